From an optimization exercise on the open Yosys and OpenROAD flow, aimed at small area, a short achievable clock period and few clock cycles per item; shortcuts taken in it are not production practice. Where RTL was checked, it was by simulation tests only, not by an equivalence proof against the original. Order is by start time. A run may have started before the one above it ended, and the first run may already hold edits. The series may have gaps, and a smaller design here may also do less where the tests do not look. No functional check of the RTL was part of runs 2 and 5 to 8. Power is estimated from default activity; no workload was simulated.

File: design.v
package sha1md_pkg;
  localparam logic [1:0] BSEL_IN   = 2'd0;
  localparam logic [1:0] BSEL_MARK = 2'd1;
  localparam logic [1:0] BSEL_ZERO = 2'd2;
  localparam logic [1:0] BSEL_LEN  = 2'd3;
  localparam logic [1:0] FN_CH   = 2'd0;
  localparam logic [1:0] FN_PAR1 = 2'd1;
  localparam logic [1:0] FN_MAJ  = 2'd2;
  localparam logic [1:0] FN_PAR3 = 2'd3;
  localparam logic [7:0] PAD_MARK_BYTE = 8'h80;
  typedef struct packed {
    logic       put;         
    logic [1:0] bsel;        
    logic       start;       
    logic       round;       
    logic [1:0] fn;          
    logic       add;         
    logic       out_shift;   
    logic [2:0] out_idx;     
    logic       clear;       
  } sha1md_cmd_t;
  typedef struct packed {
    logic pos_last;      
    logic pos_pre_len;   
  } sha1md_sts_t;
  function automatic logic [31:0] init_word(input logic [2:0] idx);
    logic [31:0] w;
    case (idx)
      3'd0:    w = 32'h67452301;
      3'd1:    w = 32'hefcdab89;
      3'd2:    w = 32'h98badcfe;
      3'd3:    w = 32'h10325476;
      3'd4:    w = 32'hc3d2e1f0;
      default: w = 32'h0;
    endcase
    init_word = w;
  endfunction
  function automatic logic [31:0] k_const(input logic [1:0] fn);
    logic [31:0] k;
    case (fn)
      FN_CH:   k = 32'h5A827999;
      FN_PAR1: k = 32'h6ED9EBA1;
      FN_MAJ:  k = 32'h8F1BBCDC;
      FN_PAR3: k = 32'hCA62C1D6;
      default: k = 32'h0;
    endcase
    k_const = k;
  endfunction
  function automatic logic [31:0] f_func(input logic [1:0] fn, input logic [31:0] b,
                                         input logic [31:0] c, input logic [31:0] d);
    logic [31:0] f;
    case (fn)
      FN_CH:   f = (b & c) | (~b & d);
      FN_MAJ:  f = (b & c) | (b & d) | (c & d);
      FN_PAR1: f = b ^ c ^ d;
      FN_PAR3: f = b ^ c ^ d;
      default: f = 32'h0;
    endcase
    f_func = f;
  endfunction
endpackage
module sha1md_ctrl (
  input  logic        clk,
  input  logic        rst_n,
  input  logic        in_valid,
  input  logic        in_has_byte,
  input  logic        in_end_of_message,
  output logic        in_stall,
  output logic        out_valid,
  input  logic        out_stall,
  output logic [2:0]  out_word_index,
  output logic        out_final_word,
  input  sha1md_pkg::sha1md_sts_t sts,
  output sha1md_pkg::sha1md_cmd_t cmd
);
  localparam logic [2:0] ST_IDLE  = 3'd0;
  localparam logic [2:0] ST_ROUND = 3'd1;
  localparam logic [2:0] ST_ADD   = 3'd2;
  localparam logic [2:0] ST_MARK  = 3'd3;
  localparam logic [2:0] ST_ZERO  = 3'd4;
  localparam logic [2:0] ST_LEN   = 3'd5;
  localparam logic [2:0] ST_OUT   = 3'd6;
  localparam logic [6:0] LAST_ROUND = 7'd79;
  localparam logic [2:0] LAST_WORD  = 3'd4;
  logic [2:0] state_r, state_nxt;
  logic [2:0] ret_r, ret_nxt;
  logic [6:0] rnd_r, rnd_nxt;
  logic [2:0] idx_r, idx_nxt;
  assign in_stall       = (state_r != ST_IDLE);
  assign out_valid      = (state_r == ST_OUT);
  assign out_word_index = idx_r;
  assign out_final_word = (idx_r == LAST_WORD);
  always_comb begin
    cmd       = '0;
    state_nxt = state_r;
    ret_nxt   = ret_r;
    rnd_nxt   = rnd_r;
    idx_nxt   = idx_r;
    if (rnd_r < 7'd20)      cmd.fn = sha1md_pkg::FN_CH;
    else if (rnd_r < 7'd40) cmd.fn = sha1md_pkg::FN_PAR1;
    else if (rnd_r < 7'd60) cmd.fn = sha1md_pkg::FN_MAJ;
    else                    cmd.fn = sha1md_pkg::FN_PAR3;
    case (state_r)
      ST_IDLE: begin
        if (in_valid) begin
          cmd.put  = in_has_byte;
          cmd.bsel = sha1md_pkg::BSEL_IN;
          if (in_has_byte && sts.pos_last) begin
            cmd.start = 1'b1;
            state_nxt = ST_ROUND;
            ret_nxt   = in_end_of_message ? ST_MARK : ST_IDLE;
          end else if (in_end_of_message) begin
            state_nxt = ST_MARK;
          end
        end
      end
      ST_ROUND: begin
        cmd.round = 1'b1;
        if (rnd_r == LAST_ROUND) begin
          rnd_nxt   = '0;
          state_nxt = ST_ADD;
        end else begin
          rnd_nxt = rnd_r + 7'd1;
        end
      end
      ST_ADD: begin
        cmd.add   = 1'b1;
        state_nxt = ret_r;
      end
      ST_MARK, ST_ZERO: begin
        cmd.put  = 1'b1;
        cmd.bsel = (state_r == ST_MARK) ? sha1md_pkg::BSEL_MARK : sha1md_pkg::BSEL_ZERO;
        if (sts.pos_last) begin
          cmd.start = 1'b1;
          state_nxt = ST_ROUND;
          ret_nxt   = ST_ZERO;
        end else if (sts.pos_pre_len) begin
          state_nxt = ST_LEN;
        end else begin
          state_nxt = ST_ZERO;
        end
      end
      ST_LEN: begin
        cmd.put  = 1'b1;
        cmd.bsel = sha1md_pkg::BSEL_LEN;
        if (sts.pos_last) begin
          cmd.start = 1'b1;
          state_nxt = ST_ROUND;
          ret_nxt   = ST_OUT;
        end
      end
      ST_OUT: begin
        if (!out_stall) begin
          cmd.out_shift = 1'b1;
          cmd.out_idx   = idx_r;
          if (idx_r == LAST_WORD) begin
            cmd.clear = 1'b1;
            idx_nxt   = '0;
            state_nxt = ST_IDLE;
          end else begin
            idx_nxt = idx_r + 3'd1;
          end
        end
      end
      default: begin
        state_nxt = ST_IDLE;
      end
    endcase
  end
  always_ff @(posedge clk) begin
    if (!rst_n) begin
      state_r <= ST_IDLE;
      ret_r   <= ST_IDLE;
      rnd_r   <= '0;
      idx_r   <= '0;
    end else begin
      state_r <= state_nxt;
      ret_r   <= ret_nxt;
      rnd_r   <= rnd_nxt;
      idx_r   <= idx_nxt;
    end
  end
endmodule
module sha1md_dp (
  input  logic        clk,
  input  logic        rst_n,
  input  sha1md_pkg::sha1md_cmd_t cmd,
  input  logic [7:0]  in_data_byte,
  output sha1md_pkg::sha1md_sts_t sts,
  output logic [31:0] digest_word
);
  logic [5:0]  pos_r;
  logic [63:0] len_r;
  logic [23:0] acc_r;
  logic [31:0] sched_r [16];
  logic [31:0] v_r     [5];
  logic [31:0] chain_r [5];
  logic [7:0]  byte_val;
  logic [31:0] w_mix, w_new, t_val;
  always_comb begin
    case (cmd.bsel)
      sha1md_pkg::BSEL_IN:   byte_val = in_data_byte;
      sha1md_pkg::BSEL_MARK: byte_val = sha1md_pkg::PAD_MARK_BYTE;
      sha1md_pkg::BSEL_ZERO: byte_val = 8'h00;
      sha1md_pkg::BSEL_LEN:  byte_val = len_r[63:56];
      default:   byte_val = 8'h00;
    endcase
  end
  assign w_mix = sched_r[13] ^ sched_r[8] ^ sched_r[2] ^ sched_r[0];
  assign w_new = {w_mix[30:0], w_mix[31]};
  assign t_val = {v_r[0][26:0], v_r[0][31:27]} + sha1md_pkg::f_func(cmd.fn, v_r[1], v_r[2], v_r[3])
               + v_r[4] + sha1md_pkg::k_const(cmd.fn) + sched_r[0];
  assign sts.pos_last    = (pos_r == 6'd63);
  assign sts.pos_pre_len = (pos_r == 6'd55);
  assign digest_word     = chain_r[0];
  always_ff @(posedge clk) begin
    if (!rst_n) begin
      pos_r <= '0;
      len_r <= '0;
      for (int i = 0; i < 5; i++) chain_r[i] <= sha1md_pkg::init_word(3'(i));
    end else begin
      if (cmd.clear) begin
        pos_r <= '0;
        len_r <= '0;
      end else if (cmd.put) begin
        pos_r <= pos_r + 6'd1;
        if (cmd.bsel == sha1md_pkg::BSEL_IN) len_r <= len_r + 64'd8;
        else if (cmd.bsel == sha1md_pkg::BSEL_LEN) len_r <= {len_r[55:0], 8'h00};
      end
      if (cmd.add) begin
        for (int i = 0; i < 5; i++) chain_r[i] <= chain_r[i] + v_r[i];
      end else if (cmd.out_shift) begin
        for (int i = 0; i < 4; i++) chain_r[i] <= chain_r[i+1];
        chain_r[4] <= sha1md_pkg::init_word(cmd.out_idx);
      end
    end
  end
  always_ff @(posedge clk) begin
    if (cmd.put) begin
      acc_r <= {acc_r[15:0], byte_val};
      if (pos_r[1:0] == 2'd3) begin
        for (int i = 0; i < 15; i++) sched_r[i] <= sched_r[i+1];
        sched_r[15] <= {acc_r, byte_val};
      end
    end else if (cmd.round) begin
      for (int i = 0; i < 15; i++) sched_r[i] <= sched_r[i+1];
      sched_r[15] <= w_new;
    end
    if (cmd.start) begin
      for (int i = 0; i < 5; i++) v_r[i] <= chain_r[i];
    end else if (cmd.round) begin
      v_r[4] <= v_r[3];
      v_r[3] <= v_r[2];
      v_r[2] <= {v_r[1][1:0], v_r[1][31:2]};
      v_r[1] <= v_r[0];
      v_r[0] <= t_val;
    end
  end
endmodule
module sha1_message_digest (
  input  logic        clk,
  input  logic        rst_n,
  input  logic        in_valid,
  output logic        in_stall,
  input  logic [7:0]  in_data_byte,
  input  logic        in_has_byte,
  input  logic        in_end_of_message,
  output logic        out_valid,
  input  logic        out_stall,
  output logic [31:0] out_digest_word,
  output logic [2:0]  out_word_index,
  output logic        out_final_word
);
  sha1md_pkg::sha1md_cmd_t cmd;   
  sha1md_pkg::sha1md_sts_t sts;   
  sha1md_ctrl u_ctrl (
    .clk               (clk),
    .rst_n             (rst_n),
    .in_valid          (in_valid),
    .in_has_byte       (in_has_byte),
    .in_end_of_message (in_end_of_message),
    .in_stall          (in_stall),
    .out_valid         (out_valid),
    .out_stall         (out_stall),
    .out_word_index    (out_word_index),
    .out_final_word    (out_final_word),
    .sts               (sts),
    .cmd               (cmd)
  );
  sha1md_dp u_dp (
    .clk          (clk),
    .rst_n        (rst_n),
    .cmd          (cmd),
    .in_data_byte (in_data_byte),
    .sts          (sts),
    .digest_word  (out_digest_word)
  );
endmodule
File: run.sh
#!/bin/bash
# synth_recipe.tcl (not shown) runs the flow's synth.tcl, then flattens the netlist and writes it again
# the make line also repeats each setting of config.mk as NAME=value (left out here)
make -C /OpenROAD-flow-scripts/flow DESIGN_CONFIG=/design/flow/config.mk WORK_HOME=/design/flow/orfs CLKGATE_MAP_FILE= SYNTH_SCRIPT=/design/flow/synth_recipe.tcl finish
File: config.mk
export PLATFORM = sky130hd
export DESIGN_NAME = sha1_message_digest
export DESIGN_NICKNAME = sha1_message_digest
export VERILOG_FILES = /design/flow/design.v
export SDC_FILE = /design/flow/constraint.sdc
export NUM_CORES = 4
export LEC_CHECK = 0
export CAP_MARGIN = 20
export CORE_MARGIN = 2
export CORE_UTILIZATION = 45
export PLACE_DENSITY = 0.6
export SLEW_MARGIN = 20
File: constraint.sdc
create_clock -name core_clock -period 7.5 [get_ports {clk}]
set_input_delay 1.5000 -clock core_clock [delete_from_list [all_inputs] [get_ports {clk}]]
set_output_delay 1.5000 -clock core_clock [all_outputs]
set_load 0.01 [all_outputs]
==> impl.org, run 1 <==
** Synth
- Synthesized instance count :: 4418
- Sequential cell area fraction in the yosys report :: 53.3%
- When the netlist entered floorplanning its net count stood at 4760.
- Most instantiated flip-flop cell in the synthesis netlist :: edfxtp_1
- The synthesized netlist devotes 4.76% of its cell area to XOR and XNOR gates.
- Synthesized area per cell :: 10.9 um2
- Share of flip-flops with an asynchronous set or reset :: 0%
- Measured against the total synthesized area, the mux share comes to 1.13%.
- Total standard cell area after synthesis :: 48400 um2
- Yosys printed 5 warnings.
- Number of distinct library cells after synthesis :: 94
- Synthesis-stage register bit count :: 939
- Main combinational cell family by area after synthesis :: compound AO/OA/AOI/OAI gates
- Dominant cell type by area after synthesis :: edfxtp_1
- The synthesized netlist devotes 12.5% of its cell area to simple gates.
- The synthesized netlist devotes 10.4% of its cell area to adder and majority cells.
- After synthesis, the largest area contributor takes up 43.2% of total cell area.
- Number of synthesized flops with an enable pin :: 696
- Compound-cell area share of the yosys netlist :: 14.9%
- In the post-synthesis netlist, the biggest area contributors are edfxtp_1 43%, dfxtp_1 10%, nand2_1 5.8%.

** Clocking
- Clock latency on the worst-skew pair, taken at its later pin, is 700 ps.
- Counting the buffers created by CTS gives 99.
- The number of hold buffers added after CTS was 0.
- Counting every sink on the clock net gives 939.
- Gates resized, CTS repair :: 0
- Clock-pin slew was measured on the worst setup and hold paths at 60 ps.
- TritonCTS clock tree :: done
- The tree is rooted in a clkbuf_16.
- Counting along the longest clock path gives a buffer depth of 3.
- Buffers added to address setup during post-CTS repair amount to 0.
- CTS H-tree lvls :: 3

** Setup path
- Worst Setup End Kind :: flip-flop
- STA classifies the critical path startpoint as a flip-flop.
- STA puts the critical path data required time at 7900 ps.
- STA puts the critical path data arrival time at 6770 ps.
- Along the worst path, the maximum fanout reaches 51.
- The critical path is of the flip-flop to flip-flop type.

** Timing
- In this run the tightest slew margin relative to its limit is 26.9%.
- Final number of hold-violating endpoints :: 0
- Setup TNS Final :: 0 ps
- Number of setup violations in the final report :: 0
- Post-route worst setup slack :: 1130 ps
- The worst path needs 6370 ps of the cycle, external delays included.
- Total count of max-transition violations in the final report :: 0
- Worst hold margin :: 405 ps
- Maximum frequency from static timing analysis :: 157 MHz
- Setup repair after global routing left no endpoint under its margin.
- For the final database, setup skew stands at 25.5 ps.
- Portion of the clock cycle consumed by the worst path in the final layout :: 84.9%
- Slew of the pin with the lowest slew margin :: 1090 ps

** Place
- Total half-perimeter wirelength after legalization and detailed placement :: 93800 um
- I/O Buffers :: 51
- Before CTS, the worst setup slack after placement is 1170 ps.
- The congestion estimate from routability-driven global placement came to 0.949.
- In this run the cell area measured after placement is 50300 um2.

** Cells and area
- Multi-input gate area in the final layout :: 21300 um2
- Cells with a size suffix above 1 make up 5.71% of the layout.
- Leading cell type in the layout, fill and taps excluded :: nand2_1
- The final layout contains 4757 nets.
- Leaving out fill and tap cells, the most frequent cells in the layout are 742 x nand2_1, 696 x edfxtp_1, 325 x a21oi_1, 243 x dfxtp_1, 218 x nor2_1.
- Sequential cell area :: 25800 um2
- The number of antenna diodes in the final layout is 0.
- Final design area excluding fillers :: 53600 um2
- Filler Cells Inserted :: 9578
- Area overhead of the layout relative to synthesis :: 10.8%

** Status
- The flow ran to the end and the layout has no timing, DRC or antenna violations.

** Global route
- Initial antenna violation count :: 2
- The via count of the first global-routing pass is 32100.
- For this run the aggregate overflow at the end of global routing stands at 0.
- Wire length of the first global-routing pass :: 201000 um
- Entering global routing, the biggest net connects 169 pins.
- Overall Global Routing Usage :: 23.8%

** Routing
- The final route contains 33900 vias.
- Via density :: 5.75
- Total routed wirelength :: 134000 um
- Iteration-0 DRC count of the detailed router :: 3101
- Final routed wire length divided by cell count :: 22.6 um
- Length of the first detailed-routing pass in iterations :: 6
- Remaining routing DRC violations :: 0
- In this run the remaining antenna-violating nets after routing total 0.

** Floorplan
- Initial cell density of the core :: 45.2%
- The die is 332 um wide.
- During I/O placement, the number of pins put on the boundary was 52.
- Core Rows :: 120
- The floorplan step set the die height to 332 um.
- The floorplan step defined a die boundary enclosing 110000 um2.
- The region available for standard cell placement spans 107000 um2.

** Flow run
- Max_cap viols :: 0

** Min path
- Classification of the worst-slack hold path :: flip-flop to flip-flop
stage by stage:
stage / util, % / cells
after floorplan: - / 4418
after global placement: 47.1 / 5716
after detailed placement: 47.1 / 5717
after CTS: 50.1 / 5903
after global routing: 50.1 / 5903
final: 50.1 / 5903
synth_stat cells, types with 15 or more instances:
library cell	n
buf_2	37
o2111ai_1	19
nand4_1	43
a221o_1	18
mux2i_1	40
nor2b_1	33
o211a_1	22
a22oi_1	15
a21oi_1	327
and3_1	32
nand3_1	114
dfxtp_1	243
xor2_1	70
a31oi_1	28
o21a_1	29
o22ai_1	34
fa_1	125
o221ai_1	21
o21ai_0	206
a211oi_1	49
o31ai_1	24
a21o_1	101
nor2_1	219
xnor2_1	193
nor3_1	35
nand2b_1	31
o21ai_1	37
clkbuf_1	139
edfxtp_1	696
a221oi_1	27
inv_1	170
o21bai_1	19
or3_1	17
ha_1	203
nand2_1	745
buf_1	20
o211ai_1	33
worst max-delay path, stage by stage, from the launching register on:
cell and delay [ps]:
dfxtp_1 420, inv_1 100, maj3_1 370, a221o_1 690
inv_1 240, ha_2 200, buf_4 440, a221o_1 190
o21ai_0 110, fa_1 520, inv_1 40, ha_1 320
nor2b_1 140, o21a_1 200, o21ai_1 180, a21oi_1 120
o221ai_1 380, o21ai_0 300, a221oi_1 580, o21ai_0 230
xnor2_1 190, a21oi_1 80
layout make-up:
| class | instances | area share, % |
|---|---|---|
| tap | 1403 | 3.28 |
| multi-input combinational | 3109 | 39.7 |
| timing repair buffer | 94 | 1.71 |
| sequential | 939 | 48.1 |
| inverter | 172 | 1.21 |
| clock inverter | 61 | 1.03 |
| clock buffer | 125 | 4.98 |
path summary, 6_finish.rpt:
kind                           start                  to  slack, ps  depth (start not counted)
setup / recovery     u_ctrl.rnd_r[5]     u_dp.v_r[0][29]       1130                         21
hold / removal    u_dp.sched_r[6][0]  u_dp.sched_r[5][0]        400                          0
setup reg to reg     u_ctrl.rnd_r[5]     u_dp.v_r[0][29]       1130                         21
hold reg to reg   u_dp.sched_r[6][0]  u_dp.sched_r[5][0]        400                          0
state kept, by name (all words and copies together), names as in the netlist:
signal,count
u_ctrl.idx_r,3
u_ctrl.ret_r,3
u_ctrl.rnd_r,7
u_ctrl.state_r,3
u_dp.acc_r,24
u_dp.chain_r,160
u_dp.len_r,61
u_dp.pos_r,6
u_dp.sched_r,512
u_dp.v_r,160
per-layer routing:
| layer | vias to the layer above | track usage [%] | share of wire (%) |
|---|---|---|---|
| li1 | 16100 | - | - |
| met1 | 16600 | 34.8 | 46 |
| met2 | 1025 | 36.7 | 45 |
| met3 | 216 | 3.66 | 6.7 |
| met4 | 4 | 7.07 | 2.9 |
| met5 | - | 0 | 0.017 |
cell families (layout without fill, tap and decap cells):
logic type      count (synthesis)  after routing
compound gates               1110           1110
flops                         939            939
mux                            53             53
xor+xnor                      263            263
fa+ha+maj                     329            329
simple gates                 1354           1354
buf+inv                       370            452
Testbench counts, summed over its fixed seeds: cycles 111,742, bytes 40,857.
Power of run 1 is not shown: the default activity estimate is doubtful for this run.
==> run 2, diff against run 1 <==
==> design.v (replaced) <==
package sha1md_pkg;
  localparam logic [31:0] IV0 = 32'h67452301;
  localparam logic [31:0] IV1 = 32'hefcdab89;
  localparam logic [31:0] IV2 = 32'h98badcfe;
  localparam logic [31:0] IV3 = 32'h10325476;
  localparam logic [31:0] IV4 = 32'hc3d2e1f0;
  localparam logic [31:0] K0 = 32'h5A827999;
  localparam logic [31:0] K1 = 32'h6ED9EBA1;
  localparam logic [31:0] K2 = 32'h8F1BBCDC;
  localparam logic [31:0] K3 = 32'hCA62C1D6;
  function automatic logic [31:0] rotl(input logic [31:0] x, input integer n);
    rotl = (x << n) | (x >> (32 - n));
  endfunction
endpackage
module sha1_message_digest (
  input  logic        clk,
  input  logic        rst_n,
  input  logic        in_valid,
  output logic        in_stall,
  input  logic [7:0]  in_data_byte,
  input  logic        in_has_byte,
  input  logic        in_end_of_message,
  output logic        out_valid,
  input  logic        out_stall,
  output logic [31:0] out_digest_word,
  output logic [2:0]  out_word_index,
  output logic        out_final_word
);
  localparam logic [1:0] M_MSG  = 2'd0;    
  localparam logic [1:0] M_MARK = 2'd1;    
  localparam logic [1:0] M_PAD  = 2'd2;    
  localparam logic [6:0] S_FADD = 7'd0;
  localparam logic [6:0] S_ADD  = 7'd5;
  localparam logic [6:0] S_STRM = 7'd6;
  localparam logic [6:0] S_LAST = 7'd90;
  logic        ir_v, ir_h, ir_e;
  logic [7:0]  ir_d;
  logic        stall_r;
  logic [1:0]  mode_r;
  logic        mfirst_r;
  logic [1:0]  bcnt_r;
  logic [23:0] acc_r;
  logic [5:0]  pos_r;
  logic [54:0] blk_r;
  logic        late_r;
  logic [4:0]  wcnt_r;
  logic        w0_r, w16_r;
  logic [6:0]  s_r;
  logic        f_le4, f_le8, f_le9, f_ge11, f_ge24, f_ge25, f_is4, f_is8, f_is9, f_is90;
  logic signed [4:0] dd_r;
  logic        dd0_r, ddp_r, ddm1_r;
  logic        bfirst_r, bfinal_r, addiv_r;
  logic        obusy_r;
  logic [4:0]  ooh_r;    
  logic        fch_r, fpar_r, fmaj_r;
  logic [1:0]  ksel_r;
  logic [31:0] win  [16];
  logic [31:0] u    [5];
  logic [31:0] ring [5];
  logic [31:0] q_r, r_r;
  function automatic logic [31:0] iv_word(input logic [2:0] k);
    case (k)
      3'd0:    iv_word = sha1md_pkg::IV0;
      3'd1:    iv_word = sha1md_pkg::IV1;
      3'd2:    iv_word = sha1md_pkg::IV2;
      3'd3:    iv_word = sha1md_pkg::IV3;
      default: iv_word = sha1md_pkg::IV4;
    endcase
  endfunction
  logic take, step_go, doadd, blkadd, word_ok, wok_next, msg_mode, byte_src, byte_go, consume;
  logic pad_go, word_go, comp_shift, len_lo_go;
  logic [7:0] bval;
  logic [31:0] padw, word_in;
  assign in_stall = stall_r;
  assign take     = in_valid & ~stall_r;
  assign doadd   = f_le4 | (f_le9 & ~bfirst_r);
  assign blkadd  = ~bfirst_r & addiv_r & obusy_r;
  assign step_go = (f_le8 | f_ge25 | dd0_r) & ~(doadd & addiv_r & obusy_r);
  assign word_ok = ~w16_r & (w0_r | ddp_r | (dd0_r & ~(f_is9 & blkadd)));
  assign wok_next = word_ok | f_is90 | (ddm1_r & step_go & ~(f_is8 & blkadd));
  assign msg_mode = (mode_r == M_MSG);
  assign byte_src = msg_mode ? (ir_v & ir_h) : (mode_r == M_MARK);
  assign bval     = msg_mode ? ir_d : (mfirst_r ? 8'h80 : 8'h00);
  assign byte_go  = byte_src & ((bcnt_r != 2'd3) | word_ok);
  assign consume  = msg_mode & ir_v & (~ir_h | (bcnt_r != 2'd3) | word_ok);
  assign pad_go   = (mode_r == M_PAD) & word_ok;
  assign word_go  = (byte_go & (bcnt_r == 2'd3)) | pad_go;
  assign len_lo_go = pad_go & ~late_r & (wcnt_r == 5'd15);
  assign comp_shift = step_go & f_ge24;
  always_comb begin
    padw = 32'h0;
    if (!late_r && wcnt_r == 5'd14) padw = blk_r[54:23];
    if (!late_r && wcnt_r == 5'd15) padw = {blk_r[22:0], pos_r, 3'b000};
  end
  assign word_in = (mode_r == M_PAD) ? padw : {acc_r, bval};
  logic        ir_v_n, ir_h_n, stall_n;
  logic [1:0]  mode_n, bcnt_n;
  logic [4:0]  wcnt_n;
  logic [6:0]  s_n;
  logic signed [4:0] dd_n;
  logic        bfirst_n, addiv_n, obusy_n;
  always_comb begin
    ir_v_n = take | (ir_v & ~consume);
    ir_h_n = take ? in_has_byte : ir_h;
    mode_n = mode_r;
    if (msg_mode && consume && ir_e) mode_n = M_MARK;
    if (mode_r == M_MARK && byte_go && bcnt_r == 2'd3) mode_n = M_PAD;
    if (len_lo_go) mode_n = M_MSG;
    bcnt_n = bcnt_r + {1'b0, byte_go};
    s_n      = s_r;
    wcnt_n   = wcnt_r + {4'd0, word_go};
    bfirst_n = bfirst_r;
    addiv_n  = addiv_r;
    dd_n     = dd_r;
    if (step_go && !word_go && !ddp_r) dd_n = dd_r + 5'sd1;
    if (!step_go && word_go) dd_n = dd_r - 5'sd1;
    if (step_go) begin
      if (f_is90) begin
        s_n      = bfinal_r ? S_FADD : S_ADD;
        wcnt_n   = 5'd0;
        bfirst_n = bfinal_r;
        addiv_n  = bfirst_r;
        dd_n     = bfinal_r ? -5'sd8 : -5'sd3;
      end else if (f_is4) begin
        s_n  = S_STRM;
        dd_n = dd_r + (word_go ? 5'sd1 : 5'sd2);
      end else begin
        s_n = s_r + 7'd1;
      end
    end
    obusy_n = obusy_r;
    if (obusy_r && !out_stall && ooh_r[4]) obusy_n = 1'b0;
    if (step_go && f_is4) obusy_n = 1'b1;
    stall_n = ir_v_n & ~((mode_n == M_MSG) & (~ir_h_n | (bcnt_n != 2'd3) | wok_next));
  end
  always_ff @(posedge clk) begin
    if (!rst_n) begin
      ir_v     <= 1'b0;
      stall_r  <= 1'b0;
      mode_r   <= M_MSG;
      bcnt_r   <= 2'd0;
      pos_r    <= 6'd0;
      blk_r    <= '0;
      late_r   <= 1'b0;
      wcnt_r   <= 5'd0;
      w0_r     <= 1'b1;
      w16_r    <= 1'b0;
      s_r      <= S_STRM;
      f_le4    <= 1'b0;
      f_le8    <= 1'b1;
      f_le9    <= 1'b1;
      f_ge11   <= 1'b0;
      f_ge24   <= 1'b0;
      f_ge25   <= 1'b0;
      f_is4    <= 1'b0;
      f_is8    <= 1'b0;
      f_is9    <= 1'b0;
      f_is90   <= 1'b0;
      dd_r     <= -5'sd2;
      dd0_r    <= 1'b0;
      ddp_r    <= 1'b0;
      ddm1_r   <= 1'b0;
      bfirst_r <= 1'b1;
      bfinal_r <= 1'b0;
      addiv_r  <= 1'b0;
      obusy_r  <= 1'b0;
      ooh_r    <= 5'b00001;
    end else begin
      ir_v     <= ir_v_n;
      stall_r  <= stall_n;
      mode_r   <= mode_n;
      bcnt_r   <= bcnt_n;
      wcnt_r   <= wcnt_n;
      w0_r     <= (wcnt_n == 5'd0);
      w16_r    <= (wcnt_n == 5'd16);
      s_r      <= s_n;
      f_le4    <= (s_n <= 7'd4);
      f_le8    <= (s_n <= 7'd8);
      f_le9    <= (s_n <= 7'd9);
      f_ge11   <= (s_n >= 7'd11);
      f_ge24   <= (s_n >= 7'd24);
      f_ge25   <= (s_n >= 7'd25);
      f_is4    <= (s_n == 7'd4);
      f_is8    <= (s_n == 7'd8);
      f_is9    <= (s_n == 7'd9);
      f_is90   <= (s_n == S_LAST);
      dd_r     <= dd_n;
      dd0_r    <= (dd_n == 5'sd0);
      ddp_r    <= (dd_n > 5'sd0);
      ddm1_r   <= (dd_n == -5'sd1);
      bfirst_r <= bfirst_n;
      addiv_r  <= addiv_n;
      obusy_r  <= obusy_n;
      if (msg_mode && consume && ir_h) begin
        pos_r <= pos_r + 6'd1;
        if (pos_r == 6'd63) blk_r <= blk_r + 55'd1;
      end
      if (len_lo_go) begin
        pos_r    <= 6'd0;
        blk_r    <= '0;
        bfinal_r <= 1'b1;
      end
      if (mode_r == M_MARK && byte_go && bcnt_r == 2'd3) late_r <= (wcnt_r >= 5'd14);
      if (step_go && f_is90) begin
        bfinal_r <= 1'b0;
        late_r   <= 1'b0;
      end
      if (obusy_r && !out_stall) ooh_r <= {ooh_r[3:0], ooh_r[4]};
      if (step_go && f_is4) ooh_r <= 5'b00001;
    end
  end
  always_ff @(posedge clk) begin
    if (take) begin
      ir_d <= in_data_byte;
      ir_h <= in_has_byte;
      ir_e <= in_end_of_message;
    end
    if (msg_mode && consume && ir_e) mfirst_r <= 1'b1;
    else if (byte_go) mfirst_r <= 1'b0;
    if (byte_go) acc_r <= {acc_r[15:0], bval};
    fch_r  <= (s_n <= 7'd29);
    fmaj_r <= (s_n >= 7'd50) & (s_n <= 7'd69);
    fpar_r <= ~((s_n <= 7'd29) | ((s_n >= 7'd50) & (s_n <= 7'd69)));
    ksel_r <= (s_n <= 7'd28) ? 2'd0 : (s_n <= 7'd48) ? 2'd1 : (s_n <= 7'd68) ? 2'd2 : 2'd3;
  end
  logic [31:0] wmix, wnew;
  assign wmix = win[13] ^ win[8] ^ win[2] ^ win[0];
  assign wnew = {wmix[30:0], wmix[31]};
  always_ff @(posedge clk) begin
    if (comp_shift || word_go) begin
      for (int i = 0; i < 15; i++) win[i] <= win[i+1];
      win[15] <= comp_shift ? wnew : word_in;
    end
  end
  logic [31:0] t_val, u1r, u2r, fval, q_nxt, r_nxt, kval;
  assign u1r   = {u[1][1:0], u[1][31:2]};
  assign u2r   = {u[2][1:0], u[2][31:2]};
  assign t_val = {u[0][26:0], u[0][31:27]} + q_r;
  assign fval  = ({32{fch_r}}  & ((u[0] & u1r) | (~u[0] & u2r)))
               | ({32{fpar_r}} & (u[0] ^ u1r ^ u2r))
               | ({32{fmaj_r}} & ((u[0] & u1r) | (u[0] & u2r) | (u1r & u2r)));
  assign q_nxt = fval + r_r;
  always_comb begin
    case (ksel_r)
      2'd0:    kval = sha1md_pkg::K0;
      2'd1:    kval = sha1md_pkg::K1;
      2'd2:    kval = sha1md_pkg::K2;
      default: kval = sha1md_pkg::K3;
    endcase
  end
  assign r_nxt = u2r + kval + win[15];
  logic [2:0]  addk;
  logic [31:0] add_a, add_b, sum, ivs, rs, strm;
  assign addk  = (s_r <= 7'd4) ? 3'(7'd4 - s_r) : 3'(7'd9 - s_r);
  assign add_a = addiv_r ? iv_word(addk) : ring[0];
  assign add_b = (addk >= 3'd2) ? {u[4][1:0], u[4][31:2]} : u[4];
  assign sum   = add_a + add_b;
  always_comb begin
    case (s_r)
      7'd6:    ivs = {sha1md_pkg::IV4[29:0], sha1md_pkg::IV4[31:30]};
      7'd7:    ivs = {sha1md_pkg::IV3[29:0], sha1md_pkg::IV3[31:30]};
      7'd8:    ivs = {sha1md_pkg::IV2[29:0], sha1md_pkg::IV2[31:30]};
      7'd9:    ivs = sha1md_pkg::IV1;
      default: ivs = sha1md_pkg::IV0;
    endcase
  end
  assign rs   = (s_r <= 7'd8) ? {ring[4][29:0], ring[4][31:30]} : ring[4];
  assign strm = bfirst_r ? ivs : rs;
  always_ff @(posedge clk) begin
    if (step_go) begin
      u[0] <= f_ge11 ? t_val : strm;
      for (int i = 1; i < 5; i++) u[i] <= u[i-1];
      q_r <= q_nxt;
      r_r <= r_nxt;
      if (doadd) begin
        for (int i = 0; i < 4; i++) ring[i] <= ring[i+1];
        ring[4] <= sum;
      end
    end
  end
  assign out_valid      = obusy_r;
  assign out_word_index = {ooh_r[4], ooh_r[3] | ooh_r[2], ooh_r[3] | ooh_r[1]};
  assign out_final_word = ooh_r[4];
  assign out_digest_word = ({32{ooh_r[0]}} & ring[4]) | ({32{ooh_r[1]}} & ring[3])
                         | ({32{ooh_r[2]}} & ring[2]) | ({32{ooh_r[3]}} & ring[1])
                         | ({32{ooh_r[4]}} & ring[0]);
endmodule
--- a/config.mk
+++ b/config.mk
@@ -9,4 +9,5 @@
 export CORE_MARGIN = 2
 export CORE_UTILIZATION = 45
 export PLACE_DENSITY = 0.6
+export SETUP_SLACK_MARGIN = 4.5
 export SLEW_MARGIN = 20
==> run 2 against run 1 <==
- die area decreased by 5.1%
- synthesized cell count is 26% lower
- clock-buffer cell count up 12
- global-route usage fell by 1.7 points
- critical path depth is 9 lower
- hold slack improved by 4.7 ps
- highest routed layer is now met4
==> impl.org, run 2 <==
** Status
- The run finished with no timing, DRC or antenna violations.

** Routing
- In this run the remaining antenna-violating nets after routing total 0.
- After detailed routing, the average wire length per cell comes to 23.5 um.
- The first routing iteration left 3033 violations.
- Remaining routing DRC violations :: 0
- Length of the first detailed-routing pass in iterations :: 7
- Routed vias :: 29200
- The routed design has 120000 um of wire.
- After detailed routing, the number of vias per cell comes to 5.71.

** Synth
- Yosys attributes the largest share of cell area to edfxtp_1 61%, dfxtp_1 5.1%, ha_1 4.0%.
- The number of nets handed over by synthesis was 3489.
- Summed over its instances, the top area cell type makes up 60.8% of the synthesized netlist area.
- The synthesized design contains 929 enable-type register cells.
- Dominant cell type by area after synthesis :: edfxtp_1
- Yosys warning count :: 4
- edfxtp_1 is the most common cell in the netlist.
- In the synthesized netlist, the cells that appear most often are 929 x edfxtp_1, 197 x nand2_1, 185 x xnor2_1, 177 x inv_1, 169 x nor2_1.
- Total standard cell area after synthesis :: 45900 um2
- A synthesized cell averages 14.0 um2.
- Among all flip-flop cells after synthesis, the most frequent one is edfxtp_1.
- Share of flip-flops with an asynchronous set or reset :: 0%
- After technology mapping, the gate count stands at 3265.
- Number of distinct library cells after synthesis :: 83
- In this run, synthesis produced a sequential element count of 1045.
- Sequential cell area fraction in the yosys report :: 65.9%

** Setup path
- The worst setup path is captured at a flip-flop.
- Endpoint required time on the critical path :: 7990 ps
- Among cell families on the critical path, the largest total delay comes from compound AO/OA/AOI/OAI gates.
- Worst EP arrival :: 4740 ps
- Along the worst path, the maximum fanout reaches 6.
- The critical path is of the flip-flop to flip-flop type.
- FF-to-FF Start :: ksel_r[0]
- Worst Setup Start Kind :: flip-flop
- Worst path bufs/invs :: 0
- Library cell contributing the largest single delay on the critical path :: fa_1
- The most critical setup path has its startpoint at ksel_r[0].
- Delay of the slowest cell on the worst path :: 480 ps
- Critical Path, Cell by Cell :: ha_2 > fa_1 > ha_1 > o21ai_0 > or2_2 > a31oi_4 > o22ai_4 > a2111o_1 > o21ba_4 > o211ai_1 > a2111oi_2 > a311oi_1

** Timing
- Static timing analysis puts the maximum clock frequency at 235 MHz.
- The number of failing hold endpoints at the final stage is 0.
- Portion of the clock cycle consumed by the worst path in the final layout :: 56.7%
- Number of setup violations in the final report :: 0
- Post-layout min period :: 4250 ps
- Measured against its own limit, the worst slew margin works out to 30.4%.
- Setup repair after global routing could not meet its margin everywhere.
- Post-route worst setup slack :: 3250 ps
- Setup TNS Final :: 0 ps
- Maximum clock skew at final layout :: 28.6 ps
- At the pin with the least slew margin, the transition time is 1040 ps.
- The number of max-slew violations in the final report is 0.

** Floorplan
- Die height :: 323 um
- In this run the horizontal extent of the chip is 323 um.
- In this run the core area contains 117 standard-cell rows.
- Number of top-level pins :: 52
- Floorplan core area :: 101000 um2
- Initial cell density of the core :: 45.2%
- Area enclosed by the die boundary :: 104000 um2

** Power and ir drop
- For this design the static power due to leakage is 0.0207 uW.
- In this run the power density over the cells is 474 nW/um2.
- Overall power consumption after layout is estimated at 27100 uW.
- Worst ir drop on vdd :: 207 uV

** Min path
- In this run the worst hold path is classified as flip-flop to flip-flop.
- Critical hold path startpoint :: win[14][6]

** Global route
- Vias in the first global route :: 28000
- In the global route stage, overall resource usage came out at 22.2%.
- Busiest metal layer after global routing :: met1
- The first global-routing pass estimated 175000 um of wire.
- Routing usage on met2 :: 33.0%
- Summed over all layers, the global routing overflow is 0.
- In the global route stage, met3 resource usage came out at 3.58%.
- Global-route met1 utilization :: 33.6%
- Entering global routing, the biggest net connects 115 pins.
- Initial antenna violation count :: 0

** Place
- The congestion estimate from routability-driven global placement came to 0.924.
- Worst slack after detailed placement :: 1710 ps
- Detailed placement ended at an HPWL of 73600 um.
- I/O Buffers :: 51

** Cells and area
- In the final design database the tool counted 3872 nets.
- In the layout the commonest cells are 929 x edfxtp_1, 199 x buf_4, 181 x nand2_1, 177 x xnor2_1, 166 x inv_1.
- The repair_antennas step left the layout with diodes totalling 0.
- The register with the most flip-flops in the layout has 512 of them.
- Most flops, register :: win
- The largest registers in the layout are win x512, ring x160, u x160.
- Fraction of layout instances using a drive strength above 1 :: 26.5%
- Filler Cells Inserted :: 7919
- Area overhead of the layout relative to synthesis :: 24.8%
- Leading cell type in the layout, fill and taps excluded :: edfxtp_1

** Clocking
- CTS built an H-tree with a depth of 3.
- Clock tree synthesis inserted a total of 109 buffers.
- TritonCTS clock tree :: done
- Clock Latency Late Sink :: 700 ps
- Buffer levels on the longest clock path :: 3
- The tree built by TritonCTS fans out to 1045 sinks.
- Post-cts hold buffer count :: 0
- After clock tree synthesis, the clock-pin slew on the worst setup and hold paths is 60 ps.
- The cell sitting at the root of the clock tree is a clkbuf_16.

** Flow run
- Across the run, the number of max-cap violations was 0.
## run 2: cell type report
cell class	count	area, um2	share of cell area (%)
Clock buffer	137	2930	5.11
Clock inverter	65	828	1.45
Inverter	179	708	1.24
Multi-Input combinational cell	1945	17100	30.0
Sequential cell	1045	30300	52.9
Tap cell	1368	1710	2.99
Timing Repair Buffer	367	3640	6.36
Timing Repair inverter	1	8.76	0.0153
## run 2: final timing paths
kind / slack [ps] / end / cells after the start
setup reg to reg: 3250 / r_r[31] / 12
hold / removal: 410 / win[13][6] / 0
setup / recovery: 3250 / r_r[31] / 12
hold reg to reg: 410 / win[13][6] / 0
## run 2: logic make-up (layout without fill, tap and decap cells)
logic type | after synthesis | in the layout | synth area share (%)
flip-flops | 1045 | 1045 | 65.9
AO/OA/AOI/OAI | 724 | 726 | 10.7
AND/OR/NAND/NOR | 656 | 658 | 7.01
buffers and inverters | 279 | 749 | 2.33
XOR/XNOR | 240 | 240 | 4.58
adder cells (fa/ha/maj) | 210 | 210 | 6.78
multiplexers | 111 | 111 | 2.67
## run 2: worst reg2reg max path, delay by kind of cell (launching register included)
family / cells / cell delay (ps)
flops: 1 / 470
compound gates: 8 / 1960
simple gates: 1 / 330
fa+ha+maj: 3 / 1300
## run 2: power breakdown
group	internal [uW]	leakage (uW)	switching, uW
Combinational	5990	0.00923	6640
Clock	3300	0.00180	2340
Sequential	7950	0.00965	920
Total	17200	0.0207	9900
## run 2: routing by layer
layer	vias to the layer above	part of all wire, %
li1	13200	-
met1	14800	46
met2	1024	45
met3	197	6.6
met4	0	2.4
met5	-	0
## run 2: through the flow
stage | utilization (%) | hold WS, ps | instance area (um2) | instances
after floorplan | - | 400 | 45900 | 3265
after global placement | 47.3 | 400 | 48000 | 4615
after detailed placement | 47.3 | 405 | 48000 | 4615
after CTS | 54.4 | 411 | 55200 | 5006
after global routing | 56.4 | 415 | 57200 | 5107
final | 56.4 | 409 | 57200 | 5107
## run 2: what timing repair did
item,4_1_cts,5_1_grt
pin swaps,187,229
hold endpoints to repair,0,0
setup buffers,172,97
cloned,17,4
endpoints found under the setup margin,1041,284
resized for setup,546,280
==> run 3, diff against run 2 <==
--- a/design.v
+++ b/design.v
@@ -12,7 +12,9 @@
     rotl = (x << n) | (x >> (32 - n));
   endfunction
 endpackage
-module sha1_message_digest (
+module sha1_message_digest #(
+  parameter int FD = 11           
+) (
   input  logic        clk,
   input  logic        rst_n,
   input  logic        in_valid,
@@ -42,7 +44,11 @@
   logic [23:0] acc_r;
   logic [5:0]  pos_r;
   logic [54:0] blk_r;
-  logic        late_r;
+  logic        hi_done_r;    
+  logic [FD-1:0] wp_r, rp_r;   
+  logic [4:0]  fcnt_r;
+  logic        fempty_r, ffull_r;
+  logic [31:0] fifo [FD];
   logic [4:0]  wcnt_r;
   logic        w0_r, w16_r;
   logic [6:0]  s_r;
@@ -52,8 +58,14 @@
   logic        bfirst_r, bfinal_r, addiv_r;
   logic        obusy_r;
   logic [4:0]  ooh_r;    
+  logic        oload_r;  
+  logic [31:0] oword_r;
   logic        fch_r, fpar_r, fmaj_r;
-  logic [1:0]  ksel_r;
+  logic [3:0]  ksel_r;    
+  logic [4:0]  ak_r;      
+  logic        rotb_r;    
+  logic [4:0]  ivs_r;     
+  logic        rsrot_r;   
   logic [31:0] win  [16];
   logic [31:0] u    [5];
   logic [31:0] ring [5];
@@ -68,43 +80,52 @@
     endcase
   endfunction
   logic take, step_go, doadd, blkadd, word_ok, wok_next, msg_mode, byte_src, byte_go, consume;
-  logic pad_go, word_go, comp_shift, len_lo_go;
+  logic pad_go, word_go, comp_shift, len_lo_go, byte_ok, wdone, pop, bypass, push;
+  logic [31:0] fhead;
   logic [7:0] bval;
   logic [31:0] padw, word_in;
   assign in_stall = stall_r;
   assign take     = in_valid & ~stall_r;
   assign doadd   = f_le4 | (f_le9 & ~bfirst_r);
-  assign blkadd  = ~bfirst_r & addiv_r & obusy_r;
-  assign step_go = (f_le8 | f_ge25 | dd0_r) & ~(doadd & addiv_r & obusy_r);
+  assign blkadd  = ~bfirst_r & addiv_r & (obusy_r | oload_r);
+  assign step_go = (f_le8 | f_ge25 | dd0_r) & ~(doadd & addiv_r & (obusy_r | oload_r));
   assign word_ok = ~w16_r & (w0_r | ddp_r | (dd0_r & ~(f_is9 & blkadd)));
   assign wok_next = word_ok | f_is90 | (ddm1_r & step_go & ~(f_is8 & blkadd));
   assign msg_mode = (mode_r == M_MSG);
   assign byte_src = msg_mode ? (ir_v & ir_h) : (mode_r == M_MARK);
   assign bval     = msg_mode ? ir_d : (mfirst_r ? 8'h80 : 8'h00);
-  assign byte_go  = byte_src & ((bcnt_r != 2'd3) | word_ok);
-  assign consume  = msg_mode & ir_v & (~ir_h | (bcnt_r != 2'd3) | word_ok);
-  assign pad_go   = (mode_r == M_PAD) & word_ok;
-  assign word_go  = (byte_go & (bcnt_r == 2'd3)) | pad_go;
-  assign len_lo_go = pad_go & ~late_r & (wcnt_r == 5'd15);
+  assign byte_ok  = (bcnt_r != 2'd3) | ~ffull_r | word_ok;
+  assign byte_go  = byte_src & byte_ok;
+  assign consume  = msg_mode & ir_v & (~ir_h | byte_ok);
+  assign wdone    = byte_go & (bcnt_r == 2'd3);
+  assign pop      = ~fempty_r & word_ok;
+  assign bypass   = wdone & fempty_r & word_ok;
+  assign push     = wdone & ~bypass;
+  assign pad_go   = (mode_r == M_PAD) & fempty_r & word_ok;
+  assign word_go  = pop | bypass | pad_go;
+  assign len_lo_go = pad_go & hi_done_r & (wcnt_r == 5'd15);
   assign comp_shift = step_go & f_ge24;
   always_comb begin
     padw = 32'h0;
-    if (!late_r && wcnt_r == 5'd14) padw = blk_r[54:23];
-    if (!late_r && wcnt_r == 5'd15) padw = {blk_r[22:0], pos_r, 3'b000};
+    if (wcnt_r == 5'd14) padw = blk_r[54:23];
+    if (wcnt_r == 5'd15 && hi_done_r) padw = {blk_r[22:0], pos_r, 3'b000};
+    fhead = 32'h0;
+    for (int i = 0; i < FD; i++) fhead = fhead | ({32{rp_r[i]}} & fifo[i]);
   end
-  assign word_in = (mode_r == M_PAD) ? padw : {acc_r, bval};
+  assign word_in = pad_go ? padw : (fempty_r ? {acc_r, bval} : fhead);
   logic        ir_v_n, ir_h_n, stall_n;
   logic [1:0]  mode_n, bcnt_n;
   logic [4:0]  wcnt_n;
   logic [6:0]  s_n;
   logic signed [4:0] dd_n;
   logic        bfirst_n, addiv_n, obusy_n;
+  logic [4:0]  fcnt_n;
   always_comb begin
     ir_v_n = take | (ir_v & ~consume);
     ir_h_n = take ? in_has_byte : ir_h;
     mode_n = mode_r;
     if (msg_mode && consume && ir_e) mode_n = M_MARK;
-    if (mode_r == M_MARK && byte_go && bcnt_r == 2'd3) mode_n = M_PAD;
+    if (mode_r == M_MARK && wdone) mode_n = M_PAD;
     if (len_lo_go) mode_n = M_MSG;
     bcnt_n = bcnt_r + {1'b0, byte_go};
     s_n      = s_r;
@@ -130,8 +151,14 @@
     end
     obusy_n = obusy_r;
     if (obusy_r && !out_stall && ooh_r[4]) obusy_n = 1'b0;
-    if (step_go && f_is4) obusy_n = 1'b1;
-    stall_n = ir_v_n & ~((mode_n == M_MSG) & (~ir_h_n | (bcnt_n != 2'd3) | wok_next));
+    if (oload_r) obusy_n = 1'b1;
+    fcnt_n = fcnt_r + {4'd0, push} - {4'd0, pop};
+    if (!rst_n) begin
+      s_n      = S_STRM;
+      bfirst_n = 1'b1;
+      addiv_n  = 1'b0;
+    end
+    stall_n = ir_v_n & ~((mode_n == M_MSG) & (~ir_h_n | (bcnt_n != 2'd3) | ~ffull_r | wok_next));
   end
   always_ff @(posedge clk) begin
     if (!rst_n) begin
@@ -141,7 +168,12 @@
       bcnt_r   <= 2'd0;
       pos_r    <= 6'd0;
       blk_r    <= '0;
-      late_r   <= 1'b0;
+      hi_done_r <= 1'b0;
+      wp_r     <= FD'(1);
+      rp_r     <= FD'(1);
+      fcnt_r   <= 5'd0;
+      fempty_r <= 1'b1;
+      ffull_r  <= 1'b0;
       wcnt_r   <= 5'd0;
       w0_r     <= 1'b1;
       w16_r    <= 1'b0;
@@ -164,6 +196,7 @@
       bfinal_r <= 1'b0;
       addiv_r  <= 1'b0;
       obusy_r  <= 1'b0;
+      oload_r  <= 1'b0;
       ooh_r    <= 5'b00001;
     end else begin
       ir_v     <= ir_v_n;
@@ -191,6 +224,7 @@
       bfirst_r <= bfirst_n;
       addiv_r  <= addiv_n;
       obusy_r  <= obusy_n;
+      oload_r  <= step_go & f_is4;
       if (msg_mode && consume && ir_h) begin
         pos_r <= pos_r + 6'd1;
         if (pos_r == 6'd63) blk_r <= blk_r + 55'd1;
@@ -200,13 +234,16 @@
         blk_r    <= '0;
         bfinal_r <= 1'b1;
       end
-      if (mode_r == M_MARK && byte_go && bcnt_r == 2'd3) late_r <= (wcnt_r >= 5'd14);
-      if (step_go && f_is90) begin
-        bfinal_r <= 1'b0;
-        late_r   <= 1'b0;
-      end
+      if (pad_go && wcnt_r == 5'd14) hi_done_r <= 1'b1;
+      if (len_lo_go) hi_done_r <= 1'b0;
+      if (step_go && f_is90) bfinal_r <= 1'b0;
+      if (push) wp_r <= {wp_r[FD-2:0], wp_r[FD-1]};
+      if (pop)  rp_r <= {rp_r[FD-2:0], rp_r[FD-1]};
+      fcnt_r   <= fcnt_n;
+      fempty_r <= (fcnt_n == 5'd0);
+      ffull_r  <= (fcnt_n == 5'(FD));
       if (obusy_r && !out_stall) ooh_r <= {ooh_r[3:0], ooh_r[4]};
-      if (step_go && f_is4) ooh_r <= 5'b00001;
+      if (oload_r) ooh_r <= 5'b00001;
     end
   end
   always_ff @(posedge clk) begin
@@ -218,10 +255,17 @@
     if (msg_mode && consume && ir_e) mfirst_r <= 1'b1;
     else if (byte_go) mfirst_r <= 1'b0;
     if (byte_go) acc_r <= {acc_r[15:0], bval};
+    for (int i = 0; i < FD; i++) if (push && wp_r[i]) fifo[i] <= {acc_r, bval};
     fch_r  <= (s_n <= 7'd29);
     fmaj_r <= (s_n >= 7'd50) & (s_n <= 7'd69);
     fpar_r <= ~((s_n <= 7'd29) | ((s_n >= 7'd50) & (s_n <= 7'd69)));
-    ksel_r <= (s_n <= 7'd28) ? 2'd0 : (s_n <= 7'd48) ? 2'd1 : (s_n <= 7'd68) ? 2'd2 : 2'd3;
+    ksel_r <= (s_n <= 7'd28) ? 4'b0001 : (s_n <= 7'd48) ? 4'b0010 : (s_n <= 7'd68) ? 4'b0100 : 4'b1000;
+    for (int j = 0; j < 5; j++)
+      ak_r[j] <= addiv_n & ((s_n == 7'(4 - j)) | (s_n == 7'(9 - j)));
+    rotb_r  <= (s_n <= 7'd2) | ((s_n >= 7'd5) & (s_n <= 7'd7));
+    for (int j = 0; j < 5; j++)
+      ivs_r[j] <= bfirst_n & (s_n == 7'(6 + j));
+    rsrot_r <= ~bfirst_n & (s_n <= 7'd8);
   end
   logic [31:0] wmix, wnew;
   assign wmix = win[13] ^ win[8] ^ win[2] ^ win[0];
@@ -236,35 +280,29 @@
   assign u1r   = {u[1][1:0], u[1][31:2]};
   assign u2r   = {u[2][1:0], u[2][31:2]};
   assign t_val = {u[0][26:0], u[0][31:27]} + q_r;
-  assign fval  = ({32{fch_r}}  & ((u[0] & u1r) | (~u[0] & u2r)))
-               | ({32{fpar_r}} & (u[0] ^ u1r ^ u2r))
-               | ({32{fmaj_r}} & ((u[0] & u1r) | (u[0] & u2r) | (u1r & u2r)));
+  logic [31:0] f1, f0;
+  assign f1    = ({32{fch_r}} & u1r) | ({32{fpar_r}} & ~(u1r ^ u2r)) | ({32{fmaj_r}} & (u1r | u2r));
+  assign f0    = ({32{fch_r}} & u2r) | ({32{fpar_r}} &  (u1r ^ u2r)) | ({32{fmaj_r}} & (u1r & u2r));
+  assign fval  = (u[0] & f1) | (~u[0] & f0);
   assign q_nxt = fval + r_r;
   always_comb begin
-    case (ksel_r)
-      2'd0:    kval = sha1md_pkg::K0;
-      2'd1:    kval = sha1md_pkg::K1;
-      2'd2:    kval = sha1md_pkg::K2;
-      default: kval = sha1md_pkg::K3;
-    endcase
+    kval = ({32{ksel_r[0]}} & sha1md_pkg::K0) | ({32{ksel_r[1]}} & sha1md_pkg::K1)
+         | ({32{ksel_r[2]}} & sha1md_pkg::K2) | ({32{ksel_r[3]}} & sha1md_pkg::K3);
   end
   assign r_nxt = u2r + kval + win[15];
-  logic [2:0]  addk;
   logic [31:0] add_a, add_b, sum, ivs, rs, strm;
-  assign addk  = (s_r <= 7'd4) ? 3'(7'd4 - s_r) : 3'(7'd9 - s_r);
-  assign add_a = addiv_r ? iv_word(addk) : ring[0];
-  assign add_b = (addk >= 3'd2) ? {u[4][1:0], u[4][31:2]} : u[4];
+  assign add_a = ({32{~addiv_r}} & ring[0])
+               | ({32{ak_r[0]}} & sha1md_pkg::IV0) | ({32{ak_r[1]}} & sha1md_pkg::IV1)
+               | ({32{ak_r[2]}} & sha1md_pkg::IV2) | ({32{ak_r[3]}} & sha1md_pkg::IV3)
+               | ({32{ak_r[4]}} & sha1md_pkg::IV4);
+  assign add_b = rotb_r ? {u[4][1:0], u[4][31:2]} : u[4];
   assign sum   = add_a + add_b;
-  always_comb begin
-    case (s_r)
-      7'd6:    ivs = {sha1md_pkg::IV4[29:0], sha1md_pkg::IV4[31:30]};
-      7'd7:    ivs = {sha1md_pkg::IV3[29:0], sha1md_pkg::IV3[31:30]};
-      7'd8:    ivs = {sha1md_pkg::IV2[29:0], sha1md_pkg::IV2[31:30]};
-      7'd9:    ivs = sha1md_pkg::IV1;
-      default: ivs = sha1md_pkg::IV0;
-    endcase
-  end
-  assign rs   = (s_r <= 7'd8) ? {ring[4][29:0], ring[4][31:30]} : ring[4];
+  assign ivs  = ({32{ivs_r[0]}} & {sha1md_pkg::IV4[29:0], sha1md_pkg::IV4[31:30]})
+              | ({32{ivs_r[1]}} & {sha1md_pkg::IV3[29:0], sha1md_pkg::IV3[31:30]})
+              | ({32{ivs_r[2]}} & {sha1md_pkg::IV2[29:0], sha1md_pkg::IV2[31:30]})
+              | ({32{ivs_r[3]}} & sha1md_pkg::IV1)
+              | ({32{ivs_r[4]}} & sha1md_pkg::IV0);
+  assign rs   = rsrot_r ? {ring[4][29:0], ring[4][31:30]} : ring[4];
   assign strm = bfirst_r ? ivs : rs;
   always_ff @(posedge clk) begin
     if (step_go) begin
@@ -281,7 +319,14 @@
   assign out_valid      = obusy_r;
   assign out_word_index = {ooh_r[4], ooh_r[3] | ooh_r[2], ooh_r[3] | ooh_r[1]};
   assign out_final_word = ooh_r[4];
-  assign out_digest_word = ({32{ooh_r[0]}} & ring[4]) | ({32{ooh_r[1]}} & ring[3])
-                         | ({32{ooh_r[2]}} & ring[2]) | ({32{ooh_r[3]}} & ring[1])
-                         | ({32{ooh_r[4]}} & ring[0]);
+  assign out_digest_word = oword_r;
+  logic [4:0]  onext;
+  logic [31:0] oword_n;
+  assign onext   = oload_r ? 5'b00001 : {ooh_r[3:0], 1'b0};
+  assign oword_n = ({32{onext[0]}} & ring[4]) | ({32{onext[1]}} & ring[3])
+                 | ({32{onext[2]}} & ring[2]) | ({32{onext[3]}} & ring[1])
+                 | ({32{onext[4]}} & ring[0]);
+  always_ff @(posedge clk) begin
+    if (oload_r || (obusy_r && !out_stall && !ooh_r[4])) oword_r <= oword_n;
+  end
 endmodule
==> run 3 against run 2 <==
- fmax grew 8.9%
- area after synthesis grew 35%
- clock power grew 36%
- hold slack lost 25 ps
- wire length grew 29%
- critical path type unchanged
- critical endpoint is now q_r[31]
==> impl.org, run 3 <==
** Status
- Status :: complete, no violations

** Power and ir drop
- Power spread over the standard cell area amounts to 473 nW/um2.
- The analysis attributes to cell leakage a power of 0.0264 uW.
- IR analysis of the VDD net gives a maximum drop of 278 uV.
- Overall power consumption after layout is estimated at 34700 uW.

** Cells and area
- Final design area excluding fillers :: 73400 um2
- The largest registers in the layout are win x512, fifo x352.
- Measured on the finished design, the core utilization comes to 54.0%.
- From synthesis to final layout, the design area changed by 18.8%.
- Most frequent cells in the layout :: 1313 x edfxtp_1, 276 x inv_1, 251 x a22oi_1, 218 x nand2_1, 210 x nor2_1
- The register with the most flip-flops in the layout has 512 of them.
- Most flops, register :: win
- The final layout contains 4935 nets.
- 0 antenna diodes ended up in the layout.
- Fraction of layout instances using a drive strength above 1 :: 18.5%
- The library cell used most frequently in the layout, excluding fill and tap cells, is edfxtp_1.

** Place
- Total half-perimeter wirelength after legalization and detailed placement :: 94500 um
- I/O Buffers :: 51
- Instance area after placement :: 64700 um2
- Worst slack after detailed placement :: 3230 ps
- The congestion estimate from routability-driven global placement came to 0.889.

** Synth
- Total standard cell area after synthesis :: 61800 um2
- Number of nets produced by synthesis :: 4626
- In the synthesized netlist, the number of instances is 4373.
- Synthesis inferred 1473 register bits.
- In the synthesized netlist the dominant register cell turns out to be edfxtp_1.
- Share of flip-flops with an asynchronous set or reset :: 0%
- Sequential elements use 69.0% of the synthesized area.
- Dividing the synthesized area by the synthesized cell count gives 14.1 um2.
- Largest cells by area after synthesis :: edfxtp_1 64%, dfxtp_1 5.2%, ha_1 4.1%
- Area fraction of the dominant cell type after synthesis :: 63.8%
- Yosys instantiated no cell more often than edfxtp_1.
- Yosys warning count :: 5
- Yosys mapped a number of flops with a built-in enable equal to 1313.
- Dominant cell type by area after synthesis :: edfxtp_1
- Number of distinct library cells after synthesis :: 84
- Most numerous cell types in the synthesized netlist :: 1313 x edfxtp_1, 303 x inv_1, 251 x a22oi_1, 237 x nand2_1, 231 x nor2_1

** Global route
- Global routing used 21.7% of the available tracks across all layers.
- Global-route met3 utilization :: 3.39%
- Wire length of the first global-routing pass :: 230000 um
- Entering global routing, the biggest net connects 169 pins.
- Routing usage on met2 :: 35.3%
- The via count of the first global-routing pass is 36400.
- Final global-route overflow total :: 0
- The layer flagged by global routing as most heavily used is met2.
- Global-route met1 utilization :: 30.3%
- The number of antenna violations at the first check in global routing was 0.

** Timing
- Post-route worst setup slack :: 3600 ps
- Between clock sinks in the finished design, the worst skew comes to 53.5 ps.
- Maximum frequency from static timing analysis :: 256 MHz
- Final number of hold-violating endpoints :: 0
- Setup TNS Final :: 0 ps
- Number of setup violations in the final report :: 0
- For the pin with the worst max-slew slack, the measured transition is 1080 ps.
- Headroom to the max-slew limit :: 28.2%
- Unrepaired setup endpoints after global routing :: yes
- The worst path needs 3900 ps of the cycle, external delays included.
- The number of max-slew violations in the final report came to 0.
- Portion of the clock cycle consumed by the worst path in the final layout :: 52.0%

** Clocking
- For this design, the sink count on the clock tree is 1473.
- CTS H-tree lvls :: 4
- TritonCTS built the clock tree.
- Clock Latency Late Sink :: 790 ps
- Clock buffers created by TritonCTS :: 154
- Clock transition at the registers of the reported paths :: 60 ps
- The clock passes through at most 3 buffers.
- Clk Tree Root Cell :: clkbuf_16

** Min path
- In this run the worst hold path is classified as flip-flop to flip-flop.

** Floorplan
- 52 I/O pins were placed.
- In this run the core area contains 135 standard-cell rows.
- Initial cell density of the core :: 45.5%
- The floorplan step set the die width to 375 um.
- The die covers 140000 um2.
- Die height :: 375 um
- Floorplan core area :: 136000 um2

** Setup path
- Worst EP arrival :: 4390 ps
- Largest fanout of any net on the critical path :: 5
- At the worst endpoint, the required time is 7990 ps.
- Worst Setup End Kind :: flip-flop
- Worst Setup Start Kind :: flip-flop
- Critical Setup Path Class :: flip-flop to flip-flop

** Routing
- Final routed wire length divided by cell count :: 23.5 um
- The pre-antenna-repair detailed-routing pass consisted of 8 iterations.
- Via density :: 5.73
- For this run, design rule violations remaining after detail routing come to 0.
- Iteration-0 DRC count of the detailed router :: 3551
- Post-DRT Antenna Nets :: 0
- Routed vias :: 37800
- Summed over all layers, the routed wires come to 155000 um.

** Flow run
- Max_cap viols :: 0
-- run 3: changes by cell type after synthesis, moves of 40 or more --
cell      delta
ha_1        +57
clkbuf_1    +60
dfxtp_1     +44
a21oi_1     +40
a22oi_1    +216
edfxtp_1   +384
nand3_1     +57
inv_1      +126
mux2_2      -41
nor2_1      +62
nand2_1     +40
-- run 3: stage by stage --
stage               instances  hold slack, ps
floorplan                4373             400
global placement         6089             400
detailed placement       6089             405
CTS                      6519             384
global route             6592             398
finish                   6592             384
-- run 3: report_power, final --
group          switching (uW)  internal, uW  leakage [uW]  total, uW
Combinational            7390          5840        0.0101      13200
Clock                    3310          4340       0.00248       7650
Sequential               1470         12400        0.0138      13800
Total                   12200         22600        0.0264      34700
-- run 3: logic make-up (layout without fill, tap and decap cells) --
group | count (synthesis) | count (layout) | share of synthesized area [%]
AOI/OAI and AO/OA | 958 | 958 | 10.7
xor gates and xnor gates | 258 | 258 | 3.66
adders and majority gates | 239 | 239 | 5.27
buffers and inverters | 474 | 909 | 2.91
DFF | 1473 | 1473 | 69.0
muxes | 103 | 103 | 1.77
and+or+nand+nor | 868 | 871 | 6.78
-- run 3: path summary, 6_finish.rpt --
| check | end | slack, ps | cells past startpoint | from |
|---|---|---|---|---|
| worst max-delay path | q_r[31] | 3600 | 14 | u[2][9] |
| worst min-delay path | u[4][28] | 380 | 0 | u[3][28] |
| worst max register to register | q_r[31] | 3600 | 14 | u[2][9] |
| worst min register to register | u[4][28] | 380 | 0 | u[3][28] |
-- run 3: worst max-delay path, cell delays in order (launching register included) --
cell      delay (ps)
edfxtp_1         420
inv_2            110
ha_4             200
a222oi_1         370
mux2i_1          160
ha_2             230
or3_4            370
or4_4            430
o221ai_4         220
o211ai_1         220
a311oi_2         310
nor2_1            90
a211o_1          280
a21oi_2          130
xnor2_1           70
-- run 3: final cells by class --
cell class,instances,area [um2]
multi-input cells,2429,19300
fillers,11100,62600
flip-flops and latches,1473,42700
inverters,306,1180
clock buffers,189,4070
clock inverters,96,1050
well taps,1781,2230
repair inverters,1,8.76
repair buffers,317,2900
-- run 3: metal layers --
layer	vias to the layer above	part of all wire (%)
met5	-	0
met4	0	2.3
met3	222	5.6
met2	1133	48
met1	19200	45
li1	17200	-
-- run 3: repair_timing --
action	4_1_cts	5_1_grt
hold buffers	0	0
resized for setup	310	206
setup buffers	137	73
pin swaps	123	131
endpoints found under the hold margin	0	0
cloned	8	0
endpoints found under the setup margin	842	126
Testbench counts for the RTL of run 3, summed over its fixed seeds: cycles 66,842, bytes 40,857.
==> run 4, diff against run 3 <==
--- a/config.mk
+++ b/config.mk
@@ -9,5 +9,5 @@
 export CORE_MARGIN = 2
 export CORE_UTILIZATION = 45
 export PLACE_DENSITY = 0.6
-export SETUP_SLACK_MARGIN = 4.5
+export SETUP_SLACK_MARGIN = 3.5
 export SLEW_MARGIN = 20
==> run 4 against run 3 <==
- sequential power is essentially flat
- worst setup slack got worse by 40 ps
- global-route usage decreased by 1.2 points
- largest power group unchanged
- still clean on timing, DRC and antenna
==> impl.org, run 4 <==
** Power and ir drop
- Part of the power in combinational logic :: 32.4%
- VDD sags by at most 226 uV.
- Power per cell area :: 454 nW/um2
- Internal Dissipation :: 20900 uW
- Reported leakage power :: 0.0250 uW
- Part of the power in the clock network :: 24.0%
- Sw power :: 11000 uW
- Sequential cells account for 43.7% of the total power.
- Switching share of power :: 34.4%

** Synth
- Synthesized instance count :: 4373
- In this run, synthesis produced a sequential element count of 1473.
- Dominant cell type by area after synthesis :: edfxtp_1
- Most repeated cell in the gate-level netlist after synthesis :: edfxtp_1
- Most numerous cell types in the synthesized netlist :: 1313 x edfxtp_1, 303 x inv_1, 251 x a22oi_1, 237 x nand2_1, 231 x nor2_1
- Counting flops with an async set or reset pin after synthesis yields a share of 0%.
- Averaged over all synthesized cells, the footprint is 14.1 um2.
- Yosys printed 5 warnings.
- The synthesized netlist occupies a cell area of 61800 um2.
- The synthesized design contains 1313 enable-type register cells.
- Sequential elements use 69.0% of the synthesized area.
- Area fraction of the dominant cell type after synthesis :: 63.8%
- Largest cells by area after synthesis :: edfxtp_1 64%, dfxtp_1 5.2%, ha_1 4.1%
- For this run, the leading register cell type out of synthesis is edfxtp_1.
- Number of nets produced by synthesis :: 4626
- Number of distinct library cells after synthesis :: 84

** Cells and area
- Once layout is complete, the utilization of the core stands at 51.6%.
- In the final layout, the multi-input gates occupy 17700 um2.
- Leading cell type in the layout, fill and taps excluded :: edfxtp_1
- Fraction of layout instances using a drive strength above 1 :: 9.94%
- In the final layout, flip-flops and latches occupy 42700 um2.
- Filler Cells Inserted :: 11200
- In the final layout, the registers with the most flip-flops are win x512, fifo x352.
- Max reg flops :: 512
- From synthesis to final layout, the design area changed by 13.5%.
- Most flops, register :: win
- The net count of the finished layout is 4751.
- Most frequent cells in the layout :: 1313 x edfxtp_1, 295 x inv_1, 251 x a22oi_1, 233 x nand2_1, 224 x nor2_1

** Setup path
- Measured in cells, the most critical reg-to-reg path has a length of 14.
- The startpoint identified for the worst register-to-register timing path is u[2][13].
- Worst Setup Start Kind :: flip-flop
- For the worst setup path, the data required time is 8010 ps.
- Worst EP arrival :: 4450 ps
- Library cell contributing the largest single delay on the critical path :: edfxtp_1
- For this run, the slowest stage of the critical path takes 520 ps.
- Counting stages on the worst path, the most repeated cell is a21o_1.
- Critical Setup Path Class :: flip-flop to flip-flop
- Traced cell by cell, the critical path runs through inv_2 > ha_1 > a222oi_1 > mux2i_1 > ha_1 > a21o_1 > a21o_1 > a211o_1 > a221o_1 > a21oi_2 > o21ai_0 > a21o_1 > a21oi_1 > xnor2_1.
- Along the worst path, the maximum fanout reaches 6.
- Minimum setup slack among reg-to-reg paths :: 3560 ps
- The worst setup path is captured at a flip-flop.
- End of the worst register-to-register path :: q_r[20]

** Min path
- Classification of the worst-slack hold path :: flip-flop to flip-flop
- The startpoint identified for the worst hold timing path is win[3][15].
- The worst hold path terminates at win[2][15].
- Along the worst hold path, the cell count comes to 0.

** Timing
- Maximum frequency from static timing analysis :: 254 MHz
- The number of max-slew violations in the final report came to 0.
- Setup violations remaining at the end of the flow were counted as 0.
- Post-layout min period :: 3940 ps
- In the final timing run, aggregate negative setup slack is 0 ps.
- Post-route worst setup slack :: 3560 ps
- After layout, the worst path uses 52.6% of the clock period.
- Worst hold margin :: 387 ps
- Setup repair after global routing could not meet its margin everywhere.
- At the pin with the least slew margin, the transition time is 1000 ps.
- Final number of hold-violating endpoints :: 0
- Across the routed clock network, the largest skew measured is 49.0 ps.
- Headroom to the max-slew limit :: 33.2%

** Clocking
- The clock passes through at most 3 buffers.
- For this design, the sink count on the clock tree is 1473.
- Clock-pin slew was measured on the worst setup and hold paths at 60 ps.
- The H-tree was split into 4 levels.
- The cell sitting at the root of the clock tree is a clkbuf_16.
- TritonCTS built the clock tree.
- Clock buffers created by TritonCTS :: 154
- Clock latency on the worst-skew pair, taken at its later pin, is 800 ps.

** Place
- Buffers placed on the I/O ports in this run total 51.
- Summed over all nets, the half-perimeter wirelength after detailed placement is 92500 um.
- Routability Congestion :: 0.879
- At the placement stage, the worst setup path has a slack of 2940 ps.

** Routing
- Post-DRT Antenna Nets :: 0
- The routed layout has 36300 vias.
- Via density :: 5.67
- Remaining routing DRC violations :: 0
- Total routed wirelength :: 146000 um
- Iteration-0 DRC count of the detailed router :: 3489
- Final routed wire length divided by cell count :: 22.8 um
- The pre-antenna-repair detailed-routing pass consisted of 6 iterations.

** Global route
- The first global-routing pass estimated 217000 um of wire.
- Final global-route overflow total :: 0
- Global routing consumed, over all layers together, 20.5% of the routing resources.
- Initial antenna violation count :: 4
- The via count of the first global-routing pass is 34600.
- Entering global routing, the biggest net connects 171 pins.

** Floorplan
- Core Rows :: 135
- Floorplan core area :: 136000 um2
- Initial cell density of the core :: 45.5%
- Die height :: 375 um
- 52 I/O pins were placed.
- The die is 375 um wide.
- Area enclosed by the die boundary :: 140000 um2

** Status
- The run finished with no timing, DRC or antenna violations.

** Flow run
- Max_cap viols :: 0
-- run 4: cell counts after synthesis --
No cell type changed its count.
-- run 4: power by group through the flow --
stage	clock [uW]	sequential, uW	combinational [uW]
after floorplan	0	13300	7380
after global placement	0	14000	9720
after detailed placement	0	14100	9840
after CTS	7780	13900	10000
final	7630	13900	10300
after global routing	8100	14100	11500
-- run 4: layer usage --
layer,track usage (%),vias to the layer above,wire (um)
li1,-,16800,-
met1,29.2,18200,65900
met4,6.20,2,3650
met3,3.18,221,8370
met5,0,-,11
met2,32.3,1085,68000
-- run 4: critical path: cells and delay by family (launching register included) --
kind | cells | cell delay, ps
xor gates and xnor gates | 1 | 80
adders and majority gates | 2 | 650
DFF | 1 | 520
AOI/OAI and AO/OA | 9 | 2090
muxes | 1 | 150
buffers and inverters | 1 | 190
-- run 4: worst max-delay path by stage --
stage | startpoint | endpoint | slack (ps) | cells past startpoint
5_1_grt | u[1][2] | q_r[20] | 3360 | 16
6_report | u[2][13] | q_r[20] | 3560 | 14
3_5_place_dp | addiv_r | fempty_r | 2940 | 17
4_1_cts | fempty_r | fempty_r | 3490 | 13
3_3_place_gp | addiv_r | fempty_r | 3130 | 17
2_1_floorplan | oload_r | win[0][0] | 2960 | 11
-- run 4: cell type report --
class                   count  area share (%)
flip-flops and latches   1473            60.8
well taps                1781            3.18
clock buffers             200            5.92
diodes                      1         0.00357
repair buffers            136            1.79
clock inverters            84            1.38
inverters                 306            1.66
multi-input cells        2427            25.3
-- run 4: metrics by stage --
| step | total power (uW) | cells | cell area, um2 |
|---|---|---|---|
| after CTS | 31700 | 6379 | 69800 |
| after floorplan | 20700 | 4373 | 61900 |
| after global routing | 33700 | 6407 | 70200 |
| after detailed placement | 23900 | 6087 | 64500 |
| after global placement | 23700 | 6087 | 64500 |
| final | 31800 | 6408 | 70200 |
-- run 4: logic make-up after synthesis --
kind of cell    synth area share [%]
mux                             1.77
xor+xnor                        3.66
buf+inv                         2.91
flops                           69.0
compound gates                  10.7
fa+ha+maj                       5.27
simple gates                    6.78
-- run 4: what timing repair did --
| item | in CTS | in global routing |
|---|---|---|
| setup buffers | 8 | 27 |
| resized for setup | 30 | 47 |
| endpoints found under the hold margin | 0 | 0 |
| pin swaps | 3 | 19 |
| cloned | 0 | 1 |
| endpoints found under the setup margin | 455 | 387 |
| hold buffers | 0 | 0 |
==> run 5, diff against run 4 <==
==> design.v (replaced) <==
package sha1md_pkg;
  localparam logic [31:0] IV0 = 32'h67452301;
  localparam logic [31:0] IV1 = 32'hefcdab89;
  localparam logic [31:0] IV2 = 32'h98badcfe;
  localparam logic [31:0] IV3 = 32'h10325476;
  localparam logic [31:0] IV4 = 32'hc3d2e1f0;
  localparam logic [31:0] K0 = 32'h5A827999;
  localparam logic [31:0] K1 = 32'h6ED9EBA1;
  localparam logic [31:0] K2 = 32'h8F1BBCDC;
  localparam logic [31:0] K3 = 32'hCA62C1D6;
  function automatic logic [31:0] rotl(input logic [31:0] x, input integer n);
    rotl = (x << n) | (x >> (32 - n));
  endfunction
endpackage
module sha1_message_digest #(
  parameter int FD = 11           
) (
  input  logic        clk,
  input  logic        rst_n,
  input  logic        in_valid,
  output logic        in_stall,
  input  logic [7:0]  in_data_byte,
  input  logic        in_has_byte,
  input  logic        in_end_of_message,
  output logic        out_valid,
  input  logic        out_stall,
  output logic [31:0] out_digest_word,
  output logic [2:0]  out_word_index,
  output logic        out_final_word
);
  localparam logic [1:0] M_MSG  = 2'd0;    
  localparam logic [1:0] M_MARK = 2'd1;    
  localparam logic [1:0] M_PAD  = 2'd2;    
  localparam logic [6:0] S_FIN  = 7'd4;
  localparam logic [6:0] S_STRM = 7'd5;
  localparam logic [6:0] S_LAST = 7'd89;
  logic        ir_v, ir_h, ir_e;
  logic [7:0]  ir_d;
  logic        stall_r;
  logic [1:0]  mode_r;
  logic        mfirst_r;
  logic [1:0]  bcnt_r;
  logic [23:0] acc_r;
  logic [5:0]  pos_r;
  logic [54:0] blk_r;
  logic        hi_done_r;      
  logic [FD-1:0] wp_r, rp_r;   
  logic [4:0]  fcnt_r;
  logic        fempty_r, ffull_r;
  logic [31:0] fifo [FD];
  logic [4:0]  wcnt_r;
  logic        w0_r, w16_r;
  logic [6:0]  s_r;
  logic        f_le7, f_ge10, f_ge23, f_ge24, f_is7, f_is8, f_is89;
  logic signed [4:0] dd_r;
  logic        dd0_r, ddp_r, ddm1_r;
  logic        bfirst_r, bfinal_r, addiv_r, fin_r;
  logic        doadd_r;
  logic        useiv_r;   
  logic        obusy_r;
  logic [4:0]  ooh_r;     
  logic        oload_r;   
  logic [31:0] oword_r;
  logic        fch_r, fpar_r, fmaj_r;
  logic [3:0]  ksel_r;    
  logic [4:0]  ak_r;      
  logic        rotb_r;    
  logic [4:0]  ivs_r;     
  logic        rsrot_r;   
  logic [31:0] win  [16];
  logic [31:0] u    [5];
  logic [31:0] ring [5];
  logic [31:0] q_r, r_r;
  logic take, step_go, blkadd, blk8, word_ok, wok_next, msg_mode, byte_src, byte_go, consume;
  logic pad_go, word_go, comp_shift, len_lo_go, byte_ok, wdone, pop, bypass, push;
  logic [31:0] fhead;
  logic [7:0]  bval;
  logic [31:0] padw, word_in;
  assign in_stall = stall_r;
  assign take     = in_valid & ~stall_r;
  assign blkadd  = doadd_r & useiv_r & (obusy_r | oload_r);
  assign step_go = (f_le7 | f_ge24 | dd0_r) & ~blkadd;
  assign blk8    = ~bfirst_r & addiv_r & (obusy_r | oload_r);
  assign word_ok = ~w16_r & (w0_r | ddp_r | (dd0_r & ~(f_is8 & blk8)));
  assign wok_next = word_ok | (f_is89 & step_go) | (ddm1_r & step_go & ~(f_is7 & blk8));
  assign msg_mode = (mode_r == M_MSG);
  assign byte_src = msg_mode ? (ir_v & ir_h) : (mode_r == M_MARK);
  assign bval     = msg_mode ? ir_d : (mfirst_r ? 8'h80 : 8'h00);
  assign byte_ok  = (bcnt_r != 2'd3) | ~ffull_r | word_ok;
  assign byte_go  = byte_src & byte_ok;
  assign consume  = msg_mode & ir_v & (~ir_h | byte_ok);
  assign wdone    = byte_go & (bcnt_r == 2'd3);
  assign pop      = ~fempty_r & word_ok;
  assign bypass   = wdone & fempty_r & word_ok;
  assign push     = wdone & ~bypass;
  assign pad_go   = (mode_r == M_PAD) & fempty_r & word_ok;
  assign word_go  = pop | bypass | pad_go;
  assign len_lo_go = pad_go & hi_done_r & (wcnt_r == 5'd15);
  assign comp_shift = step_go & f_ge23;
  always_comb begin
    padw = 32'h0;
    if (wcnt_r == 5'd14) padw = blk_r[54:23];
    if (wcnt_r == 5'd15 && hi_done_r) padw = {blk_r[22:0], pos_r, 3'b000};
    fhead = 32'h0;
    for (int i = 0; i < FD; i++) fhead = fhead | ({32{rp_r[i]}} & fifo[i]);
  end
  assign word_in = pad_go ? padw : (fempty_r ? {acc_r, bval} : fhead);
  logic        ir_v_n, ir_h_n, stall_n;
  logic [1:0]  mode_n, bcnt_n;
  logic [4:0]  wcnt_n;
  logic [6:0]  s_n;
  logic signed [4:0] dd_n;
  logic        bfirst_n, addiv_n, fin_n, obusy_n;
  logic [4:0]  fcnt_n;
  always_comb begin
    ir_v_n = take | (ir_v & ~consume);
    ir_h_n = take ? in_has_byte : ir_h;
    mode_n = mode_r;
    if (msg_mode && consume && ir_e) mode_n = M_MARK;
    if (mode_r == M_MARK && wdone) mode_n = M_PAD;
    if (len_lo_go) mode_n = M_MSG;
    bcnt_n = bcnt_r + {1'b0, byte_go};
    s_n      = s_r;
    wcnt_n   = wcnt_r + {4'd0, word_go};
    bfirst_n = bfirst_r;
    addiv_n  = addiv_r;
    fin_n    = fin_r;
    dd_n     = dd_r;
    if (step_go && !word_go && !ddp_r) dd_n = dd_r + 5'sd1;
    if (!step_go && word_go) dd_n = dd_r - 5'sd1;
    if (step_go) begin
      if (f_is89) begin
        s_n      = bfinal_r ? S_FIN : S_STRM;
        wcnt_n   = 5'd0;
        bfirst_n = bfinal_r;
        addiv_n  = bfirst_r;
        fin_n    = bfinal_r;
        dd_n     = bfinal_r ? -5'sd3 : -5'sd2;
      end else begin
        s_n = s_r + 7'd1;
        if (f_is7) fin_n = 1'b0;
      end
    end
    obusy_n = obusy_r;
    if (obusy_r && !out_stall && ooh_r[4]) obusy_n = 1'b0;
    if (oload_r) obusy_n = 1'b1;
    fcnt_n = fcnt_r + {4'd0, push} - {4'd0, pop};
    if (!rst_n) begin
      s_n      = S_STRM;
      bfirst_n = 1'b1;
      addiv_n  = 1'b0;
      fin_n    = 1'b0;
    end
    stall_n = ir_v_n & ~((mode_n == M_MSG) & (~ir_h_n | (bcnt_n != 2'd3) | ~ffull_r | wok_next));
  end
  always_ff @(posedge clk) begin
    if (!rst_n) begin
      ir_v      <= 1'b0;
      stall_r   <= 1'b0;
      mode_r    <= M_MSG;
      bcnt_r    <= 2'd0;
      pos_r     <= 6'd0;
      blk_r     <= '0;
      hi_done_r <= 1'b0;
      wp_r      <= FD'(1);
      rp_r      <= FD'(1);
      fcnt_r    <= 5'd0;
      fempty_r  <= 1'b1;
      ffull_r   <= 1'b0;
      wcnt_r    <= 5'd0;
      w0_r      <= 1'b1;
      w16_r     <= 1'b0;
      dd_r      <= -5'sd2;
      dd0_r     <= 1'b0;
      ddp_r     <= 1'b0;
      ddm1_r    <= 1'b0;
      bfinal_r  <= 1'b0;
      obusy_r   <= 1'b0;
      oload_r   <= 1'b0;
      ooh_r     <= 5'b00001;
    end else begin
      ir_v      <= ir_v_n;
      stall_r   <= stall_n;
      mode_r    <= mode_n;
      bcnt_r    <= bcnt_n;
      wcnt_r    <= wcnt_n;
      w0_r      <= (wcnt_n == 5'd0);
      w16_r     <= (wcnt_n == 5'd16);
      dd_r      <= dd_n;
      dd0_r     <= (dd_n == 5'sd0);
      ddp_r     <= (dd_n > 5'sd0);
      ddm1_r    <= (dd_n == -5'sd1);
      obusy_r   <= obusy_n;
      oload_r   <= step_go & f_is7 & fin_r;
      if (msg_mode && consume && ir_h) begin
        pos_r <= pos_r + 6'd1;
        if (pos_r == 6'd63) blk_r <= blk_r + 55'd1;
      end
      if (len_lo_go) begin
        pos_r    <= 6'd0;
        blk_r    <= '0;
        bfinal_r <= 1'b1;
      end
      if (pad_go && wcnt_r == 5'd14) hi_done_r <= 1'b1;
      if (len_lo_go) hi_done_r <= 1'b0;
      if (step_go && f_is89) bfinal_r <= 1'b0;
      if (push) wp_r <= {wp_r[FD-2:0], wp_r[FD-1]};
      if (pop)  rp_r <= {rp_r[FD-2:0], rp_r[FD-1]};
      fcnt_r    <= fcnt_n;
      fempty_r  <= (fcnt_n == 5'd0);
      ffull_r   <= (fcnt_n == 5'(FD));
      if (obusy_r && !out_stall) ooh_r <= {ooh_r[3:0], ooh_r[4]};
      if (oload_r) ooh_r <= 5'b00001;
    end
  end
  always_ff @(posedge clk) begin
    s_r      <= s_n;
    bfirst_r <= bfirst_n;
    addiv_r  <= addiv_n;
    fin_r    <= fin_n;
    f_le7    <= (s_n <= 7'd7);
    f_ge10   <= (s_n >= 7'd10);
    f_ge23   <= (s_n >= 7'd23);
    f_ge24   <= (s_n >= 7'd24);
    f_is7    <= (s_n == 7'd7);
    f_is8    <= (s_n == 7'd8);
    f_is89   <= (s_n == S_LAST);
    doadd_r  <= (s_n == S_LAST) | (s_n == S_FIN)
              | (fin_n & (s_n >= 7'd5) & (s_n <= 7'd7))
              | (~bfirst_n & (s_n >= 7'd5) & (s_n <= 7'd8));
    useiv_r  <= (s_n == S_LAST) ? bfirst_n : addiv_n;
    ak_r[4]  <= bfirst_n & (s_n == S_LAST);
    for (int j = 0; j < 4; j++)
      ak_r[j] <= addiv_n & ((fin_n & (s_n == 7'(7 - j))) | (~bfirst_n & (s_n == 7'(8 - j))));
    rotb_r   <= (s_n == S_LAST) | (s_n == S_FIN) | (fin_n & (s_n == 7'd5))
              | (~bfirst_n & (s_n >= 7'd5) & (s_n <= 7'd6));
    for (int j = 0; j < 5; j++)
      ivs_r[j] <= bfirst_n & (s_n == 7'(5 + j));
    rsrot_r  <= ~bfirst_n & (s_n <= 7'd7);
    fch_r    <= (s_n <= 7'd28);
    fmaj_r   <= (s_n >= 7'd49) & (s_n <= 7'd68);
    fpar_r   <= ~((s_n <= 7'd28) | ((s_n >= 7'd49) & (s_n <= 7'd68)));
    ksel_r   <= (s_n <= 7'd27) ? 4'b0001 : (s_n <= 7'd47) ? 4'b0010 : (s_n <= 7'd67) ? 4'b0100 : 4'b1000;
  end
  always_ff @(posedge clk) begin
    if (take) begin
      ir_d <= in_data_byte;
      ir_h <= in_has_byte;
      ir_e <= in_end_of_message;
    end
    if (msg_mode && consume && ir_e) mfirst_r <= 1'b1;
    else if (byte_go) mfirst_r <= 1'b0;
    if (byte_go) acc_r <= {acc_r[15:0], bval};
    for (int i = 0; i < FD; i++) if (push && wp_r[i]) fifo[i] <= {acc_r, bval};
  end
  logic [31:0] wmix, wnew;
  assign wmix = win[13] ^ win[8] ^ win[2] ^ win[0];
  assign wnew = {wmix[30:0], wmix[31]};
  always_ff @(posedge clk) begin
    if (comp_shift || word_go) begin
      for (int i = 0; i < 15; i++) win[i] <= win[i+1];
      win[15] <= comp_shift ? wnew : word_in;
    end
  end
  logic [31:0] t_val, u1r, u2r, fval, q_nxt, r_nxt, kval;
  assign u1r   = {u[1][1:0], u[1][31:2]};
  assign u2r   = {u[2][1:0], u[2][31:2]};
  assign t_val = {u[0][26:0], u[0][31:27]} + q_r;
  logic [31:0] f1, f0;
  assign f1    = ({32{fch_r}} & u1r) | ({32{fpar_r}} & ~(u1r ^ u2r)) | ({32{fmaj_r}} & (u1r | u2r));
  assign f0    = ({32{fch_r}} & u2r) | ({32{fpar_r}} &  (u1r ^ u2r)) | ({32{fmaj_r}} & (u1r & u2r));
  assign fval  = (u[0] & f1) | (~u[0] & f0);
  assign q_nxt = fval + r_r;
  assign kval  = ({32{ksel_r[0]}} & sha1md_pkg::K0) | ({32{ksel_r[1]}} & sha1md_pkg::K1)
               | ({32{ksel_r[2]}} & sha1md_pkg::K2) | ({32{ksel_r[3]}} & sha1md_pkg::K3);
  assign r_nxt = u2r + kval + win[15];
  logic [31:0] add_a, add_b, sum, ivs, rs, strm;
  assign add_a = ({32{~useiv_r}} & ring[0])
               | ({32{ak_r[0]}} & sha1md_pkg::IV0) | ({32{ak_r[1]}} & sha1md_pkg::IV1)
               | ({32{ak_r[2]}} & sha1md_pkg::IV2) | ({32{ak_r[3]}} & sha1md_pkg::IV3)
               | ({32{ak_r[4]}} & sha1md_pkg::IV4);
  assign add_b = rotb_r ? {u[3][1:0], u[3][31:2]} : u[3];
  assign sum   = add_a + add_b;
  assign ivs  = ({32{ivs_r[0]}} & {sha1md_pkg::IV4[29:0], sha1md_pkg::IV4[31:30]})
              | ({32{ivs_r[1]}} & {sha1md_pkg::IV3[29:0], sha1md_pkg::IV3[31:30]})
              | ({32{ivs_r[2]}} & {sha1md_pkg::IV2[29:0], sha1md_pkg::IV2[31:30]})
              | ({32{ivs_r[3]}} & sha1md_pkg::IV1)
              | ({32{ivs_r[4]}} & sha1md_pkg::IV0);
  assign rs   = rsrot_r ? {ring[4][29:0], ring[4][31:30]} : ring[4];
  assign strm = bfirst_r ? ivs : rs;
  always_ff @(posedge clk) begin
    if (step_go) begin
      u[0] <= f_ge10 ? t_val : strm;
      for (int i = 1; i < 5; i++) u[i] <= u[i-1];
      q_r <= q_nxt;
      r_r <= r_nxt;
      if (doadd_r) begin
        for (int i = 0; i < 4; i++) ring[i] <= ring[i+1];
        ring[4] <= sum;
      end
    end
  end
  assign out_valid       = obusy_r;
  assign out_word_index  = {ooh_r[4], ooh_r[3] | ooh_r[2], ooh_r[3] | ooh_r[1]};
  assign out_final_word  = ooh_r[4];
  assign out_digest_word = oword_r;
  logic [4:0]  onext;
  logic [31:0] oword_n;
  assign onext   = oload_r ? 5'b00001 : {ooh_r[3:0], 1'b0};
  assign oword_n = ({32{onext[0]}} & ring[4]) | ({32{onext[1]}} & ring[3])
                 | ({32{onext[2]}} & ring[2]) | ({32{onext[3]}} & ring[1])
                 | ({32{onext[4]}} & ring[0]);
  always_ff @(posedge clk) begin
    if (oload_r || (obusy_r && !out_stall && !ooh_r[4])) oword_r <= oword_n;
  end
endmodule
--- a/config.mk
+++ b/config.mk
@@ -5,9 +5,10 @@
 export SDC_FILE = /design/flow/constraint.sdc
 export NUM_CORES = 4
 export LEC_CHECK = 0
+export ABC_AREA = 1
 export CAP_MARGIN = 20
 export CORE_MARGIN = 2
 export CORE_UTILIZATION = 45
 export PLACE_DENSITY = 0.6
-export SETUP_SLACK_MARGIN = 3.5
+export SETUP_SLACK_MARGIN = 4.0
 export SLEW_MARGIN = 20
==> run 5 against run 4 <==
- still clean
- first-iteration DRC count is 14% higher
- fmax up 14%
- clock-buffer cell count increased by 7
- hold slack better by 21 ps
- sequential share of layout area is 1.6 points lower
- via count up 10%
- clock skew is 3.9 ps lower
- synthesized cell count increased by 16%
- utilization shrank 0.33 points
- die area rose by 0.70%
- critical path type is now flip-flop to primary output
- highest routed layer is now met4
==> impl.org, run 5 <==
** Min path
- Critical hold path startpoint :: win[9][1]
- Hold path cells :: 0
- Endpoint of the worst hold path :: win[8][1]
- The min-delay analysis places its worst path in the category flip-flop to flip-flop.

** Timing
- Final hold analysis gives a worst-case slack of 408 ps.
- Setup violations remaining at the end of the flow were counted as 0.
- Measured against its own limit, the worst slew margin works out to 31.2%.
- Based on the critical path, the design can be clocked at up to 289 MHz.
- Between clock sinks in the finished design, the worst skew comes to 45.1 ps.
- Final number of hold-violating endpoints :: 0
- Total count of max-transition violations in the final report :: 0
- The smallest clock period supported by the final layout is computed as 3460 ps.
- Slew of the pin with the lowest slew margin :: 1030 ps
- Of the available clock period, the critical path in the final layout requires 46.1%.
- Unrepaired setup endpoints after global routing :: yes
- After routing, the total negative slack on setup checks comes to 0 ps.

** Synth
- Total standard cell area after synthesis :: 62300 um2
- By count the netlist is led by 1281 x edfxtp_1, 734 x nand2_1, 489 x inv_1, 346 x nor2_1, 301 x a21oi_1.
- In the synthesized netlist the async set-or-reset flop fraction comes to 0%.
- Synthesized area per cell :: 12.3 um2
- During synthesis, Yosys emitted a total of 5 warnings.
- Area fraction of the dominant cell type after synthesis :: 61.8%
- Synthesized instance count :: 5056
- Synthesis-stage register bit count :: 1441
- Number of distinct library cells after synthesis :: 72
- edfxtp_1 is the most common cell in the netlist.
- The synthesized design contains 1281 enable-type register cells.
- The biggest area contributor in the post-synthesis netlist is edfxtp_1.
- Summing the sequential cell areas from Yosys gives 66.9% of the chip area.
- Counting every net in the synthesized netlist gives 5306.
- Yosys attributes the largest share of cell area to edfxtp_1 62%, dfxtp_1 5.1%, nand2_1 4.4%.
- For this run, the leading register cell type out of synthesis is edfxtp_1.

** Setup path
- Worst path bufs/invs :: 1
- Worst Setup End Kind :: primary output
- Largest fanout of any net on the critical path :: 2
- Number of cell instances on the worst register-to-register path :: 14
- At the worst endpoint, the required time is 6000 ps.
- In this run the number of cells on the critical path is 1.
- The worst register-to-register path ends at q_r[29].
- The largest individual stage delay along the critical path comes from the cell clkdlybuf4s50_1.
- In this run the critical register-to-register path is launched from u[2][17].
- Minimum setup slack among reg-to-reg paths :: 4150 ps
- For this run, the slowest stage of the critical path takes 610 ps.
- Worst EP arrival :: 1960 ps
- STA classifies the critical path startpoint as a flip-flop.
- Critical Setup Path Class :: flip-flop to primary output
- Traced cell by cell, the critical path runs through clkdlybuf4s50_1.
- On the critical path the largest part of the delay comes from buffers and inverters.

** Clocking
- Counting along the longest clock path gives a buffer depth of 3.
- Clock Latency Late Sink :: 810 ps
- Post-cts hold buffer count :: 0
- The tree is rooted in a clkbuf_16.
- The H-tree was split into 4 levels.
- In this run, CTS created clock tree buffers numbering 152.
- After clock tree synthesis, the clock-pin slew on the worst setup and hold paths is 60 ps.
- TritonCTS built the clock tree.
- Clock Sink Count :: 1441

** Cells and area
- Leading cell type in the layout, fill and taps excluded :: edfxtp_1
- In the final design database the tool counted 5443 nets.
- Most frequent cells in the layout :: 1281 x edfxtp_1, 730 x nand2_1, 480 x inv_1, 332 x nor2_1, 295 x a21oi_1
- Max reg flops :: 512
- Most flops, register :: win
- Fraction of layout instances using a drive strength above 1 :: 8.06%
- Compared with the post-synthesis result, the final layout area differs by 13.1%.
- The largest registers in the layout are win x512, fifo x352, ring x160.
- Final Instance Count excl. Fillers :: 7117

** Global route
- Initial antenna violation count :: 5
- Global-route met1 utilization :: 32.9%
- Summed over all layers, the global routing overflow is 0.
- For this run, global-route usage on met3 was measured as 3.54%.
- The via count of the first global-routing pass is 38100.
- For this run, the total global-route usage over all layers was measured as 23.4%.
- Routing usage on met2 :: 37.4%
- Wire length of the first global-routing pass :: 246000 um
- Busiest metal layer after global routing :: met2
- Entering global routing, the biggest net connects 161 pins.

** Place
- Post-Place Cells :: 6811
- I/O Buffers :: 51
- Routability-driven placement finished with a final weighted congestion of 0.957.
- Detailed placement finished with a half-perimeter wire length of 111000 um.

** Floorplan
- Row generation in the floorplan step produced 136 rows.
- Die height :: 376 um
- Area enclosed by the die boundary :: 141000 um2
- During I/O placement, the number of pins put on the boundary was 52.
- Initial cell density of the core :: 45.3%
- Chip Width :: 376 um
- Floorplan core area :: 137000 um2

** Routing
- Summed over all layers, the routed wires come to 168000 um.
- Post-DRT Antenna Nets :: 0
- Summing over every cut layer, the via total after detailed routing is 40000.
- Iteration-0 DRC count of the detailed router :: 3961
- Using the TritonRoute via totals, the vias-per-cell ratio works out to 5.62.
- In the routed design, unresolved DRC markers number 0.
- Final routed wire length divided by cell count :: 23.6 um
- The pre-antenna-repair detailed-routing pass consisted of 5 iterations.

** Flow run
- Max_cap viols :: 0

** Status
- The flow ran to the end and the layout has no timing, DRC or antenna violations.
[run 5: cell count changes in the layout (fill, tap and decap cells not counted), sizes merged, moves of 60 or more]
cell	previous run	this run
a222oi	60	0
nor2	232	356
inv	310	510
nand3	95	166
a22oi	251	2
xnor2	172	107
a21oi	209	302
a221oi	6	129
o21ai	150	302
nand2	238	756
a22o	0	64
[run 5: per-stage QoR]
step	instance area (um2)	setup WS (ps)	util (%)
after floorplan	62300	2810	-
after global placement	65000	3370	47.3
after detailed placement	65000	3320	47.3
after CTS	70000	3960	51.0
after global routing	70400	3890	51.3
final	70400	4040	51.3
[run 5: layer usage]
metal | up-vias | wire [um]
met1 | 19900 | 74700
li1 | 18500 | -
met5 | - | 0
met3 | 257 | 9640
met2 | 1298 | 78500
met4 | 0 | 4900
[run 5: cell type report]
type	instances	area, um2
Inverter	511	1960
Clock buffer	207	4080
Tap cell	1794	2240
Multi-Input combinational cell	2957	18300
Fill cell	11800	66900
Sequential cell	1441	41700
Timing Repair Buffer	130	1310
Clock inverter	76	795
Antenna cell	1	2.50
[run 5: timing repair]
item,CTS,global route
endpoints found under the hold margin,0,0
gates cloned,2,2
setup endpoints to repair,567,393
pin swaps,2,5
setup buffers,2,15
gates resized for setup,37,66
[run 5: worst max-delay path by stage]
stage,from,end
finish,stall_r,in_stall
global route,rotb_r,ring[4][18]
CTS,oload_r,fempty_r
detailed placement,oload_r,fempty_r
global placement,oload_r,fempty_r
floorplan,out_stall,oword_r[0]
[run 5: cell families after synthesis]
group,share of synthesized area (%)
flops,66.9
xor+xnor,3.41
simple gates,9.91
buf+inv,4.05
fa+ha+maj,5.17
mux,0.0181
compound gates,10.5
Power of run 5 is not shown: the default activity estimate is doubtful for this run.
==> run 6, diff against run 5 <==
--- a/config.mk
+++ b/config.mk
@@ -10,5 +10,5 @@
 export CORE_MARGIN = 2
 export CORE_UTILIZATION = 45
 export PLACE_DENSITY = 0.6
-export SETUP_SLACK_MARGIN = 4.0
+export SETUP_SLACK_MARGIN = 4.5
 export SLEW_MARGIN = 20
==> run 6 against run 5 <==
- global-route usage grew 0.44 points
- area after synthesis is the same
- worst setup slack gained 340 ps
- utilization grew 1.9 points
- hold slack gained 0.62 ps
- synthesized cell count is the same
- fmax grew 11%
- clock skew shrank 15 ps
- first-iteration DRC count grew 3.4%
- still clean
- final area grew 3.7%
- clock-buffer cell count shrank 5
- sequential share of layout area shrank 2.1 points
==> impl.org, run 6 <==
** Status
- The flow ran to the end and the layout has no timing, DRC or antenna violations.

** Timing
- Setup repair after global routing could not meet its margin everywhere.
- Maximum frequency from static timing analysis :: 320 MHz
- Between clock sinks in the finished design, the worst skew comes to 30.6 ps.
- Final number of hold-violating endpoints :: 0
- Post-layout min period :: 3120 ps
- Number of setup violations in the final report :: 0
- At the pin with the least slew margin, the transition time is 1020 ps.
- Headroom to the max-slew limit :: 31.2%
- Total count of max-transition violations in the final report :: 0
- In the final timing run, aggregate negative setup slack is 0 ps.
- The worst path uses 41.6% of the clock period.

** Synth
- The synthesized design contains 1281 enable-type register cells.
- Number of nets produced by synthesis :: 5306
- Ranked by total cell area, the synthesized netlist is headed by edfxtp_1 62%, dfxtp_1 5.1%, nand2_1 4.4%.
- After synthesis, the netlist uses 72 different library cells.
- Synthesis-stage register bit count :: 1441
- Of the post-synthesis cell area, the dominant cell type holds 61.8%.
- The synthesized design spends more area on one cell type than any other, namely edfxtp_1.
- Synthesized area per cell :: 12.3 um2
- Most instantiated flip-flop cell in the synthesis netlist :: edfxtp_1
- Sequential cell area fraction in the yosys report :: 66.9%
- The Yosys step of the flow raised 5 warnings.
- The mapped netlist covers 62300 um2.
- Share of flip-flops with an asynchronous set or reset :: 0%
- Most numerous cell types in the synthesized netlist :: 1281 x edfxtp_1, 734 x nand2_1, 489 x inv_1, 346 x nor2_1, 301 x a21oi_1
- Most repeated cell in the gate-level netlist after synthesis :: edfxtp_1
- Synthesized instance count :: 5056

** Clocking
- For this design, the CTS-stage hold fixing added 0 buffers.
- Clock Latency Late Sink :: 800 ps
- In this run, CTS created clock tree buffers numbering 153.
- Buffer levels on the longest clock path :: 3
- Clk Tree Root Cell :: clkbuf_16
- Clock transition at the registers of the reported paths :: 70 ps
- TritonCTS built the clock tree.
- Clock tree synthesis found a total of 1441 sinks.
- CTS H-tree lvls :: 4

** Floorplan
- Number of top-level pins :: 52
- The die covers 141000 um2.
- Measured along the x axis, the die boundary spans 376 um.
- Floorplan core area :: 137000 um2
- The initial utilization of the core area, before any placement, comes to 45.3%.
- After floorplanning, the core was divided into 136 placement rows.
- Die height :: 376 um

** Setup path
- The critical path in this run is classified as flip-flop to flip-flop.
- The worst register-to-register path ends at q_r[16].
- Worst EP arrival :: 3700 ps
- Counting cells, the worst reg-to-reg path comes to 17.
- The worst register-to-register path begins at fmaj_r.
- Setup slack on the worst reg-to-reg path comes out at 4380 ps.
- At the worst endpoint, the required time is 8080 ps.
- Worst Setup Start Kind :: flip-flop
- The worst setup path is captured at a flip-flop.
- Largest fanout of any net on the critical path :: 8

** Global route
- Wire length of the first global-routing pass :: 251000 um
- The total overflow left after global routing is 0.
- Overall Global Routing Usage :: 23.8%
- Maximum number of pins on one net before global-route repair :: 161
- Initial antenna violation count :: 3
- The via count of the first global-routing pass came to 38900.

** Cells and area
- At the end of the flow, the number of nets in the layout was 5589.
- Max reg flops :: 512
- Biggest registers after layout :: win x512, fifo x352, ring x160
- At the end of the flow the core is filled with cells to 53.2%.
- The post-route netlist has 14.8% of its cells at a drive strength greater than 1.
- Most frequent cells in the layout :: 1281 x edfxtp_1, 695 x nand2_1, 449 x inv_1, 323 x nor2_1, 258 x a21oi_1
- Relative to the synthesized area, the layout overhead comes to 17.2%.
- Leaving out fill and tap cells, the most frequent cell in the layout is edfxtp_1.
- Most flops, register :: win

** Min path
- The startpoint identified for the worst hold timing path is win[7][30].
- Classification of the worst-slack hold path :: flip-flop to flip-flop
- Endpoint of the worst hold path :: win[6][30]
- The worst hold path passes through 0 cells.

** Flow run
- The tool flagged a number of max-cap violations equal to 0.

** Place
- Total half-perimeter wirelength after legalization and detailed placement :: 110000 um
- In this run the tool buffered the top-level ports with 51 buffer cells.
- At the end of routability-driven placement, the weighted congestion stood at 0.917.

** Routing
- Dividing the detail-routed wire length by the instance count gives 23.7 um.
- For this run, design rule violations remaining after detail routing come to 0.
- Once detail routing completed, the nets flagged for antenna violations numbered 0.
- Via density :: 5.63
- For this block, the routed nets add up to 172000 um of wire.
- Iteration-0 DRC count of the detailed router :: 4097
- Routed vias :: 40900
- For this run, the detailed router's first-pass iteration total came to 6.
==> run 6: cell counts after synthesis <==
Identical to the previous run, type by type.
==> run 6: kinds of logic after synthesis <==
family | share of synthesized area (%)
adder cells (fa/ha/maj) | 5.17
flip-flops | 66.9
AND/OR/NAND/NOR | 9.91
AO/OA/AOI/OAI | 10.5
XOR/XNOR | 3.41
multiplexers | 0.0181
buffers and inverters | 4.05
==> run 6: worst max path at each step <==
stage / cells after the start / start / end
final: 17 / fmaj_r / q_r[16]
after global placement: 20 / oload_r / fempty_r
after floorplan: 11 / oload_r / win[0][0]
after detailed placement: 20 / oload_r / fempty_r
after global routing: 17 / fmaj_r / q_r[29]
after CTS: 20 / oload_r / fempty_r
==> run 6: stage by stage <==
stage	setup WS, ps	cell area, um2	instances	hold WS [ps]
after global routing	4250	73000	7261	414
after detailed placement	3290	65000	6809	405
after CTS	4320	71500	7181	408
after floorplan	3370	62300	5056	400
final	4380	73000	7262	409
after global placement	3330	65000	6809	400
==> run 6: worst max-delay path, cell delays in order, from the launching register on <==
cell and delay [ps]:
dfxtp_4 350, buf_12 110, clkinvlp_4 160, buf_12 180, clkbuf_16 160, o22ai_2 140, nor2_1 50, a31oi_1 190
ha_1 330, a21oi_2 210, o21ai_4 100, nand2_2 70, nand2_2 60, a31oi_4 200, o21ai_2 100, buf_4 140
buf_4 120, xor2_1 260
==> run 6: metal layers <==
layer  share of wire (%)  vias to the layer above  track usage, %
met5              0.0076                        -               0
met4                 3.3                        2            7.78
met3                 6.4                      285            3.88
met2                  47                     1397            37.9
met1                  44                    20400            33.4
li1                    -                    18800               -
==> run 6: area by class of cell <==
type / count / area (um2)
diodes: 1 / 2.50
fillers: 11500 / 64300
clock inverters: 81 / 762
repair buffers: 272 / 2650
clock buffers: 202 / 4200
flip-flops and latches: 1441 / 41700
multi-input cells: 2958 / 19400
well taps: 1794 / 2240
inverters: 511 / 2000
repair inverters: 2 / 13.8
==> run 6: timing repair <==
item / 4_1_cts / 5_1_grt
pin swaps: 40 / 99
endpoints found under the hold margin: 0 / 0
endpoints found under the setup margin: 1092 / 647
setup buffers: 77 / 78
resized for setup: 273 / 234
cloned: 12 / 2
Power of run 6 is not shown: the default activity estimate is doubtful for this run.
==> run 7, diff against run 6 <==
--- a/config.mk
+++ b/config.mk
@@ -8,7 +8,7 @@
 export ABC_AREA = 1
 export CAP_MARGIN = 20
 export CORE_MARGIN = 2
-export CORE_UTILIZATION = 45
-export PLACE_DENSITY = 0.6
+export CORE_UTILIZATION = 60
+export PLACE_DENSITY = 0.75
 export SETUP_SLACK_MARGIN = 4.5
 export SLEW_MARGIN = 20
==> run 7 against run 6 <==
- synthesized cell count did not move
- die area down 25%
- final cell count is 5.9% lower
- register-to-register slack gained 20 ps
- worst setup slack improved by 18 ps
- sequential share of layout area grew 0.53 points
- critical path depth unchanged
- wire length down 3.4%
- area after synthesis stayed put
==> impl.org, run 7 <==
** Synth
- Most instantiated flip-flop cell in the synthesis netlist :: edfxtp_1
- In this run the cell area of the synthesized design comes to 62300 um2.
- Largest cells by area after synthesis :: edfxtp_1 62%, dfxtp_1 5.1%, nand2_1 4.4%
- Summed over all instances, the cell type with the most area after synthesis is edfxtp_1.
- The Yosys step of the flow raised 5 warnings.
- The synthesized design contains 1441 register bits.
- Synthesized instance count :: 5056
- Number of synthesized flops with an enable pin :: 1281
- Share of flip-flops with an asynchronous set or reset :: 0%
- The share of the Yosys chip area taken by registers is 66.9%.
- Most repeated cell in the gate-level netlist after synthesis :: edfxtp_1
- Area fraction of the dominant cell type after synthesis :: 61.8%
- The synthesized netlist contains 72 unique library cells.
- Most numerous cell types in the synthesized netlist :: 1281 x edfxtp_1, 734 x nand2_1, 489 x inv_1, 346 x nor2_1, 301 x a21oi_1
- The number of nets in the synthesized netlist is 5306.
- Averaged over all synthesized cells, the footprint is 12.3 um2.

** Routing
- The final route contains 42000 vias.
- Final routed wire length divided by cell count :: 24.3 um
- In the routed design, unresolved DRC markers number 0.
- Total routed wirelength :: 166000 um
- Length of the first detailed-routing pass in iterations :: 6
- Iteration-0 DRC count of the detailed router :: 4974
- Via density :: 6.15
- The count of nets left with antenna violations once routing finished came out at 0.

** Timing
- Maximum frequency from static timing analysis :: 322 MHz
- After layout, the worst path uses 41.4% of the clock period.
- Worst hold margin :: 400 ps
- For the pin with the worst max-slew slack, the measured transition is 1190 ps.
- Headroom to the max-slew limit :: 20.7%
- Summed over all failing endpoints, the final setup total negative slack is 0 ps.
- Number of setup violations in the final report :: 0
- Maximum clock skew at final layout :: 39.0 ps
- For the finished layout, the period the worst path requires is 3100 ps.
- Final number of hold-violating endpoints :: 0
- Unrepaired setup endpoints after global routing :: yes
- Total count of max-transition violations in the final report :: 0

** Cells and area
- Max reg flops :: 512
- Summing all non-filler instances in the final layout gives an area of 72300 um2.
- Area overhead of the layout relative to synthesis :: 16.2%
- 0 antenna diodes ended up in the layout.
- The register with the most flip-flops in the final layout is win.
- The net count of the finished layout is 5584.
- Leading cell type in the layout, fill and taps excluded :: edfxtp_1
- The largest registers in the layout are win x512, fifo x352, ring x160.
- Leaving out fill and tap cells, the most frequent cells in the layout are 1281 x edfxtp_1, 691 x nand2_1, 452 x inv_1, 318 x nor2_1, 256 x o21ai_0.
- Fraction of layout instances using a drive strength above 1 :: 14.9%

** Place
- Routability Congestion :: 0.990
- After detailed placement, the total cell area comes to 64400 um2.
- Total half-perimeter wirelength after legalization and detailed placement :: 104000 um
- Input and output buffers added on the ports amount to 51.

** Setup path
- Worst Setup End Kind :: flip-flop
- Critical Setup Path Class :: flip-flop to flip-flop
- In this run the critical register-to-register path is captured at q_r[18].
- Number of cell instances on the worst register-to-register path :: 17
- STA puts the critical path data arrival time at 3600 ps.
- Endpoint required time on the critical path :: 8000 ps
- The worst setup path is launched from a flip-flop.
- Largest fanout of any net on the critical path :: 22
- The worst register-to-register path begins at fpar_r.
- Setup slack on the worst reg-to-reg path comes out at 4400 ps.

** Min path
- Classification of the worst-slack hold path :: flip-flop to flip-flop
- Critical hold path startpoint :: win[3][11]
- For hold timing, the worst endpoint is win[2][11].
- Hold path cells :: 0

** Floorplan
- The initial utilization of the core area, before any placement, comes to 60.3%.
- Area enclosed by the die boundary :: 106000 um2
- The floorplan has 118 rows.
- 52 I/O pins were placed.
- The die is 326 um wide.
- In this run the vertical extent of the chip is 326 um.
- After floorplanning, the core was sized to cover 103000 um2.

** Global route
- The first global-routing pass estimated 243000 um of wire.
- Vias in the first global route :: 39200
- Global routing consumed, over all layers together, 30.4% of the routing resources.
- Maximum number of pins on one net before global-route repair :: 102
- The number of antenna violations at the first check in global routing is 2.
- The total overflow left after global routing is 0.

** Clocking
- TritonCTS clock tree :: done
- Clock transition at the registers of the reported paths :: 60 ps
- Clock Latency Late Sink :: 770 ps
- The clock drives 1441 sinks.
- The tree is rooted in a clkbuf_16.
- Clock buffers created by TritonCTS :: 146
- CTS H-tree lvls :: 4
- The longest clock path from root to sink contains 3 buffers.

** Flow run
- Max_cap viols :: 0

** Status
- The flow ran to the end and the layout has no timing, DRC or antenna violations.
## run 7: changes by cell type in the layout (fill, tap and decap cells not counted), sizes merged, moves of 2 or more
cell,before,now
clkdlybuf4s15,20,2
clkinv,60,62
clkbuf,203,187
clkinvlp,20,11
inv,506,515
bufinv,8,10
buf,219,215
dlygate4sd2,16,36
## run 7: cells by family (layout without fill, tap and decap cells)
family          after synthesis  after routing  synth area share (%)
simple gates               1435           1438                  9.91
fa+ha+maj                   236            236                  5.17
flops                      1441           1441                  66.9
buf+inv                     660           1054                  4.05
xor+xnor                    240            240                  3.41
mux                           1              1                0.0181
compound gates             1043           1043                  10.5
## run 7: worst max path at each step
stage / start / to / depth (start not counted)
3_5_place_dp: oload_r / win[10][11] / 9
5_1_grt: fpar_r / q_r[18] / 17
4_1_cts: ksel_r[2] / r_r[23] / 14
2_1_floorplan: oload_r / win[0][0] / 11
6_report: fpar_r / q_r[18] / 17
3_3_place_gp: oload_r / win[9][11] / 9
## run 7: per-layer routing
metal  global-route usage (%)  up-vias  part of all wire (%)
met5                        0        -                0.0072
met2                     46.9     2203                    46
met1                     42.4    20500                    40
met3                     5.52      451                   8.8
met4                     14.4        2                   5.1
li1                         -    18800                     -
## run 7: stage by stage
stage,util [%],std cells,setup WS [ps]
after floorplan,-,5056,3370
after global placement,62.4,6393,3200
after detailed placement,62.4,6393,3070
after CTS,68.6,6755,4450
after global routing,70.1,6833,4260
final,70.1,6833,4400
## run 7: worst max-delay path, cell delays in order, from the launching register on
cell and delay [ps]:
dfxtp_4 390, buf_12 130, clkinvlp_4 120, buf_12 180
o21ai_0 180, nor2_1 70, a31oi_1 180, ha_2 250
fa_2 240, nand3_2 90, nand2_4 130, a21oi_4 70
o21ai_2 200, nand3_1 110, nand2_2 140, a21boi_2 80
buf_4 140, xnor2_1 140
## run 7: area by class of cell
type                            instances  area (um2)
Clock buffer                          184        4040
Multi-Input combinational cell       2958       19500
Clock inverter                         83         831
Fill cell                            6906       30900
Tap cell                             1380        1730
Timing Repair Buffer                  272        2510
Inverter                              511        2010
Timing Repair inverter                  4        30.0
Sequential cell                      1441       41700
## run 7: repair_timing
| action | in CTS | in global routing |
|---|---|---|
| gates resized for setup | 251 | 240 |
| setup endpoints to repair | 1281 | 257 |
| pin swaps | 49 | 107 |
| setup buffers | 85 | 75 |
| cloned | 10 | 3 |
| hold buffers | 0 | 0 |
Power of run 7 is not shown: the default activity estimate is doubtful for this run.
==> run 8, diff against run 7 <==
--- a/design.v
+++ b/design.v
@@ -31,9 +31,9 @@
   localparam logic [1:0] M_MSG  = 2'd0;    
   localparam logic [1:0] M_MARK = 2'd1;    
   localparam logic [1:0] M_PAD  = 2'd2;    
-  localparam logic [6:0] S_FIN  = 7'd4;
+  localparam logic [6:0] S_RST  = 7'd4;    
   localparam logic [6:0] S_STRM = 7'd5;
-  localparam logic [6:0] S_LAST = 7'd89;
+  localparam logic [6:0] S_LAST = 7'd87;
   logic        ir_v, ir_h, ir_e;
   logic [7:0]  ir_d;
   logic        stall_r;
@@ -51,10 +51,10 @@
   logic [4:0]  wcnt_r;
   logic        w0_r, w16_r;
   logic [6:0]  s_r;
-  logic        f_le7, f_ge10, f_ge23, f_ge24, f_is7, f_is8, f_is89;
+  logic        f_le5, f_ge8, f_ge21, f_ge22, f_is5, f_is87;
   logic signed [4:0] dd_r;
   logic        dd0_r, ddp_r, ddm1_r;
-  logic        bfirst_r, bfinal_r, addiv_r, fin_r;
+  logic        bfirst_r, bfinal_r, addiv_r, fin_r, xadd_r;
   logic        doadd_r;
   logic        useiv_r;   
   logic        obusy_r;
@@ -65,13 +65,15 @@
   logic [3:0]  ksel_r;    
   logic [4:0]  ak_r;      
   logic        rotb_r;    
-  logic [4:0]  ivs_r;     
-  logic        rsrot_r;   
+  logic [2:0]  ivs_r;     
+  logic [2:0]  rss_r;     
+  logic        u1ld_r;    
+  logic [2:0]  u1s_r;     
   logic [31:0] win  [16];
-  logic [31:0] u    [5];
+  logic [31:0] u    [3];
   logic [31:0] ring [5];
   logic [31:0] q_r, r_r;
-  logic take, step_go, blkadd, blk8, word_ok, wok_next, msg_mode, byte_src, byte_go, consume;
+  logic take, step_go, blkadd, word_ok, wok_next, msg_mode, byte_src, byte_go, consume;
   logic pad_go, word_go, comp_shift, len_lo_go, byte_ok, wdone, pop, bypass, push;
   logic [31:0] fhead;
   logic [7:0]  bval;
@@ -79,10 +81,9 @@
   assign in_stall = stall_r;
   assign take     = in_valid & ~stall_r;
   assign blkadd  = doadd_r & useiv_r & (obusy_r | oload_r);
-  assign step_go = (f_le7 | f_ge24 | dd0_r) & ~blkadd;
-  assign blk8    = ~bfirst_r & addiv_r & (obusy_r | oload_r);
-  assign word_ok = ~w16_r & (w0_r | ddp_r | (dd0_r & ~(f_is8 & blk8)));
-  assign wok_next = word_ok | (f_is89 & step_go) | (ddm1_r & step_go & ~(f_is7 & blk8));
+  assign step_go = (f_le5 | f_ge22 | dd0_r) & ~blkadd;
+  assign word_ok = ~w16_r & (w0_r | ddp_r | dd0_r);
+  assign wok_next = word_ok | (f_is87 & step_go) | (ddm1_r & step_go);
   assign msg_mode = (mode_r == M_MSG);
   assign byte_src = msg_mode ? (ir_v & ir_h) : (mode_r == M_MARK);
   assign bval     = msg_mode ? ir_d : (mfirst_r ? 8'h80 : 8'h00);
@@ -96,7 +97,7 @@
   assign pad_go   = (mode_r == M_PAD) & fempty_r & word_ok;
   assign word_go  = pop | bypass | pad_go;
   assign len_lo_go = pad_go & hi_done_r & (wcnt_r == 5'd15);
-  assign comp_shift = step_go & f_ge23;
+  assign comp_shift = step_go & f_ge21;
   always_comb begin
     padw = 32'h0;
     if (wcnt_r == 5'd14) padw = blk_r[54:23];
@@ -110,7 +111,7 @@
   logic [4:0]  wcnt_n;
   logic [6:0]  s_n;
   logic signed [4:0] dd_n;
-  logic        bfirst_n, addiv_n, fin_n, obusy_n;
+  logic        bfirst_n, addiv_n, fin_n, xadd_n, obusy_n;
   logic [4:0]  fcnt_n;
   always_comb begin
     ir_v_n = take | (ir_v & ~consume);
@@ -125,20 +126,21 @@
     bfirst_n = bfirst_r;
     addiv_n  = addiv_r;
     fin_n    = fin_r;
+    xadd_n   = xadd_r;
     dd_n     = dd_r;
     if (step_go && !word_go && !ddp_r) dd_n = dd_r + 5'sd1;
     if (!step_go && word_go) dd_n = dd_r - 5'sd1;
     if (step_go) begin
-      if (f_is89) begin
-        s_n      = bfinal_r ? S_FIN : S_STRM;
+      if (f_is87) begin
+        s_n      = S_STRM;
         wcnt_n   = 5'd0;
         bfirst_n = bfinal_r;
         addiv_n  = bfirst_r;
         fin_n    = bfinal_r;
-        dd_n     = bfinal_r ? -5'sd3 : -5'sd2;
+        xadd_n   = 1'b1;
+        dd_n     = 5'sd0;
       end else begin
         s_n = s_r + 7'd1;
-        if (f_is7) fin_n = 1'b0;
       end
     end
     obusy_n = obusy_r;
@@ -146,10 +148,11 @@
     if (oload_r) obusy_n = 1'b1;
     fcnt_n = fcnt_r + {4'd0, push} - {4'd0, pop};
     if (!rst_n) begin
-      s_n      = S_STRM;
+      s_n      = S_RST;
       bfirst_n = 1'b1;
       addiv_n  = 1'b0;
       fin_n    = 1'b0;
+      xadd_n   = 1'b0;
     end
     stall_n = ir_v_n & ~((mode_n == M_MSG) & (~ir_h_n | (bcnt_n != 2'd3) | ~ffull_r | wok_next));
   end
@@ -170,7 +173,7 @@
       wcnt_r    <= 5'd0;
       w0_r      <= 1'b1;
       w16_r     <= 1'b0;
-      dd_r      <= -5'sd2;
+      dd_r      <= -5'sd1;
       dd0_r     <= 1'b0;
       ddp_r     <= 1'b0;
       ddm1_r    <= 1'b0;
@@ -191,7 +194,7 @@
       ddp_r     <= (dd_n > 5'sd0);
       ddm1_r    <= (dd_n == -5'sd1);
       obusy_r   <= obusy_n;
-      oload_r   <= step_go & f_is7 & fin_r;
+      oload_r   <= step_go & f_is5 & fin_r;
       if (msg_mode && consume && ir_h) begin
         pos_r <= pos_r + 6'd1;
         if (pos_r == 6'd63) blk_r <= blk_r + 55'd1;
@@ -203,7 +206,7 @@
       end
       if (pad_go && wcnt_r == 5'd14) hi_done_r <= 1'b1;
       if (len_lo_go) hi_done_r <= 1'b0;
-      if (step_go && f_is89) bfinal_r <= 1'b0;
+      if (step_go && f_is87) bfinal_r <= 1'b0;
       if (push) wp_r <= {wp_r[FD-2:0], wp_r[FD-1]};
       if (pop)  rp_r <= {rp_r[FD-2:0], rp_r[FD-1]};
       fcnt_r    <= fcnt_n;
@@ -218,29 +221,31 @@
     bfirst_r <= bfirst_n;
     addiv_r  <= addiv_n;
     fin_r    <= fin_n;
-    f_le7    <= (s_n <= 7'd7);
-    f_ge10   <= (s_n >= 7'd10);
-    f_ge23   <= (s_n >= 7'd23);
-    f_ge24   <= (s_n >= 7'd24);
-    f_is7    <= (s_n == 7'd7);
-    f_is8    <= (s_n == 7'd8);
-    f_is89   <= (s_n == S_LAST);
-    doadd_r  <= (s_n == S_LAST) | (s_n == S_FIN)
-              | (fin_n & (s_n >= 7'd5) & (s_n <= 7'd7))
-              | (~bfirst_n & (s_n >= 7'd5) & (s_n <= 7'd8));
-    useiv_r  <= (s_n == S_LAST) ? bfirst_n : addiv_n;
-    ak_r[4]  <= bfirst_n & (s_n == S_LAST);
-    for (int j = 0; j < 4; j++)
-      ak_r[j] <= addiv_n & ((fin_n & (s_n == 7'(7 - j))) | (~bfirst_n & (s_n == 7'(8 - j))));
-    rotb_r   <= (s_n == S_LAST) | (s_n == S_FIN) | (fin_n & (s_n == 7'd5))
-              | (~bfirst_n & (s_n >= 7'd5) & (s_n <= 7'd6));
-    for (int j = 0; j < 5; j++)
-      ivs_r[j] <= bfirst_n & (s_n == 7'(5 + j));
-    rsrot_r  <= ~bfirst_n & (s_n <= 7'd7);
-    fch_r    <= (s_n <= 7'd28);
-    fmaj_r   <= (s_n >= 7'd49) & (s_n <= 7'd68);
-    fpar_r   <= ~((s_n <= 7'd28) | ((s_n >= 7'd49) & (s_n <= 7'd68)));
-    ksel_r   <= (s_n <= 7'd27) ? 4'b0001 : (s_n <= 7'd47) ? 4'b0010 : (s_n <= 7'd67) ? 4'b0100 : 4'b1000;
+    xadd_r   <= xadd_n;
+    f_le5    <= (s_n <= 7'd5);
+    f_ge8    <= (s_n >= 7'd8);
+    f_ge21   <= (s_n >= 7'd21);
+    f_ge22   <= (s_n >= 7'd22);
+    f_is5    <= (s_n == 7'd5);
+    f_is87   <= (s_n == S_LAST);
+    doadd_r  <= (s_n >= 7'd84) | ((s_n == S_STRM) & xadd_n);
+    useiv_r  <= (s_n == S_STRM) ? addiv_n : bfirst_n;
+    for (int j = 1; j < 5; j++)
+      ak_r[j] <= bfirst_n & (s_n == 7'(88 - j));
+    ak_r[0]  <= addiv_n & (s_n == S_STRM);
+    rotb_r   <= (s_n >= 7'd84) & (s_n <= 7'd86);
+    for (int j = 0; j < 3; j++) begin
+      ivs_r[j] <=  bfirst_n & (s_n == 7'(5 + j));
+      rss_r[j] <= ~bfirst_n & (s_n == 7'(5 + j));
+    end
+    u1ld_r   <= (s_n == S_RST) | (s_n == S_STRM) | (s_n == S_LAST);
+    u1s_r[0] <= (s_n == S_RST) | ((s_n == S_LAST) & bfinal_r);
+    u1s_r[1] <= (s_n == S_STRM) & bfirst_n;
+    u1s_r[2] <= ((s_n == S_STRM) & ~bfirst_n) | ((s_n == S_LAST) & ~bfinal_r);
+    fch_r    <= (s_n <= 7'd25);
+    fmaj_r   <= (s_n >= 7'd46) & (s_n <= 7'd65);
+    fpar_r   <= ~((s_n <= 7'd25) | ((s_n >= 7'd46) & (s_n <= 7'd65)));
+    ksel_r   <= (s_n <= 7'd24) ? 4'b0001 : (s_n <= 7'd44) ? 4'b0010 : (s_n <= 7'd64) ? 4'b0100 : 4'b1000;
   end
   always_ff @(posedge clk) begin
     if (take) begin
@@ -262,38 +267,46 @@
       win[15] <= comp_shift ? wnew : word_in;
     end
   end
-  logic [31:0] t_val, u1r, u2r, fval, q_nxt, r_nxt, kval;
-  assign u1r   = {u[1][1:0], u[1][31:2]};
-  assign u2r   = {u[2][1:0], u[2][31:2]};
+  logic [31:0] t_val, fval, q_nxt, r_nxt, kval;
   assign t_val = {u[0][26:0], u[0][31:27]} + q_r;
-  logic [31:0] f1, f0;
-  assign f1    = ({32{fch_r}} & u1r) | ({32{fpar_r}} & ~(u1r ^ u2r)) | ({32{fmaj_r}} & (u1r | u2r));
-  assign f0    = ({32{fch_r}} & u2r) | ({32{fpar_r}} &  (u1r ^ u2r)) | ({32{fmaj_r}} & (u1r & u2r));
-  assign fval  = (u[0] & f1) | (~u[0] & f0);
+  logic [31:0] f1, f0, cn, dn, ek_src, ek_nxt, f1_r, f0_r, ek_r;
+  assign cn    = {u[0][1:0], u[0][31:2]};
+  assign dn    = {u[1][1:0], u[1][31:2]};
+  assign f1    = ({32{fch_r}} & cn) | ({32{fpar_r}} & ~(cn ^ dn)) | ({32{fmaj_r}} & (cn | dn));
+  assign f0    = ({32{fch_r}} & dn) | ({32{fpar_r}} &  (cn ^ dn)) | ({32{fmaj_r}} & (cn & dn));
+  assign fval  = (u[0] & f1_r) | (~u[0] & f0_r);
   assign q_nxt = fval + r_r;
   assign kval  = ({32{ksel_r[0]}} & sha1md_pkg::K0) | ({32{ksel_r[1]}} & sha1md_pkg::K1)
                | ({32{ksel_r[2]}} & sha1md_pkg::K2) | ({32{ksel_r[3]}} & sha1md_pkg::K3);
-  assign r_nxt = u2r + kval + win[15];
-  logic [31:0] add_a, add_b, sum, ivs, rs, strm;
+  assign ek_nxt = {ek_src[1:0], ek_src[31:2]} + kval;
+  assign r_nxt  = ek_r + win[15];
+  logic [31:0] add_a, add_b, sum, l0, l1;
   assign add_a = ({32{~useiv_r}} & ring[0])
                | ({32{ak_r[0]}} & sha1md_pkg::IV0) | ({32{ak_r[1]}} & sha1md_pkg::IV1)
                | ({32{ak_r[2]}} & sha1md_pkg::IV2) | ({32{ak_r[3]}} & sha1md_pkg::IV3)
                | ({32{ak_r[4]}} & sha1md_pkg::IV4);
-  assign add_b = rotb_r ? {u[3][1:0], u[3][31:2]} : u[3];
+  assign add_b = rotb_r ? {u[0][1:0], u[0][31:2]} : u[0];
   assign sum   = add_a + add_b;
-  assign ivs  = ({32{ivs_r[0]}} & {sha1md_pkg::IV4[29:0], sha1md_pkg::IV4[31:30]})
-              | ({32{ivs_r[1]}} & {sha1md_pkg::IV3[29:0], sha1md_pkg::IV3[31:30]})
-              | ({32{ivs_r[2]}} & {sha1md_pkg::IV2[29:0], sha1md_pkg::IV2[31:30]})
-              | ({32{ivs_r[3]}} & sha1md_pkg::IV1)
-              | ({32{ivs_r[4]}} & sha1md_pkg::IV0);
-  assign rs   = rsrot_r ? {ring[4][29:0], ring[4][31:30]} : ring[4];
-  assign strm = bfirst_r ? ivs : rs;
+  assign l0 = ({32{ivs_r[0]}} & {sha1md_pkg::IV2[29:0], sha1md_pkg::IV2[31:30]})
+            | ({32{ivs_r[1]}} & sha1md_pkg::IV1)
+            | ({32{ivs_r[2]}} & sha1md_pkg::IV0)
+            | ({32{rss_r[0]}} & {ring[3][29:0], ring[3][31:30]})
+            | ({32{rss_r[1]}} & ring[3])
+            | ({32{rss_r[2]}} & ring[4]);
+  assign l1 = ({32{u1s_r[0]}} & {sha1md_pkg::IV4[29:0], sha1md_pkg::IV4[31:30]})
+            | ({32{u1s_r[1]}} & {sha1md_pkg::IV3[29:0], sha1md_pkg::IV3[31:30]})
+            | ({32{u1s_r[2]}} & {ring[2][29:0], ring[2][31:30]});
+  assign ek_src = u[1];
   always_ff @(posedge clk) begin
     if (step_go) begin
-      u[0] <= f_ge10 ? t_val : strm;
-      for (int i = 1; i < 5; i++) u[i] <= u[i-1];
+      u[0] <= f_ge8 ? t_val : l0;
+      u[1] <= u1ld_r ? l1 : u[0];
+      u[2] <= u[1];
       q_r <= q_nxt;
       r_r <= r_nxt;
+      f1_r <= f1;
+      f0_r <= f0;
+      ek_r <= ek_nxt;
       if (doadd_r) begin
         for (int i = 0; i < 4; i++) ring[i] <= ring[i+1];
         ring[4] <= sum;
--- a/config.mk
+++ b/config.mk
@@ -8,7 +8,7 @@
 export ABC_AREA = 1
 export CAP_MARGIN = 20
 export CORE_MARGIN = 2
-export CORE_UTILIZATION = 60
-export PLACE_DENSITY = 0.75
+export CORE_UTILIZATION = 45
+export PLACE_DENSITY = 0.6
 export SETUP_SLACK_MARGIN = 4.5
 export SLEW_MARGIN = 20
==> run 8 against run 7 <==
- still clean
- global-route usage is 5.5 points lower
- sequential cell count up 35
- sequential share of layout area is 0.73 points lower
- register-to-register slack better by 70 ps
- hold slack worse by 2.0 ps
- via count grew 6.8%
- critical path type unchanged
==> impl.org, run 8 <==
** Timing
- Setup repair after global routing could not meet its margin everywhere.
- The number of failing hold endpoints at the final stage is 0.
- The number of max-slew violations in the final report came to 0.
- The routed design could run at a clock period as short as 3040 ps.
- Maximum frequency from static timing analysis :: 329 MHz
- Portion of the clock cycle consumed by the worst path in the final layout :: 40.5%
- Number of setup violations in the final report :: 0
- Worst hold margin :: 398 ps
- In the final timing run, aggregate negative setup slack is 0 ps.
- Between clock sinks in the finished design, the worst skew comes to 53.9 ps.
- Slew of the pin with the lowest slew margin :: 1160 ps
- Headroom to the max-slew limit :: 21.9%

** Routing
- The first TritonRoute pass finished after 6 iterations.
- Wires add up to 191000 um.
- The first routing iteration left 4999 violations.
- After detailed routing, the number of remaining DRC violations is 0.
- Routed vias :: 44900
- Final routed wire length divided by cell count :: 23.8 um
- In this run the remaining antenna-violating nets after routing total 0.
- Via density :: 5.60

** Cells and area
- Filler Cells Inserted :: 12700
- Utilization of the core after routing :: 51.5%
- Max reg flops :: 512
- Number of nets in the layout :: 6208
- The register with the most flip-flops in the final layout is win.
- Final design area excluding fillers :: 75000 um2
- Relative to the synthesized area, the layout overhead comes to 13.8%.
- Biggest registers after layout :: win x512, fifo x352, ring x160
- Fraction of layout instances using a drive strength above 1 :: 9.15%
- Leading cell type in the layout, fill and taps excluded :: edfxtp_1
- The library cells used most frequently in the layout, excluding fill and tap cells, are 1313 x edfxtp_1, 1264 x nand2_1, 447 x inv_1, 367 x nor2_1, 300 x a21oi_1.

** Global route
- Global routing finished with a remaining overflow of 0.
- The first global-routing pass estimated 278000 um of wire.
- Global routing used 25.0% of the available tracks across all layers.
- Entering global routing, the biggest net connects 161 pins.
- The number of antenna violations at the first check in global routing was 8.
- Vias in the first global route :: 41500

** Setup path
- Library cell contributing the largest single delay on the critical path :: o21ai_0
- Worst Setup End Kind :: flip-flop
- Endpoint required time on the critical path :: 8070 ps
- Critical Setup Path Class :: flip-flop to flip-flop
- Cell type group with the largest total delay on the critical path :: compound AO/OA/AOI/OAI gates
- Worst path bufs/invs :: 1
- Critical Path, Cell by Cell :: inv_1 > o21ai_0 > ha_1 > a21oi_1 > nor2_1 > nor2_1 > nor2_1 > nor4_1 > nand2_1 > nand2_1 > nand2_1
- In this run the number of cells on the critical path is 11.
- Number of cell instances on the worst register-to-register path :: 11
- For this run, the slowest stage of the critical path takes 670 ps.
- Worst EP arrival :: 3610 ps
- In this run the worst path has a maximum fanout of 5.
- STA classifies the critical path startpoint as a flip-flop.

** Synth
- Yosys instantiated no cell more often than edfxtp_1.
- After synthesis the netlist holds a flip-flop and latch count of 1476.
- For this run, the leading register cell type out of synthesis is edfxtp_1.
- Total standard cell area after synthesis :: 65900 um2
- Sequential cell area fraction in the yosys report :: 64.8%
- During synthesis, Yosys emitted a total of 5 warnings.
- Area fraction of the dominant cell type after synthesis :: 59.8%
- Number of synthesized flops with an enable pin :: 1313
- Dominant cell type by area after synthesis :: edfxtp_1
- Ranked by total cell area, the synthesized netlist is headed by edfxtp_1 60%, nand2_1 7.2%, dfxtp_1 5.0%.
- The number of nets in the synthesized netlist is 6038.
- Synthesized instance count :: 5787
- Number of distinct library cells after synthesis :: 60
- A synthesized cell averages 11.4 um2.
- Share of flip-flops with an asynchronous set or reset :: 0%
- Ranked by instance count, the synthesized netlist is headed by 1313 x edfxtp_1, 1270 x nand2_1, 457 x inv_1, 380 x nor2_1, 317 x a21oi_1.

** Place
- The congestion estimate from routability-driven global placement came to 0.971.
- Total half-perimeter wirelength after legalization and detailed placement :: 130000 um
- In this run the tool buffered the top-level ports with 51 buffer cells.
- Summing all placed instances gives a cell area of 68600 um2.

** Clocking
- Counting along the longest clock path gives a buffer depth of 3.
- Clock Sink Count :: 1476
- TritonCTS built the clock tree.
- Post-cts hold buffer count :: 0
- CTS H-tree lvls :: 4
- Clock Latency Late Sink :: 830 ps
- Clock transition at the registers of the reported paths :: 60 ps
- In this run, CTS created clock tree buffers numbering 156.
- The cell sitting at the root of the clock tree is a clkbuf_16.

** Floorplan
- Area enclosed by the die boundary :: 149000 um2
- The die is 387 um tall.
- Core Rows :: 140
- Number of top-level pins :: 52
- Initial cell density of the core :: 45.3%
- The core region is 146000 um2.
- Chip Width :: 387 um

** Min path
- Classification of the worst-slack hold path :: flip-flop to flip-flop
- Hold path cells :: 0

** Status
- Status :: complete, no violations

** Flow run
- Across the run, the number of max-cap violations was 0.
## run 8: path summary, 6_finish.rpt
kind	from	to	slack [ps]
setup / recovery	u[0][28]	ring[4][31]	4460
hold / removal	win[14][29]	win[13][29]	400
setup reg to reg	u[0][28]	ring[4][31]	4460
hold reg to reg	win[14][29]	win[13][29]	400
## run 8: logic make-up after synthesis
kind of cell | after synthesis | synth area share, %
and+or+nand+nor | 2147 | 13.7
DFF | 1476 | 64.8
buffers and inverters | 645 | 3.83
xor gates and xnor gates | 274 | 3.64
AOI/OAI and AO/OA | 1008 | 9.44
adders and majority gates | 237 | 4.57
## run 8: cell type report
type                            instances  area [um2]  area share, %
Timing Repair Buffer                  177        1540           2.05
Tap cell                             1917        2400           3.20
Sequential cell                      1476       42700           56.9
Clock inverter                         85        1180           1.57
Clock buffer                          202        4180           5.57
Inverter                              475        1830           2.44
Antenna cell                            2        5.00        0.00667
Multi-Input combinational cell       3670       21200           28.2
Timing Repair inverter                  1        5.00        0.00667
## run 8: metrics by stage
| stage | instances | worst slack, ps |
|---|---|---|
| final | 8005 | 4460 |
| after global routing | 8003 | 4420 |
| after CTS | 7960 | 4400 |
| after detailed placement | 7643 | 3200 |
| after global placement | 7643 | 3200 |
| after floorplan | 5787 | 3320 |
## run 8: what timing repair did
| action | 4_1_cts | 5_1_grt |
|---|---|---|
| pin swaps | 6 | 7 |
| setup endpoints to repair | 818 | 262 |
| setup buffers | 26 | 42 |
| gates resized for setup | 150 | 90 |
| gates cloned | 4 | 1 |
## run 8: layer usage
metal	up-vias	routed length, um	GRT usage, %
met5	-	26	0
met4	4	4130	6.04
met3	258	16000	4.58
met2	1734	82400	36.6
met1	22000	88300	38.2
li1	20800	-	-
Power of run 8 is not shown: the default activity estimate is doubtful for this run.
==> run 9, diff against run 8 <==
--- a/design.v
+++ b/design.v
@@ -31,9 +31,10 @@
   localparam logic [1:0] M_MSG  = 2'd0;    
   localparam logic [1:0] M_MARK = 2'd1;    
   localparam logic [1:0] M_PAD  = 2'd2;    
-  localparam logic [6:0] S_RST  = 7'd4;    
+  localparam logic [6:0] S_RST  = 7'd3;
+  localparam logic [6:0] S_FIN  = 7'd4;
   localparam logic [6:0] S_STRM = 7'd5;
-  localparam logic [6:0] S_LAST = 7'd87;
+  localparam logic [6:0] S_LAST = 7'd86;
   logic        ir_v, ir_h, ir_e;
   logic [7:0]  ir_d;
   logic        stall_r;
@@ -51,7 +52,7 @@
   logic [4:0]  wcnt_r;
   logic        w0_r, w16_r;
   logic [6:0]  s_r;
-  logic        f_le5, f_ge8, f_ge21, f_ge22, f_is5, f_is87;
+  logic        f_le4, f_ge7, f_ge20, f_ge21, f_is4, f_is5, f_is86;
   logic signed [4:0] dd_r;
   logic        dd0_r, ddp_r, ddm1_r;
   logic        bfirst_r, bfinal_r, addiv_r, fin_r, xadd_r;
@@ -65,12 +66,11 @@
   logic [3:0]  ksel_r;    
   logic [4:0]  ak_r;      
   logic        rotb_r;    
-  logic [2:0]  ivs_r;     
-  logic [2:0]  rss_r;     
+  logic        l0iv_r;    
   logic        u1ld_r;    
-  logic [2:0]  u1s_r;     
+  logic [3:0]  u1s_r;     
   logic [31:0] win  [16];
-  logic [31:0] u    [3];
+  logic [31:0] u    [2];
   logic [31:0] ring [5];
   logic [31:0] q_r, r_r;
   logic take, step_go, blkadd, word_ok, wok_next, msg_mode, byte_src, byte_go, consume;
@@ -81,9 +81,9 @@
   assign in_stall = stall_r;
   assign take     = in_valid & ~stall_r;
   assign blkadd  = doadd_r & useiv_r & (obusy_r | oload_r);
-  assign step_go = (f_le5 | f_ge22 | dd0_r) & ~blkadd;
-  assign word_ok = ~w16_r & (w0_r | ddp_r | dd0_r);
-  assign wok_next = word_ok | (f_is87 & step_go) | (ddm1_r & step_go);
+  assign step_go = (f_le4 | f_ge21 | dd0_r) & ~blkadd;
+  assign word_ok = (~w16_r | (f_is86 & step_go)) & (w0_r | ddp_r | (dd0_r & ~(f_is5 & blkadd)));
+  assign wok_next = word_ok | (ddm1_r & step_go);
   assign msg_mode = (mode_r == M_MSG);
   assign byte_src = msg_mode ? (ir_v & ir_h) : (mode_r == M_MARK);
   assign bval     = msg_mode ? ir_d : (mfirst_r ? 8'h80 : 8'h00);
@@ -97,7 +97,7 @@
   assign pad_go   = (mode_r == M_PAD) & fempty_r & word_ok;
   assign word_go  = pop | bypass | pad_go;
   assign len_lo_go = pad_go & hi_done_r & (wcnt_r == 5'd15);
-  assign comp_shift = step_go & f_ge21;
+  assign comp_shift = step_go & f_ge20;
   always_comb begin
     padw = 32'h0;
     if (wcnt_r == 5'd14) padw = blk_r[54:23];
@@ -131,14 +131,14 @@
     if (step_go && !word_go && !ddp_r) dd_n = dd_r + 5'sd1;
     if (!step_go && word_go) dd_n = dd_r - 5'sd1;
     if (step_go) begin
-      if (f_is87) begin
-        s_n      = S_STRM;
-        wcnt_n   = 5'd0;
+      if (f_is86) begin
+        s_n      = bfinal_r ? S_FIN : S_STRM;
+        wcnt_n   = {4'd0, word_go};
         bfirst_n = bfinal_r;
         addiv_n  = bfirst_r;
         fin_n    = bfinal_r;
-        xadd_n   = 1'b1;
-        dd_n     = 5'sd0;
+        xadd_n   = ~bfinal_r;
+        dd_n     = bfinal_r ? (word_go ? -5'sd1 : 5'sd0) : (word_go ? 5'sd0 : 5'sd1);
       end else begin
         s_n = s_r + 7'd1;
       end
@@ -194,7 +194,7 @@
       ddp_r     <= (dd_n > 5'sd0);
       ddm1_r    <= (dd_n == -5'sd1);
       obusy_r   <= obusy_n;
-      oload_r   <= step_go & f_is5 & fin_r;
+      oload_r   <= step_go & f_is4 & fin_r;
       if (msg_mode && consume && ir_h) begin
         pos_r <= pos_r + 6'd1;
         if (pos_r == 6'd63) blk_r <= blk_r + 55'd1;
@@ -206,7 +206,7 @@
       end
       if (pad_go && wcnt_r == 5'd14) hi_done_r <= 1'b1;
       if (len_lo_go) hi_done_r <= 1'b0;
-      if (step_go && f_is87) bfinal_r <= 1'b0;
+      if (step_go && f_is86) bfinal_r <= 1'b0;
       if (push) wp_r <= {wp_r[FD-2:0], wp_r[FD-1]};
       if (pop)  rp_r <= {rp_r[FD-2:0], rp_r[FD-1]};
       fcnt_r    <= fcnt_n;
@@ -222,30 +222,30 @@
     addiv_r  <= addiv_n;
     fin_r    <= fin_n;
     xadd_r   <= xadd_n;
-    f_le5    <= (s_n <= 7'd5);
-    f_ge8    <= (s_n >= 7'd8);
+    f_le4    <= (s_n <= 7'd4);
+    f_ge7    <= (s_n >= 7'd7);
+    f_ge20   <= (s_n >= 7'd20);
     f_ge21   <= (s_n >= 7'd21);
-    f_ge22   <= (s_n >= 7'd22);
-    f_is5    <= (s_n == 7'd5);
-    f_is87   <= (s_n == S_LAST);
-    doadd_r  <= (s_n >= 7'd84) | ((s_n == S_STRM) & xadd_n);
-    useiv_r  <= (s_n == S_STRM) ? addiv_n : bfirst_n;
+    f_is4    <= (s_n == S_FIN);
+    f_is5    <= (s_n == S_STRM);
+    f_is86   <= (s_n == S_LAST);
+    doadd_r  <= (s_n >= 7'd83) | ((s_n == S_STRM) & xadd_n) | ((s_n == S_FIN) & fin_n);
+    useiv_r  <= (s_n <= S_STRM) ? addiv_n : bfirst_n;
     for (int j = 1; j < 5; j++)
-      ak_r[j] <= bfirst_n & (s_n == 7'(88 - j));
-    ak_r[0]  <= addiv_n & (s_n == S_STRM);
-    rotb_r   <= (s_n >= 7'd84) & (s_n <= 7'd86);
-    for (int j = 0; j < 3; j++) begin
-      ivs_r[j] <=  bfirst_n & (s_n == 7'(5 + j));
-      rss_r[j] <= ~bfirst_n & (s_n == 7'(5 + j));
-    end
-    u1ld_r   <= (s_n == S_RST) | (s_n == S_STRM) | (s_n == S_LAST);
+      ak_r[j] <= bfirst_n & (s_n == 7'(87 - j));
+    ak_r[0]  <= addiv_n & (s_n <= S_STRM);
+    rotb_r   <= (s_n >= 7'd83) & (s_n <= 7'd85);
+    l0iv_r   <= bfirst_n;
+    u1ld_r   <= (s_n <= 7'd5) | (s_n >= 7'd85);
     u1s_r[0] <= (s_n == S_RST) | ((s_n == S_LAST) & bfinal_r);
-    u1s_r[1] <= (s_n == S_STRM) & bfirst_n;
-    u1s_r[2] <= ((s_n == S_STRM) & ~bfirst_n) | ((s_n == S_LAST) & ~bfinal_r);
-    fch_r    <= (s_n <= 7'd25);
-    fmaj_r   <= (s_n >= 7'd46) & (s_n <= 7'd65);
-    fpar_r   <= ~((s_n <= 7'd25) | ((s_n >= 7'd46) & (s_n <= 7'd65)));
-    ksel_r   <= (s_n <= 7'd24) ? 4'b0001 : (s_n <= 7'd44) ? 4'b0010 : (s_n <= 7'd64) ? 4'b0100 : 4'b1000;
+    u1s_r[1] <= (s_n == S_FIN);
+    u1s_r[2] <= (s_n == S_STRM) & bfirst_n;
+    u1s_r[3] <= ((s_n == S_STRM) & ~bfirst_n) | (s_n == 7'd85) | ((s_n == S_LAST) & ~bfinal_r);
+    fch_r    <= (s_n <= 7'd24);
+    fmaj_r   <= (s_n >= 7'd45) & (s_n <= 7'd64);
+    fpar_r   <= ~((s_n <= 7'd24) | ((s_n >= 7'd45) & (s_n <= 7'd64)));
+    ksel_r   <= ((s_n <= 7'd23) | (s_n == S_LAST)) ? 4'b0001 : (s_n <= 7'd43) ? 4'b0010
+              : (s_n <= 7'd63) ? 4'b0100 : 4'b1000;
   end
   always_ff @(posedge clk) begin
     if (take) begin
@@ -264,14 +264,14 @@
   always_ff @(posedge clk) begin
     if (comp_shift || word_go) begin
       for (int i = 0; i < 15; i++) win[i] <= win[i+1];
-      win[15] <= comp_shift ? wnew : word_in;
+      win[15] <= word_go ? word_in : wnew;
     end
   end
   logic [31:0] t_val, fval, q_nxt, r_nxt, kval;
   assign t_val = {u[0][26:0], u[0][31:27]} + q_r;
   logic [31:0] f1, f0, cn, dn, ek_src, ek_nxt, f1_r, f0_r, ek_r;
-  assign cn    = {u[0][1:0], u[0][31:2]};
-  assign dn    = {u[1][1:0], u[1][31:2]};
+  assign cn    = ~f_is5 ? {u[0][1:0], u[0][31:2]} : l0iv_r ? sha1md_pkg::IV2 : ring[3];
+  assign dn    = ~f_is5 ? {u[1][1:0], u[1][31:2]} : l0iv_r ? sha1md_pkg::IV3 : ring[2];
   assign f1    = ({32{fch_r}} & cn) | ({32{fpar_r}} & ~(cn ^ dn)) | ({32{fmaj_r}} & (cn | dn));
   assign f0    = ({32{fch_r}} & dn) | ({32{fpar_r}} &  (cn ^ dn)) | ({32{fmaj_r}} & (cn & dn));
   assign fval  = (u[0] & f1_r) | (~u[0] & f0_r);
@@ -287,21 +287,16 @@
                | ({32{ak_r[4]}} & sha1md_pkg::IV4);
   assign add_b = rotb_r ? {u[0][1:0], u[0][31:2]} : u[0];
   assign sum   = add_a + add_b;
-  assign l0 = ({32{ivs_r[0]}} & {sha1md_pkg::IV2[29:0], sha1md_pkg::IV2[31:30]})
-            | ({32{ivs_r[1]}} & sha1md_pkg::IV1)
-            | ({32{ivs_r[2]}} & sha1md_pkg::IV0)
-            | ({32{rss_r[0]}} & {ring[3][29:0], ring[3][31:30]})
-            | ({32{rss_r[1]}} & ring[3])
-            | ({32{rss_r[2]}} & ring[4]);
+  assign l0 = ~l0iv_r ? ring[4] : f_is5 ? sha1md_pkg::IV1 : sha1md_pkg::IV0;
   assign l1 = ({32{u1s_r[0]}} & {sha1md_pkg::IV4[29:0], sha1md_pkg::IV4[31:30]})
             | ({32{u1s_r[1]}} & {sha1md_pkg::IV3[29:0], sha1md_pkg::IV3[31:30]})
-            | ({32{u1s_r[2]}} & {ring[2][29:0], ring[2][31:30]});
+            | ({32{u1s_r[2]}} & {sha1md_pkg::IV2[29:0], sha1md_pkg::IV2[31:30]})
+            | ({32{u1s_r[3]}} & {ring[3][29:0], ring[3][31:30]});
   assign ek_src = u[1];
   always_ff @(posedge clk) begin
     if (step_go) begin
-      u[0] <= f_ge8 ? t_val : l0;
+      u[0] <= f_ge7 ? t_val : l0;
       u[1] <= u1ld_r ? l1 : u[0];
-      u[2] <= u[1];
       q_r <= q_nxt;
       r_r <= r_nxt;
       f1_r <= f1;
==> run 9 against run 8 <==
- clock skew down 25 ps
- first-iteration DRC count shrank 2.3%
- register-to-register slack better by 110 ps
- final area decreased by 1.8%
- critical path depth down 10
- sequential cell count fell by 4
- worst setup slack improved by 91 ps
- critical endpoint is now out_digest_word[31]
- highest routed layer unchanged
==> impl.org, run 9 <==
** Status
- Status :: complete, no violations

** Clocking
- The clock reaches the later pin of the worst-skew pair after 780 ps.
- The longest clock path from root to sink contains 3 buffers.
- Clock transition at the registers of the reported paths :: 60 ps
- Clock buffers created by TritonCTS :: 155
- Clk Tree Root Cell :: clkbuf_16
- The H-tree generated during clock tree synthesis spans 4 levels.
- The clock net in this run drives a total of 1472 sinks.
- Post-cts hold buffer count :: 0
- TritonCTS clock tree :: done

** Synth
- Yosys warning count :: 5
- Total standard cell area after synthesis :: 64500 um2
- The share of synthesized area in the top cell type comes to 61.1%.
- Summed over all instances, the cell type with the most area after synthesis is edfxtp_1.
- Share of flip-flops with an asynchronous set or reset :: 0%
- Synthesized area per cell :: 11.8 um2
- Yosys mapped a number of flops with a built-in enable equal to 1313.
- Number of nets produced by synthesis :: 5702
- The most used flip-flop cell after synthesis is edfxtp_1.
- Most repeated cell in the gate-level netlist after synthesis :: edfxtp_1
- Of the synthesized area, sequential elements account for 66.0%.
- Synthesis produced 5450 cells.
- Number of distinct library cells after synthesis :: 63
- Synthesis-stage register bit count :: 1472
- After synthesis, the most frequently instantiated cells are 1313 x edfxtp_1, 981 x nand2_1, 512 x inv_1, 321 x o21ai_0, 293 x nor2_1.
- Ranked by total cell area, the synthesized netlist is headed by edfxtp_1 61%, nand2_1 5.7%, dfxtp_1 4.9%.

** Cells and area
- The library cells used most frequently in the layout, excluding fill and tap cells, are 1313 x edfxtp_1, 967 x nand2_1, 499 x inv_1, 279 x nor2_1.
- Counting the fill cells in the layout gives 12300.
- The sequential cells in the finished layout cover a total of 42600 um2.
- Area overhead of the layout relative to synthesis :: 14.1%
- Biggest registers after layout :: win x512, fifo x352, ring x160
- In the final layout, the share of cells above drive strength 1 is 10.2%.
- Most flops, register :: win
- Number of nets in the layout :: 5890
- Summing all multi-input logic gate instances after layout gives 19800 um2.
- The library cell used most frequently in the layout, excluding fill and tap cells, is edfxtp_1.
- The finished cells cover 73600 um2.
- Max reg flops :: 512

** Power and ir drop
- Part of the power in combinational logic :: 35.5%
- Reported leakage power :: 0.0274 uW
- Of the total power, the share spent switching nets is 37.1%.
- Summed over all nets, the switching power comes to 11900 uW.
- Of the total power, the clock network draws 23.1%.
- Power per cell area :: 435 nW/um2
- Worst ir drop on vdd :: 233 uV
- The internal power of the cells totals 20100 uW.
- Register share of total power :: 41.3%

** Timing
- Setup repair after global routing could not meet its margin everywhere.
- The number of failing hold endpoints at the final stage came to 0.
- Maximum clock skew at final layout :: 29.3 ps
- Post-layout min period :: 2950 ps
- Slew of the pin with the lowest slew margin :: 1060 ps
- Derived from the worst setup path, the maximum achievable clock frequency is 339 MHz.
- Of the available clock period, the critical path in the final layout requires 39.3%.
- Headroom to the max-slew limit came out at 29.1%.
- Number of setup violations in the final report :: 0
- The number of max-slew violations in the final report is 0.
- For the final routed database, the setup TNS stands at 0 ps.

** Setup path
- Walking the worst path, the cells encountered are dlygate4sd2_1.
- Worst Setup Start Kind :: flip-flop
- Worst Setup End Kind :: primary output
- At the worst endpoint, the arrival time is 1450 ps.
- Endpoint required time on the critical path :: 6000 ps
- The number of buffers and inverters on the critical path is 1.
- Delay of the slowest cell on the worst path :: 370 ps
- Library cell contributing the largest single delay on the critical path :: edfxtp_1
- The kind of cell with the highest combined delay along the critical path is flip-flops.
- Largest fanout of any net on the critical path :: 1
- The setup path with the least slack is of type flip-flop to primary output.

** Place
- Total half-perimeter wirelength after legalization and detailed placement :: 116000 um
- Routability-driven placement finished with a final weighted congestion of 0.947.
- I/O Buffers :: 51
- After detailed placement, the total cell area comes to 67300 um2.

** Routing
- Remaining routing DRC violations :: 0
- Length of the first detailed-routing pass in iterations :: 8
- Routed vias :: 43300
- After detailed routing, the average wire length per cell comes to 23.2 um.
- Via density :: 5.65
- Total routed wirelength :: 178000 um
- Post-DRT Antenna Nets :: 0
- After the first detailed-routing iteration, the DRC count stood at 4882.

** Floorplan
- Number of top-level pins :: 52
- The floorplan step defined a die boundary enclosing 146000 um2.
- Die height :: 383 um
- Initial cell density of the core :: 45.5%
- The floorplan has 138 rows.
- The region available for standard cell placement spans 142000 um2.
- In this run the horizontal extent of the chip is 383 um.

** Global route
- Global routing finished with a remaining overflow of 0.
- Vias in the first global route :: 40500
- Maximum number of pins on one net before global-route repair :: 110
- Global routing used 23.7% of the available tracks across all layers.
- The first global-routing pass estimated 259000 um of wire.
- Initial antenna violation count :: 4

** Min path
- In this run the worst hold path is classified as flip-flop to flip-flop.

** Flow run
- Across the run, the number of max-cap violations was 0.
[run 9: cell count changes after synthesis, moves of 23 or more]
cell / previous run / this run
nand2_1: 1270 / 981
nor2_1: 380 / 293
nand3_1: 263 / 189
o22ai_1: 2 / 76
inv_1: 457 / 512
a21oi_1: 317 / 288
a21o_1: 39 / 15
xor2_1: 132 / 109
[run 9: layout make-up]
type,count,area share [%]
clock inverters,95,1.11
repair buffers,192,2.47
inverters,542,2.85
multi-input cells,3273,26.9
well taps,1890,3.21
clock buffers,190,5.50
diodes,2,0.00680
flip-flops and latches,1472,57.9
repair inverters,2,0.0136
[run 9: worst paths after layout]
check | start | end | slack (ps) | depth (start not counted)
min reg2reg | win[12][3] | win[11][3] | 410 | 0
max | oword_r[31] | out_digest_word[31] | 4550 | 1
min | win[12][3] | win[11][3] | 410 | 0
max reg2reg | u[0][27] | u[0][30] | 4570 | 15
[run 9: timing repair]
item	CTS	global route
endpoints found under the setup margin	1357	467
cloned	6	4
pin swaps	16	25
setup buffers	39	36
resized for setup	168	109
[run 9: per-stage QoR]
step	std cells	setup slack (ps)	power [uW]	util (%)	hold WS, ps
CTS	7615	4480	31700	51.4	405
detailed placement	7285	2520	23800	47.4	405
global route	7656	4440	33700	51.9	419
global placement	7285	2600	23600	47.4	400
floorplan	5450	3670	20200	-	400
finish	7658	4550	32000	51.9	410
[run 9: metal layers]
layer | vias to the layer above | wire length (um) | GRT usage [%]
li1 | 19900 | - | -
met1 | 21300 | 81900 | 36.3
met2 | 1818 | 76900 | 34.8
met3 | 263 | 14600 | 3.48
met4 | 2 | 4480 | 6.98
met5 | - | 13 | 0
[run 9: cell families after synthesis]
family          Yosys count  share of synthesized area (%)
flops                  1472                           66.0
simple gates           1693                           11.1
xor+xnor                272                           3.70
compound gates         1067                           10.2
fa+ha+maj               238                           4.69
buf+inv                 708                           4.18
[run 9: power by group through the flow]
stage,sequential (uW),clock (uW),combinational (uW)
3_3_place_gp,13400,0,10200
5_1_grt,13400,7880,12400
3_5_place_dp,13500,0,10300
6_report,13200,7410,11400
4_1_cts,13300,7560,10800
2_1_floorplan,12800,0,7410
Testbench counts for the RTL of run 9, summed over its fixed seeds: cycles 64,204, bytes 40,857.
==> run 10, diff against run 9 <==
--- a/design.v
+++ b/design.v
@@ -58,6 +58,7 @@
   logic        bfirst_r, bfinal_r, addiv_r, fin_r, xadd_r;
   logic        doadd_r;
   logic        useiv_r;   
+  logic        blkq_r;    
   logic        obusy_r;
   logic [4:0]  ooh_r;     
   logic        oload_r;   
@@ -80,7 +81,7 @@
   logic [31:0] padw, word_in;
   assign in_stall = stall_r;
   assign take     = in_valid & ~stall_r;
-  assign blkadd  = doadd_r & useiv_r & (obusy_r | oload_r);
+  assign blkadd  = blkq_r;
   assign step_go = (f_le4 | f_ge21 | dd0_r) & ~blkadd;
   assign word_ok = (~w16_r | (f_is86 & step_go)) & (w0_r | ddp_r | (dd0_r & ~(f_is5 & blkadd)));
   assign wok_next = word_ok | (ddm1_r & step_go);
@@ -111,7 +112,7 @@
   logic [4:0]  wcnt_n;
   logic [6:0]  s_n;
   logic signed [4:0] dd_n;
-  logic        bfirst_n, addiv_n, fin_n, xadd_n, obusy_n;
+  logic        bfirst_n, addiv_n, fin_n, xadd_n, obusy_n, oload_n, doadd_n, useiv_n;
   logic [4:0]  fcnt_n;
   always_comb begin
     ir_v_n = take | (ir_v & ~consume);
@@ -146,14 +147,10 @@
     obusy_n = obusy_r;
     if (obusy_r && !out_stall && ooh_r[4]) obusy_n = 1'b0;
     if (oload_r) obusy_n = 1'b1;
+    oload_n = step_go & f_is4 & fin_r;
     fcnt_n = fcnt_r + {4'd0, push} - {4'd0, pop};
-    if (!rst_n) begin
-      s_n      = S_RST;
-      bfirst_n = 1'b1;
-      addiv_n  = 1'b0;
-      fin_n    = 1'b0;
-      xadd_n   = 1'b0;
-    end
+    doadd_n = (s_n >= 7'd83) | ((s_n == S_STRM) & xadd_n) | ((s_n == S_FIN) & fin_n);
+    useiv_n = (s_n <= S_STRM) ? addiv_n : bfirst_n;
     stall_n = ir_v_n & ~((mode_n == M_MSG) & (~ir_h_n | (bcnt_n != 2'd3) | ~ffull_r | wok_next));
   end
   always_ff @(posedge clk) begin
@@ -194,7 +191,7 @@
       ddp_r     <= (dd_n > 5'sd0);
       ddm1_r    <= (dd_n == -5'sd1);
       obusy_r   <= obusy_n;
-      oload_r   <= step_go & f_is4 & fin_r;
+      oload_r   <= oload_n;
       if (msg_mode && consume && ir_h) begin
         pos_r <= pos_r + 6'd1;
         if (pos_r == 6'd63) blk_r <= blk_r + 55'd1;
@@ -217,35 +214,63 @@
     end
   end
   always_ff @(posedge clk) begin
-    s_r      <= s_n;
-    bfirst_r <= bfirst_n;
-    addiv_r  <= addiv_n;
-    fin_r    <= fin_n;
-    xadd_r   <= xadd_n;
-    f_le4    <= (s_n <= 7'd4);
-    f_ge7    <= (s_n >= 7'd7);
-    f_ge20   <= (s_n >= 7'd20);
-    f_ge21   <= (s_n >= 7'd21);
-    f_is4    <= (s_n == S_FIN);
-    f_is5    <= (s_n == S_STRM);
-    f_is86   <= (s_n == S_LAST);
-    doadd_r  <= (s_n >= 7'd83) | ((s_n == S_STRM) & xadd_n) | ((s_n == S_FIN) & fin_n);
-    useiv_r  <= (s_n <= S_STRM) ? addiv_n : bfirst_n;
-    for (int j = 1; j < 5; j++)
-      ak_r[j] <= bfirst_n & (s_n == 7'(87 - j));
-    ak_r[0]  <= addiv_n & (s_n <= S_STRM);
-    rotb_r   <= (s_n >= 7'd83) & (s_n <= 7'd85);
-    l0iv_r   <= bfirst_n;
-    u1ld_r   <= (s_n <= 7'd5) | (s_n >= 7'd85);
-    u1s_r[0] <= (s_n == S_RST) | ((s_n == S_LAST) & bfinal_r);
-    u1s_r[1] <= (s_n == S_FIN);
-    u1s_r[2] <= (s_n == S_STRM) & bfirst_n;
-    u1s_r[3] <= ((s_n == S_STRM) & ~bfirst_n) | (s_n == 7'd85) | ((s_n == S_LAST) & ~bfinal_r);
-    fch_r    <= (s_n <= 7'd24);
-    fmaj_r   <= (s_n >= 7'd45) & (s_n <= 7'd64);
-    fpar_r   <= ~((s_n <= 7'd24) | ((s_n >= 7'd45) & (s_n <= 7'd64)));
-    ksel_r   <= ((s_n <= 7'd23) | (s_n == S_LAST)) ? 4'b0001 : (s_n <= 7'd43) ? 4'b0010
-              : (s_n <= 7'd63) ? 4'b0100 : 4'b1000;
+    if (!rst_n) begin
+      s_r      <= S_RST;
+      bfirst_r <= 1'b1;
+      addiv_r  <= 1'b0;
+      fin_r    <= 1'b0;
+      xadd_r   <= 1'b0;
+      f_le4    <= 1'b1;
+      f_ge7    <= 1'b0;
+      f_ge20   <= 1'b0;
+      f_ge21   <= 1'b0;
+      f_is4    <= 1'b0;
+      f_is5    <= 1'b0;
+      f_is86   <= 1'b0;
+      doadd_r  <= 1'b0;
+      useiv_r  <= 1'b0;
+      blkq_r   <= 1'b0;
+      ak_r     <= 5'b00000;
+      rotb_r   <= 1'b0;
+      l0iv_r   <= 1'b1;
+      u1ld_r   <= 1'b1;
+      u1s_r    <= 4'b0001;
+      fch_r    <= 1'b1;
+      fmaj_r   <= 1'b0;
+      fpar_r   <= 1'b0;
+      ksel_r   <= 4'b0001;
+    end else begin
+      s_r      <= s_n;
+      bfirst_r <= bfirst_n;
+      addiv_r  <= addiv_n;
+      fin_r    <= fin_n;
+      xadd_r   <= xadd_n;
+      f_le4    <= (s_n <= 7'd4);
+      f_ge7    <= (s_n >= 7'd7);
+      f_ge20   <= (s_n >= 7'd20);
+      f_ge21   <= (s_n >= 7'd21);
+      f_is4    <= (s_n == S_FIN);
+      f_is5    <= (s_n == S_STRM);
+      f_is86   <= (s_n == S_LAST);
+      doadd_r  <= doadd_n;
+      useiv_r  <= useiv_n;
+      blkq_r   <= doadd_n & useiv_n & (obusy_n | oload_n);
+      for (int j = 1; j < 5; j++)
+        ak_r[j] <= bfirst_n & (s_n == 7'(87 - j));
+      ak_r[0]  <= addiv_n & (s_n <= S_STRM);
+      rotb_r   <= (s_n >= 7'd83) & (s_n <= 7'd85);
+      l0iv_r   <= bfirst_n;
+      u1ld_r   <= (s_n <= 7'd5) | (s_n >= 7'd85);
+      u1s_r[0] <= (s_n == S_RST) | ((s_n == S_LAST) & bfinal_r);
+      u1s_r[1] <= (s_n == S_FIN);
+      u1s_r[2] <= (s_n == S_STRM) & bfirst_n;
+      u1s_r[3] <= ((s_n == S_STRM) & ~bfirst_n) | (s_n == 7'd85) | ((s_n == S_LAST) & ~bfinal_r);
+      fch_r    <= (s_n <= 7'd24);
+      fmaj_r   <= (s_n >= 7'd45) & (s_n <= 7'd64);
+      fpar_r   <= ~((s_n <= 7'd24) | ((s_n >= 7'd45) & (s_n <= 7'd64)));
+      ksel_r   <= ((s_n <= 7'd23) | (s_n == S_LAST)) ? 4'b0001 : (s_n <= 7'd43) ? 4'b0010
+                : (s_n <= 7'd63) ? 4'b0100 : 4'b1000;
+    end
   end
   always_ff @(posedge clk) begin
     if (take) begin
--- a/config.mk
+++ b/config.mk
@@ -9,6 +9,8 @@
 export CAP_MARGIN = 20
 export CORE_MARGIN = 2
 export CORE_UTILIZATION = 45
+export CTS_CLUSTER_DIAMETER = 100
+export CTS_CLUSTER_SIZE = 20
 export PLACE_DENSITY = 0.6
 export SETUP_SLACK_MARGIN = 4.5
 export SLEW_MARGIN = 20
==> run 10 against run 9 <==
- non-clock buffer count is 8 higher
- sequential cell count is 1 higher
- first-iteration DRC count is 6.5% lower
- clock skew is 25 ps higher
- clock-buffer cell count is 48 lower
- critical path type is now flip-flop to flip-flop
==> impl.org, run 10 <==
** Setup path
- The worst setup path is captured at a flip-flop.
- For the worst flop-to-flop path, the logic depth is 15.
- For flop-to-flop paths, the worst setup slack is 4430 ps.
- Critical Setup Path Class :: flip-flop to flip-flop
- FF-to-FF Start :: u[0][1]
- Data on the critical path arrives at its endpoint at 3540 ps.
- Largest fanout of any net on the critical path :: 3
- STA puts the critical path data required time at 7970 ps.
- End of the worst register-to-register path :: ring[4][30]
- Worst Setup Start Kind :: flip-flop

** Synth
- Yosys instantiated no cell more often than edfxtp_1.
- The commonest cells after synthesis are 1313 x edfxtp_1, 931 x nand2_1, 528 x inv_1, 301 x nor2_1, 274 x o21ai_0.
- Yosys warning count :: 5
- Number of synthesized flops with an enable pin :: 1313
- For this run, the register share of the synthesized area comes to 66.0%.
- Synthesized area per cell :: 11.9 um2
- Area fraction of the dominant cell type after synthesis :: 61.0%
- Number of distinct library cells after synthesis :: 66
- Of all flip-flops after synthesis, the portion carrying an async set or reset was 0%.
- Among all flip-flop cells after synthesis, the most frequent one is edfxtp_1.
- In the post-synthesis netlist, the biggest area contributors are edfxtp_1 61%, nand2_1 5.4%, dfxtp_1 5.0%.
- edfxtp_1 takes more of the synthesized area than any other cell.
- The synthesized design contains 1473 register bits.
- The number of nets in the synthesized netlist is 5663.
- Synthesis produced a netlist whose cell count is 5411.
- Total standard cell area after synthesis :: 64600 um2

** Floorplan
- Floorplan core area :: 143000 um2
- Area enclosed by the die boundary :: 147000 um2
- Die height :: 383 um
- For this configuration, the core starts out at a cell density of 45.1%.
- Number of top-level pins :: 52
- Chip Width :: 383 um
- In this run the core area contains 139 standard-cell rows.

** Global route
- Maximum number of pins on one net before global-route repair :: 161
- The first global-routing pass estimated 264000 um of wire.
- The number of antenna violations at the first check in global routing was 4.
- The via count of the first global-routing pass was 39800.
- Overall Global Routing Usage :: 24.1%
- The total overflow left after global routing is 0.

** Min path
- Classification of the worst-slack hold path :: flip-flop to flip-flop
- Critical hold path startpoint :: win[10][4]
- Counting instances, the worst hold path has a depth of 0.
- For hold timing, the worst endpoint is win[9][4].

** Routing
- Routed vias :: 42800
- After detailed routing, the average wire length per cell comes to 24.2 um.
- Once detail routing completed, the nets flagged for antenna violations numbered 0.
- Length of the first detailed-routing pass in iterations :: 5
- Remaining routing DRC violations :: 0
- Via density :: 5.70
- Total routed wirelength :: 182000 um
- Iteration-0 DRC count of the detailed router :: 4566

** Timing
- Slew of the pin with the lowest slew margin :: 1170 ps
- Setup violations remaining at the end of the flow were counted as 0.
- Total count of max-transition violations in the final report :: 0
- Unrepaired setup endpoints after global routing :: yes
- On the final layout, the worst clock skew is 54.0 ps.
- The number of failing hold endpoints at the final stage is 0.
- Derived from the worst setup path, the maximum achievable clock frequency is 326 MHz.
- Worst hold margin :: 401 ps
- Headroom to the max-slew limit :: 20.9%
- For the finished layout, the period the worst path requires is 3070 ps.
- Setup TNS Final :: 0 ps
- Of the available clock period, the critical path in the final layout requires 40.9%.

** Cells and area
- Most flops, register :: win
- Number of nets in the layout :: 5786
- In the final layout, the multi-input gates occupy 20200 um2.
- Biggest registers after layout :: win x512, fifo x352, ring x160
- Most frequent cells in the layout :: 1313 x edfxtp_1, 907 x nand2_1, 513 x inv_1, 285 x nor2_1, 246 x a21oi_1
- Compared with the post-synthesis result, the final layout area differs by 11.2%.
- The register with the most flip-flops in the layout has 512 of them.
- Leading cell type in the layout, fill and taps excluded :: edfxtp_1
- Across the whole layout, storage elements account for 42700 um2.
- Filler Cells Inserted :: 12600
- Cells with a size suffix above 1 make up 8.69% of the layout.

** Place
- Detailed placement ended at an HPWL of 121000 um.
- Routability Congestion :: 0.944
- I/O Buffers :: 51

** Clocking
- Clock Sink Count :: 1473
- CTS built an H-tree with a depth of 3.
- Clk Tree Root Cell :: clkbuf_16
- Counting the buffers created by CTS gives 85.
- Clock transition at the registers of the reported paths :: 90 ps
- TritonCTS clock tree :: done
- The later pin in the worst-skew pair is clocked with a latency of 750 ps.
- Counting along the longest clock path gives a buffer depth of 3.

** Power and ir drop
- Reported leakage power :: 0.0261 uW
- VDD sags by at most 263 uV.
- In this run the power density over the cells is 413 nW/um2.

** Status
- The run finished with no timing, DRC or antenna violations.

** Flow run
- The tool flagged a number of max-cap violations equal to 0.
==> run 10: cell types whose count changed after synthesis, moves of 10 or more <==
cell,delta
nand3_1,+32
o21ai_0,-47
xor2_1,+16
o221ai_1,+27
a221oi_1,+13
nand4_1,+10
xnor2_1,-18
nor3_1,-17
nand2_1,-50
inv_2,-12
a21oi_1,-15
inv_1,+16
==> run 10: kinds of logic after synthesis <==
| family | Yosys count | share of synthesized area, % |
|---|---|---|
| buf+inv | 715 | 4.23 |
| mux | 1 | 0.0155 |
| simple gates | 1655 | 11.0 |
| flops | 1473 | 66.0 |
| xor+xnor | 269 | 3.65 |
| compound gates | 1060 | 10.5 |
| fa+ha+maj | 238 | 4.68 |
==> run 10: where the power goes <==
| part | internal [uW] | switching (uW) |
|---|---|---|
| clock | 2220 | 2770 |
| sequential | 12000 | 1190 |
| combinational | 3970 | 7550 |
==> run 10: timing repair <==
item	4_1_cts	5_1_grt
endpoints found under the setup margin	1045	356
setup buffers	32	45
pin swaps	13	46
hold buffers	0	0
resized for setup	173	145
gates cloned	6	4
==> run 10: worst max-delay path, stage by stage (launching register included) <==
cell	delay, ps
edfxtp_1	350
buf_6	160
clkinvlp_4	250
buf_6	210
o21ai_4	180
inv_2	60
fa_2	370
o21ai_4	260
a21boi_4	110
o21ai_2	200
a31oi_4	110
o21ai_2	140
buf_6	150
nand3_2	70
nand2_1	100
xor2_1	60
==> run 10: cell type report <==
type | count | area share [%]
Clock inverter | 13 | 0.319
Sequential cell | 1473 | 59.4
Multi-Input combinational cell | 3226 | 28.1
Timing Repair inverter | 1 | 0.0157
Tap cell | 1903 | 3.31
Inverter | 547 | 2.93
Clock buffer | 142 | 3.29
Timing Repair Buffer | 200 | 2.67
Antenna cell | 1 | 0.00348
==> run 10: worst max-delay path by stage <==
stage	from	end	slack (ps)
after floorplan	dd0_r	win[0][0]	3720
after global placement	f_is5	pos_r[4]	3390
after detailed placement	f_is5	blk_r[8]	3360
after CTS	u[0][3]	ring[4][30]	4340
after global routing	u[0][1]	q_r[31]	4340
final	u[0][1]	ring[4][30]	4430
==> run 10: routing by layer <==
metal / track usage (%) / wire length [um] / vias up
li1: - / - / 19700
met1: 37.6 / 86200 / 21300
met2: 35.1 / 77800 / 1579
met3: 4.06 / 14100 / 202
met4: 5.52 / 3690 / 2
met5: 0 / 13 / -
==> run 10: metrics by stage <==
step	power, uW	cell area [um2]	setup slack [ps]	utilization [%]	std cells
floorplan	19900	64700	3720	-	5411
global placement	23400	67400	3390	47.1	7263
detailed placement	23600	67400	3360	47.1	7263
CTS	29000	70800	4340	49.5	7456
global route	31300	71800	4340	50.2	7505
finish	29700	71800	4430	50.2	7506
Testbench counts for the RTL of run 10, summed over its fixed seeds: cycles 64,204, bytes 40,857.
==> run 11, diff against run 10 <==
--- a/config.mk
+++ b/config.mk
@@ -9,8 +9,6 @@
 export CAP_MARGIN = 20
 export CORE_MARGIN = 2
 export CORE_UTILIZATION = 45
-export CTS_CLUSTER_DIAMETER = 100
-export CTS_CLUSTER_SIZE = 20
 export PLACE_DENSITY = 0.6
-export SETUP_SLACK_MARGIN = 4.5
+export SETUP_SLACK_MARGIN = 4.7
 export SLEW_MARGIN = 20
==> run 11 against run 10 <==
- sequential cell count unchanged
- sequential power is essentially flat
- final cell count is 3.2% higher
- area after synthesis is the same
- combinational power grew 9%
- power rose by 13%
- first-iteration DRC count is 5.7% higher
- critical path type unchanged
==> impl.org, run 11 <==
** Floorplan
- The floorplan has 139 rows.
- The die is 383 um wide.
- Floorplan core area :: 143000 um2
- Once the floorplan was initialized, standard cells occupied 45.1% of the core.
- For this design the top-level I/O count stands at 52.
- The floorplan step defined a die boundary enclosing 147000 um2.
- Die height :: 383 um

** Cells and area
- Biggest registers after layout :: win x512, fifo x352, ring x160
- The finished layout holds 7748 standard cells, fillers aside.
- Fraction of layout instances using a drive strength above 1 :: 15.3%
- Leaving out fill and tap cells, the most frequent cell in the layout is edfxtp_1.
- Filler Cells Inserted :: 12200
- Number of nets in the layout :: 5964
- Compared with the post-synthesis result, the final layout area differs by 17.8%.
- Counting flops per register, the top entry is win.
- Utilization of the core after routing :: 53.2%
- The register with the most flip-flops in the layout has 512 of them.
- Most frequent cells in the layout :: 1313 x edfxtp_1, 877 x nand2_1, 505 x inv_1, 283 x nor2_1, 226 x a21oi_1

** Timing
- Headroom to the max-slew limit :: 29.9%
- Setup repair after global routing could not meet its margin everywhere.
- The number of failing hold endpoints at the final stage came to 0.
- Derived from the worst setup path, the maximum achievable clock frequency is 340 MHz.
- Setup violations remaining at the end of the flow were counted as 0.
- Setup TNS Final :: 0 ps
- Maximum clock skew at final layout :: 46.6 ps
- After layout, the minimum clock period comes to 2940 ps.
- Total count of max-transition violations in the final report :: 0
- Slew of the pin with the lowest slew margin :: 1050 ps
- The worst path uses 39.2% of the clock period.

** Setup path
- Worst Setup Start Kind :: flip-flop
- FF-to-FF Start :: rotb_r
- By startpoint and endpoint, the worst setup path is classified as flip-flop to flip-flop.
- The critical path starts at rotb_r.
- The worst register-to-register path has a setup slack of 4560 ps.
- Worst Setup End Kind :: flip-flop
- The most critical setup path has its endpoint at ring[4][26].
- End of the worst register-to-register path :: ring[4][26]
- Along the worst path, the maximum fanout reaches 7.
- Data on the critical path arrives at its endpoint at 3450 ps.
- Endpoint required time on the critical path :: 8010 ps
- The worst register-to-register path has a depth of 13.

** Synth
- Dominant cell type by area after synthesis :: edfxtp_1
- In this run, synthesis produced a sequential element count of 1473.
- Most numerous cell types in the synthesized netlist :: 1313 x edfxtp_1, 931 x nand2_1, 528 x inv_1, 301 x nor2_1, 274 x o21ai_0
- Counting flops with a built-in enable in the synthesized netlist gives 1313.
- After synthesis, the largest area contributor takes up 61.0% of total cell area.
- Dividing the synthesized area by the synthesized cell count gives 11.9 um2.
- By area the synthesized netlist is led by edfxtp_1 61%, nand2_1 5.4%, dfxtp_1 5.0%.
- Sequential elements use 66.0% of the synthesized area.
- Number of distinct library cells after synthesis :: 66
- Summing every instance area after synthesis gives 64600 um2.
- Most instantiated flip-flop cell in the synthesis netlist :: edfxtp_1
- Share of flip-flops with an asynchronous set or reset :: 0%
- Most repeated cell in the gate-level netlist after synthesis :: edfxtp_1
- The Yosys step of the flow raised 5 warnings.
- In the synthesized netlist, the number of instances is 5411.
- The number of nets handed over by synthesis was 5663.

** Clocking
- The later pin in the worst-skew pair is clocked with a latency of 800 ps.
- CTS H-tree lvls :: 4
- Clk Tree Root Cell :: clkbuf_16
- Clock transition at the registers of the reported paths :: 60 ps
- Clock buffers created by TritonCTS :: 158
- Post-cts hold buffer count :: 0
- Clock Sink Count :: 1473
- The longest clock path from root to sink contains 3 buffers.
- TritonCTS built the clock tree.

** Power and ir drop
- Worst ir drop on vdd :: 224 uV
- Sequential cells burn 39.3% of the power.
- The analysis attributes to cell leakage a power of 0.0281 uW.
- In this run, the combinational gates consume 37.4% of the power.
- Internal Dissipation :: 21000 uW
- Power per cell area :: 441 nW/um2
- Sw power :: 12500 uW
- Part of the power in the clock network :: 23.3%
- Of the total power, the share spent switching nets is 37.4%.

** Routing
- Via density :: 5.67
- Summed over all layers, the routed wires come to 186000 um.
- Post-DRT Antenna Nets :: 0
- Length of the first detailed-routing pass in iterations :: 6
- Iteration-0 DRC count of the detailed router :: 4827
- Remaining routing DRC violations :: 0
- Across all layers, the routed design uses 44000 vias.
- Final routed wire length divided by cell count :: 24.0 um

** Place
- Post-Place Cells :: 7264
- Buffers placed on the I/O ports in this run total 51.
- The wire-length estimate of the detail-placed layout is 121000 um.
- The congestion estimate from routability-driven global placement came to 0.933.

** Status
- The run finished with no timing, DRC or antenna violations.

** Global route
- Maximum number of pins on one net before global-route repair :: 173
- Overall Global Routing Usage :: 24.6%
- Wire length of the first global-routing pass :: 269000 um
- Final global-route overflow total :: 0
- The via count of the first global-routing pass is 41100.
- The number of antenna violations at the first check in global routing is 9.

** Flow run
- Max_cap viols :: 0

** Min path
- The path class of the tightest hold or removal check is flip-flop to flip-flop.
==> run 11: metal layers <==
metal	global-route usage (%)	routed length (um)
met5	0	9
met1	37.3	85300
met4	6.51	4210
met2	36.2	81400
met3	4.47	14600
==> run 11: final cells by class <==
class                           count  area, um2  share of cell area [%]
Sequential cell                  1473      42700                    56.1
Multi-Input combinational cell   3226      20800                    27.4
Clock buffer                      198       4290                    5.64
Timing Repair Buffer              304       2830                    3.72
Tap cell                         1903       2380                    3.13
Inverter                          547       2130                    2.80
Clock inverter                     94        927                    1.22
Timing Repair inverter              2       20.0                  0.0263
Antenna cell                        1       2.50                 0.00329
==> run 11: power by group through the flow <==
stage	registers (uW)	clock network (uW)	logic [uW]
floorplan	12800	0	7180
global placement	13400	0	10200
detailed placement	13400	0	10200
CTS	13200	7950	11200
global route	13400	8270	13600
finish	13200	7800	12500
==> run 11: kinds of logic after synthesis <==
logic type	count (synthesis)	synth area share, %
simple gates	1655	11.0
flops	1473	66.0
compound gates	1060	10.5
buf+inv	715	4.23
xor+xnor	269	3.65
fa+ha+maj	238	4.68
mux	1	0.0155
==> run 11: critical path, stage by stage (launching register included) <==
cell	delay (ps)
dfxtp_4	400
buf_16	170
o21ai_4	200
ha_2	220
inv_2	50
fa_2	420
o21ai_4	250
buf_6	140
a21oi_4	80
o21ai_2	170
nand2_2	80
o21a_1	230
o21ai_2	150
xor2_1	70
==> run 11: what timing repair did <==
item	in CTS	in global routing
gates resized for setup	403	260
pin swaps	39	85
gates cloned	9	7
setup endpoints to repair	1093	805
setup buffers	97	78
==> run 11: through the flow <==
step / hold WS (ps) / instance area (um2) / setup WS, ps / total power [uW]
3_5_place_dp: 405 / 67400 / 3370 / 23600
3_3_place_gp: 400 / 67400 / 3430 / 23500
4_1_cts: 405 / 74300 / 4570 / 32300
2_1_floorplan: 400 / 64700 / 3720 / 19900
5_1_grt: 416 / 76100 / 4490 / 35300
6_report: 406 / 76100 / 4560 / 33500
==> run 11: worst min-delay path by stage <==
stage	slack, ps	depth (start not counted)	startpoint	endpoint
3_5_place_dp	400	0	win[11][18]	win[10][18]
5_1_grt	420	0	win[3][5]	win[2][5]
4_1_cts	400	0	win[14][17]	win[13][17]
2_1_floorplan	400	0	win[1][0]	win[0][0]
3_3_place_gp	400	0	win[3][4]	win[2][4]
6_report	410	0	win[4][1]	win[3][1]
==> run 12, diff against run 11 <==
--- a/config.mk
+++ b/config.mk
@@ -10,5 +10,5 @@
 export CORE_MARGIN = 2
 export CORE_UTILIZATION = 45
 export PLACE_DENSITY = 0.6
-export SETUP_SLACK_MARGIN = 4.7
+export SETUP_SLACK_MARGIN = 4.5
 export SLEW_MARGIN = 20
==> run 12 against run 11 <==
- still clean on timing, DRC and antenna
- worst setup slack got worse by 77 ps
- hold slack got worse by 17 ps
- combinational power fell by 8%
- final cell count fell by 1.2%
- area after synthesis did not move
- via count fell by 1.6%
- utilization fell by 1.1 points
- clock power barely moved
- final area fell by 2.0%
- critical path depth rose by 1
- first-iteration DRC count rose by 0.79%
- largest power group unchanged
- highest routed layer unchanged
==> impl.org, run 12 <==
** Global route
- Final global-route overflow total :: 0
- The number of antenna violations at the first check in global routing came to 9.
- Global routing used 24.5% of the available tracks across all layers.
- Vias in the first global route :: 40700
- Entering global routing, the biggest net connects 161 pins.
- The first global-routing pass estimated 267000 um of wire.

** Floorplan
- Area enclosed by the die boundary :: 147000 um2
- The die is 383 um tall.
- Initial cell density of the core :: 45.1%
- Chip Width :: 383 um
- Number of top-level pins :: 52
- Floorplan core area :: 143000 um2
- Row generation in the floorplan step produced 139 rows.

** Setup path
- The critical path is of the flip-flop to flip-flop type.
- The kind of cell with the highest combined delay along the critical path is compound AO/OA/AOI/OAI gates.
- The critical path runs through a total of 14 cells.
- The number of buffers and inverters on the critical path is 5.
- Of all nets on the critical path, the largest fanout is 3.
- Number of cell instances on the worst register-to-register path :: 14
- On the worst path, the slowest cell contributes a delay of 370 ps.
- Worst Setup End Kind :: flip-flop
- The critical path goes through buf_6 > clkinvlp_4 > buf_6 > o21ai_4 > inv_2 > fa_2 > o21ai_4 > buf_6 > a21oi_4 > o21ai_2 > nand2_1 > o21a_1 > o21ai_1 > xor2_1.
- STA classifies the critical path startpoint as a flip-flop.
- The largest individual stage delay along the critical path comes from the cell fa_2.
- Worst EP arrival :: 3530 ps
- The cell that appears most often on the critical path is buf_6.
- Data on the critical path is required at its endpoint by 8010 ps.

** Timing
- For the pin with the worst max-slew slack, the measured transition is 1140 ps.
- Dividing the final minimum period by the clock period gives 40.2%.
- Setup repair after global routing could not meet its margin everywhere.
- The worst pin sits at a relative slew slack of 23.8%.
- Setup TNS Final :: 0 ps
- Total count of max-transition violations in the final report :: 0
- Final number of hold-violating endpoints :: 0
- Number of setup violations in the final report :: 0
- Maximum clock skew at final layout :: 52.4 ps
- The routed design could run at a clock period as short as 3020 ps.
- Worst hold margin :: 388 ps
- Maximum frequency from static timing analysis :: 332 MHz

** Power and ir drop
- The share of total power dissipated in sequential elements is 40.5%.
- The internal power of the cells totals 20500 uW.
- Power per cell area :: 436 nW/um2
- Part of the power in combinational logic :: 35.4%
- Worst ir drop on vdd :: 256 uV
- In this run the power spent charging and discharging nets is 12000 uW.
- For this design the static power due to leakage is 0.0275 uW.
- Part of the power in the clock network :: 24.1%
- Net switching is 37.0% of the power.

** Synth
- For this run, the number of Yosys warnings is 5.
- Number of distinct library cells after synthesis :: 66
- Synthesized instance count :: 5411
- Number of synthesized flops with an enable pin :: 1313
- Of the post-synthesis cell area, the dominant cell type holds 61.0%.
- The most used flip-flop cell after synthesis is edfxtp_1.
- In the post-synthesis netlist, the cell with the most instances is edfxtp_1.
- Total standard cell area after synthesis :: 64600 um2
- The biggest area contributor in the post-synthesis netlist is edfxtp_1.
- In this run the mean area of a mapped cell was 11.9 um2.
- Sequential cell area fraction in the yosys report :: 66.0%
- Number of nets produced by synthesis :: 5663
- Largest cells by area after synthesis :: edfxtp_1 61%, nand2_1 5.4%, dfxtp_1 5.0%
- Synthesis-stage register bit count :: 1473
- Share of flip-flops with an asynchronous set or reset :: 0%
- Most numerous cell types in the synthesized netlist :: 1313 x edfxtp_1, 931 x nand2_1, 528 x inv_1, 301 x nor2_1, 274 x o21ai_0

** Place
- The number of placed instances, taps included, is 7263.
- In this run the tool buffered the top-level ports with 51 buffer cells.
- The congestion estimate from routability-driven global placement came to 0.944.
- Instance area after placement :: 67400 um2
- The wire-length estimate of the detail-placed layout is 121000 um.

** Clocking
- CTS H-tree lvls :: 4
- The clock net in this run drives a total of 1473 sinks.
- Clk Tree Root Cell :: clkbuf_16
- For the worst-skew pair, the clock arrives at the later sink with an insertion delay of 800 ps.
- Clock buffers created by TritonCTS :: 157
- Buffer levels on the longest clock path :: 3
- For this design, the CTS-stage hold fixing added 0 buffers.
- TritonCTS clock tree :: done
- After clock tree synthesis, the clock-pin slew on the worst setup and hold paths is 70 ps.

** Cells and area
- The largest registers in the layout are win x512, fifo x352, ring x160.
- Max reg flops :: 512
- Final design area excluding fillers :: 74600 um2
- Number of nets in the layout :: 5875
- The library cell used most frequently in the layout, excluding fill and tap cells, is edfxtp_1.
- win holds more flip-flops than any other register.
- Compared with the post-synthesis result, the final layout area differs by 15.5%.
- Excluding fillers, the count of instances in the completed layout stands at 7658.
- Of the cells placed in the final design, the portion with a size suffix greater than 1 is 10.9%.
- Most frequent cells in the layout :: 1313 x edfxtp_1, 911 x nand2_1, 514 x inv_1, 286 x nor2_1, 244 x a21oi_1
- After filler insertion, the fill cell instance count of the layout stands at 12300.
- Utilization of the core after routing :: 52.1%
- 0 antenna diodes ended up in the layout.

** Routing
- Final routed wire length divided by cell count :: 24.0 um
- Iteration-0 DRC count of the detailed router :: 4865
- Total routed wirelength :: 184000 um
- Remaining routing DRC violations :: 0
- The first detailed-routing pass took 5 iterations.
- Via density :: 5.65
- The final route contains 43300 vias.
- Post-DRT Antenna Nets :: 0

** Status
- The flow ran to the end and the layout has no timing, DRC or antenna violations.

** Flow run
- Across the run, the number of max-cap violations was 0.

** Min path
- Along the worst hold path, the cell count comes to 0.
- Classification of the worst-slack hold path :: flip-flop to flip-flop
-- run 12: cell counts after synthesis --
No cell type changed its count.
-- run 12: final timing paths --
| path | from | end | slack, ps |
|---|---|---|---|
| max | u[0][1] | ring[4][26] | 4480 |
| min | win[1][4] | win[0][4] | 390 |
| max reg2reg | u[0][1] | ring[4][26] | 4480 |
| min reg2reg | win[1][4] | win[0][4] | 390 |
-- run 12: stage by stage --
step | total power [uW] | worst slack, ps
detailed placement | 23600 | 3360
CTS | 31900 | 4280
global route | 34300 | 4380
finish | 32600 | 4480
floorplan | 19900 | 3720
global placement | 23400 | 3390
-- run 12: repair_timing --
item                                    4_1_cts  5_1_grt
cloned                                        7        5
endpoints found under the setup margin     1023      386
gates resized for setup                     178      142
setup buffers                                31       61
pin swaps                                    14       52
-- run 12: layer usage --
metal	up-vias	share of wire, %	GRT usage (%)
li1	20000	-	-
met4	2	2.4	6.61
met5	-	0.0065	0
met2	1700	42	35.2
met3	249	8.5	5.09
met1	21400	47	37.5
-- run 12: area by class of cell --
| class | instances | area, um2 | share of cell area, % |
|---|---|---|---|
| inverter | 547 | 2090 | 2.81 |
| clock buffer | 204 | 4220 | 5.66 |
| timing repair inverter | 1 | 8.76 | 0.0117 |
| sequential | 1473 | 42700 | 57.2 |
| timing repair buffer | 217 | 2080 | 2.79 |
| multi-input combinational | 3226 | 20100 | 27.0 |
| clock inverter | 87 | 1010 | 1.36 |
| tap | 1903 | 2380 | 3.19 |
-- run 12: power groups by stage --
stage / Sequential (uW) / Combinational (uW) / Clock (uW)
3_5_place_dp: 13400 / 10200 / 0
5_1_grt: 13300 / 12600 / 8300
3_3_place_gp: 13400 / 10100 / 0
6_report: 13200 / 11500 / 7830
4_1_cts: 13200 / 10700 / 7990
2_1_floorplan: 12800 / 7170 / 0
-- run 12: cell families (layout without fill, tap and decap cells) --
group / count (synthesis) / in the layout / share of synthesized area (%)
flip-flops: 1473 / 1473 / 66.0
XOR/XNOR: 269 / 269 / 3.65
AO/OA/AOI/OAI: 1060 / 1060 / 10.5
AND/OR/NAND/NOR: 1655 / 1658 / 11.0
adder cells (fa/ha/maj): 238 / 238 / 4.68
buffers and inverters: 715 / 1056 / 4.23
multiplexers: 1 / 1 / 0.0155
==> run 13, diff against run 12 <==
--- a/design.v
+++ b/design.v
@@ -13,7 +13,7 @@
   endfunction
 endpackage
 module sha1_message_digest #(
-  parameter int FD = 11           
+  parameter int FD = 12           
 ) (
   input  logic        clk,
   input  logic        rst_n,
==> run 13 against run 12 <==
- still clean
- largest power group unchanged
- final area increased by 0.95%
- largest cell class unchanged
- non-clock buffer count decreased by 29
- critical path depth decreased by 3
- die area increased by 2.2%
- clock skew increased by 13 ps
- first-iteration DRC count increased by 1.7%
==> impl.org, run 13 <==
** Power and ir drop
- In this run, the clock network consumes 24.0% of the power.
- Switching share of power :: 37.1%
- Reported leakage power :: 0.0278 uW
- Per report_power, the combinational group accounts for 34.4% of the total.
- Sw power :: 12000 uW
- Register share of total power :: 41.6%
- Worst ir drop on vdd :: 312 uV
- The internal portion of the total power is 20300 uW.
- Power per cell area :: 430 nW/um2

** Clocking
- The H-tree was split into 4 levels.
- Clock Latency Late Sink :: 820 ps
- No sink is reached through more buffers than the 3 on the longest clock path.
- After clock tree synthesis, the clock-pin slew on the worst setup and hold paths is 60 ps.
- After clock tree synthesis, the flow added hold-fix buffers numbering 0.
- TritonCTS clock tree :: done
- Clock buffers created by TritonCTS :: 159
- Clock Sink Count :: 1507
- Clk Tree Root Cell :: clkbuf_16

** Global route
- Maximum number of pins on one net before global-route repair :: 107
- Wire length of the first global-routing pass :: 271000 um
- Initial antenna violation count :: 5
- The via count of the first global-routing pass was 41800.
- After global routing the overflow that remains totals 0.
- Overall Global Routing Usage :: 24.3%

** Floorplan
- Die height :: 387 um
- Core Rows :: 140
- Chip Width :: 387 um
- Floorplan core area :: 146000 um2
- The die covers 150000 um2.
- Initial cell density of the core :: 45.3%
- For this design the top-level I/O count stands at 52.

** Timing
- Setup repair after global routing could not meet its margin everywhere.
- Maximum frequency from static timing analysis :: 338 MHz
- Headroom to the max-slew limit came out at 33.8%.
- In the final timing run, aggregate negative setup slack is 0 ps.
- The number of failing hold endpoints at the final stage came to 0.
- For the pin with the worst max-slew slack, the measured transition is 993 ps.
- Dividing the final minimum period by the clock period gives 39.4%.
- The clock period could shrink to 2960 ps.
- Number of setup violations in the final report :: 0
- The tightest hold path in the finished design has a slack of 403 ps.
- For the final database, setup skew stands at 65.0 ps.
- The number of max-slew violations in the final report was 0.

** Setup path
- The largest single stage delay on the critical path is 490 ps.
- STA classifies the critical path endpoint as a flip-flop.
- Minimum setup slack among reg-to-reg paths :: 4540 ps
- Largest fanout of any net on the critical path :: 5
- Logic depth of the worst setup path including buffers :: 11
- Cell type with the highest occurrence count on the critical path :: o21ai_2
- The critical path is of the flip-flop to flip-flop type.
- Crit path launch :: u[0][3]
- Among all stages on the critical path, the largest delay is contributed by edfxtp_1.
- Grouping stages by cell kind, the critical path spends the most delay in compound AO/OA/AOI/OAI gates.
- In this run the critical register-to-register path is captured at ring[4][14].
- Critical Path End :: ring[4][14]
- Data on the critical path arrives at its endpoint at 3510 ps.
- At the worst endpoint, the required time is 8050 ps.
- The startpoint identified for the worst register-to-register timing path is u[0][3].
- Number of cell instances on the worst register-to-register path :: 11
- The critical path contains buffers and inverters numbering 2 combined.
- STA classifies the critical path startpoint as a flip-flop.
- Critical Path, Cell by Cell :: inv_1 > o21ai_2 > ha_1 > a21oi_1 > o21ai_4 > a21boi_2 > o21ai_2 > a31oi_2 > o21ai_2 > buf_4 > xor2_1

** Synth
- In this run the mean area of a mapped cell was 11.7 um2.
- Of the total synthesized cell area, the portion taken by AND, OR, NAND and NOR gates is 12.4%.
- Sequential cell area fraction in the yosys report :: 66.0%
- After synthesis, the share of flip-flops with an asynchronous set or reset is 0%.
- Number of synthesized flops with an enable pin :: 1345
- Synthesized instance count :: 5666
- Most repeated cell in the gate-level netlist after synthesis :: edfxtp_1
- The synthesized netlist devotes 9.21% of its cell area to compound gates.
- Largest cells by area after synthesis :: edfxtp_1 61%, nand2_1 6.7%, dfxtp_1 4.9%
- Synthesized-area fraction occupied by adder cells :: 4.58%
- Most instantiated flip-flop cell in the synthesis netlist :: edfxtp_1
- Number of distinct library cells after synthesis :: 69
- The Yosys step of the flow raised 5 warnings.
- Area fraction of the dominant cell type after synthesis :: 61.1%
- Dominant cell type by area after synthesis :: edfxtp_1
- Most numerous cell types in the synthesized netlist :: 1345 x edfxtp_1, 1182 x nand2_1, 534 x inv_1, 304 x a21oi_1, 297 x nor2_1
- The synthesized netlist devotes 3.59% of its cell area to XOR and XNOR gates.
- In this run the cell area of the synthesized design comes to 66100 um2.
- Synthesis-stage register bit count :: 1507
- The number of nets handed over by synthesis was 5918.
- Multiplexer cells account for 0.0152% of the synthesized area.
- After synthesis, the largest family of logic cells by area is simple AND/OR/NAND/NOR gates.

** Cells and area
- In the final layout, the share of cells above drive strength 1 is 9.60%.
- Area overhead of the layout relative to synthesis :: 14.0%
- Most flops, register :: win
- The largest registers in the layout are win x512, fifo x384, ring x160.
- Excluding fillers, the count of instances in the completed layout stands at 7889.
- The multi-input combinational cells in the finished layout cover a total of 20200 um2.
- Final design area excluding fillers :: 75300 um2
- In the final design database the tool counted 6092 nets.
- Max reg flops :: 512
- The library cells used most frequently in the layout, excluding fill and tap cells, are 1345 x edfxtp_1, 1174 x nand2_1, 517 x inv_1, 290 x a21oi_1, 284 x nor2_1.
- Leading cell type in the layout, fill and taps excluded :: edfxtp_1
- Registers take 43700 um2.
- Filler Cells Inserted :: 12700

** Place
- Detailed placement ended at an HPWL of 123000 um.
- Including well taps, the total number of placed cells is 7523.
- Port buffering added 51 buffers.
- Instance area after placement :: 68900 um2
- Routability Congestion :: 0.947

** Routing
- Final routed wire length divided by cell count :: 23.6 um
- The first TritonRoute pass finished after 6 iterations.
- Post-DRT Antenna Nets :: 0
- Remaining routing DRC violations :: 0
- Via density :: 5.65
- Total routed wirelength :: 186000 um
- Iteration-0 DRC count of the detailed router :: 4946
- Across all layers, the routed design uses 44600 vias.

** Status
- Status :: complete, no violations

** Min path
- The min-delay analysis places its worst path in the category flip-flop to flip-flop.

** Flow run
- Max_cap viols :: 0
run 13: cell count changes in the layout (fill, tap and decap cells not counted), sizes merged, moves of 31 or more:
cell,delta
nand2,+252
a221oi,-58
a22o,-57
nand4,+38
edfxtp,+32
a21oi,+31
run 13: cell families after synthesis:
| family | after synthesis |
|---|---|
| fa+ha+maj | 238 |
| mux | 1 |
| compound gates | 1005 |
| buf+inv | 723 |
| flops | 1507 |
| simple gates | 1921 |
| xor+xnor | 271 |
run 13: power groups by stage:
stage / Sequential (uW) / Combinational [uW] / Clock, uW
4_1_cts: 13500 / 10600 / 7900
2_1_floorplan: 13000 / 7230 / 0
5_1_grt: 13600 / 12200 / 8220
3_3_place_gp: 13600 / 10200 / 0
3_5_place_dp: 13600 / 10300 / 0
6_report: 13500 / 11100 / 7750
run 13: worst min path at each step:
| stage | start | endpoint | slack (ps) | cells past startpoint |
|---|---|---|---|---|
| global route | win[14][30] | win[13][30] | 410 | 0 |
| detailed placement | win[11][0] | win[10][0] | 400 | 0 |
| finish | win[12][24] | win[11][24] | 400 | 0 |
| floorplan | win[1][0] | win[0][0] | 400 | 0 |
| global placement | win[14][2] | win[13][2] | 400 | 0 |
| CTS | win[12][24] | win[11][24] | 410 | 0 |
run 13: per-layer routing:
layer,global-route usage [%],wire length (um),vias up
met2,34.8,78500,1896
met5,0,50,-
met3,5.40,17900,289
li1,-,-,20500
met4,7.58,5570,8
met1,36.6,84400,21900
run 13: layout make-up:
| cell class | count | area share, % |
|---|---|---|
| Antenna cell | 2 | 0.00665 |
| Clock buffer | 205 | 5.57 |
| Clock inverter | 86 | 1.26 |
| Inverter | 547 | 2.77 |
| Multi-Input combinational cell | 3437 | 26.9 |
| Sequential cell | 1507 | 58.0 |
| Tap cell | 1917 | 3.19 |
| Timing Repair Buffer | 188 | 2.34 |
run 13: what timing repair did:
| action | CTS | global route |
|---|---|---|
| setup buffers | 17 | 46 |
| gates resized for setup | 187 | 115 |
| pin swaps | 7 | 21 |
| endpoints found under the setup margin | 980 | 409 |
| cloned | 4 | 5 |
run 13: per-stage QoR:
| step | setup WS [ps] | utilization [%] | power, uW |
|---|---|---|---|
| after global routing | 4400 | 51.7 | 34100 |
| after floorplan | 3730 | - | 20200 |
| final | 4540 | 51.7 | 32400 |
| after detailed placement | 3260 | 47.2 | 23900 |
| after global placement | 3270 | 47.2 | 23800 |
| after CTS | 4490 | 51.1 | 31900 |
Testbench counts for the RTL of run 13, summed over its fixed seeds: cycles 63,234, bytes 40,857.

-- port drivers added, routing unchanged --
The results above use ideal ports. As a check the final layouts listed here were re-extracted and re-timed, cells and wires unchanged.
Step 1 assumes that a clkbuf_16 drives the clock port and a buf_2 every other input.
Step 2, shift: input delay + t, output delay - t, t = (earliest + latest rising clock arrival at the registers) / 2. This alone moves slack from input paths to output paths.
a / b / c = ideal ports / drivers / drivers and shift; a / b = the first two.
| run | t (ns) | slack for setup (ns) | worst setup path after step 2 |
|---|---|---|---|
| run 1 | 0.752 | 1.133 / 1.133 / 1.133 | register to register |
| run 2 | 0.755 | 3.250 / 3.250 / 3.250 | register to register |
| run 3 | 0.848 | 3.597 / 3.597 / 3.597 | register to register |
| run 4 | 0.857 | 3.557 / 3.557 / 3.280 | input to register |
| run 5 | 0.861 | 4.041 / 3.969 / 3.386 | input to register |
| run 6 | 0.859 | 4.378 / 4.378 / 3.848 | input to register |
| run 7 | 0.826 | 4.396 / 4.396 / 3.979 | input to register |
| run 8 | 0.883 | 4.463 / 4.463 / 3.859 | input to register |
| run 9 | 0.855 | 4.553 / 4.474 / 3.838 | input to register |
| run 10 | 0.801 | 4.434 / 4.434 / 3.893 | input to register |
| run 11 | 0.862 | 4.561 / 4.553 / 4.016 | input to register |
| run 12 | 0.849 | 4.484 / 4.473 / 3.764 | input to register |
| run 13 | 0.864 | 4.544 / 4.469 / 3.909 | input to register |
After both steps every run listed still meets setup and hold. For run 12, which loses most, drivers alone change the setup slack by -0.011 ns; drivers and shift together by -0.720 ns.
